Context: an optimization exercise on an open-source flow, tuned for small area, a short achievable clock period and few clock cycles per item. The choices shown serve that exercise and are no tape-out recipe.
The RTL was checked by simulation tests, not by an equivalence proof against the original design.
The runs stand in the order in which they began. Some may have run side by side, so a run need not build on the results above it, and the first need not be the original design.
Some runs may be left out. An edit can pass the tests and still lose a function that they never use.

**design.v**
```verilog
module mdu (
   input  logic        clk,
   input  logic        rst_n,
   input  logic        start,
   input  logic [3:0]  opMDU,
   input  logic [31:0] SrcA,
   input  logic [31:0] SrcB,
   output logic        busy,
   output logic        stall_req,
   output logic [31:0] HI,
   output logic [31:0] LO
);
   localparam int SD = 2;    
   logic w_isMult, w_isMultu, w_isDiv, w_isDivu, w_isMul, w_isDv, w_isMD;
   assign w_isMult  = (opMDU == 4'd1);
   assign w_isMultu = (opMDU == 4'd2);
   assign w_isDiv   = (opMDU == 4'd3);
   assign w_isDivu  = (opMDU == 4'd4);
   assign w_isMul   = w_isMult | w_isMultu;
   assign w_isDv    = w_isDiv | w_isDivu;
   assign w_isMD    = w_isMul | w_isDv;
   logic r_busy;
   logic w_go;
   assign w_go = start & ~r_busy;
   logic [31:0] r_hi, r_lo;
   logic [32:0] r_m;       
   logic [32:0] r_a;       
   logic [31:0] r_p;       
   logic        r_yp;      
   logic        r_yx;      
   logic [2:0]  r_n;       
   logic [3:0]  r_cnt;     
   logic        r_dv;      
   logic        r_sq, r_sr;  
   function automatic logic [2:0] ngrp(input logic [31:0] x, input logic sgn);
      logic e;
      e = sgn & x[31];
      if (x[31:7] == {25{e}})       ngrp = 3'd1;
      else if (x[31:15] == {17{e}}) ngrp = 3'd2;
      else if (x[31:23] == {9{e}})  ngrp = 3'd3;
      else if (x[31] == e)          ngrp = 3'd4;
      else                          ngrp = 3'd5;
   endfunction
   logic [2:0]  w_nA, w_nB, w_nMin;
   logic        w_swap;
   logic [31:0] w_x, w_y;
   assign w_nA   = ngrp(SrcA, w_isMult);
   assign w_nB   = ngrp(SrcB, w_isMult);
   assign w_swap = (w_nA < w_nB);
   assign w_x    = w_swap ? SrcB : SrcA;
   assign w_y    = w_swap ? SrcA : SrcB;
   assign w_nMin = w_swap ? w_nA : w_nB;
   logic        w_sA, w_sB;
   logic [31:0] w_absA, w_absB;
   logic        w_dz, w_q0, w_c24, w_c16, w_c8;
   assign w_sA   = w_isDiv & SrcA[31];
   assign w_sB   = w_isDiv & SrcB[31];
   mdu_cneg u_negA (.x(SrcA), .n(w_sA), .y(w_absA));
   mdu_cneg u_negB (.x(SrcB), .n(w_sB), .y(w_absB));
   assign w_dz   = (SrcB == 32'd0);
   assign w_q0   = (w_absA < w_absB);
   assign w_c24  = ({8'd0,  w_absA[31:8]}  < w_absB);
   assign w_c16  = ({16'd0, w_absA[31:16]} < w_absB);
   assign w_c8   = ({24'd0, w_absA[31:24]} < w_absB);
   logic [32:0] w_dvR;
   logic [31:0] w_dvQ;
   logic [3:0]  w_dvCnt;
   always_comb begin
      if (w_c24) begin
         w_dvR = {9'd0, w_absA[31:8]};  w_dvQ = {w_absA[7:0], 24'd0};
         w_dvCnt = 4'(8/SD - 1);
      end else if (w_c16) begin
         w_dvR = {17'd0, w_absA[31:16]}; w_dvQ = {w_absA[15:0], 16'd0};
         w_dvCnt = 4'(16/SD - 1);
      end else if (w_c8) begin
         w_dvR = {25'd0, w_absA[31:24]}; w_dvQ = {w_absA[23:0], 8'd0};
         w_dvCnt = 4'(24/SD - 1);
      end else begin
         w_dvR = 33'd0; w_dvQ = w_absA;
         w_dvCnt = 4'(32/SD - 1);
      end
   end
   logic        w_ext;
   logic [7:0]  w_yb;
   logic [8:0]  w_yw;
   assign w_ext = (r_n == 3'd5) & (r_cnt == 4'd0);
   assign w_yb  = w_ext ? {8{r_yx}} : r_p[7:0];
   assign w_yw  = {w_yb, r_yp};
   logic [40:0] w_pp [4];
   logic [40:0] w_nb;
   always_comb begin
      w_nb = '0;
      for (int i = 0; i < 4; i++) begin
         logic b0, b1, b2, one, two, neg;
         logic [33:0] mx, mag;
         b0  = w_yw[2*i];
         b1  = w_yw[2*i+1];
         b2  = w_yw[2*i+2];
         one = b1 ^ b0;
         two = (b2 & ~b1 & ~b0) | (~b2 & b1 & b0);
         neg = b2;
         mx  = {r_m[32], r_m};
         mag = ({34{one}} & mx) | ({34{two}} & {mx[32:0], 1'b0});
         mag = mag ^ {34{neg}};
         w_pp[i] = 41'({{7{mag[33]}}, mag} << (2*i));
         w_nb[2*i] = neg;
      end
   end
   logic [40:0] w_acc;
   assign w_acc = {{8{r_a[32]}}, r_a};
   logic [40:0] s1, c1, s2, c2, s3, c3, s4, c4;
   assign s1 = w_pp[0] ^ w_pp[1] ^ w_pp[2];
   assign c1 = ((w_pp[0] & w_pp[1]) | (w_pp[0] & w_pp[2]) | (w_pp[1] & w_pp[2])) << 1;
   assign s2 = w_pp[3] ^ w_acc ^ w_nb;
   assign c2 = ((w_pp[3] & w_acc) | (w_pp[3] & w_nb) | (w_acc & w_nb)) << 1;
   assign s3 = s1 ^ c1 ^ s2;
   assign c3 = ((s1 & c1) | (s1 & s2) | (c1 & s2)) << 1;
   assign s4 = s3 ^ c3 ^ c2;
   assign c4 = ((s3 & c3) | (s3 & c2) | (c3 & c2)) << 1;
   logic [40:0] w_t;
   logic        w_tco;
   mdu_rca #(.W(41)) u_cpa (.a(s4), .b(c4), .ci(1'b0), .s(w_t), .co(w_tco));
   logic [63:0] w_tx;
   logic [63:0] w_prod;
   assign w_tx = {{23{w_t[40]}}, w_t};
   always_comb begin
      case (r_n)
         3'd1:    w_prod = w_tx;
         3'd2:    w_prod = {w_tx[55:0], r_p[31:24]};
         3'd3:    w_prod = {w_tx[47:0], r_p[31:16]};
         3'd4:    w_prod = {w_tx[39:0], r_p[31:8]};
         default: w_prod = {w_tx[31:0], r_p};
      endcase
   end
   logic [32:0] w_sr [SD+1];
   logic [31:0] w_sq [SD+1];
   logic [32:0] w_dn;
   assign w_sr[0] = r_a;
   assign w_sq[0] = r_p;
   assign w_dn    = ~{1'b0, r_m[31:0]};
   for (genvar s = 0; s < SD; s++) begin : g_dstep
      logic [32:0] rr, df;
      logic        cy;
      assign rr = {w_sr[s][31:0], w_sq[s][31]};
      mdu_rca #(.W(33)) u_sub (.a(rr), .b(w_dn), .ci(1'b1), .s(df), .co(cy));
      assign w_sr[s+1] = cy ? df : rr;
      assign w_sq[s+1] = {w_sq[s][30:0], cy};
   end
   logic [32:0] w_dR;
   logic [31:0] w_dQ;
   assign w_dR = w_sr[SD];
   assign w_dQ = w_sq[SD];
   logic [31:0] w_divHi, w_divLo;
   mdu_cneg u_negR (.x(w_dR[31:0]), .n(r_sr), .y(w_divHi));
   mdu_cneg u_negQ (.x(w_dQ), .n(r_sq), .y(w_divLo));
   logic w_acc_md, w_last;
   assign w_acc_md = w_go & w_isMD & ~(w_isDv & (w_dz | w_q0));
   assign w_last   = r_busy & (r_cnt == 4'd0);
   always_ff @(posedge clk or negedge rst_n) begin
      if (!rst_n) r_busy <= 1'b0;
      else if (w_acc_md) r_busy <= 1'b1;
      else if (w_last) r_busy <= 1'b0;
   end
   always_ff @(posedge clk) begin
      if (!r_busy) begin
         r_dv <= w_isDv;
         r_sq <= w_sA ^ w_sB;
         r_sr <= w_sA;
         r_yp <= 1'b0;
         r_yx <= w_isMult & w_y[31];
         r_n  <= w_nMin;
         if (w_isDv) begin
            r_m   <= {1'b0, w_absB};
            r_a   <= w_dvR;
            r_p   <= w_dvQ;
            r_cnt <= w_dvCnt;
         end else begin
            r_m   <= {w_isMult & w_x[31], w_x};
            r_a   <= 33'd0;
            r_p   <= w_y;
            r_cnt <= 4'(w_nMin - 3'd1);
         end
      end else begin
         r_cnt <= r_cnt - 4'd1;
         if (r_dv) begin
            r_a <= w_dR;
            r_p <= w_dQ;
         end else begin
            r_a  <= w_t[40:8];
            r_p  <= {w_t[7:0], r_p[31:8]};
            r_yp <= w_yb[7];
         end
      end
   end
   always_ff @(posedge clk or negedge rst_n) begin
      if (!rst_n) begin
         r_hi <= 32'd0;
         r_lo <= 32'd0;
      end else if (w_last) begin
         if (r_dv) begin
            r_hi <= w_divHi;
            r_lo <= w_divLo;
         end else begin
            r_hi <= w_prod[63:32];
            r_lo <= w_prod[31:0];
         end
      end else if (w_go) begin
         if (opMDU == 4'd5 || (w_isDv && !w_dz && w_q0))
            r_hi <= SrcA;
         if (opMDU == 4'd6)
            r_lo <= SrcA;
         else if (w_isDv && !w_dz && w_q0)
            r_lo <= 32'd0;
      end
   end
   assign busy      = r_busy;
   assign stall_req = r_busy | (start & w_isMD);
   assign HI        = r_hi;
   assign LO        = r_lo;
endmodule
module mdu_rca #(parameter int W = 8) (
   input  logic [W-1:0] a,
   input  logic [W-1:0] b,
   input  logic         ci,
   output logic [W-1:0] s,
   output logic         co
);
   logic [W:0] c;
   assign c[0] = ci;
   for (genvar i = 0; i < W; i++) begin : g_bit
      assign s[i]   = a[i] ^ b[i] ^ c[i];
      assign c[i+1] = (a[i] & b[i]) | ((a[i] ^ b[i]) & c[i]);
   end
   assign co = c[W];
endmodule
module mdu_cneg (
   input  logic [31:0] x,
   input  logic        n,
   output logic [31:0] y
);
   logic [32:0] c;
   logic [31:0] xi;
   assign xi   = x ^ {32{n}};
   assign c[0] = n;
   for (genvar i = 0; i < 32; i++) begin : g_bit
      assign y[i]   = xi[i] ^ c[i];
      assign c[i+1] = xi[i] & c[i];
   end
endmodule
```
**constraint.sdc**
```tcl
create_clock -name core_clock -period 105.0 [get_ports {clk}]
set_input_delay 21.0000 -clock core_clock [delete_from_list [all_inputs] [get_ports {clk}]]
set_output_delay 21.0000 -clock core_clock [all_outputs]
set_load 0.01 [all_outputs]
```
**config.mk**
```make
export PLATFORM = sky130hd
export DESIGN_NAME = mdu
export DESIGN_NICKNAME = mdu
export VERILOG_FILES = /design/flow/design.v
export SDC_FILE = /design/flow/constraint.sdc
export NUM_CORES = 4
export LEC_CHECK = 0
export CAP_MARGIN = 20
export CORE_MARGIN = 2
export CORE_UTILIZATION = 40
export SLEW_MARGIN = 20
```
**run.sh**
```bash
#!/bin/bash
# synth_recipe.tcl (not shown) runs the flow's synth.tcl, then flattens the netlist and writes it again
# the make line also repeats each setting of config.mk as NAME=value (left out here)
make -C /OpenROAD-flow-scripts/flow DESIGN_CONFIG=/design/flow/config.mk WORK_HOME=/design/flow/orfs CLKGATE_MAP_FILE= SYNTH_SCRIPT=/design/flow/synth_recipe.tcl finish
```
==> results of run 1 <==
[routing by layer]
metal | vias to the layer above | wire, um | track usage (%)
li1 | 10798 | - | -
met1 | 12694 | 45500 | 43.7
met2 | 1633 | 50100 | 50.5
met3 | 389 | 12600 | 8.56
met4 | 8 | 7470 | 18.7
met5 | - | 40 | 0
[metrics by stage]
step	std cells	setup slack, ps	utilization [%]	cell area (um^2)
after floorplan	2953	62150	-	26600
after global placement	3750	61270	43.5	28600
after detailed placement	3750	61220	43.5	28600
after CTS	3782	61210	44.4	29200
after global routing	3783	61080	44.4	29200
final	3786	61220	44.4	29200
[final timing paths]
check / from / end / depth (start not counted)
max in group asynchronous: rst_n / r_busy$_DFFE_PN0P_ / 2
worst min-delay path: r_cnt[0]$_DFF_P_ / r_cnt[0]$_DFF_P_ / 1
min in group asynchronous: rst_n / r_hi[25]$_DFFE_PN0P_ / 2
worst min register to register: r_cnt[0]$_DFF_P_ / r_cnt[0]$_DFF_P_ / 1
worst max-delay path: opMDU[1] / stall_req / 4
worst max register to register: r_m[1]$_DFFE_PN_ / r_hi[31]$_DFFE_PN0P_ / 108
[flip-flops by register name, indices dropped and copies added, names as in the netlist]
register and cells:
r_a 33, r_m 33, r_hi 32, r_lo 32, r_p 32, r_cnt 4
r_n 3, r_busy 1, r_dv 1, r_sq 1, r_sr 1, r_yp 1
r_yx 1
[cell usage after synthesis (all sizes together), types with 10 or more instances]
cell	n
o211ai	18
nand3	33
or4	16
nor2b	10
o21ai	115
a21o	18
a31oi	14
a221oi	83
clkbuf	225
dfxtp	70
nor2	169
buf	58
nand2b	12
ha	251
fa	206
edfxtp	40
nand2	189
nor3	34
mux2i	211
nand4	38
xor2	93
mux2	67
nor4	17
a22oi	141
a21oi	154
inv	128
o31ai	12
xnor2	145
a211oi	50
o22ai	49
dfrtp	65
o41ai	30
or3	20
a22o	15
a221o	29
[worst reg2reg max path, delay by kind of cell (launching register included)]
kind	cells	cell delay (ps)
adders and majority gates	93	31610
AOI/OAI and AO/OA	5	760
and+or+nand+nor	2	410
muxes	1	190
DFF	1	760
buffers and inverters	5	700
xor gates and xnor gates	2	520
[logic make-up (layout without fill, tap and decap cells)]
logic type / Yosys count / after routing / synth area share [%]
xor gates and xnor gates: 239 / 239 / 7.92
and+or+nand+nor: 586 / 586 / 10.5
muxes: 279 / 279 / 10.9
adders and majority gates: 460 / 460 / 27.4
DFF: 175 / 175 / 15.9
other: 0 / 3 / 0
buffers and inverters: 411 / 377 / 6.16
AOI/OAI and AO/OA: 803 / 803 / 21.2
[area by class of cell]
class | instances | area share [%]
Sequential cell | 175 | 14.5
Antenna cell | 3 | 0.0257
Multi-Input combinational cell | 2367 | 71.4
Clock buffer | 18 | 1.47
Tap cell | 864 | 3.70
Clock inverter | 14 | 0.506
Inverter | 128 | 1.65
Timing Repair Buffer | 217 | 6.78
==> flow_summary.toml, run 1 <==
[route]
post_drt_via_cell_ratio = 6.74
ant_nets = 0
post_drt_wl_per_cell_um = 30.6
detail_route.first_pass.iterations = 7
drc = 0
wl_um = 116000
vias = 25522
dr.first_iter.drc_count = 3456

[cts]
clock_insertion_delay_worst_skew_ps = 520
cts.hold.buffers_added = 0
cts.sink_count = 175
clock-root-buffer = "clkbuf_16"
post-cts-setup-buffers = 0
bufs_on_longest_clock_path = 2
tritoncts = "done"
h_tree_depth = 4
post_cts_resize_count = 0
clkTransAtPathRegs_ps = 70
cts_made_buffers = 17

[global_route]
grt.overflow.total = 0
grt_start_max_net_pins = 141
grt_pass1_vias = 24842
grt_antenna_before_repair = 7
grt_first_pass_wirelength_um = 168000
grtUsageTotal_pct = 33.5

[synthesis]
yosysSeqAreaShare_pct = 15.9
post-synth-top-area-cell = "fa_1"
yosys.cell_types.count = 87
syn_inst = 2953
synth_top_flop_cell = "dfxtp_1"
synth_top_area_share_pct = 15.5
post_synthesis_mean_instance_area_um2 = 9.01
top_cells_by_area_synth = "fa_1 16%, ha_1 12%, mux2i_1 7.9%, dfrtp_1 6.1%, dfxtp_1 5.3%"
mappedNetlistNets = 3481
synth.cell_area_um2 = 26600
async_flop_share_pct = 37.1
yosysWarnings = 4
synth.ff_latch_count = 175
synth_edf_count = 40

[sta]
max_freq_ghz = 0.0228
worst_hold_slack_ps = 494
post-route-period-util_pct = 41.7
final_report_hold_violation_count = 0
final.setup_skew_ps = 20.4
post-route-min-period_ps = 43780
grt_setup_unrepaired = "no"
final_total_negative_setup_slack_ps = 0
final_max_slew_viol_count = 0
slew_headroom_pct = 16.6
setup_violations = 0
max_slew.worst_pin.slew_ps = 1240

[flow_run]
max_cap_violations = 0

[setup_path]
timing.critical_path.cells = "clkdlybuf4s50_1, o21a_1, o41ai_1, clkdlybuf4s50_1"
cp_data_arrival_time_ps = 22780
setup.worst_path.start_class = "primary input"
critPathRequiredTime_ps = 84000
critical-path-top-delay-family = "buffers and inverters"
timing.reg2reg.setup_slack_ps = 70030
crit_path_top_delay_cell = "clkdlybuf4s50_1"
cp_max_fo = 11
criticalPathCategory = "in -> out"
critical_path.most_common_cell = "clkdlybuf4s50_1"
cp-end-kind = "output pin"
critical_path.max_stage_delay_ps = 620
critical_path.n_buffers_inverters = 2

[place]
portBuffers = 136
globalplace.congestion = 1.01
detailed_place_hpwl_um = 86500

[cells_and_area]
design.final.nets = 3434
mostFrequentLayoutCells = "251 x ha_1, 211 x mux2i_1, 206 x fa_1, 189 x nand2_1, 163 x nor2_1"
area_used_by_multi_input_combinational_logic_um2 = 20800
num-fill-cells = 6442
drive_above_1_share_pct = 7.33
final_common_cell = "ha_1"
seqCellArea_um2 = 4230
layout-area-overhead-vs-synth_pct = 9.72

[outcome]
result_of_the_run = "timing/DRC/antenna clean"

[floorplan]
core_um2 = 65700
die_h_um = 262
num_io_pins = 137
fp.dieArea_um2 = 68600
starting_density_of_the_core_pct = 40.4
floorplan.rows = 94
fp.dieW_um = 262

[hold_path]
worstHoldPathType = "reg -> reg"
Testbench counts, summed over its fixed seeds: cycles 43,460, items 12,000.
Power of run 1 is not shown: default switching activity piles up to over one toggle a cycle in this logic, so the estimate is an artifact.
==> run 2: changes to the inputs <==
--- a/design.v
+++ b/design.v
@@ -28,20 +28,18 @@
    logic [31:0] r_p;       
    logic        r_yp;      
    logic        r_yx;      
-   logic [2:0]  r_n;       
+   logic [1:0]  r_n;       
    logic [3:0]  r_cnt;     
    logic        r_dv;      
    logic        r_sq, r_sr;  
-   function automatic logic [2:0] ngrp(input logic [31:0] x, input logic sgn);
+   function automatic logic [1:0] ngrp(input logic [31:0] x, input logic sgn);
       logic e;
       e = sgn & x[31];
-      if (x[31:7] == {25{e}})       ngrp = 3'd1;
-      else if (x[31:15] == {17{e}}) ngrp = 3'd2;
-      else if (x[31:23] == {9{e}})  ngrp = 3'd3;
-      else if (x[31] == e)          ngrp = 3'd4;
-      else                          ngrp = 3'd5;
+      if (x[31:15] == {17{e}}) ngrp = 2'd1;
+      else if (x[31] == e)     ngrp = 2'd2;
+      else                     ngrp = 2'd3;
    endfunction
-   logic [2:0]  w_nA, w_nB, w_nMin;
+   logic [1:0]  w_nA, w_nB, w_nMin;
    logic        w_swap;
    logic [31:0] w_x, w_y;
    assign w_nA   = ngrp(SrcA, w_isMult);
@@ -58,10 +56,10 @@
    mdu_cneg u_negA (.x(SrcA), .n(w_sA), .y(w_absA));
    mdu_cneg u_negB (.x(SrcB), .n(w_sB), .y(w_absB));
    assign w_dz   = (SrcB == 32'd0);
-   assign w_q0   = (w_absA < w_absB);
-   assign w_c24  = ({8'd0,  w_absA[31:8]}  < w_absB);
-   assign w_c16  = ({16'd0, w_absA[31:16]} < w_absB);
-   assign w_c8   = ({24'd0, w_absA[31:24]} < w_absB);
+   mdu_ltu u_lt0  (.a(w_absA),                  .b(w_absB), .lt(w_q0));
+   mdu_ltu u_lt24 (.a({8'd0,  w_absA[31:8]}),  .b(w_absB), .lt(w_c24));
+   mdu_ltu u_lt16 (.a({16'd0, w_absA[31:16]}), .b(w_absB), .lt(w_c16));
+   mdu_ltu u_lt8  (.a({24'd0, w_absA[31:24]}), .b(w_absB), .lt(w_c8));
    logic [32:0] w_dvR;
    logic [31:0] w_dvQ;
    logic [3:0]  w_dvCnt;
@@ -80,56 +78,56 @@
          w_dvCnt = 4'(32/SD - 1);
       end
    end
+   localparam int TW = 50;
+   localparam logic [TW-1:0] K_SE = -(TW'(1) << 32)
+      - (TW'(1) << 33) - (TW'(1) << 35) - (TW'(1) << 37) - (TW'(1) << 39)
+      - (TW'(1) << 41) - (TW'(1) << 43) - (TW'(1) << 45) - (TW'(1) << 47);
    logic        w_ext;
-   logic [7:0]  w_yb;
-   logic [8:0]  w_yw;
-   assign w_ext = (r_n == 3'd5) & (r_cnt == 4'd0);
-   assign w_yb  = w_ext ? {8{r_yx}} : r_p[7:0];
+   logic [15:0] w_yb;
+   logic [16:0] w_yw;
+   assign w_ext = (r_n == 2'd3) & (r_cnt == 4'd0);
+   assign w_yb  = w_ext ? {16{r_yx}} : r_p[15:0];
    assign w_yw  = {w_yb, r_yp};
-   logic [40:0] w_pp [4];
-   logic [40:0] w_nb;
-   always_comb begin
-      w_nb = '0;
-      for (int i = 0; i < 4; i++) begin
-         logic b0, b1, b2, one, two, neg;
-         logic [33:0] mx, mag;
-         b0  = w_yw[2*i];
-         b1  = w_yw[2*i+1];
-         b2  = w_yw[2*i+2];
-         one = b1 ^ b0;
-         two = (b2 & ~b1 & ~b0) | (~b2 & b1 & b0);
-         neg = b2;
-         mx  = {r_m[32], r_m};
-         mag = ({34{one}} & mx) | ({34{two}} & {mx[32:0], 1'b0});
-         mag = mag ^ {34{neg}};
-         w_pp[i] = 41'({{7{mag[33]}}, mag} << (2*i));
-         w_nb[2*i] = neg;
-      end
-   end
-   logic [40:0] w_acc;
-   assign w_acc = {{8{r_a[32]}}, r_a};
-   logic [40:0] s1, c1, s2, c2, s3, c3, s4, c4;
-   assign s1 = w_pp[0] ^ w_pp[1] ^ w_pp[2];
-   assign c1 = ((w_pp[0] & w_pp[1]) | (w_pp[0] & w_pp[2]) | (w_pp[1] & w_pp[2])) << 1;
-   assign s2 = w_pp[3] ^ w_acc ^ w_nb;
-   assign c2 = ((w_pp[3] & w_acc) | (w_pp[3] & w_nb) | (w_acc & w_nb)) << 1;
-   assign s3 = s1 ^ c1 ^ s2;
-   assign c3 = ((s1 & c1) | (s1 & s2) | (c1 & s2)) << 1;
-   assign s4 = s3 ^ c3 ^ c2;
-   assign c4 = ((s3 & c3) | (s3 & c2) | (c3 & c2)) << 1;
-   logic [40:0] w_t;
-   logic        w_tco;
-   mdu_rca #(.W(41)) u_cpa (.a(s4), .b(c4), .ci(1'b0), .s(w_t), .co(w_tco));
-   logic [63:0] w_tx;
+   logic [TW-1:0] w_row [10];
+   logic [7:0]    w_neg;
+   logic [33:0]   w_mx;
+   assign w_mx = {r_m[32], r_m};
+   for (genvar i = 0; i < 8; i++) begin : g_booth
+      logic b0, b1, b2, one, two;
+      logic [33:0] pv;
+      assign b0  = w_yw[2*i];
+      assign b1  = w_yw[2*i+1];
+      assign b2  = w_yw[2*i+2];
+      assign one = b1 ^ b0;
+      assign two = (b2 & ~b1 & ~b0) | (~b2 & b1 & b0);
+      assign w_neg[i] = b2;
+      assign pv  = (({34{one}} & w_mx) | ({34{two}} & {w_mx[32:0], 1'b0})) ^ {34{b2}};
+      if (i == 0) begin : g_r0
+         assign w_row[1] = TW'({~pv[33], pv[32:0]});
+      end else begin : g_rn
+         assign w_row[i+1] = TW'({~pv[33], pv[32:0], 1'b0, w_neg[i-1]} << (2*i-2));
+      end
+   end
+   assign w_row[0] = TW'({~r_a[32], r_a[31:0]});
+   assign w_row[9] = K_SE | (TW'(w_neg[7]) << 14);
+   logic [TW-1:0] s1a, c1a, s1b, c1b, s1c, c1c, s2a, c2a, s2b, c2b, s3, c3, s4, c4, s5, c5;
+   mdu_csa #(.W(TW)) u_c1a (.a(w_row[0]), .b(w_row[1]), .c(w_row[2]), .s(s1a), .cy(c1a));
+   mdu_csa #(.W(TW)) u_c1b (.a(w_row[3]), .b(w_row[4]), .c(w_row[5]), .s(s1b), .cy(c1b));
+   mdu_csa #(.W(TW)) u_c1c (.a(w_row[6]), .b(w_row[7]), .c(w_row[8]), .s(s1c), .cy(c1c));
+   mdu_csa #(.W(TW)) u_c2a (.a(s1a), .b(c1a), .c(s1b), .s(s2a), .cy(c2a));
+   mdu_csa #(.W(TW)) u_c2b (.a(c1b), .b(s1c), .c(c1c), .s(s2b), .cy(c2b));
+   mdu_csa #(.W(TW)) u_c3  (.a(s2a), .b(c2a), .c(s2b), .s(s3), .cy(c3));
+   mdu_csa #(.W(TW)) u_c4  (.a(s3), .b(c3), .c(c2b), .s(s4), .cy(c4));
+   mdu_csa #(.W(TW)) u_c5  (.a(s4), .b(c4), .c(w_row[9]), .s(s5), .cy(c5));
+   logic [TW-1:0] w_t;
+   logic          w_tco;
+   mdu_rca #(.W(TW)) u_cpa (.a(s5), .b(c5), .ci(1'b0), .s(w_t), .co(w_tco));
    logic [63:0] w_prod;
-   assign w_tx = {{23{w_t[40]}}, w_t};
    always_comb begin
       case (r_n)
-         3'd1:    w_prod = w_tx;
-         3'd2:    w_prod = {w_tx[55:0], r_p[31:24]};
-         3'd3:    w_prod = {w_tx[47:0], r_p[31:16]};
-         3'd4:    w_prod = {w_tx[39:0], r_p[31:8]};
-         default: w_prod = {w_tx[31:0], r_p};
+         2'd1:    w_prod = {{(64-TW){w_t[TW-1]}}, w_t};
+         2'd2:    w_prod = {w_t[47:0], r_p[31:16]};
+         default: w_prod = {w_t[31:0], r_p};
       endcase
    end
    logic [32:0] w_sr [SD+1];
@@ -178,7 +176,7 @@
             r_m   <= {w_isMult & w_x[31], w_x};
             r_a   <= 33'd0;
             r_p   <= w_y;
-            r_cnt <= 4'(w_nMin - 3'd1);
+            r_cnt <= 4'(w_nMin - 2'd1);
          end
       end else begin
          r_cnt <= r_cnt - 4'd1;
@@ -186,9 +184,9 @@
             r_a <= w_dR;
             r_p <= w_dQ;
          end else begin
-            r_a  <= w_t[40:8];
-            r_p  <= {w_t[7:0], r_p[31:8]};
-            r_yp <= w_yb[7];
+            r_a  <= w_t[48:16];
+            r_p  <= {w_t[15:0], r_p[31:16]};
+            r_yp <= w_yb[15];
          end
       end
    end
@@ -247,3 +245,27 @@
       assign c[i+1] = xi[i] & c[i];
    end
 endmodule
+module mdu_csa #(parameter int W = 8) (
+   input  logic [W-1:0] a,
+   input  logic [W-1:0] b,
+   input  logic [W-1:0] c,
+   output logic [W-1:0] s,
+   output logic [W-1:0] cy
+);
+   assign s  = a ^ b ^ c;
+   assign cy = W'(((a & b) | (a & c) | (b & c)) << 1);
+endmodule
+module mdu_ltu (
+   input  logic [31:0] a,
+   input  logic [31:0] b,
+   output logic        lt
+);
+   logic [32:0] c;
+   logic [31:0] nb;
+   assign nb   = ~b;
+   assign c[0] = 1'b1;
+   for (genvar i = 0; i < 32; i++) begin : g_bit
+      assign c[i+1] = (a[i] & nb[i]) | ((a[i] ^ nb[i]) & c[i]);
+   end
+   assign lt = ~c[32];
+endmodule
==> run 2 against run 1 <==
Wire length grew 3.3%. First-iteration DRC count decreased by 2.5%. Die area up 16%. Non-clock buffer count fell by 7. Highest routed layer is now met4. Core utilization fell by 0.64 points. Sequential share of layout area fell by 2.0 points. Still clean on timing, DRC and antenna. Sequential cell count is 1 lower.
==> flow_summary.toml, run 2 <==
[synthesis]
synth_edf_count = 39
synthMostInstantiatedCell = "inv_1"
yosys.cell_types.count = 76
synth_top_flop_cell = "dfxtp_1"
post-synth-top-area-cell = "fa_1"
top_cells_by_area_synth = "fa_1 21%, ha_1 12%, xnor2_1 8.4%, a22oi_1 6.7%, inv_1 6.1%"
async_flop_share_pct = 37.4
yosysWarnings = 7
syn_inst = 3493
mappedNetlistNets = 4182
yosysSeqAreaShare_pct = 13.5
synth.cell_area_um2 = 31000
post_synthesis_mean_instance_area_um2 = 8.88
synth.ff_latch_count = 174
synth_top_area_share_pct = 20.9
synth.cells.most_frequent = "501 x inv_1, 323 x fa_1, 299 x xnor2_1"

[sta]
post-route-period-util_pct = 41.6
max_freq_ghz = 0.0229
post-route-min-period_ps = 43690
max_slew.worst_pin.slew_ps = 1240
setup_violations = 0
final.setup_skew_ps = 24.4
final_total_negative_setup_slack_ps = 0
final_report_hold_violation_count = 0
slew_headroom_pct = 17.2
final_max_slew_viol_count = 0
grt_setup_unrepaired = "no"

[hold_path]
worstHoldPathCells = 1
hold_end = "r_lo[0]$_DFFE_PN0P_"
hold_start = "r_lo[0]$_DFFE_PN0P_"
worstHoldPathType = "reg -> reg"

[cts]
clkTransAtPathRegs_ps = 80
h_tree_depth = 4
cts_made_buffers = 17
post-cts-setup-buffers = 0
tritoncts = "done"
bufs_on_longest_clock_path = 2
clock-root-buffer = "clkbuf_16"
clock_insertion_delay_worst_skew_ps = 480
cts.hold.buffers_added = 0
post_cts_resize_count = 0
cts.sink_count = 174

[global_route]
grt_first_pass_wirelength_um = 176000
grt.overflow.total = 0
grt_use_met1_pct = 41.5
grtUsageTotal_pct = 30.0
grt.met2_usage_pct = 44.8
busiest_layer = "met2"
grt_antenna_before_repair = 0
grt_start_max_net_pins = 221
gr_util_met3_pct = 5.13
grt_pass1_vias = 25981

[outcome]
result_of_the_run = "timing/DRC/antenna clean"

[setup_path]
critical_path.most_common_cell = "clkdlybuf4s50_1"
timing.critical_path.cells = "clkdlybuf4s50_1, nor2_1, xor2_1, o21ai_0, clkdlybuf4s50_1"
crit_path_top_delay_cell = "clkdlybuf4s50_1"
setup.worst_path.start_class = "primary input"
timing.reg2reg.setup_slack_ps = 69780
cp-end-kind = "output pin"
r2r_end = "r_hi[31]$_DFFE_PN0P_"
critPathRequiredTime_ps = 84000
cp_max_fo = 8
critical_path.max_stage_delay_ps = 560
criticalPathCategory = "in -> out"
critical-path-top-delay-family = "buffers and inverters"
critical_path.n_buffers_inverters = 2
r2r_cells = 107
startpoint_of_the_lowest_slack_register_to_register_path = "r_m[0]$_DFFE_PN_"
cp_data_arrival_time_ps = 22690

[place]
detailed_place_hpwl_um = 90200
portBuffers = 136
globalplace.congestion = 0.998

[cells_and_area]
drive_above_1_share_pct = 5.15
mostFrequentLayoutCells = "501 x inv_1, 323 x fa_1, 298 x xnor2_1, 294 x ha_1, 275 x a22oi_1"
antenna_cells_inserted = 0
final_common_cell = "inv_1"
biggestRegsByFlops = "r_a x33, r_m x33"
design.final.nets = 4096
layout-area-overhead-vs-synth_pct = 8.73

[floorplan]
num_io_pins = 137
fp.dieW_um = 282
die_h_um = 282
fp.dieArea_um2 = 79800
starting_density_of_the_core_pct = 40.2
floorplan.rows = 102
core_um2 = 77100

[route]
dr.first_iter.drc_count = 3370
detail_route.first_pass.iterations = 9
post_drt_via_cell_ratio = 6.04
ant_nets = 0
vias = 26929
post_drt_wl_per_cell_um = 26.8
drc = 0
wl_um = 119000

[flow_run]
max_cap_violations = 0
==> run 2: cell types whose count changed in the layout (fill, tap and decap cells not counted), moves of 43 or more <==
cell and delta:
mux2i_1 -49, nand2_1 -43, a211oi_1 +46, inv_1 +378
a22oi_1 +134, fa_1 +117, ha_1 +43, xnor2_1 +155
==> run 2: cell families (layout without fill, tap and decap cells) <==
logic type,after synthesis,after routing,synth area share [%]
AO/OA/AOI/OAI,861,861,19.4
buffers and inverters,820,747,10.3
adder cells (fa/ha/maj),622,622,32.9
AND/OR/NAND/NOR,420,420,6.16
XOR/XNOR,406,406,11.5
multiplexers,190,190,6.25
flip-flops,174,174,13.5
==> run 2: worst max path at each step <==
stage	to	slack (ps)	startpoint	cells after the start
after floorplan	stall_req	62260	opMDU[1]	4
after global placement	stall_req	61320	opMDU[1]	5
after detailed placement	stall_req	61310	opMDU[1]	5
after CTS	stall_req	61310	opMDU[1]	5
after global routing	stall_req	61160	opMDU[1]	5
final	stall_req	61310	opMDU[1]	5
==> run 2: layout make-up <==
class                      instances  area (um^2)
tap                             1040         1300
inverter                         505         1900
timing repair buffer             210         1920
multi-input combinational       2499        23800
sequential                       174         4200
clock buffer                      18          429
clock inverter                    14          173
fill                            7724        43400
==> run 2: metrics by stage <==
stage          utilization, %  instance area [um^2]  hold slack [ps]  cells  worst slack (ps)
3_3_place_gp             43.0                 33100              485   4428             61320
3_5_place_dp             43.0                 33100              503   4428             61310
2_1_floorplan               -                 31000              460   3493             62260
5_1_grt                  43.7                 33700              534   4460             61160
4_1_cts                  43.7                 33700              521   4460             61310
6_report                 43.7                 33700              514   4460             61310
==> run 2: worst register-to-register path: cells and delay by family (launching register included) <==
family | cells | cell delay, ps
compound gates | 4 | 670
xor+xnor | 3 | 400
fa+ha+maj | 93 | 31860
buf+inv | 4 | 700
flops | 1 | 880
mux | 1 | 360
simple gates | 2 | 210
==> run 2: routing by layer <==
metal / part of all wire, % / vias to the layer above
met2: 43 / 1580
met5: 0 / -
met3: 10 / 300
met1: 41 / 13261
met4: 6.1 / 0
li1: - / 11788
Testbench counts for the RTL of run 2, summed over its fixed seeds: cycles 34,922, items 12,000.
Power of run 2 is left out for the same reason.
==> run 3: changes to the inputs <==
--- a/design.v
+++ b/design.v
@@ -32,6 +32,7 @@
    logic [3:0]  r_cnt;     
    logic        r_dv;      
    logic        r_sq, r_sr;  
+   logic        r_dci;     
    function automatic logic [1:0] ngrp(input logic [31:0] x, input logic sgn);
       logic e;
       e = sgn & x[31];
@@ -49,17 +50,17 @@
    assign w_y    = w_swap ? SrcA : SrcB;
    assign w_nMin = w_swap ? w_nA : w_nB;
    logic        w_sA, w_sB;
-   logic [31:0] w_absA, w_absB;
+   logic [31:0] w_absA, w_bx;
    logic        w_dz, w_q0, w_c24, w_c16, w_c8;
    assign w_sA   = w_isDiv & SrcA[31];
    assign w_sB   = w_isDiv & SrcB[31];
    mdu_cneg u_negA (.x(SrcA), .n(w_sA), .y(w_absA));
-   mdu_cneg u_negB (.x(SrcB), .n(w_sB), .y(w_absB));
+   assign w_bx   = SrcB ^ {32{~w_sB}};
    assign w_dz   = (SrcB == 32'd0);
-   mdu_ltu u_lt0  (.a(w_absA),                  .b(w_absB), .lt(w_q0));
-   mdu_ltu u_lt24 (.a({8'd0,  w_absA[31:8]}),  .b(w_absB), .lt(w_c24));
-   mdu_ltu u_lt16 (.a({16'd0, w_absA[31:16]}), .b(w_absB), .lt(w_c16));
-   mdu_ltu u_lt8  (.a({24'd0, w_absA[31:24]}), .b(w_absB), .lt(w_c8));
+   mdu_ltu u_lt0  (.a(w_absA),                  .nb(w_bx), .ci(~w_sB), .lt(w_q0));
+   mdu_ltu u_lt24 (.a({8'd0,  w_absA[31:8]}),  .nb(w_bx), .ci(~w_sB), .lt(w_c24));
+   mdu_ltu u_lt16 (.a({16'd0, w_absA[31:16]}), .nb(w_bx), .ci(~w_sB), .lt(w_c16));
+   mdu_ltu u_lt8  (.a({24'd0, w_absA[31:24]}), .nb(w_bx), .ci(~w_sB), .lt(w_c8));
    logic [32:0] w_dvR;
    logic [31:0] w_dvQ;
    logic [3:0]  w_dvCnt;
@@ -79,16 +80,13 @@
       end
    end
    localparam int TW = 50;
-   localparam logic [TW-1:0] K_SE = -(TW'(1) << 32)
-      - (TW'(1) << 33) - (TW'(1) << 35) - (TW'(1) << 37) - (TW'(1) << 39)
-      - (TW'(1) << 41) - (TW'(1) << 43) - (TW'(1) << 45) - (TW'(1) << 47);
    logic        w_ext;
    logic [15:0] w_yb;
    logic [16:0] w_yw;
    assign w_ext = (r_n == 2'd3) & (r_cnt == 4'd0);
    assign w_yb  = w_ext ? {16{r_yx}} : r_p[15:0];
    assign w_yw  = {w_yb, r_yp};
-   logic [TW-1:0] w_row [10];
+   logic [33:0]   w_pp [8];
    logic [7:0]    w_neg;
    logic [33:0]   w_mx;
    assign w_mx = {r_m[32], r_m};
@@ -102,26 +100,14 @@
       assign two = (b2 & ~b1 & ~b0) | (~b2 & b1 & b0);
       assign w_neg[i] = b2;
       assign pv  = (({34{one}} & w_mx) | ({34{two}} & {w_mx[32:0], 1'b0})) ^ {34{b2}};
-      if (i == 0) begin : g_r0
-         assign w_row[1] = TW'({~pv[33], pv[32:0]});
-      end else begin : g_rn
-         assign w_row[i+1] = TW'({~pv[33], pv[32:0], 1'b0, w_neg[i-1]} << (2*i-2));
-      end
+      assign w_pp[i] = {~pv[33], pv[32:0]};
    end
-   assign w_row[0] = TW'({~r_a[32], r_a[31:0]});
-   assign w_row[9] = K_SE | (TW'(w_neg[7]) << 14);
-   logic [TW-1:0] s1a, c1a, s1b, c1b, s1c, c1c, s2a, c2a, s2b, c2b, s3, c3, s4, c4, s5, c5;
-   mdu_csa #(.W(TW)) u_c1a (.a(w_row[0]), .b(w_row[1]), .c(w_row[2]), .s(s1a), .cy(c1a));
-   mdu_csa #(.W(TW)) u_c1b (.a(w_row[3]), .b(w_row[4]), .c(w_row[5]), .s(s1b), .cy(c1b));
-   mdu_csa #(.W(TW)) u_c1c (.a(w_row[6]), .b(w_row[7]), .c(w_row[8]), .s(s1c), .cy(c1c));
-   mdu_csa #(.W(TW)) u_c2a (.a(s1a), .b(c1a), .c(s1b), .s(s2a), .cy(c2a));
-   mdu_csa #(.W(TW)) u_c2b (.a(c1b), .b(s1c), .c(c1c), .s(s2b), .cy(c2b));
-   mdu_csa #(.W(TW)) u_c3  (.a(s2a), .b(c2a), .c(s2b), .s(s3), .cy(c3));
-   mdu_csa #(.W(TW)) u_c4  (.a(s3), .b(c3), .c(c2b), .s(s4), .cy(c4));
-   mdu_csa #(.W(TW)) u_c5  (.a(s4), .b(c4), .c(w_row[9]), .s(s5), .cy(c5));
    logic [TW-1:0] w_t;
-   logic          w_tco;
-   mdu_rca #(.W(TW)) u_cpa (.a(s5), .b(c5), .ci(1'b0), .s(w_t), .co(w_tco));
+   mdu_mtree u_tree (
+      .acc({~r_a[32], r_a[31:0]}),
+      .pp0(w_pp[0]), .pp1(w_pp[1]), .pp2(w_pp[2]), .pp3(w_pp[3]),
+      .pp4(w_pp[4]), .pp5(w_pp[5]), .pp6(w_pp[6]), .pp7(w_pp[7]),
+      .neg(w_neg), .t(w_t));
    logic [63:0] w_prod;
    always_comb begin
       case (r_n)
@@ -135,12 +121,12 @@
    logic [32:0] w_dn;
    assign w_sr[0] = r_a;
    assign w_sq[0] = r_p;
-   assign w_dn    = ~{1'b0, r_m[31:0]};
+   assign w_dn    = {1'b1, r_m[31:0]};
    for (genvar s = 0; s < SD; s++) begin : g_dstep
       logic [32:0] rr, df;
       logic        cy;
       assign rr = {w_sr[s][31:0], w_sq[s][31]};
-      mdu_rca #(.W(33)) u_sub (.a(rr), .b(w_dn), .ci(1'b1), .s(df), .co(cy));
+      mdu_rca #(.W(33)) u_sub (.a(rr), .b(w_dn), .ci(r_dci), .s(df), .co(cy));
       assign w_sr[s+1] = cy ? df : rr;
       assign w_sq[s+1] = {w_sq[s][30:0], cy};
    end
@@ -164,11 +150,12 @@
          r_dv <= w_isDv;
          r_sq <= w_sA ^ w_sB;
          r_sr <= w_sA;
+         r_dci <= ~w_sB;
          r_yp <= 1'b0;
          r_yx <= w_isMult & w_y[31];
          r_n  <= w_nMin;
          if (w_isDv) begin
-            r_m   <= {1'b0, w_absB};
+            r_m   <= {1'b1, w_bx};
             r_a   <= w_dvR;
             r_p   <= w_dvQ;
             r_cnt <= w_dvCnt;
@@ -245,27 +232,567 @@
       assign c[i+1] = xi[i] & c[i];
    end
 endmodule
-module mdu_csa #(parameter int W = 8) (
-   input  logic [W-1:0] a,
-   input  logic [W-1:0] b,
-   input  logic [W-1:0] c,
-   output logic [W-1:0] s,
-   output logic [W-1:0] cy
-);
-   assign s  = a ^ b ^ c;
-   assign cy = W'(((a & b) | (a & c) | (b & c)) << 1);
-endmodule
 module mdu_ltu (
    input  logic [31:0] a,
-   input  logic [31:0] b,
+   input  logic [31:0] nb,
+   input  logic        ci,
    output logic        lt
 );
    logic [32:0] c;
-   logic [31:0] nb;
-   assign nb   = ~b;
-   assign c[0] = 1'b1;
+   assign c[0] = ci;
    for (genvar i = 0; i < 32; i++) begin : g_bit
       assign c[i+1] = (a[i] & nb[i]) | ((a[i] ^ nb[i]) & c[i]);
    end
    assign lt = ~c[32];
 endmodule
+module mdu_mtree (
+   input  logic [32:0] acc,
+   input  logic [33:0] pp0,
+   input  logic [33:0] pp1,
+   input  logic [33:0] pp2,
+   input  logic [33:0] pp3,
+   input  logic [33:0] pp4,
+   input  logic [33:0] pp5,
+   input  logic [33:0] pp6,
+   input  logic [33:0] pp7,
+   input  logic [7:0]  neg,
+   output logic [49:0] t
+);
+   wire hs1 = acc[14] ^ pp0[14];
+   wire hc2 = acc[14] & pp0[14];
+   wire hs3 = acc[15] ^ pp0[15];
+   wire hc4 = acc[15] & pp0[15];
+   wire hs5 = acc[16] ^ pp0[16];
+   wire hc6 = acc[16] & pp0[16];
+   wire hs7 = acc[17] ^ pp0[17];
+   wire hc8 = acc[17] & pp0[17];
+   wire hs9 = acc[18] ^ pp0[18];
+   wire hc10 = acc[18] & pp0[18];
+   wire hs11 = acc[19] ^ pp0[19];
+   wire hc12 = acc[19] & pp0[19];
+   wire hs13 = acc[20] ^ pp0[20];
+   wire hc14 = acc[20] & pp0[20];
+   wire hs15 = acc[21] ^ pp0[21];
+   wire hc16 = acc[21] & pp0[21];
+   wire hs17 = acc[22] ^ pp0[22];
+   wire hc18 = acc[22] & pp0[22];
+   wire hs19 = acc[23] ^ pp0[23];
+   wire hc20 = acc[23] & pp0[23];
+   wire hs21 = acc[24] ^ pp0[24];
+   wire hc22 = acc[24] & pp0[24];
+   wire hs23 = acc[25] ^ pp0[25];
+   wire hc24 = acc[25] & pp0[25];
+   wire hs25 = acc[26] ^ pp0[26];
+   wire hc26 = acc[26] & pp0[26];
+   wire hs27 = acc[27] ^ pp0[27];
+   wire hc28 = acc[27] & pp0[27];
+   wire hs29 = acc[28] ^ pp0[28];
+   wire hc30 = acc[28] & pp0[28];
+   wire hs31 = acc[29] ^ pp0[29];
+   wire hc32 = acc[29] & pp0[29];
+   wire hs33 = acc[30] ^ pp0[30];
+   wire hc34 = acc[30] & pp0[30];
+   wire hs35 = acc[31] ^ pp0[31];
+   wire hc36 = acc[31] & pp0[31];
+   wire fs37 = acc[32] ^ pp0[32] ^ pp1[30];
+   wire fc38 = (acc[32] & pp0[32]) | (acc[32] & pp1[30]) | (pp0[32] & pp1[30]);
+   wire hs39 = acc[8] ^ pp0[8];
+   wire hc40 = acc[8] & pp0[8];
+   wire hs41 = acc[9] ^ pp0[9];
+   wire hc42 = acc[9] & pp0[9];
+   wire fs43 = acc[10] ^ pp0[10] ^ pp1[8];
+   wire fc44 = (acc[10] & pp0[10]) | (acc[10] & pp1[8]) | (pp0[10] & pp1[8]);
+   wire hs45 = pp2[6] ^ pp3[4];
+   wire hc46 = pp2[6] & pp3[4];
+   wire fs47 = acc[11] ^ pp0[11] ^ pp1[9];
+   wire fc48 = (acc[11] & pp0[11]) | (acc[11] & pp1[9]) | (pp0[11] & pp1[9]);
+   wire hs49 = pp2[7] ^ pp3[5];
+   wire hc50 = pp2[7] & pp3[5];
+   wire fs51 = acc[12] ^ pp0[12] ^ pp1[10];
+   wire fc52 = (acc[12] & pp0[12]) | (acc[12] & pp1[10]) | (pp0[12] & pp1[10]);
+   wire fs53 = pp2[8] ^ pp3[6] ^ pp4[4];
+   wire fc54 = (pp2[8] & pp3[6]) | (pp2[8] & pp4[4]) | (pp3[6] & pp4[4]);
+   wire hs55 = pp5[2] ^ pp6[0];
+   wire hc56 = pp5[2] & pp6[0];
+   wire fs57 = acc[13] ^ pp0[13] ^ pp1[11];
+   wire fc58 = (acc[13] & pp0[13]) | (acc[13] & pp1[11]) | (pp0[13] & pp1[11]);
+   wire fs59 = pp2[9] ^ pp3[7] ^ pp4[5];
+   wire fc60 = (pp2[9] & pp3[7]) | (pp2[9] & pp4[5]) | (pp3[7] & pp4[5]);
+   wire hs61 = pp5[3] ^ pp6[1];
+   wire hc62 = pp5[3] & pp6[1];
+   wire fs63 = hs1 ^ pp1[12] ^ pp2[10];
+   wire fc64 = (hs1 & pp1[12]) | (hs1 & pp2[10]) | (pp1[12] & pp2[10]);
+   wire fs65 = pp3[8] ^ pp4[6] ^ pp5[4];
+   wire fc66 = (pp3[8] & pp4[6]) | (pp3[8] & pp5[4]) | (pp4[6] & pp5[4]);
+   wire fs67 = pp6[2] ^ pp7[0] ^ neg[7];
+   wire fc68 = (pp6[2] & pp7[0]) | (pp6[2] & neg[7]) | (pp7[0] & neg[7]);
+   wire fs69 = hs3 ^ pp1[13] ^ pp2[11];
+   wire fc70 = (hs3 & pp1[13]) | (hs3 & pp2[11]) | (pp1[13] & pp2[11]);
+   wire fs71 = pp3[9] ^ pp4[7] ^ pp5[5];
+   wire fc72 = (pp3[9] & pp4[7]) | (pp3[9] & pp5[5]) | (pp4[7] & pp5[5]);
+   wire fs73 = pp6[3] ^ pp7[1] ^ hc2;
+   wire fc74 = (pp6[3] & pp7[1]) | (pp6[3] & hc2) | (pp7[1] & hc2);
+   wire fs75 = hs5 ^ pp1[14] ^ pp2[12];
+   wire fc76 = (hs5 & pp1[14]) | (hs5 & pp2[12]) | (pp1[14] & pp2[12]);
+   wire fs77 = pp3[10] ^ pp4[8] ^ pp5[6];
+   wire fc78 = (pp3[10] & pp4[8]) | (pp3[10] & pp5[6]) | (pp4[8] & pp5[6]);
+   wire fs79 = pp6[4] ^ pp7[2] ^ hc4;
+   wire fc80 = (pp6[4] & pp7[2]) | (pp6[4] & hc4) | (pp7[2] & hc4);
+   wire fs81 = hs7 ^ pp1[15] ^ pp2[13];
+   wire fc82 = (hs7 & pp1[15]) | (hs7 & pp2[13]) | (pp1[15] & pp2[13]);
+   wire fs83 = pp3[11] ^ pp4[9] ^ pp5[7];
+   wire fc84 = (pp3[11] & pp4[9]) | (pp3[11] & pp5[7]) | (pp4[9] & pp5[7]);
+   wire fs85 = pp6[5] ^ pp7[3] ^ hc6;
+   wire fc86 = (pp6[5] & pp7[3]) | (pp6[5] & hc6) | (pp7[3] & hc6);
+   wire fs87 = hs9 ^ pp1[16] ^ pp2[14];
+   wire fc88 = (hs9 & pp1[16]) | (hs9 & pp2[14]) | (pp1[16] & pp2[14]);
+   wire fs89 = pp3[12] ^ pp4[10] ^ pp5[8];
+   wire fc90 = (pp3[12] & pp4[10]) | (pp3[12] & pp5[8]) | (pp4[10] & pp5[8]);
+   wire fs91 = pp6[6] ^ pp7[4] ^ hc8;
+   wire fc92 = (pp6[6] & pp7[4]) | (pp6[6] & hc8) | (pp7[4] & hc8);
+   wire fs93 = hs11 ^ pp1[17] ^ pp2[15];
+   wire fc94 = (hs11 & pp1[17]) | (hs11 & pp2[15]) | (pp1[17] & pp2[15]);
+   wire fs95 = pp3[13] ^ pp4[11] ^ pp5[9];
+   wire fc96 = (pp3[13] & pp4[11]) | (pp3[13] & pp5[9]) | (pp4[11] & pp5[9]);
+   wire fs97 = pp6[7] ^ pp7[5] ^ hc10;
+   wire fc98 = (pp6[7] & pp7[5]) | (pp6[7] & hc10) | (pp7[5] & hc10);
+   wire fs99 = hs13 ^ pp1[18] ^ pp2[16];
+   wire fc100 = (hs13 & pp1[18]) | (hs13 & pp2[16]) | (pp1[18] & pp2[16]);
+   wire fs101 = pp3[14] ^ pp4[12] ^ pp5[10];
+   wire fc102 = (pp3[14] & pp4[12]) | (pp3[14] & pp5[10]) | (pp4[12] & pp5[10]);
+   wire fs103 = pp6[8] ^ pp7[6] ^ hc12;
+   wire fc104 = (pp6[8] & pp7[6]) | (pp6[8] & hc12) | (pp7[6] & hc12);
+   wire fs105 = hs15 ^ pp1[19] ^ pp2[17];
+   wire fc106 = (hs15 & pp1[19]) | (hs15 & pp2[17]) | (pp1[19] & pp2[17]);
+   wire fs107 = pp3[15] ^ pp4[13] ^ pp5[11];
+   wire fc108 = (pp3[15] & pp4[13]) | (pp3[15] & pp5[11]) | (pp4[13] & pp5[11]);
+   wire fs109 = pp6[9] ^ pp7[7] ^ hc14;
+   wire fc110 = (pp6[9] & pp7[7]) | (pp6[9] & hc14) | (pp7[7] & hc14);
+   wire fs111 = hs17 ^ pp1[20] ^ pp2[18];
+   wire fc112 = (hs17 & pp1[20]) | (hs17 & pp2[18]) | (pp1[20] & pp2[18]);
+   wire fs113 = pp3[16] ^ pp4[14] ^ pp5[12];
+   wire fc114 = (pp3[16] & pp4[14]) | (pp3[16] & pp5[12]) | (pp4[14] & pp5[12]);
+   wire fs115 = pp6[10] ^ pp7[8] ^ hc16;
+   wire fc116 = (pp6[10] & pp7[8]) | (pp6[10] & hc16) | (pp7[8] & hc16);
+   wire fs117 = hs19 ^ pp1[21] ^ pp2[19];
+   wire fc118 = (hs19 & pp1[21]) | (hs19 & pp2[19]) | (pp1[21] & pp2[19]);
+   wire fs119 = pp3[17] ^ pp4[15] ^ pp5[13];
+   wire fc120 = (pp3[17] & pp4[15]) | (pp3[17] & pp5[13]) | (pp4[15] & pp5[13]);
+   wire fs121 = pp6[11] ^ pp7[9] ^ hc18;
+   wire fc122 = (pp6[11] & pp7[9]) | (pp6[11] & hc18) | (pp7[9] & hc18);
+   wire fs123 = hs21 ^ pp1[22] ^ pp2[20];
+   wire fc124 = (hs21 & pp1[22]) | (hs21 & pp2[20]) | (pp1[22] & pp2[20]);
+   wire fs125 = pp3[18] ^ pp4[16] ^ pp5[14];
+   wire fc126 = (pp3[18] & pp4[16]) | (pp3[18] & pp5[14]) | (pp4[16] & pp5[14]);
+   wire fs127 = pp6[12] ^ pp7[10] ^ hc20;
+   wire fc128 = (pp6[12] & pp7[10]) | (pp6[12] & hc20) | (pp7[10] & hc20);
+   wire fs129 = hs23 ^ pp1[23] ^ pp2[21];
+   wire fc130 = (hs23 & pp1[23]) | (hs23 & pp2[21]) | (pp1[23] & pp2[21]);
+   wire fs131 = pp3[19] ^ pp4[17] ^ pp5[15];
+   wire fc132 = (pp3[19] & pp4[17]) | (pp3[19] & pp5[15]) | (pp4[17] & pp5[15]);
+   wire fs133 = pp6[13] ^ pp7[11] ^ hc22;
+   wire fc134 = (pp6[13] & pp7[11]) | (pp6[13] & hc22) | (pp7[11] & hc22);
+   wire fs135 = hs25 ^ pp1[24] ^ pp2[22];
+   wire fc136 = (hs25 & pp1[24]) | (hs25 & pp2[22]) | (pp1[24] & pp2[22]);
+   wire fs137 = pp3[20] ^ pp4[18] ^ pp5[16];
+   wire fc138 = (pp3[20] & pp4[18]) | (pp3[20] & pp5[16]) | (pp4[18] & pp5[16]);
+   wire fs139 = pp6[14] ^ pp7[12] ^ hc24;
+   wire fc140 = (pp6[14] & pp7[12]) | (pp6[14] & hc24) | (pp7[12] & hc24);
+   wire fs141 = hs27 ^ pp1[25] ^ pp2[23];
+   wire fc142 = (hs27 & pp1[25]) | (hs27 & pp2[23]) | (pp1[25] & pp2[23]);
+   wire fs143 = pp3[21] ^ pp4[19] ^ pp5[17];
+   wire fc144 = (pp3[21] & pp4[19]) | (pp3[21] & pp5[17]) | (pp4[19] & pp5[17]);
+   wire fs145 = pp6[15] ^ pp7[13] ^ hc26;
+   wire fc146 = (pp6[15] & pp7[13]) | (pp6[15] & hc26) | (pp7[13] & hc26);
+   wire fs147 = hs29 ^ pp1[26] ^ pp2[24];
+   wire fc148 = (hs29 & pp1[26]) | (hs29 & pp2[24]) | (pp1[26] & pp2[24]);
+   wire fs149 = pp3[22] ^ pp4[20] ^ pp5[18];
+   wire fc150 = (pp3[22] & pp4[20]) | (pp3[22] & pp5[18]) | (pp4[20] & pp5[18]);
+   wire fs151 = pp6[16] ^ pp7[14] ^ hc28;
+   wire fc152 = (pp6[16] & pp7[14]) | (pp6[16] & hc28) | (pp7[14] & hc28);
+   wire fs153 = hs31 ^ pp1[27] ^ pp2[25];
+   wire fc154 = (hs31 & pp1[27]) | (hs31 & pp2[25]) | (pp1[27] & pp2[25]);
+   wire fs155 = pp3[23] ^ pp4[21] ^ pp5[19];
+   wire fc156 = (pp3[23] & pp4[21]) | (pp3[23] & pp5[19]) | (pp4[21] & pp5[19]);
+   wire fs157 = pp6[17] ^ pp7[15] ^ hc30;
+   wire fc158 = (pp6[17] & pp7[15]) | (pp6[17] & hc30) | (pp7[15] & hc30);
+   wire fs159 = hs33 ^ pp1[28] ^ pp2[26];
+   wire fc160 = (hs33 & pp1[28]) | (hs33 & pp2[26]) | (pp1[28] & pp2[26]);
+   wire fs161 = pp3[24] ^ pp4[22] ^ pp5[20];
+   wire fc162 = (pp3[24] & pp4[22]) | (pp3[24] & pp5[20]) | (pp4[22] & pp5[20]);
+   wire fs163 = pp6[18] ^ pp7[16] ^ hc32;
+   wire fc164 = (pp6[18] & pp7[16]) | (pp6[18] & hc32) | (pp7[16] & hc32);
+   wire fs165 = hs35 ^ pp1[29] ^ pp2[27];
+   wire fc166 = (hs35 & pp1[29]) | (hs35 & pp2[27]) | (pp1[29] & pp2[27]);
+   wire fs167 = pp3[25] ^ pp4[23] ^ pp5[21];
+   wire fc168 = (pp3[25] & pp4[23]) | (pp3[25] & pp5[21]) | (pp4[23] & pp5[21]);
+   wire fs169 = pp6[19] ^ pp7[17] ^ hc34;
+   wire fc170 = (pp6[19] & pp7[17]) | (pp6[19] & hc34) | (pp7[17] & hc34);
+   wire fs171 = fs37 ^ pp2[28] ^ pp3[26];
+   wire fc172 = (fs37 & pp2[28]) | (fs37 & pp3[26]) | (pp2[28] & pp3[26]);
+   wire fs173 = pp4[24] ^ pp5[22] ^ pp6[20];
+   wire fc174 = (pp4[24] & pp5[22]) | (pp4[24] & pp6[20]) | (pp5[22] & pp6[20]);
+   wire fs175 = pp7[18] ^ 1'b1 ^ hc36;
+   wire fc176 = (pp7[18] & 1'b1) | (pp7[18] & hc36) | (1'b1 & hc36);
+   wire fs177 = pp0[33] ^ pp1[31] ^ pp2[29];
+   wire fc178 = (pp0[33] & pp1[31]) | (pp0[33] & pp2[29]) | (pp1[31] & pp2[29]);
+   wire fs179 = pp3[27] ^ pp4[25] ^ pp5[23];
+   wire fc180 = (pp3[27] & pp4[25]) | (pp3[27] & pp5[23]) | (pp4[25] & pp5[23]);
+   wire fs181 = pp6[21] ^ pp7[19] ^ fc38;
+   wire fc182 = (pp6[21] & pp7[19]) | (pp6[21] & fc38) | (pp7[19] & fc38);
+   wire fs183 = pp1[32] ^ pp2[30] ^ pp3[28];
+   wire fc184 = (pp1[32] & pp2[30]) | (pp1[32] & pp3[28]) | (pp2[30] & pp3[28]);
+   wire fs185 = pp4[26] ^ pp5[24] ^ pp6[22];
+   wire fc186 = (pp4[26] & pp5[24]) | (pp4[26] & pp6[22]) | (pp5[24] & pp6[22]);
+   wire hs187 = pp7[20] ^ 1'b1;
+   wire hc188 = pp7[20] & 1'b1;
+   wire fs189 = pp1[33] ^ pp2[31] ^ pp3[29];
+   wire fc190 = (pp1[33] & pp2[31]) | (pp1[33] & pp3[29]) | (pp2[31] & pp3[29]);
+   wire fs191 = pp4[27] ^ pp5[25] ^ pp6[23];
+   wire fc192 = (pp4[27] & pp5[25]) | (pp4[27] & pp6[23]) | (pp5[25] & pp6[23]);
+   wire fs193 = pp2[32] ^ pp3[30] ^ pp4[28];
+   wire fc194 = (pp2[32] & pp3[30]) | (pp2[32] & pp4[28]) | (pp3[30] & pp4[28]);
+   wire hs195 = pp5[26] ^ pp6[24];
+   wire hc196 = pp5[26] & pp6[24];
+   wire fs197 = pp2[33] ^ pp3[31] ^ pp4[29];
+   wire fc198 = (pp2[33] & pp3[31]) | (pp2[33] & pp4[29]) | (pp3[31] & pp4[29]);
+   wire hs199 = pp3[32] ^ pp4[30];
+   wire hc200 = pp3[32] & pp4[30];
+   wire hs201 = acc[4] ^ pp0[4];
+   wire hc202 = acc[4] & pp0[4];
+   wire hs203 = acc[5] ^ pp0[5];
+   wire hc204 = acc[5] & pp0[5];
+   wire fs205 = acc[6] ^ pp0[6] ^ pp1[4];
+   wire fc206 = (acc[6] & pp0[6]) | (acc[6] & pp1[4]) | (pp0[6] & pp1[4]);
+   wire hs207 = pp2[2] ^ pp3[0];
+   wire hc208 = pp2[2] & pp3[0];
+   wire fs209 = acc[7] ^ pp0[7] ^ pp1[5];
+   wire fc210 = (acc[7] & pp0[7]) | (acc[7] & pp1[5]) | (pp0[7] & pp1[5]);
+   wire hs211 = pp2[3] ^ pp3[1];
+   wire hc212 = pp2[3] & pp3[1];
+   wire fs213 = hs39 ^ pp1[6] ^ pp2[4];
+   wire fc214 = (hs39 & pp1[6]) | (hs39 & pp2[4]) | (pp1[6] & pp2[4]);
+   wire fs215 = pp3[2] ^ pp4[0] ^ neg[4];
+   wire fc216 = (pp3[2] & pp4[0]) | (pp3[2] & neg[4]) | (pp4[0] & neg[4]);
+   wire fs217 = hs41 ^ pp1[7] ^ pp2[5];
+   wire fc218 = (hs41 & pp1[7]) | (hs41 & pp2[5]) | (pp1[7] & pp2[5]);
+   wire fs219 = pp3[3] ^ pp4[1] ^ hc40;
+   wire fc220 = (pp3[3] & pp4[1]) | (pp3[3] & hc40) | (pp4[1] & hc40);
+   wire fs221 = fs43 ^ hs45 ^ pp4[2];
+   wire fc222 = (fs43 & hs45) | (fs43 & pp4[2]) | (hs45 & pp4[2]);
+   wire fs223 = pp5[0] ^ neg[5] ^ hc42;
+   wire fc224 = (pp5[0] & neg[5]) | (pp5[0] & hc42) | (neg[5] & hc42);
+   wire fs225 = fs47 ^ hs49 ^ pp4[3];
+   wire fc226 = (fs47 & hs49) | (fs47 & pp4[3]) | (hs49 & pp4[3]);
+   wire fs227 = pp5[1] ^ fc44 ^ hc46;
+   wire fc228 = (pp5[1] & fc44) | (pp5[1] & hc46) | (fc44 & hc46);
+   wire fs229 = fs51 ^ fs53 ^ hs55;
+   wire fc230 = (fs51 & fs53) | (fs51 & hs55) | (fs53 & hs55);
+   wire fs231 = neg[6] ^ fc48 ^ hc50;
+   wire fc232 = (neg[6] & fc48) | (neg[6] & hc50) | (fc48 & hc50);
+   wire fs233 = fs57 ^ fs59 ^ hs61;
+   wire fc234 = (fs57 & fs59) | (fs57 & hs61) | (fs59 & hs61);
+   wire fs235 = fc52 ^ fc54 ^ hc56;
+   wire fc236 = (fc52 & fc54) | (fc52 & hc56) | (fc54 & hc56);
+   wire fs237 = fs63 ^ fs65 ^ fs67;
+   wire fc238 = (fs63 & fs65) | (fs63 & fs67) | (fs65 & fs67);
+   wire fs239 = fc58 ^ fc60 ^ hc62;
+   wire fc240 = (fc58 & fc60) | (fc58 & hc62) | (fc60 & hc62);
+   wire fs241 = fs69 ^ fs71 ^ fs73;
+   wire fc242 = (fs69 & fs71) | (fs69 & fs73) | (fs71 & fs73);
+   wire fs243 = fc64 ^ fc66 ^ fc68;
+   wire fc244 = (fc64 & fc66) | (fc64 & fc68) | (fc66 & fc68);
+   wire fs245 = fs75 ^ fs77 ^ fs79;
+   wire fc246 = (fs75 & fs77) | (fs75 & fs79) | (fs77 & fs79);
+   wire fs247 = fc70 ^ fc72 ^ fc74;
+   wire fc248 = (fc70 & fc72) | (fc70 & fc74) | (fc72 & fc74);
+   wire fs249 = fs81 ^ fs83 ^ fs85;
+   wire fc250 = (fs81 & fs83) | (fs81 & fs85) | (fs83 & fs85);
+   wire fs251 = fc76 ^ fc78 ^ fc80;
+   wire fc252 = (fc76 & fc78) | (fc76 & fc80) | (fc78 & fc80);
+   wire fs253 = fs87 ^ fs89 ^ fs91;
+   wire fc254 = (fs87 & fs89) | (fs87 & fs91) | (fs89 & fs91);
+   wire fs255 = fc82 ^ fc84 ^ fc86;
+   wire fc256 = (fc82 & fc84) | (fc82 & fc86) | (fc84 & fc86);
+   wire fs257 = fs93 ^ fs95 ^ fs97;
+   wire fc258 = (fs93 & fs95) | (fs93 & fs97) | (fs95 & fs97);
+   wire fs259 = fc88 ^ fc90 ^ fc92;
+   wire fc260 = (fc88 & fc90) | (fc88 & fc92) | (fc90 & fc92);
+   wire fs261 = fs99 ^ fs101 ^ fs103;
+   wire fc262 = (fs99 & fs101) | (fs99 & fs103) | (fs101 & fs103);
+   wire fs263 = fc94 ^ fc96 ^ fc98;
+   wire fc264 = (fc94 & fc96) | (fc94 & fc98) | (fc96 & fc98);
+   wire fs265 = fs105 ^ fs107 ^ fs109;
+   wire fc266 = (fs105 & fs107) | (fs105 & fs109) | (fs107 & fs109);
+   wire fs267 = fc100 ^ fc102 ^ fc104;
+   wire fc268 = (fc100 & fc102) | (fc100 & fc104) | (fc102 & fc104);
+   wire fs269 = fs111 ^ fs113 ^ fs115;
+   wire fc270 = (fs111 & fs113) | (fs111 & fs115) | (fs113 & fs115);
+   wire fs271 = fc106 ^ fc108 ^ fc110;
+   wire fc272 = (fc106 & fc108) | (fc106 & fc110) | (fc108 & fc110);
+   wire fs273 = fs117 ^ fs119 ^ fs121;
+   wire fc274 = (fs117 & fs119) | (fs117 & fs121) | (fs119 & fs121);
+   wire fs275 = fc112 ^ fc114 ^ fc116;
+   wire fc276 = (fc112 & fc114) | (fc112 & fc116) | (fc114 & fc116);
+   wire fs277 = fs123 ^ fs125 ^ fs127;
+   wire fc278 = (fs123 & fs125) | (fs123 & fs127) | (fs125 & fs127);
+   wire fs279 = fc118 ^ fc120 ^ fc122;
+   wire fc280 = (fc118 & fc120) | (fc118 & fc122) | (fc120 & fc122);
+   wire fs281 = fs129 ^ fs131 ^ fs133;
+   wire fc282 = (fs129 & fs131) | (fs129 & fs133) | (fs131 & fs133);
+   wire fs283 = fc124 ^ fc126 ^ fc128;
+   wire fc284 = (fc124 & fc126) | (fc124 & fc128) | (fc126 & fc128);
+   wire fs285 = fs135 ^ fs137 ^ fs139;
+   wire fc286 = (fs135 & fs137) | (fs135 & fs139) | (fs137 & fs139);
+   wire fs287 = fc130 ^ fc132 ^ fc134;
+   wire fc288 = (fc130 & fc132) | (fc130 & fc134) | (fc132 & fc134);
+   wire fs289 = fs141 ^ fs143 ^ fs145;
+   wire fc290 = (fs141 & fs143) | (fs141 & fs145) | (fs143 & fs145);
+   wire fs291 = fc136 ^ fc138 ^ fc140;
+   wire fc292 = (fc136 & fc138) | (fc136 & fc140) | (fc138 & fc140);
+   wire fs293 = fs147 ^ fs149 ^ fs151;
+   wire fc294 = (fs147 & fs149) | (fs147 & fs151) | (fs149 & fs151);
+   wire fs295 = fc142 ^ fc144 ^ fc146;
+   wire fc296 = (fc142 & fc144) | (fc142 & fc146) | (fc144 & fc146);
+   wire fs297 = fs153 ^ fs155 ^ fs157;
+   wire fc298 = (fs153 & fs155) | (fs153 & fs157) | (fs155 & fs157);
+   wire fs299 = fc148 ^ fc150 ^ fc152;
+   wire fc300 = (fc148 & fc150) | (fc148 & fc152) | (fc150 & fc152);
+   wire fs301 = fs159 ^ fs161 ^ fs163;
+   wire fc302 = (fs159 & fs161) | (fs159 & fs163) | (fs161 & fs163);
+   wire fs303 = fc154 ^ fc156 ^ fc158;
+   wire fc304 = (fc154 & fc156) | (fc154 & fc158) | (fc156 & fc158);
+   wire fs305 = fs165 ^ fs167 ^ fs169;
+   wire fc306 = (fs165 & fs167) | (fs165 & fs169) | (fs167 & fs169);
+   wire fs307 = fc160 ^ fc162 ^ fc164;
+   wire fc308 = (fc160 & fc162) | (fc160 & fc164) | (fc162 & fc164);
+   wire fs309 = fs171 ^ fs173 ^ fs175;
+   wire fc310 = (fs171 & fs173) | (fs171 & fs175) | (fs173 & fs175);
+   wire fs311 = fc166 ^ fc168 ^ fc170;
+   wire fc312 = (fc166 & fc168) | (fc166 & fc170) | (fc168 & fc170);
+   wire fs313 = fs177 ^ fs179 ^ fs181;
+   wire fc314 = (fs177 & fs179) | (fs177 & fs181) | (fs179 & fs181);
+   wire fs315 = fc172 ^ fc174 ^ fc176;
+   wire fc316 = (fc172 & fc174) | (fc172 & fc176) | (fc174 & fc176);
+   wire fs317 = fs183 ^ fs185 ^ hs187;
+   wire fc318 = (fs183 & fs185) | (fs183 & hs187) | (fs185 & hs187);
+   wire fs319 = fc178 ^ fc180 ^ fc182;
+   wire fc320 = (fc178 & fc180) | (fc178 & fc182) | (fc180 & fc182);
+   wire fs321 = fs189 ^ fs191 ^ pp7[21];
+   wire fc322 = (fs189 & fs191) | (fs189 & pp7[21]) | (fs191 & pp7[21]);
+   wire fs323 = fc184 ^ fc186 ^ hc188;
+   wire fc324 = (fc184 & fc186) | (fc184 & hc188) | (fc186 & hc188);
+   wire fs325 = fs193 ^ hs195 ^ pp7[22];
+   wire fc326 = (fs193 & hs195) | (fs193 & pp7[22]) | (hs195 & pp7[22]);
+   wire fs327 = 1'b1 ^ fc190 ^ fc192;
+   wire fc328 = (1'b1 & fc190) | (1'b1 & fc192) | (fc190 & fc192);
+   wire fs329 = fs197 ^ pp5[27] ^ pp6[25];
+   wire fc330 = (fs197 & pp5[27]) | (fs197 & pp6[25]) | (pp5[27] & pp6[25]);
+   wire fs331 = pp7[23] ^ fc194 ^ hc196;
+   wire fc332 = (pp7[23] & fc194) | (pp7[23] & hc196) | (fc194 & hc196);
+   wire fs333 = hs199 ^ pp5[28] ^ pp6[26];
+   wire fc334 = (hs199 & pp5[28]) | (hs199 & pp6[26]) | (pp5[28] & pp6[26]);
+   wire fs335 = pp7[24] ^ 1'b1 ^ fc198;
+   wire fc336 = (pp7[24] & 1'b1) | (pp7[24] & fc198) | (1'b1 & fc198);
+   wire fs337 = pp3[33] ^ pp4[31] ^ pp5[29];
+   wire fc338 = (pp3[33] & pp4[31]) | (pp3[33] & pp5[29]) | (pp4[31] & pp5[29]);
+   wire fs339 = pp6[27] ^ pp7[25] ^ hc200;
+   wire fc340 = (pp6[27] & pp7[25]) | (pp6[27] & hc200) | (pp7[25] & hc200);
+   wire fs341 = pp4[32] ^ pp5[30] ^ pp6[28];
+   wire fc342 = (pp4[32] & pp5[30]) | (pp4[32] & pp6[28]) | (pp5[30] & pp6[28]);
+   wire hs343 = pp7[26] ^ 1'b1;
+   wire hc344 = pp7[26] & 1'b1;
+   wire fs345 = pp4[33] ^ pp5[31] ^ pp6[29];
+   wire fc346 = (pp4[33] & pp5[31]) | (pp4[33] & pp6[29]) | (pp5[31] & pp6[29]);
+   wire hs347 = pp5[32] ^ pp6[30];
+   wire hc348 = pp5[32] & pp6[30];
+   wire hs349 = acc[2] ^ pp0[2];
+   wire hc350 = acc[2] & pp0[2];
+   wire hs351 = acc[3] ^ pp0[3];
+   wire hc352 = acc[3] & pp0[3];
+   wire fs353 = hs201 ^ pp1[2] ^ pp2[0];
+   wire fc354 = (hs201 & pp1[2]) | (hs201 & pp2[0]) | (pp1[2] & pp2[0]);
+   wire fs355 = hs203 ^ pp1[3] ^ pp2[1];
+   wire fc356 = (hs203 & pp1[3]) | (hs203 & pp2[1]) | (pp1[3] & pp2[1]);
+   wire fs357 = fs205 ^ hs207 ^ neg[3];
+   wire fc358 = (fs205 & hs207) | (fs205 & neg[3]) | (hs207 & neg[3]);
+   wire fs359 = fs209 ^ hs211 ^ fc206;
+   wire fc360 = (fs209 & hs211) | (fs209 & fc206) | (hs211 & fc206);
+   wire fs361 = fs213 ^ fs215 ^ fc210;
+   wire fc362 = (fs213 & fs215) | (fs213 & fc210) | (fs215 & fc210);
+   wire fs363 = fs217 ^ fs219 ^ fc214;
+   wire fc364 = (fs217 & fs219) | (fs217 & fc214) | (fs219 & fc214);
+   wire fs365 = fs221 ^ fs223 ^ fc218;
+   wire fc366 = (fs221 & fs223) | (fs221 & fc218) | (fs223 & fc218);
+   wire fs367 = fs225 ^ fs227 ^ fc222;
+   wire fc368 = (fs225 & fs227) | (fs225 & fc222) | (fs227 & fc222);
+   wire fs369 = fs229 ^ fs231 ^ fc226;
+   wire fc370 = (fs229 & fs231) | (fs229 & fc226) | (fs231 & fc226);
+   wire fs371 = fs233 ^ fs235 ^ fc230;
+   wire fc372 = (fs233 & fs235) | (fs233 & fc230) | (fs235 & fc230);
+   wire fs373 = fs237 ^ fs239 ^ fc234;
+   wire fc374 = (fs237 & fs239) | (fs237 & fc234) | (fs239 & fc234);
+   wire fs375 = fs241 ^ fs243 ^ fc238;
+   wire fc376 = (fs241 & fs243) | (fs241 & fc238) | (fs243 & fc238);
+   wire fs377 = fs245 ^ fs247 ^ fc242;
+   wire fc378 = (fs245 & fs247) | (fs245 & fc242) | (fs247 & fc242);
+   wire fs379 = fs249 ^ fs251 ^ fc246;
+   wire fc380 = (fs249 & fs251) | (fs249 & fc246) | (fs251 & fc246);
+   wire fs381 = fs253 ^ fs255 ^ fc250;
+   wire fc382 = (fs253 & fs255) | (fs253 & fc250) | (fs255 & fc250);
+   wire fs383 = fs257 ^ fs259 ^ fc254;
+   wire fc384 = (fs257 & fs259) | (fs257 & fc254) | (fs259 & fc254);
+   wire fs385 = fs261 ^ fs263 ^ fc258;
+   wire fc386 = (fs261 & fs263) | (fs261 & fc258) | (fs263 & fc258);
+   wire fs387 = fs265 ^ fs267 ^ fc262;
+   wire fc388 = (fs265 & fs267) | (fs265 & fc262) | (fs267 & fc262);
+   wire fs389 = fs269 ^ fs271 ^ fc266;
+   wire fc390 = (fs269 & fs271) | (fs269 & fc266) | (fs271 & fc266);
+   wire fs391 = fs273 ^ fs275 ^ fc270;
+   wire fc392 = (fs273 & fs275) | (fs273 & fc270) | (fs275 & fc270);
+   wire fs393 = fs277 ^ fs279 ^ fc274;
+   wire fc394 = (fs277 & fs279) | (fs277 & fc274) | (fs279 & fc274);
+   wire fs395 = fs281 ^ fs283 ^ fc278;
+   wire fc396 = (fs281 & fs283) | (fs281 & fc278) | (fs283 & fc278);
+   wire fs397 = fs285 ^ fs287 ^ fc282;
+   wire fc398 = (fs285 & fs287) | (fs285 & fc282) | (fs287 & fc282);
+   wire fs399 = fs289 ^ fs291 ^ fc286;
+   wire fc400 = (fs289 & fs291) | (fs289 & fc286) | (fs291 & fc286);
+   wire fs401 = fs293 ^ fs295 ^ fc290;
+   wire fc402 = (fs293 & fs295) | (fs293 & fc290) | (fs295 & fc290);
+   wire fs403 = fs297 ^ fs299 ^ fc294;
+   wire fc404 = (fs297 & fs299) | (fs297 & fc294) | (fs299 & fc294);
+   wire fs405 = fs301 ^ fs303 ^ fc298;
+   wire fc406 = (fs301 & fs303) | (fs301 & fc298) | (fs303 & fc298);
+   wire fs407 = fs305 ^ fs307 ^ fc302;
+   wire fc408 = (fs305 & fs307) | (fs305 & fc302) | (fs307 & fc302);
+   wire fs409 = fs309 ^ fs311 ^ fc306;
+   wire fc410 = (fs309 & fs311) | (fs309 & fc306) | (fs311 & fc306);
+   wire fs411 = fs313 ^ fs315 ^ fc310;
+   wire fc412 = (fs313 & fs315) | (fs313 & fc310) | (fs315 & fc310);
+   wire fs413 = fs317 ^ fs319 ^ fc314;
+   wire fc414 = (fs317 & fs319) | (fs317 & fc314) | (fs319 & fc314);
+   wire fs415 = fs321 ^ fs323 ^ fc318;
+   wire fc416 = (fs321 & fs323) | (fs321 & fc318) | (fs323 & fc318);
+   wire fs417 = fs325 ^ fs327 ^ fc322;
+   wire fc418 = (fs325 & fs327) | (fs325 & fc322) | (fs327 & fc322);
+   wire fs419 = fs329 ^ fs331 ^ fc326;
+   wire fc420 = (fs329 & fs331) | (fs329 & fc326) | (fs331 & fc326);
+   wire fs421 = fs333 ^ fs335 ^ fc330;
+   wire fc422 = (fs333 & fs335) | (fs333 & fc330) | (fs335 & fc330);
+   wire fs423 = fs337 ^ fs339 ^ fc334;
+   wire fc424 = (fs337 & fs339) | (fs337 & fc334) | (fs339 & fc334);
+   wire fs425 = fs341 ^ hs343 ^ fc338;
+   wire fc426 = (fs341 & hs343) | (fs341 & fc338) | (hs343 & fc338);
+   wire fs427 = fs345 ^ pp7[27] ^ fc342;
+   wire fc428 = (fs345 & pp7[27]) | (fs345 & fc342) | (pp7[27] & fc342);
+   wire fs429 = hs347 ^ pp7[28] ^ 1'b1;
+   wire fc430 = (hs347 & pp7[28]) | (hs347 & 1'b1) | (pp7[28] & 1'b1);
+   wire fs431 = pp5[33] ^ pp6[31] ^ pp7[29];
+   wire fc432 = (pp5[33] & pp6[31]) | (pp5[33] & pp7[29]) | (pp6[31] & pp7[29]);
+   wire hs433 = pp6[32] ^ pp7[30];
+   wire hc434 = pp6[32] & pp7[30];
+   wire hs435 = acc[0] ^ pp0[0];
+   wire hc436 = acc[0] & pp0[0];
+   wire hs437 = acc[1] ^ pp0[1];
+   wire hc438 = acc[1] & pp0[1];
+   wire fs439 = hs349 ^ pp1[0] ^ neg[1];
+   wire fc440 = (hs349 & pp1[0]) | (hs349 & neg[1]) | (pp1[0] & neg[1]);
+   wire fs441 = hs351 ^ pp1[1] ^ hc350;
+   wire fc442 = (hs351 & pp1[1]) | (hs351 & hc350) | (pp1[1] & hc350);
+   wire fs443 = fs353 ^ neg[2] ^ hc352;
+   wire fc444 = (fs353 & neg[2]) | (fs353 & hc352) | (neg[2] & hc352);
+   wire fs445 = fs355 ^ hc202 ^ fc354;
+   wire fc446 = (fs355 & hc202) | (fs355 & fc354) | (hc202 & fc354);
+   wire fs447 = fs357 ^ hc204 ^ fc356;
+   wire fc448 = (fs357 & hc204) | (fs357 & fc356) | (hc204 & fc356);
+   wire fs449 = fs359 ^ hc208 ^ fc358;
+   wire fc450 = (fs359 & hc208) | (fs359 & fc358) | (hc208 & fc358);
+   wire fs451 = fs361 ^ hc212 ^ fc360;
+   wire fc452 = (fs361 & hc212) | (fs361 & fc360) | (hc212 & fc360);
+   wire fs453 = fs363 ^ fc216 ^ fc362;
+   wire fc454 = (fs363 & fc216) | (fs363 & fc362) | (fc216 & fc362);
+   wire fs455 = fs365 ^ fc220 ^ fc364;
+   wire fc456 = (fs365 & fc220) | (fs365 & fc364) | (fc220 & fc364);
+   wire fs457 = fs367 ^ fc224 ^ fc366;
+   wire fc458 = (fs367 & fc224) | (fs367 & fc366) | (fc224 & fc366);
+   wire fs459 = fs369 ^ fc228 ^ fc368;
+   wire fc460 = (fs369 & fc228) | (fs369 & fc368) | (fc228 & fc368);
+   wire fs461 = fs371 ^ fc232 ^ fc370;
+   wire fc462 = (fs371 & fc232) | (fs371 & fc370) | (fc232 & fc370);
+   wire fs463 = fs373 ^ fc236 ^ fc372;
+   wire fc464 = (fs373 & fc236) | (fs373 & fc372) | (fc236 & fc372);
+   wire fs465 = fs375 ^ fc240 ^ fc374;
+   wire fc466 = (fs375 & fc240) | (fs375 & fc374) | (fc240 & fc374);
+   wire fs467 = fs377 ^ fc244 ^ fc376;
+   wire fc468 = (fs377 & fc244) | (fs377 & fc376) | (fc244 & fc376);
+   wire fs469 = fs379 ^ fc248 ^ fc378;
+   wire fc470 = (fs379 & fc248) | (fs379 & fc378) | (fc248 & fc378);
+   wire fs471 = fs381 ^ fc252 ^ fc380;
+   wire fc472 = (fs381 & fc252) | (fs381 & fc380) | (fc252 & fc380);
+   wire fs473 = fs383 ^ fc256 ^ fc382;
+   wire fc474 = (fs383 & fc256) | (fs383 & fc382) | (fc256 & fc382);
+   wire fs475 = fs385 ^ fc260 ^ fc384;
+   wire fc476 = (fs385 & fc260) | (fs385 & fc384) | (fc260 & fc384);
+   wire fs477 = fs387 ^ fc264 ^ fc386;
+   wire fc478 = (fs387 & fc264) | (fs387 & fc386) | (fc264 & fc386);
+   wire fs479 = fs389 ^ fc268 ^ fc388;
+   wire fc480 = (fs389 & fc268) | (fs389 & fc388) | (fc268 & fc388);
+   wire fs481 = fs391 ^ fc272 ^ fc390;
+   wire fc482 = (fs391 & fc272) | (fs391 & fc390) | (fc272 & fc390);
+   wire fs483 = fs393 ^ fc276 ^ fc392;
+   wire fc484 = (fs393 & fc276) | (fs393 & fc392) | (fc276 & fc392);
+   wire fs485 = fs395 ^ fc280 ^ fc394;
+   wire fc486 = (fs395 & fc280) | (fs395 & fc394) | (fc280 & fc394);
+   wire fs487 = fs397 ^ fc284 ^ fc396;
+   wire fc488 = (fs397 & fc284) | (fs397 & fc396) | (fc284 & fc396);
+   wire fs489 = fs399 ^ fc288 ^ fc398;
+   wire fc490 = (fs399 & fc288) | (fs399 & fc398) | (fc288 & fc398);
+   wire fs491 = fs401 ^ fc292 ^ fc400;
+   wire fc492 = (fs401 & fc292) | (fs401 & fc400) | (fc292 & fc400);
+   wire fs493 = fs403 ^ fc296 ^ fc402;
+   wire fc494 = (fs403 & fc296) | (fs403 & fc402) | (fc296 & fc402);
+   wire fs495 = fs405 ^ fc300 ^ fc404;
+   wire fc496 = (fs405 & fc300) | (fs405 & fc404) | (fc300 & fc404);
+   wire fs497 = fs407 ^ fc304 ^ fc406;
+   wire fc498 = (fs407 & fc304) | (fs407 & fc406) | (fc304 & fc406);
+   wire fs499 = fs409 ^ fc308 ^ fc408;
+   wire fc500 = (fs409 & fc308) | (fs409 & fc408) | (fc308 & fc408);
+   wire fs501 = fs411 ^ fc312 ^ fc410;
+   wire fc502 = (fs411 & fc312) | (fs411 & fc410) | (fc312 & fc410);
+   wire fs503 = fs413 ^ fc316 ^ fc412;
+   wire fc504 = (fs413 & fc316) | (fs413 & fc412) | (fc316 & fc412);
+   wire fs505 = fs415 ^ fc320 ^ fc414;
+   wire fc506 = (fs415 & fc320) | (fs415 & fc414) | (fc320 & fc414);
+   wire fs507 = fs417 ^ fc324 ^ fc416;
+   wire fc508 = (fs417 & fc324) | (fs417 & fc416) | (fc324 & fc416);
+   wire fs509 = fs419 ^ fc328 ^ fc418;
+   wire fc510 = (fs419 & fc328) | (fs419 & fc418) | (fc328 & fc418);
+   wire fs511 = fs421 ^ fc332 ^ fc420;
+   wire fc512 = (fs421 & fc332) | (fs421 & fc420) | (fc332 & fc420);
+   wire fs513 = fs423 ^ fc336 ^ fc422;
+   wire fc514 = (fs423 & fc336) | (fs423 & fc422) | (fc336 & fc422);
+   wire fs515 = fs425 ^ fc340 ^ fc424;
+   wire fc516 = (fs425 & fc340) | (fs425 & fc424) | (fc340 & fc424);
+   wire fs517 = fs427 ^ hc344 ^ fc426;
+   wire fc518 = (fs427 & hc344) | (fs427 & fc426) | (hc344 & fc426);
+   wire fs519 = fs429 ^ fc346 ^ fc428;
+   wire fc520 = (fs429 & fc346) | (fs429 & fc428) | (fc346 & fc428);
+   wire fs521 = fs431 ^ hc348 ^ fc430;
+   wire fc522 = (fs431 & hc348) | (fs431 & fc430) | (hc348 & fc430);
+   wire fs523 = hs433 ^ 1'b1 ^ fc432;
+   wire fc524 = (hs433 & 1'b1) | (hs433 & fc432) | (1'b1 & fc432);
+   wire fs525 = pp6[33] ^ pp7[31] ^ hc434;
+   wire fc526 = (pp6[33] & pp7[31]) | (pp6[33] & hc434) | (pp7[31] & hc434);
+   wire hs527 = pp7[32] ^ 1'b1;
+   wire hc528 = pp7[32] & 1'b1;
+   logic [49:0] xa, xb;
+   assign xa = {1'b1, 1'b1, pp7[33], hs527, fs525, fs523, fs521, fs519, fs517, fs515, fs513, fs511, fs509, fs507, fs505, fs503, fs501, fs499, fs497, fs495, fs493, fs491, fs489, fs487, fs485, fs483, fs481, fs479, fs477, fs475, fs473, fs471, fs469, fs467, fs465, fs463, fs461, fs459, fs457, fs455, fs453, fs451, fs449, fs447, fs445, fs443, fs441, fs439, hs437, hs435};
+   assign xb = {1'b0, 1'b0, hc528, fc526, fc524, fc522, fc520, fc518, fc516, fc514, fc512, fc510, fc508, fc506, fc504, fc502, fc500, fc498, fc496, fc494, fc492, fc490, fc488, fc486, fc484, fc482, fc480, fc478, fc476, fc474, fc472, fc470, fc468, fc466, fc464, fc462, fc460, fc458, fc456, fc454, fc452, fc450, fc448, fc446, fc444, fc442, fc440, hc438, hc436, neg[0]};
+   logic [50:0] c;
+   assign c[0] = 1'b0;
+   for (genvar i = 0; i < 50; i++) begin : g_cpa
+      assign t[i]   = xa[i] ^ xb[i] ^ c[i];
+      assign c[i+1] = (xa[i] & xb[i]) | ((xa[i] ^ xb[i]) & c[i]);
+   end
+endmodule
==> run 3 against run 2 <==
Die area shrank 4.2%. Register-to-register slack lost 920 ps. Sequential share of layout area grew 0.56 points.
==> flow_summary.toml, run 3 <==
[sta]
worst_hold_slack_ps = 526
final_report_hold_violation_count = 0
max_freq_ghz = 0.0229
final_max_slew_viol_count = 0
setup_violations = 0
final.setup_skew_ps = 21.2
post-route-min-period_ps = 43720
post-route-period-util_pct = 41.6
slew_headroom_pct = 27.3
grt_setup_unrepaired = "no"
max_slew.worst_pin.slew_ps = 1090
final_total_negative_setup_slack_ps = 0

[synthesis]
yosysSeqAreaShare_pct = 14.2
area_share_of_xor_xnor_cells_in_the_synthesized_design_pct = 11.9
simple_logic_cell_fraction_of_the_synthesized_area_pct = 7.50
synth.cells.most_frequent = "429 x inv_1, 327 x fa_1, 306 x a22oi_1"
synth.ff_latch_count = 175
syn_inst = 3381
top_cells_by_area_synth = "fa_1 22%, ha_1 9.2%, xnor2_1 8.8%, a22oi_1 7.7%, dfrtp_1 5.5%"
synth.cell_area_um2 = 29700
synth-compound-area-share_pct = 20.0
yosys.cell_types.count = 74
synth_top_flop_cell = "dfxtp_1"
mappedNetlistNets = 3997
dominant_combinational_cell_family_by_area_after_synthesis = "adder cells"
synth_edf_count = 40
synth_adder_area_share_pct = 31.4
post_synthesis_mean_instance_area_um2 = 8.78
synth_top_area_share_pct = 22.0
portion_of_netlist_area_occupied_by_mux_cells_pct = 5.32
yosysWarnings = 7
async_flop_share_pct = 37.1
post-synth-top-area-cell = "fa_1"
synthMostInstantiatedCell = "inv_1"

[setup_path]
criticalPathCategory = "in -> out"
cp-end-kind = "output pin"
timing.critical_path.cells = "clkdlybuf4s50_1, nor2_1, xnor2_1, nand2_1, o21ai_0, clkdlybuf4s50_1"
r2r_cells = 107
crit_path_top_delay_cell = "clkdlybuf4s50_1"
critical_path.most_common_cell = "clkdlybuf4s50_1"
cp_data_arrival_time_ps = 22720
critPathRequiredTime_ps = 84000
timing.reg2reg.setup_slack_ps = 68860
cp_max_fo = 8
critical_path.max_stage_delay_ps = 560
startpoint_of_the_lowest_slack_register_to_register_path = "r_m[1]$_DFFE_PN_"
r2r_end = "r_hi[31]$_DFFE_PN0P_"
setup.worst_path.start_class = "primary input"

[cells_and_area]
final_common_cell = "inv_1"
biggestRegsByFlops = "r_a x33, r_m x33"
design.final.nets = 3917
num-fill-cells = 7196
drive_above_1_share_pct = 6.73
mostFrequentLayoutCells = "429 x inv_1, 327 x fa_1, 306 x a22oi_1, 295 x xnor2_1, 217 x ha_1"
layout-area-overhead-vs-synth_pct = 9.44

[route]
wl_um = 119000
detail_route.first_pass.iterations = 8
post_drt_wl_per_cell_um = 27.8
dr.first_iter.drc_count = 3882
post_drt_via_cell_ratio = 6.20
ant_nets = 0
vias = 26480
drc = 0

[cts]
tritoncts = "done"
clock-root-buffer = "clkbuf_16"
bufs_on_longest_clock_path = 2
clkTransAtPathRegs_ps = 90
cts.hold.buffers_added = 0
clock_insertion_delay_worst_skew_ps = 510
post_cts_resize_count = 0
cts.sink_count = 175
h_tree_depth = 4
cts_made_buffers = 17
post-cts-setup-buffers = 0

[place]
globalplace.congestion = 0.982
portBuffers = 136
detailed_place_hpwl_um = 88500

[global_route]
grt_first_pass_wirelength_um = 176000
grt_antenna_before_repair = 6
grt_pass1_vias = 25942
grtUsageTotal_pct = 30.9
grt.overflow.total = 0
grt_start_max_net_pins = 203

[floorplan]
fp.dieW_um = 276
floorplan.rows = 99
die_h_um = 276
fp.dieArea_um2 = 76400
num_io_pins = 137
starting_density_of_the_core_pct = 40.6
core_um2 = 73200

[hold_path]
hold_end = "r_cnt[0]$_DFF_P_"
hold_start = "r_cnt[0]$_DFF_P_"
worstHoldPathType = "reg -> reg"
worstHoldPathCells = 1

[flow_run]
max_cap_violations = 0

[outcome]
result_of_the_run = "timing/DRC/antenna clean"
run 3: critical path: cells and delay by family:
kind	cells	cell delay [ps]
xor gates and xnor gates	1	140
AOI/OAI and AO/OA	1	180
and+or+nand+nor	2	310
buffers and inverters	2	1080
run 3: cells by family after synthesis:
kind of cell,Yosys count
AOI/OAI and AO/OA,831
buffers and inverters,758
adders and majority gates,549
and+or+nand+nor,511
xor gates and xnor gates,403
DFF,175
muxes,154
run 3: worst max path at each step:
stage | from | end | slack, ps | cells past startpoint
after detailed placement | opMDU[0] | stall_req | 61300 | 6
after global routing | opMDU[0] | stall_req | 61200 | 6
after CTS | opMDU[0] | stall_req | 61280 | 6
final | opMDU[0] | stall_req | 61280 | 6
after floorplan | opMDU[0] | stall_req | 62380 | 4
after global placement | opMDU[0] | stall_req | 61270 | 6
run 3: area by class of cell:
cell class	instances	area (um^2)	area share (%)
flip-flops and latches	175	4230	13.0
clock inverters	15	190	0.585
clock buffers	17	425	1.31
multi-input cells	2448	22800	70.1
well taps	959	1200	3.69
diodes	1	2.50	0.00770
repair buffers	226	2040	6.29
inverters	433	1630	5.00
run 3: metal layers:
metal,track usage [%],up-vias,wire [um],part of all wire (%)
li1,-,11410,-,-
met1,42.0,13078,47700,40
met2,46.4,1628,51200,43
met3,5.35,364,12100,10
met4,17.1,0,7850,6.6
met5,0,-,0,0
run 3: per-stage QoR:
| step | cells | cell area, um^2 | util, % | worst slack, ps |
|---|---|---|---|---|
| 2_1_floorplan | 3381 | 29700 | - | 62380 |
| 3_3_place_gp | 4241 | 31900 | 43.5 | 61270 |
| 3_5_place_dp | 4241 | 31900 | 43.5 | 61300 |
| 4_1_cts | 4273 | 32500 | 44.4 | 61280 |
| 5_1_grt | 4273 | 32500 | 44.4 | 61200 |
| 6_report | 4274 | 32500 | 44.4 | 61280 |
Testbench counts for the RTL of run 3, summed over its fixed seeds: cycles 34,922, items 12,000.
Power of run 3 is left out for the same reason.
==> run 4: changes to the inputs <==
==> flow/run.sh (new file) <==
#!/bin/bash
# The standard layout (standard.sh: ORFS synthesis to finish), except that the
# port buffers are sky130_fd_sc_hd__buf_1 instead of the default delay-buffer
# cell: every input and output port still gets its own buffer.
set -euo pipefail
bash standard.sh 'BUFFER_PORTS_ARGS=-buffer_cell sky130_fd_sc_hd__buf_1' finish > standard_flow.log 2>&1
==> standard.sh (new file) <==
#!/bin/bash
# synth_recipe.tcl (not shown) runs the flow's synth.tcl, then flattens the netlist and writes it again
# the make line also repeats each setting of config.mk as NAME=value (left out here)
make -C /OpenROAD-flow-scripts/flow DESIGN_CONFIG=/design/flow/config.mk WORK_HOME=/design/flow/orfs CLKGATE_MAP_FILE= SYNTH_SCRIPT=/design/flow/synth_recipe.tcl "${@:-finish}"
removed: run.sh
==> run 4 against run 3 <==
Global-route usage down 0.38 points. Non-clock buffer count is 5 higher. Via count is 0.36% lower. Critical path depth stayed put. Worst setup slack improved by 780 ps. Cell count hardly changed. Synthesized cell count stayed put. Maximum frequency rose by 1.8%. Wire length fell by 1.0%. Clock skew down 7.5 ps. Worst hold slack worse by 16 ps. Critical endpoint unchanged. Largest cell class unchanged. Highest routed layer unchanged.
==> flow_summary.toml, run 4 <==
[route]
vias = 26384
ant_nets = 0
post_drt_wl_per_cell_um = 27.5
wl_um = 118000
dr.first_iter.drc_count = 3585
post_drt_via_cell_ratio = 6.17
drc = 0
detail_route.first_pass.iterations = 10

[cells_and_area]
seqCellArea_um2 = 4230
design.final.nets = 3922
biggestRegsByFlops = "r_a x33, r_m x33"
area_used_by_multi_input_combinational_logic_um2 = 22800
drive_above_1_share_pct = 6.84
final_common_cell = "inv_1"
layout-area-overhead-vs-synth_pct = 6.60
antenna_cells_inserted = 0
num-fill-cells = 7256
mostFrequentLayoutCells = "429 x inv_1, 327 x fa_1, 306 x a22oi_1, 295 x xnor2_1, 217 x ha_1"

[sta]
final_report_hold_violation_count = 0
slew_headroom_pct = 21.4
max_freq_ghz = 0.0233
final_total_negative_setup_slack_ps = 0
grt_setup_unrepaired = "no"
final.setup_skew_ps = 13.7
post-route-min-period_ps = 42930
setup_violations = 0
max_slew.worst_pin.slew_ps = 1170
post-route-period-util_pct = 40.9
final_max_slew_viol_count = 0

[global_route]
grt_pass1_vias = 25649
grt.overflow.total = 0
grt_start_max_net_pins = 203
grtUsageTotal_pct = 30.5
grt_antenna_before_repair = 3
grt_first_pass_wirelength_um = 174000

[setup_path]
cp_max_fo = 8
setup.worst_path.start_class = "primary input"
critical-path-top-delay-family = "buffers and inverters"
cp_data_arrival_time_ps = 21930
critical_path.most_common_cell = "buf_1"
timing.critical_path.cells = "buf_1, nor2_1, xnor2_1, nand2_1, o21ai_0, buf_1"
critical_path.max_stage_delay_ps = 240
criticalPathCategory = "in -> out"
cp-end-kind = "output pin"
critPathRequiredTime_ps = 84000
crit_path_top_delay_cell = "buf_1"
critical_path.n_buffers_inverters = 2

[floorplan]
starting_density_of_the_core_pct = 40.6
fp.dieW_um = 276
fp.dieArea_um2 = 76400
floorplan.rows = 99
core_um2 = 73200
die_h_um = 276
num_io_pins = 137

[cts]
cts.sink_count = 175
post_cts_resize_count = 0
bufs_on_longest_clock_path = 2
cts.hold.buffers_added = 0
tritoncts = "done"
cts_made_buffers = 17
clock-root-buffer = "clkbuf_16"
h_tree_depth = 4
clock_insertion_delay_worst_skew_ps = 480
post-cts-setup-buffers = 0
clkTransAtPathRegs_ps = 70

[outcome]
result_of_the_run = "timing/DRC/antenna clean"

[synthesis]
synth.cells.most_frequent = "429 x inv_1, 327 x fa_1, 306 x a22oi_1"
synth_top_flop_cell = "dfxtp_1"
synth_top_area_share_pct = 22.0
synth.cell_area_um2 = 29700
synth.ff_latch_count = 175
synth_edf_count = 40
mappedNetlistNets = 3997
post_synthesis_mean_instance_area_um2 = 8.78
async_flop_share_pct = 37.1
yosysSeqAreaShare_pct = 14.2
yosysWarnings = 7
post-synth-top-area-cell = "fa_1"
yosys.cell_types.count = 74
synthMostInstantiatedCell = "inv_1"
top_cells_by_area_synth = "fa_1 22%, ha_1 9.2%, xnor2_1 8.8%, a22oi_1 7.7%, dfrtp_1 5.5%"
syn_inst = 3381

[place]
globalplace.congestion = 0.969
portBuffers = 136
detailed_place_hpwl_um = 88000

[hold_path]
worstHoldPathType = "reg -> reg"

[flow_run]
max_cap_violations = 0
-- run 4: cell families after synthesis --
family	synth area share, %
and+or+nand+nor	7.50
muxes	5.32
AOI/OAI and AO/OA	20.0
adders and majority gates	31.4
buffers and inverters	9.74
DFF	14.2
xor gates and xnor gates	11.9
-- run 4: worst paths after layout --
kind                                       start              endpoint  slack (ps)  cells after the start
worst min-delay path            r_cnt[0]$_DFF_P_      r_cnt[0]$_DFF_P_         510                      1
worst max register to register  r_m[0]$_DFFE_PN_  r_hi[31]$_DFFE_PN0P_       68510                    108
worst min register to register  r_cnt[0]$_DFF_P_      r_cnt[0]$_DFF_P_         510                      1
worst max-delay path                    opMDU[0]             stall_req       62070                      6
min in group asynchronous                  rst_n  r_lo[11]$_DFFE_PN0P_       20730                      2
max in group asynchronous                  rst_n  r_hi[30]$_DFFE_PN0P_       83700                      2
-- run 4: metal layers --
| layer | GRT usage (%) | wire length, um |
|---|---|---|
| met1 | 41.8 | 47200 |
| met5 | 0 | 0 |
| met4 | 16.4 | 7280 |
| met3 | 5.64 | 12500 |
| met2 | 45.5 | 50700 |
-- run 4: area by class of cell --
cell class | instances | share of cell area, %
Multi-Input combinational cell | 2448 | 72.0
Timing Repair Buffer | 231 | 3.91
Clock inverter | 12 | 0.300
Sequential cell | 175 | 13.4
Tap cell | 959 | 3.79
Inverter | 433 | 5.13
Clock buffer | 20 | 1.51
-- run 4: metrics by stage --
step | hold WS (ps) | worst slack [ps] | util, % | area (um^2) | std cells
finish | 509 | 62070 | 43.2 | 31700 | 4278
global route | 525 | 61940 | 43.2 | 31700 | 4278
CTS | 504 | 62080 | 43.2 | 31700 | 4278
detailed placement | 486 | 62090 | 42.5 | 31100 | 4246
global placement | 493 | 62110 | 42.5 | 31100 | 4246
floorplan | 459 | 62380 | - | 29700 | 3381
Power of run 4 is left out for the same reason.
==> run 5: changes to the inputs <==
--- a/design.v
+++ b/design.v
@@ -85,11 +85,11 @@
    logic [16:0] w_yw;
    assign w_ext = (r_n == 2'd3) & (r_cnt == 4'd0);
    assign w_yb  = w_ext ? {16{r_yx}} : r_p[15:0];
-   assign w_yw  = {w_yb, r_yp};
+   assign w_yw  = r_busy ? {w_yb, r_yp} : {w_y[15:0], 1'b0};
    logic [33:0]   w_pp [8];
    logic [7:0]    w_neg;
    logic [33:0]   w_mx;
-   assign w_mx = {r_m[32], r_m};
+   assign w_mx = r_busy ? {r_m[32], r_m} : {{2{w_isMult & w_x[31]}}, w_x};
    for (genvar i = 0; i < 8; i++) begin : g_booth
       logic b0, b1, b2, one, two;
       logic [33:0] pv;
@@ -104,17 +104,15 @@
    end
    logic [TW-1:0] w_t;
    mdu_mtree u_tree (
-      .acc({~r_a[32], r_a[31:0]}),
+      .acc(r_busy ? {~r_a[32], r_a[31:0]} : {1'b1, 32'd0}),
       .pp0(w_pp[0]), .pp1(w_pp[1]), .pp2(w_pp[2]), .pp3(w_pp[3]),
       .pp4(w_pp[4]), .pp5(w_pp[5]), .pp6(w_pp[6]), .pp7(w_pp[7]),
       .neg(w_neg), .t(w_t));
    logic [63:0] w_prod;
    always_comb begin
-      case (r_n)
-         2'd1:    w_prod = {{(64-TW){w_t[TW-1]}}, w_t};
-         2'd2:    w_prod = {w_t[47:0], r_p[31:16]};
-         default: w_prod = {w_t[31:0], r_p};
-      endcase
+      if (!r_busy)           w_prod = {{(64-TW){w_t[TW-1]}}, w_t};
+      else if (r_n == 2'd2)  w_prod = {w_t[47:0], r_p[31:16]};
+      else                   w_prod = {w_t[31:0], r_p};
    end
    logic [32:0] w_sr [SD+1];
    logic [31:0] w_sq [SD+1];
@@ -137,8 +135,9 @@
    logic [31:0] w_divHi, w_divLo;
    mdu_cneg u_negR (.x(w_dR[31:0]), .n(r_sr), .y(w_divHi));
    mdu_cneg u_negQ (.x(w_dQ), .n(r_sq), .y(w_divLo));
-   logic w_acc_md, w_last;
-   assign w_acc_md = w_go & w_isMD & ~(w_isDv & (w_dz | w_q0));
+   logic w_acc_md, w_last, w_mul1;
+   assign w_mul1   = w_isMul & (w_nMin == 2'd1);
+   assign w_acc_md = w_go & w_isMD & ~(w_isDv & (w_dz | w_q0)) & ~w_mul1;
    assign w_last   = r_busy & (r_cnt == 4'd0);
    always_ff @(posedge clk or negedge rst_n) begin
       if (!rst_n) r_busy <= 1'b0;
@@ -151,7 +150,6 @@
          r_sq <= w_sA ^ w_sB;
          r_sr <= w_sA;
          r_dci <= ~w_sB;
-         r_yp <= 1'b0;
          r_yx <= w_isMult & w_y[31];
          r_n  <= w_nMin;
          if (w_isDv) begin
@@ -161,9 +159,10 @@
             r_cnt <= w_dvCnt;
          end else begin
             r_m   <= {w_isMult & w_x[31], w_x};
-            r_a   <= 33'd0;
-            r_p   <= w_y;
-            r_cnt <= 4'(w_nMin - 2'd1);
+            r_a   <= w_t[48:16];
+            r_p   <= {w_t[15:0], w_y[31:16]};
+            r_yp  <= w_y[15];
+            r_cnt <= 4'(w_nMin - 2'd2);
          end
       end else begin
          r_cnt <= r_cnt - 4'd1;
@@ -189,6 +188,9 @@
             r_hi <= w_prod[63:32];
             r_lo <= w_prod[31:0];
          end
+      end else if (w_go && w_mul1) begin
+         r_hi <= w_prod[63:32];
+         r_lo <= w_prod[31:0];
       end else if (w_go) begin
          if (opMDU == 4'd5 || (w_isDv && !w_dz && w_q0))
             r_hi <= SrcA;
@@ -789,10 +791,71 @@
    logic [49:0] xa, xb;
    assign xa = {1'b1, 1'b1, pp7[33], hs527, fs525, fs523, fs521, fs519, fs517, fs515, fs513, fs511, fs509, fs507, fs505, fs503, fs501, fs499, fs497, fs495, fs493, fs491, fs489, fs487, fs485, fs483, fs481, fs479, fs477, fs475, fs473, fs471, fs469, fs467, fs465, fs463, fs461, fs459, fs457, fs455, fs453, fs451, fs449, fs447, fs445, fs443, fs441, fs439, hs437, hs435};
    assign xb = {1'b0, 1'b0, hc528, fc526, fc524, fc522, fc520, fc518, fc516, fc514, fc512, fc510, fc508, fc506, fc504, fc502, fc500, fc498, fc496, fc494, fc492, fc490, fc488, fc486, fc484, fc482, fc480, fc478, fc476, fc474, fc472, fc470, fc468, fc466, fc464, fc462, fc460, fc458, fc456, fc454, fc452, fc450, fc448, fc446, fc444, fc442, fc440, hc438, hc436, neg[0]};
-   logic [50:0] c;
-   assign c[0] = 1'b0;
-   for (genvar i = 0; i < 50; i++) begin : g_cpa
-      assign t[i]   = xa[i] ^ xb[i] ^ c[i];
-      assign c[i+1] = (xa[i] & xb[i]) | ((xa[i] ^ xb[i]) & c[i]);
+   logic [5:0] bc;
+   assign bc[0] = 1'b0;
+   logic [10:0] k0c;
+   logic [9:0] k0s;
+   assign k0c[0] = 1'b0;
+   for (genvar i = 0; i < 10; i++) begin : g_k0
+      assign k0s[i] = xa[0+i] ^ xb[0+i] ^ k0c[i];
+      assign k0c[i+1] = (xa[0+i] & xb[0+i]) | ((xa[0+i] ^ xb[0+i]) & k0c[i]);
    end
+   assign t[9:0] = k0s;
+   assign bc[1] = k0c[10];
+   logic [10:0] k1c;
+   logic [9:0] k1s;
+   assign k1c[0] = 1'b0;
+   for (genvar i = 0; i < 10; i++) begin : g_k1
+      assign k1s[i] = xa[10+i] ^ xb[10+i] ^ k1c[i];
+      assign k1c[i+1] = (xa[10+i] & xb[10+i]) | ((xa[10+i] ^ xb[10+i]) & k1c[i]);
+   end
+   logic [10:0] k1p;
+   assign k1p[0] = 1'b1;
+   for (genvar i = 0; i < 10; i++) begin : g_i1
+      assign t[10+i] = k1s[i] ^ (bc[1] & k1p[i]);
+      assign k1p[i+1] = k1s[i] & k1p[i];
+   end
+   assign bc[2] = k1c[10] | (bc[1] & k1p[10]);
+   logic [10:0] k2c;
+   logic [9:0] k2s;
+   assign k2c[0] = 1'b0;
+   for (genvar i = 0; i < 10; i++) begin : g_k2
+      assign k2s[i] = xa[20+i] ^ xb[20+i] ^ k2c[i];
+      assign k2c[i+1] = (xa[20+i] & xb[20+i]) | ((xa[20+i] ^ xb[20+i]) & k2c[i]);
+   end
+   logic [10:0] k2p;
+   assign k2p[0] = 1'b1;
+   for (genvar i = 0; i < 10; i++) begin : g_i2
+      assign t[20+i] = k2s[i] ^ (bc[2] & k2p[i]);
+      assign k2p[i+1] = k2s[i] & k2p[i];
+   end
+   assign bc[3] = k2c[10] | (bc[2] & k2p[10]);
+   logic [10:0] k3c;
+   logic [9:0] k3s;
+   assign k3c[0] = 1'b0;
+   for (genvar i = 0; i < 10; i++) begin : g_k3
+      assign k3s[i] = xa[30+i] ^ xb[30+i] ^ k3c[i];
+      assign k3c[i+1] = (xa[30+i] & xb[30+i]) | ((xa[30+i] ^ xb[30+i]) & k3c[i]);
+   end
+   logic [10:0] k3p;
+   assign k3p[0] = 1'b1;
+   for (genvar i = 0; i < 10; i++) begin : g_i3
+      assign t[30+i] = k3s[i] ^ (bc[3] & k3p[i]);
+      assign k3p[i+1] = k3s[i] & k3p[i];
+   end
+   assign bc[4] = k3c[10] | (bc[3] & k3p[10]);
+   logic [10:0] k4c;
+   logic [9:0] k4s;
+   assign k4c[0] = 1'b0;
+   for (genvar i = 0; i < 10; i++) begin : g_k4
+      assign k4s[i] = xa[40+i] ^ xb[40+i] ^ k4c[i];
+      assign k4c[i+1] = (xa[40+i] & xb[40+i]) | ((xa[40+i] ^ xb[40+i]) & k4c[i]);
+   end
+   logic [10:0] k4p;
+   assign k4p[0] = 1'b1;
+   for (genvar i = 0; i < 10; i++) begin : g_i4
+      assign t[40+i] = k4s[i] ^ (bc[4] & k4p[i]);
+      assign k4p[i+1] = k4s[i] & k4p[i];
+   end
+   assign bc[5] = k4c[10] | (bc[4] & k4p[10]);
 endmodule
==> run.sh (new file) <==
#!/bin/bash
# synth_recipe.tcl (not shown) runs the flow's synth.tcl, then flattens the netlist and writes it again
# the make line also repeats each setting of config.mk as NAME=value (left out here)
make -C /OpenROAD-flow-scripts/flow DESIGN_CONFIG=/design/flow/config.mk WORK_HOME=/design/flow/orfs CLKGATE_MAP_FILE= SYNTH_SCRIPT=/design/flow/synth_recipe.tcl finish
--- a/config.mk
+++ b/config.mk
@@ -5,6 +5,7 @@
 export SDC_FILE = /design/flow/constraint.sdc
 export NUM_CORES = 4
 export LEC_CHECK = 0
+export ABC_AREA = 1
 export CAP_MARGIN = 20
 export CORE_MARGIN = 2
 export CORE_UTILIZATION = 40
removed: flow/run.sh
removed: standard.sh
==> run 5 against run 4 <==
Still clean on timing, DRC and antenna. Worst setup slack lost 950 ps. Cell count rose by 22%. Worst hold slack worse by 39 ps. Global-route usage increased by 3.0 points. First-iteration DRC count rose by 5.0%. Critical endpoint unchanged.
==> flow_summary.toml, run 5 <==
[synthesis]
synth.cell_area_um2 = 31400
async_flop_share_pct = 37.1
synthMostInstantiatedCell = "nand2_1"
yosys.cell_types.count = 53
mappedNetlistNets = 4808
area_share_of_xor_xnor_cells_in_the_synthesized_design_pct = 11.4
post-synth-top-area-cell = "fa_1"
synth_top_flop_cell = "dfxtp_1"
syn_inst = 4192
synth_top_area_share_pct = 20.6
post_synthesis_mean_instance_area_um2 = 7.48
synth.ff_latch_count = 175
top_cells_by_area_synth = "fa_1 21%, xor2_1 11%, ha_1 8.9%, nand2_1 8.6%, inv_1 7.7%"
synth_adder_area_share_pct = 29.5
yosysWarnings = 7
dominant_combinational_cell_family_by_area_after_synthesis = "adder cells"
portion_of_netlist_area_occupied_by_mux_cells_pct = 1.12
synth-compound-area-share_pct = 19.1
synth_edf_count = 41
simple_logic_cell_fraction_of_the_synthesized_area_pct = 13.8
synth.cells.most_frequent = "715 x nand2_1, 646 x inv_1, 387 x xor2_1"
yosysSeqAreaShare_pct = 13.5

[sta]
post-route-period-util_pct = 41.8
final_total_negative_setup_slack_ps = 0
post-route-min-period_ps = 43890
max_slew.worst_pin.slew_ps = 1240
final_max_slew_viol_count = 0
grt_setup_unrepaired = "no"
final.setup_skew_ps = 18.9
setup_violations = 0
max_freq_ghz = 0.0228
slew_headroom_pct = 17.2
final_report_hold_violation_count = 0

[route]
detail_route.first_pass.iterations = 6
drc = 0
ant_nets = 0
wl_um = 137000
post_drt_wl_per_cell_um = 26.2
post_drt_via_cell_ratio = 5.85
vias = 30476
dr.first_iter.drc_count = 3765

[cells_and_area]
final_common_cell = "nand2_1"
drive_above_1_share_pct = 5.28
layoutNonFillerInstCount = 5208
design.final.nets = 4769
biggestRegsByFlops = "r_a x33, r_m x33"
layout-area-overhead-vs-synth_pct = 9.80
mostFrequentLayoutCells = "710 x nand2_1, 643 x inv_1, 387 x xor2_1, 336 x o21ai_0, 323 x fa_1"
utilization_pct = 44.4
num-fill-cells = 8003

[cts]
cts.sink_count = 175
post-cts-setup-buffers = 0
tritoncts = "done"
clkTransAtPathRegs_ps = 70
bufs_on_longest_clock_path = 2
cts.hold.buffers_added = 0
post_cts_resize_count = 0
clock-root-buffer = "clkbuf_16"
clock_insertion_delay_worst_skew_ps = 510
cts_made_buffers = 17
h_tree_depth = 4

[setup_path]
cp_data_arrival_time_ps = 22890
cp_max_fo = 5
critical_path.n_buffers_inverters = 2
criticalPathCategory = "in -> out"
setup.worst_path.start_class = "primary input"
critical_path.most_common_cell = "clkdlybuf4s50_1"
critical-path-top-delay-family = "buffers and inverters"
timing.critical_path.cells = "clkdlybuf4s50_1, or2_2, nor2_1, a21oi_1, o21ai_0, clkdlybuf4s50_1"
crit_path_top_delay_cell = "clkdlybuf4s50_1"
cp-end-kind = "output pin"
critPathRequiredTime_ps = 84000
critical_path.max_stage_delay_ps = 550

[floorplan]
starting_density_of_the_core_pct = 40.4
die_h_um = 284
core_um2 = 77600
num_io_pins = 137
fp.dieW_um = 284
floorplan.rows = 102
fp.dieArea_um2 = 80700

[place]
portBuffers = 136
globalplace.congestion = 1.05
placedCellCount = 5173
detailed_place_hpwl_um = 106000

[global_route]
grt_pass1_vias = 28679
grt_first_pass_wirelength_um = 199000
grtUsageTotal_pct = 33.5
grt_antenna_before_repair = 8
grt.overflow.total = 0
grt_start_max_net_pins = 82

[outcome]
result_of_the_run = "timing/DRC/antenna clean"

[hold_path]
worstHoldPathType = "reg -> reg"

[flow_run]
max_cap_violations = 0
## run 5: cell count changes in the layout (fill, tap and decap cells not counted), sizes merged, moves of 135 or more
cell	before	now
nand2	166	717
o22ai	13	299
inv	439	671
a22oi	306	43
o21ai	68	409
xor2	106	387
clkdlybuf4s50	0	135
xnor2	297	21
## run 5: worst reg2reg max path, delay by kind of cell (launching register included)
| kind | cells | cell delay, ps |
|---|---|---|
| fa+ha+maj | 94 | 33800 |
| buf+inv | 6 | 1160 |
| compound gates | 5 | 860 |
| flops | 1 | 510 |
| simple gates | 5 | 370 |
| xor+xnor | 1 | 180 |
## run 5: per-stage QoR
step,cell area [um^2],hold slack (ps),setup WS [ps]
floorplan,31400,508,62210
global placement,33800,454,61140
detailed placement,33800,457,61120
CTS,34400,476,61120
global route,34400,489,61000
finish,34400,470,61110
## run 5: area by class of cell
cell class	count	area, um^2	area share (%)
Antenna cell	2	5.00	0.0145
Clock inverter	14	153	0.443
Inverter	673	2530	7.34
Timing Repair Buffer	232	2100	6.09
Multi-Input combinational cell	3054	23700	68.7
Sequential cell	175	4240	12.3
Tap cell	1040	1300	3.78
Clock buffer	18	439	1.27
## run 5: kinds of logic after synthesis
group	Yosys count
muxes	35
and+or+nand+nor	1055
AOI/OAI and AO/OA	1011
buffers and inverters	963
adders and majority gates	545
xor gates and xnor gates	408
DFF	175
## run 5: worst paths after layout
check	startpoint	cells past startpoint	endpoint	slack (ps)
worst max-delay path	opMDU[0]	6	stall_req	61110
worst min-delay path	r_hi[8]$_DFFE_PN0P_	2	r_hi[8]$_DFFE_PN0P_	470
worst max register to register	r_p[31]$_DFF_P_	111	r_hi[31]$_DFFE_PN0P_	68070
max in group asynchronous	rst_n	2	r_busy$_DFFE_PN0P_	83760
worst min register to register	r_hi[8]$_DFFE_PN0P_	2	r_hi[8]$_DFFE_PN0P_	470
min in group asynchronous	rst_n	2	r_lo[13]$_DFFE_PN0P_	20660
## run 5: per-layer routing
metal	up-vias	GRT usage, %	routed length [um]	share of wire [%]
li1	13667	-	-	-
met1	14645	46.3	56500	41
met2	1799	47.5	55300	40
met3	361	8.41	16000	12
met4	4	18.4	8800	6.4
met5	-	0	23	0.017
Testbench counts for the RTL of run 5, summed over its fixed seeds: cycles 27,140, items 12,000.
Power of run 5 is left out for the same reason.
==> run 6: changes to the inputs <==
--- a/design.v
+++ b/design.v
@@ -10,7 +10,7 @@
    output logic [31:0] HI,
    output logic [31:0] LO
 );
-   localparam int SD = 2;    
+   localparam int SD = 4;    
    logic w_isMult, w_isMultu, w_isDiv, w_isDivu, w_isMul, w_isDv, w_isMD;
    assign w_isMult  = (opMDU == 4'd1);
    assign w_isMultu = (opMDU == 4'd2);
@@ -124,7 +124,7 @@
       logic [32:0] rr, df;
       logic        cy;
       assign rr = {w_sr[s][31:0], w_sq[s][31]};
-      mdu_rca #(.W(33)) u_sub (.a(rr), .b(w_dn), .ci(r_dci), .s(df), .co(cy));
+      mdu_cia #(.W(33), .BS(7)) u_sub (.a(rr), .b(w_dn), .ci(r_dci), .s(df), .co(cy));
       assign w_sr[s+1] = cy ? df : rr;
       assign w_sq[s+1] = {w_sq[s][30:0], cy};
    end
@@ -220,6 +220,46 @@
    end
    assign co = c[W];
 endmodule
+module mdu_cia #(parameter int W = 33, parameter int BS = 7) (
+   input  logic [W-1:0] a,
+   input  logic [W-1:0] b,
+   input  logic         ci,
+   output logic [W-1:0] s,
+   output logic         co
+);
+   localparam int NB = (W + BS - 1) / BS;
+   logic [NB:0] bc;
+   assign bc[0] = ci;
+   for (genvar k = 0; k < NB; k++) begin : g_blk
+      localparam int LO = k * BS;
+      localparam int HI = (LO + BS < W) ? LO + BS : W;
+      localparam int BW = HI - LO;
+      logic [BW:0]   c;
+      logic [BW-1:0] ss;
+      if (k == 0) begin : g_c0
+         assign c[0] = ci;
+      end else begin : g_cn
+         assign c[0] = 1'b0;
+      end
+      for (genvar i = 0; i < BW; i++) begin : g_bit
+         assign ss[i]  = a[LO+i] ^ b[LO+i] ^ c[i];
+         assign c[i+1] = (a[LO+i] & b[LO+i]) | ((a[LO+i] ^ b[LO+i]) & c[i]);
+      end
+      if (k == 0) begin : g_first
+         assign s[HI-1:LO] = ss;
+         assign bc[1]      = c[BW];
+      end else begin : g_inc
+         logic [BW:0] p;
+         assign p[0] = 1'b1;
+         for (genvar i = 0; i < BW; i++) begin : g_ibit
+            assign s[LO+i] = ss[i] ^ (bc[k] & p[i]);
+            assign p[i+1]  = ss[i] & p[i];
+         end
+         assign bc[k+1] = c[BW] | (bc[k] & p[BW]);
+      end
+   end
+   assign co = bc[NB];
+endmodule
 module mdu_cneg (
    input  logic [31:0] x,
    input  logic        n,
==> flow/run.sh (new file) <==
#!/bin/bash
# The standard layout (standard.sh: ORFS synthesis to finish), except that the
# port buffers are sky130_fd_sc_hd__buf_1 instead of the default delay-buffer
# cell: every input and output port still gets its own buffer.
set -euo pipefail
bash standard.sh 'BUFFER_PORTS_ARGS=-buffer_cell sky130_fd_sc_hd__buf_1' finish > standard_flow.log 2>&1
==> standard.sh (new file) <==
#!/bin/bash
# synth_recipe.tcl (not shown) runs the flow's synth.tcl, then flattens the netlist and writes it again
# the make line also repeats each setting of config.mk as NAME=value (left out here)
make -C /OpenROAD-flow-scripts/flow DESIGN_CONFIG=/design/flow/config.mk WORK_HOME=/design/flow/orfs CLKGATE_MAP_FILE= SYNTH_SCRIPT=/design/flow/synth_recipe.tcl "${@:-finish}"
removed: run.sh
==> run 6 against run 5 <==
Worst hold slack barely moved. Synthesized area rose by 12%. Cell area rose by 8.6%. Maximum frequency rose by 2.0%. Via count rose by 12%. Cell count rose by 13%. Die area rose by 12%. Register-to-register slack improved by 1100 ps. Wire length rose by 12%.
==> flow_summary.toml, run 6 <==
[cells_and_area]
layout-area-overhead-vs-synth_pct = 6.75
mostFrequentLayoutCells = "813 x nand2_1, 743 x inv_1, 408 x o21ai_0, 390 x xor2_1, 371 x fa_1"
final_common_cell = "nand2_1"
utilization_pct = 43.1
drive_above_1_share_pct = 5.46
biggestRegsByFlops = "r_a x33, r_m x33"
design.final.nets = 5433

[sta]
max_slew.worst_pin.slew_ps = 1260
final.setup_skew_ps = 16.8
final_total_negative_setup_slack_ps = 0
final_max_slew_viol_count = 0
setup_violations = 0
slew_headroom_pct = 15.9
post-route-min-period_ps = 43020
max_freq_ghz = 0.0232
post-route-period-util_pct = 41.0
final_report_hold_violation_count = 0
grt_setup_unrepaired = "no"

[place]
globalplace.congestion = 1.05
portBuffers = 136
detailed_place_hpwl_um = 119000

[cts]
tritoncts = "done"
post-cts-setup-buffers = 0
post_cts_resize_count = 0
cts_made_buffers = 17
clock_insertion_delay_worst_skew_ps = 530
bufs_on_longest_clock_path = 2
clock-root-buffer = "clkbuf_16"
cts.sink_count = 175
clkTransAtPathRegs_ps = 80
h_tree_depth = 4
cts.hold.buffers_added = 0

[synthesis]
post_synthesis_mean_instance_area_um2 = 7.34
yosysWarnings = 7
async_flop_share_pct = 37.1
syn_inst = 4774
synth.ff_latch_count = 175
yosys.cell_types.count = 57
mappedNetlistNets = 5475
synthMostInstantiatedCell = "nand2_1"
post-synth-top-area-cell = "fa_1"
synth_edf_count = 41
top_cells_by_area_synth = "fa_1 21%, xor2_1 9.7%, ha_1 9.2%, nand2_1 8.7%, inv_1 8.0%"
synth_top_flop_cell = "dfxtp_1"
yosysSeqAreaShare_pct = 12.1
synth.cells.most_frequent = "815 x nand2_1, 746 x inv_1, 409 x o21ai_0"
synth.cell_area_um2 = 35000
synth_top_area_share_pct = 21.2

[route]
post_drt_wl_per_cell_um = 26.0
drc = 0
ant_nets = 0
dr.first_iter.drc_count = 4539
post_drt_via_cell_ratio = 5.80
vias = 34266
detail_route.first_pass.iterations = 7
wl_um = 153000

[setup_path]
critPathRequiredTime_ps = 84000
critical-path-top-delay-family = "simple AND/OR/NAND/NOR gates"
cp-end-kind = "output pin"
critical_path.most_common_cell = "buf_1"
cp_max_fo = 7
timing.critical_path.cells = "buf_1, nor2_1, a21oi_1, o21ai_0, buf_1"
critical_path.max_stage_delay_ps = 420
critical_path.n_buffers_inverters = 2
criticalPathCategory = "in -> out"
crit_path_top_delay_cell = "nor2_1"
cp_data_arrival_time_ps = 22020
setup.worst_path.start_class = "primary input"

[floorplan]
num_io_pins = 137
core_um2 = 86800
fp.dieArea_um2 = 90000
fp.dieW_um = 300
die_h_um = 300
floorplan.rows = 108
starting_density_of_the_core_pct = 40.4

[global_route]
grt_pass1_vias = 31647
grt.overflow.total = 0
grt_first_pass_wirelength_um = 221000
grtUsageTotal_pct = 33.7
grt_start_max_net_pins = 75
grt_antenna_before_repair = 3

[hold_path]
worstHoldPathType = "reg -> reg"

[outcome]
result_of_the_run = "timing/DRC/antenna clean"

[flow_run]
max_cap_violations = 0
[run 6: changes by cell type after synthesis, moves of 10 or more]
cell      before  now
xnor2_1       21   45
inv_1        646  746
nand2_1      715  815
o31ai_1        9   19
o221ai_1      51   37
o21ai_0      336  409
ha_1         222  259
mux2i_1       35   22
o21ai_1       73   56
nand3_1       93  132
fa_1         323  371
nor2_1       164  277
o211ai_1      42   52
[run 6: worst paths after layout]
path                                 startpoint              endpoint  slack [ps]  cells after the start
setup / recovery                       opMDU[2]             stall_req       61980                      5
hold / removal             r_hi[24]$_DFFE_PN0P_  r_hi[24]$_DFFE_PN0P_         470                      2
setup reg to reg                r_p[31]$_DFF_P_  r_hi[31]$_DFFE_PN0P_       69130                    188
hold reg to reg            r_hi[24]$_DFFE_PN0P_  r_hi[24]$_DFFE_PN0P_         470                      2
max in group asynchronous                 rst_n    r_busy$_DFFE_PN0P_       83770                      2
min in group asynchronous                 rst_n  r_lo[17]$_DFFE_PN0P_       20630                      2
[run 6: routing by layer]
metal / global-route usage, % / up-vias / wire, um
met5: 0 / - / 8
met4: 14.7 / 2 / 6860
met3: 8.11 / 274 / 18600
met2: 47.9 / 2034 / 62800
met1: 48.2 / 16482 / 65100
li1: - / 15474 / -
[run 6: worst register-to-register path, delay by kind of cell (launching register included)]
| family | cells | cell delay, ps |
|---|---|---|
| flops | 1 | 610 |
| xor+xnor | 2 | 300 |
| fa+ha+maj | 58 | 16650 |
| compound gates | 16 | 4220 |
| buf+inv | 46 | 5240 |
| simple gates | 66 | 8750 |
[run 6: cell type report]
cell class / instances / area (um^2)
fill: 9076 / 49300
multi-input combinational: 3517 / 26800
sequential: 175 / 4240
inverter: 777 / 2920
tap: 1155 / 1450
timing repair buffer: 244 / 1330
clock buffer: 17 / 425
clock inverter: 15 / 181
antenna: 7 / 17.5
[run 6: kinds of logic (layout without fill, tap and decap cells)]
family | count (synthesis) | after routing | synth area share [%]
AND/OR/NAND/NOR | 1331 | 1331 | 15.6
AO/OA/AOI/OAI | 1099 | 1099 | 18.6
buffers and inverters | 1082 | 1053 | 11.7
adder cells (fa/ha/maj) | 630 | 630 | 30.4
XOR/XNOR | 435 | 435 | 10.9
flip-flops | 175 | 175 | 12.1
multiplexers | 22 | 22 | 0.628
other | 0 | 7 | 0
[run 6: per-stage QoR]
step           hold slack, ps  instance area, um^2  worst slack [ps]  instances
2_1_floorplan             473                35000             62320       4774
5_1_grt                   497                37400             61860       5900
3_5_place_dp              457                36800             61990       5867
6_report                  470                37400             61980       5907
3_3_place_gp              456                36800             62000       5866
4_1_cts                   477                37400             61990       5899
Testbench counts for the RTL of run 6, summed over its fixed seeds: cycles 21,684, items 12,000.
Power of run 6 is left out for the same reason.
==> run 7: changes to the inputs <==
--- a/design.v
+++ b/design.v
@@ -66,13 +66,13 @@
    logic [3:0]  w_dvCnt;
    always_comb begin
       if (w_c24) begin
-         w_dvR = {9'd0, w_absA[31:8]};  w_dvQ = {w_absA[7:0], 24'd0};
+         w_dvR = {9'd0, w_absA[31:8]};  w_dvQ = {w_absA[7:0], {24{w_sA ^ w_sB}}};
          w_dvCnt = 4'(8/SD - 1);
       end else if (w_c16) begin
-         w_dvR = {17'd0, w_absA[31:16]}; w_dvQ = {w_absA[15:0], 16'd0};
+         w_dvR = {17'd0, w_absA[31:16]}; w_dvQ = {w_absA[15:0], {16{w_sA ^ w_sB}}};
          w_dvCnt = 4'(16/SD - 1);
       end else if (w_c8) begin
-         w_dvR = {25'd0, w_absA[31:24]}; w_dvQ = {w_absA[23:0], 8'd0};
+         w_dvR = {25'd0, w_absA[31:24]}; w_dvQ = {w_absA[23:0], {8{w_sA ^ w_sB}}};
          w_dvCnt = 4'(24/SD - 1);
       end else begin
          w_dvR = 33'd0; w_dvQ = w_absA;
@@ -126,7 +126,7 @@
       assign rr = {w_sr[s][31:0], w_sq[s][31]};
       mdu_cia #(.W(33), .BS(7)) u_sub (.a(rr), .b(w_dn), .ci(r_dci), .s(df), .co(cy));
       assign w_sr[s+1] = cy ? df : rr;
-      assign w_sq[s+1] = {w_sq[s][30:0], cy};
+      assign w_sq[s+1] = {w_sq[s][30:0], cy ^ r_sq};
    end
    logic [32:0] w_dR;
    logic [31:0] w_dQ;
@@ -134,7 +134,7 @@
    assign w_dQ = w_sq[SD];
    logic [31:0] w_divHi, w_divLo;
    mdu_cneg u_negR (.x(w_dR[31:0]), .n(r_sr), .y(w_divHi));
-   mdu_cneg u_negQ (.x(w_dQ), .n(r_sq), .y(w_divLo));
+   mdu_inc  u_incQ (.x(w_dQ), .ci(r_sq), .y(w_divLo));
    logic w_acc_md, w_last, w_mul1;
    assign w_mul1   = w_isMul & (w_nMin == 2'd1);
    assign w_acc_md = w_go & w_isMD & ~(w_isDv & (w_dz | w_q0)) & ~w_mul1;
@@ -260,6 +260,18 @@
    end
    assign co = bc[NB];
 endmodule
+module mdu_inc (
+   input  logic [31:0] x,
+   input  logic        ci,
+   output logic [31:0] y
+);
+   logic [32:0] c;
+   assign c[0] = ci;
+   for (genvar i = 0; i < 32; i++) begin : g_bit
+      assign y[i]   = x[i] ^ c[i];
+      assign c[i+1] = x[i] & c[i];
+   end
+endmodule
 module mdu_cneg (
    input  logic [31:0] x,
    input  logic        n,
--- a/config.mk
+++ b/config.mk
@@ -6,7 +6,7 @@
 export NUM_CORES = 4
 export LEC_CHECK = 0
 export ABC_AREA = 1
-export CAP_MARGIN = 20
+export CAP_MARGIN = 0
 export CORE_MARGIN = 2
 export CORE_UTILIZATION = 40
-export SLEW_MARGIN = 20
+export SLEW_MARGIN = 0
==> run 7 against run 6 <==
Cell area is 0.22% lower. Critical path type unchanged. Worst hold slack better by 5.0 ps. Via count is 1.3% higher. Critical endpoint unchanged. Die area barely moved. First-iteration DRC count shrank 5.0%. Wire length increased by 4.5%. Count of clock-buffer cells in the layout is the same. Core utilization down 0.095 points. Cell count is 0.51% lower. Register-to-register slack improved by 20 ps. Non-clock buffer count is 12 higher. Sequential share of layout area hardly changed.
==> flow_summary.toml, run 7 <==
[place]
portBuffers = 136
placedCellCount = 5839
detailed_place_hpwl_um = 126000
globalplace.congestion = 1.06

[floorplan]
num_io_pins = 137
starting_density_of_the_core_pct = 40.4
fp.dieW_um = 300
core_um2 = 86800
floorplan.rows = 108
fp.dieArea_um2 = 90000
die_h_um = 300

[cts]
h_tree_depth = 4
tritoncts = "done"
post-cts-setup-buffers = 0
clock_insertion_delay_worst_skew_ps = 540
clkTransAtPathRegs_ps = 80
bufs_on_longest_clock_path = 2
cts_made_buffers = 17
cts.hold.buffers_added = 0
post_cts_resize_count = 0
cts.sink_count = 175
clock-root-buffer = "clkbuf_16"

[synthesis]
post_synthesis_mean_instance_area_um2 = 7.43
synth.cell_area_um2 = 35100
post-synth-top-area-cell = "fa_1"
synth.ff_latch_count = 175
synth_top_area_share_pct = 21.2
synth_edf_count = 41
yosysWarnings = 7
synth.cells.most_frequent = "827 x nand2_1, 736 x inv_1, 404 x o21ai_0"
async_flop_share_pct = 37.1
synthMostInstantiatedCell = "nand2_1"
mappedNetlistNets = 5421
yosysSeqAreaShare_pct = 12.1
syn_inst = 4720
synth_top_flop_cell = "dfxtp_1"
top_cells_by_area_synth = "fa_1 21%, xor2_1 9.4%, ha_1 9.2%, nand2_1 8.9%, inv_1 7.9%"
yosys.cell_types.count = 59

[setup_path]
cp_max_fo = 2
cp_data_arrival_time_ps = 22040
cp-end-kind = "output pin"
critPathRequiredTime_ps = 84000
timing.reg2reg.setup_slack_ps = 69150
criticalPathCategory = "in -> out"
setup.worst_path.start_class = "primary input"

[global_route]
grt_start_max_net_pins = 80
grt_antenna_before_repair = 5
grtUsageTotal_pct = 35.3
grt_first_pass_wirelength_um = 230000
grt.overflow.total = 0
grt_pass1_vias = 32772

[route]
post_drt_via_cell_ratio = 5.91
vias = 34712
ant_nets = 0
wl_um = 160000
dr.first_iter.drc_count = 4310
post_drt_wl_per_cell_um = 27.3
detail_route.first_pass.iterations = 8
drc = 0

[sta]
post-route-min-period_ps = 43040
final_report_hold_violation_count = 0
grt_setup_unrepaired = "no"
final_max_slew_viol_count = 0
post-route-period-util_pct = 41.0
max_slew.worst_pin.slew_ps = 1260
max_freq_ghz = 0.0232
setup_violations = 0
slew_headroom_pct = 16.2
final_total_negative_setup_slack_ps = 0
final.setup_skew_ps = 25.6

[outcome]
result_of_the_run = "timing/DRC/antenna clean"

[cells_and_area]
final_common_cell = "nand2_1"
layout-area-overhead-vs-synth_pct = 6.48
utilization_pct = 43.0
drive_above_1_share_pct = 5.96
design.final.nets = 5404
biggestRegsByFlops = "r_a x33, r_m x33"
mostFrequentLayoutCells = "824 x nand2_1, 734 x inv_1, 404 x o21ai_0, 375 x xor2_1, 371 x fa_1"
layoutNonFillerInstCount = 5877

[flow_run]
max_cap_violations = 0

[hold_path]
worstHoldPathType = "reg -> reg"
-- run 7: cell types whose count changed after synthesis, sizes merged, moves of 8 or more --
| cell | previous run | this run |
|---|---|---|
| a21oi | 122 | 135 |
| nand2 | 821 | 832 |
| nor2 | 305 | 283 |
| nor3 | 21 | 13 |
| o21ai | 471 | 451 |
| xnor2 | 45 | 34 |
| xor2 | 390 | 375 |
-- run 7: final cells by class --
type | instances | area [um^2]
fillers | 9023 | 49400
multi-input cells | 3483 | 26700
flip-flops and latches | 175 | 4240
inverters | 770 | 2890
well taps | 1155 | 1450
repair buffers | 256 | 1410
clock buffers | 17 | 425
clock inverters | 15 | 205
diodes | 6 | 15.0
-- run 7: worst paths after layout --
check,from,endpoint,cells after the start
setup / recovery,opMDU[2],stall_req,8
hold / removal,r_lo[4]$_DFFE_PN0P_,r_lo[4]$_DFFE_PN0P_,2
setup reg to reg,r_p[31]$_DFF_P_,r_hi[31]$_DFFE_PN0P_,181
hold reg to reg,r_lo[4]$_DFFE_PN0P_,r_lo[4]$_DFFE_PN0P_,2
max in group asynchronous,rst_n,r_busy$_DFFE_PN0P_,2
min in group asynchronous,rst_n,r_hi[20]$_DFFE_PN0P_,2
-- run 7: kinds of logic after synthesis --
kind of cell,count (synthesis),share of synthesized area [%]
buffers and inverters,1062,12.3
flip-flops,175,12.1
AND/OR/NAND/NOR,1319,15.5
AO/OA/AOI/OAI,1094,18.5
adder cells (fa/ha/maj),630,30.4
XOR/XNOR,409,10.2
multiplexers,31,0.903
-- run 7: per-stage QoR --
step	worst slack [ps]	area, um^2	hold slack (ps)
finish	61960	37300	475
global route	61820	37300	500
CTS	61960	37300	477
detailed placement	61980	36700	456
global placement	62000	36700	455
floorplan	62350	35100	490
-- run 7: metal layers --
layer	track usage, %	wire length (um)	vias up
met1	47.6	63800	16797
li1	-	-	15376
met3	9.50	19800	419
met5	0.952	122	-
met4	19.1	10400	8
met2	51.1	66100	2112
-- run 7: worst max-delay path: stages --
cell	delay [ps]
buf_1	90
inv_1	40
nor2_1	120
inv_1	80
nor2_1	220
a21oi_1	110
o21ai_0	200
buf_1	170
Testbench counts for the RTL of run 7, summed over its fixed seeds: cycles 21,684, items 12,000.
Power of run 7 is left out for the same reason.
==> run 8: changes to the inputs <==
--- a/config.mk
+++ b/config.mk
@@ -6,7 +6,7 @@
 export NUM_CORES = 4
 export LEC_CHECK = 0
 export ABC_AREA = 1
-export CAP_MARGIN = 0
+export CAP_MARGIN = 20
 export CORE_MARGIN = 2
 export CORE_UTILIZATION = 40
-export SLEW_MARGIN = 0
+export SLEW_MARGIN = 20
==> run 8 against run 7 <==
Via count fell by 0.13%. Non-clock buffer count did not move. Sequential cell count did not move. Register-to-register slack barely moved. Highest routed layer unchanged. Global-route usage did not move. Wire length barely moved. Sequential share of layout area barely moved. Critical path type unchanged. Die area did not move. Count of clock-buffer cells in the layout did not move. First-iteration DRC count rose by 0.21%. Maximum frequency barely moved. Cell count barely moved.
==> flow_summary.toml, run 8 <==
[synthesis]
synth_adder_area_share_pct = 30.4
area_share_of_xor_xnor_cells_in_the_synthesized_design_pct = 10.2
synth.cells.most_frequent = "827 x nand2_1, 736 x inv_1, 404 x o21ai_0"
synth.ff_latch_count = 175
synth_edf_count = 41
post-synth-top-area-cell = "fa_1"
top_cells_by_area_synth = "fa_1 21%, xor2_1 9.4%, ha_1 9.2%, nand2_1 8.9%, inv_1 7.9%"
syn_inst = 4720
simple_logic_cell_fraction_of_the_synthesized_area_pct = 15.5
async_flop_share_pct = 37.1
synth_top_flop_cell = "dfxtp_1"
synthMostInstantiatedCell = "nand2_1"
portion_of_netlist_area_occupied_by_mux_cells_pct = 0.903
yosysWarnings = 7
synth.cell_area_um2 = 35100
synth_top_area_share_pct = 21.2
mappedNetlistNets = 5421
yosysSeqAreaShare_pct = 12.1
synth-compound-area-share_pct = 18.5
yosys.cell_types.count = 59
dominant_combinational_cell_family_by_area_after_synthesis = "adder cells"
post_synthesis_mean_instance_area_um2 = 7.43

[floorplan]
die_h_um = 300
core_um2 = 86800
fp.dieW_um = 300
starting_density_of_the_core_pct = 40.4
floorplan.rows = 108
num_io_pins = 137
fp.dieArea_um2 = 90000

[place]
portBuffers = 136
detailed_place_hpwl_um = 126000
globalplace.congestion = 1.06
placedInstanceArea_um2 = 36700
placement.setup.worst_slack_ps = 61980

[route]
post_drt_via_cell_ratio = 5.90
dr.first_iter.drc_count = 4319
wl_um = 160000
drc = 0
post_drt_wl_per_cell_um = 27.3
ant_nets = 0
detail_route.first_pass.iterations = 6
vias = 34667

[setup_path]
startpoint_of_the_lowest_slack_register_to_register_path = "r_p[31]$_DFF_P_"
critical-path-top-delay-family = "buffers and inverters"
critical_path.max_stage_delay_ps = 230
timing.reg2reg.setup_slack_ps = 69140
cp_data_arrival_time_ps = 22050
r2r_end = "r_hi[31]$_DFFE_PN0P_"
critical_path.n_buffers_inverters = 4
crit_path_top_delay_cell = "nor2_1"
setup.worst_path.start_class = "primary input"
r2r_cells = 181
cp-end-kind = "output pin"
cp_max_fo = 2
criticalPathCategory = "in -> out"
critPathRequiredTime_ps = 84000
timing.critical_path.cells = "buf_1, inv_1, nor2_1, inv_1, nor2_1, a21oi_1, o21ai_0, buf_1"

[hold_path]
worstHoldPathType = "reg -> reg"
hold_end = "r_lo[4]$_DFFE_PN0P_"
hold_start = "r_lo[4]$_DFFE_PN0P_"
worstHoldPathCells = 2

[cells_and_area]
design.final.nets = 5404
stdcell_area_um2 = 37300
biggestRegsByFlops = "r_a x33, r_m x33"
layout-area-overhead-vs-synth_pct = 6.46
final_common_cell = "nand2_1"
num-fill-cells = 9020
mostFrequentLayoutCells = "823 x nand2_1, 734 x inv_1, 404 x o21ai_0, 375 x xor2_1, 371 x fa_1"
drive_above_1_share_pct = 5.98

[global_route]
grt_pass1_vias = 32772
grt_antenna_before_repair = 5
grt_first_pass_wirelength_um = 230000
grtUsageTotal_pct = 35.3
grt_start_max_net_pins = 80
grt.overflow.total = 0

[sta]
slew_headroom_pct = 19.0
max_freq_ghz = 0.0232
setup_ws_ps = 61950
final_max_slew_viol_count = 0
post-route-period-util_pct = 41.0
final.setup_skew_ps = 24.5
post-route-min-period_ps = 43050
grt_setup_unrepaired = "no"
final_report_hold_violation_count = 0
worst_hold_slack_ps = 474
final_total_negative_setup_slack_ps = 0
setup_violations = 0
max_slew.worst_pin.slew_ps = 1200

[cts]
clock_insertion_delay_worst_skew_ps = 530
cts.sink_count = 175
clock-root-buffer = "clkbuf_16"
clkTransAtPathRegs_ps = 80
bufs_on_longest_clock_path = 2
cts_made_buffers = 17
post_cts_resize_count = 0
cts.hold.buffers_added = 0
post-cts-setup-buffers = 0
tritoncts = "done"
h_tree_depth = 4

[flow_run]
max_cap_violations = 0

[outcome]
result_of_the_run = "timing/DRC/antenna clean"
run 8: cell counts after synthesis:
No cell type changed its count.
run 8: final cells by class:
type / count / area (um^2) / area share [%]
clock inverters: 15 / 205 / 0.550
repair buffers: 256 / 1410 / 3.79
clock buffers: 17 / 425 / 1.14
well taps: 1155 / 1450 / 3.87
inverters: 770 / 2890 / 7.75
diodes: 2 / 5.00 / 0.0134
flip-flops and latches: 175 / 4240 / 11.4
multi-input cells: 3483 / 26700 / 71.5
run 8: per-stage QoR:
stage               instances  utilization (%)
global route             5871             43.0
finish                   5873             43.0
CTS                      5871             43.0
detailed placement       5839             42.3
floorplan                4720                -
global placement         5839             42.3
run 8: worst max path at each step:
stage / startpoint / endpoint / slack, ps / depth (start not counted)
final: opMDU[2] / stall_req / 61950 / 8
after global routing: opMDU[2] / stall_req / 61820 / 8
after CTS: opMDU[2] / stall_req / 61960 / 8
after detailed placement: opMDU[2] / stall_req / 61980 / 8
after global placement: opMDU[2] / stall_req / 62000 / 8
after floorplan: opMDU[2] / stall_req / 62350 / 3
run 8: logic make-up after synthesis:
| family | after synthesis |
|---|---|
| AND/OR/NAND/NOR | 1319 |
| adder cells (fa/ha/maj) | 630 |
| flip-flops | 175 |
| multiplexers | 31 |
| AO/OA/AOI/OAI | 1094 |
| XOR/XNOR | 409 |
| buffers and inverters | 1062 |
run 8: per-layer routing:
layer	wire length [um]	global-route usage (%)	vias up
li1	-	-	15368
met4	10300	19.1	10
met2	66300	51.1	2057
met1	64200	47.6	16805
met3	19300	9.50	427
met5	140	0.952	-
run 8: worst register-to-register path, delay by kind of cell, from the launching register on:
| kind | cells | cell delay [ps] |
|---|---|---|
| xor gates and xnor gates | 2 | 410 |
| AOI/OAI and AO/OA | 17 | 4020 |
| DFF | 1 | 610 |
| buffers and inverters | 45 | 5250 |
| and+or+nand+nor | 59 | 8270 |
| adders and majority gates | 57 | 16810 |
| muxes | 1 | 450 |
Power of run 8 is left out for the same reason.
==> run 9: changes to the inputs <==
==> flow/run.sh (replaced) <==
#!/bin/bash
# The standard layout (standard.sh: ORFS synthesis to finish) with two
# changes: the port buffers are sky130_fd_sc_hd__buf_1 instead of the default
# delay-buffer cell (every input and output port still gets its own buffer),
# and global placement is not timing driven; the buffers that synthesis (ABC)
# left in the netlist are removed after the floorplan instead, as the
# timing-driven placement step would do.
set -euo pipefail
bash standard.sh floorplan > standard_floorplan.log 2>&1
R=orfs/results/sky130hd/mdu/base
cat > remove_buffers.tcl <<EOT
read_db $R/2_floorplan.odb
read_liberty $FLOW_HOME/platforms/sky130hd/lib/sky130_fd_sc_hd__tt_025C_1v80.lib
remove_buffers
write_db $R/2_floorplan.odb
EOT
openroad -no_init -exit remove_buffers.tcl > remove_buffers.log 2>&1
bash standard.sh 'BUFFER_PORTS_ARGS=-buffer_cell sky130_fd_sc_hd__buf_1' 'GPL_TIMING_DRIVEN=0' finish > standard_flow.log 2>&1
==> run 9 against run 8 <==
Count of clock-buffer cells in the layout unchanged. Register-to-register slack got worse by 1600 ps. Critical path depth shrank 3. Sequential share of layout area decreased by 0.36 points. Sequential cell count is the same. Synthesized cell count unchanged. Non-clock buffer count decreased by 28.
==> flow_summary.toml, run 9 <==
[cells_and_area]
final_common_cell = "nand2_1"
drive_above_1_share_pct = 6.68
mostFrequentLayoutCells = "803 x nand2_1, 730 x inv_1, 403 x o21ai_0, 375 x xor2_1, 371 x fa_1"
layout-area-overhead-vs-synth_pct = 9.92
biggestRegsByFlops = "r_a x33, r_m x33"
design.final.nets = 5376

[sta]
max_slew.worst_pin.slew_ps = 1280
final.setup_skew_ps = 20.5
final_total_negative_setup_slack_ps = 0
final_report_hold_violation_count = 0
setup_violations = 0
final_max_slew_viol_count = 0
post-route-min-period_ps = 43100
max_freq_ghz = 0.0232
grt_setup_unrepaired = "no"
post-route-period-util_pct = 41.1
slew_headroom_pct = 13.8

[route]
drc = 0
vias = 34943
post_drt_wl_per_cell_um = 27.4
ant_nets = 0
post_drt_via_cell_ratio = 5.98
dr.first_iter.drc_count = 4653
wl_um = 160000
detail_route.first_pass.iterations = 8

[setup_path]
r2r_end = "r_hi[31]$_DFFE_PN0P_"
worstSetupEndpoint = "stall_req"
worstSetupStartpoint = "opMDU[2]"
critPathRequiredTime_ps = 84000
cp_max_fo = 6
startpoint_of_the_lowest_slack_register_to_register_path = "r_p[31]$_DFF_P_"
setup.worst_path.start_class = "primary input"
cp-end-kind = "output pin"
r2r_cells = 178
cp_data_arrival_time_ps = 22100
criticalPathCategory = "in -> out"
timing.reg2reg.setup_slack_ps = 67500

[synthesis]
synth.cell_area_um2 = 35100
yosysSeqAreaShare_pct = 12.1
post-synth-top-area-cell = "fa_1"
synth.ff_latch_count = 175
synth_top_area_share_pct = 21.2
synth.cells.most_frequent = "827 x nand2_1, 736 x inv_1, 404 x o21ai_0"
mappedNetlistNets = 5421
async_flop_share_pct = 37.1
yosys.cell_types.count = 59
synth_edf_count = 41
synthMostInstantiatedCell = "nand2_1"
post_synthesis_mean_instance_area_um2 = 7.43
yosysWarnings = 7
top_cells_by_area_synth = "fa_1 21%, xor2_1 9.4%, ha_1 9.2%, nand2_1 8.9%, inv_1 7.9%"
syn_inst = 4720
synth_top_flop_cell = "dfxtp_1"

[cts]
h_tree_depth = 4
clkTransAtPathRegs_ps = 90
clock-root-buffer = "clkbuf_16"
bufs_on_longest_clock_path = 2
cts.hold.buffers_added = 0
post-cts-setup-buffers = 0
post_cts_resize_count = 0
clock_insertion_delay_worst_skew_ps = 530
cts_made_buffers = 17
cts.sink_count = 175
tritoncts = "done"

[floorplan]
starting_density_of_the_core_pct = 40.4
fp.dieArea_um2 = 90000
core_um2 = 86800
die_h_um = 300
num_io_pins = 137
floorplan.rows = 108
fp.dieW_um = 300

[global_route]
grt_antenna_before_repair = 2
grt_first_pass_wirelength_um = 230000
grtUsageTotal_pct = 35.2
grt.overflow.total = 0
grt_start_max_net_pins = 78
grt_pass1_vias = 32841

[outcome]
result_of_the_run = "timing/DRC/antenna clean"

[place]
detailed_place_hpwl_um = 128000
portBuffers = 136
globalplace.congestion = 1.05

[hold_path]
worstHoldPathType = "reg -> reg"
hold_start = "r_hi[22]$_DFFE_PN0P_"

[flow_run]
max_cap_violations = 0
==> run 9: cell type report <==
| type | instances | area [um^2] |
|---|---|---|
| fillers | 8862 | 48200 |
| multi-input cells | 3483 | 27000 |
| flip-flops and latches | 175 | 4240 |
| inverters | 770 | 2900 |
| repair buffers | 228 | 2330 |
| well taps | 1155 | 1450 |
| clock buffers | 17 | 425 |
| clock inverters | 15 | 191 |
| diodes | 5 | 12.5 |
==> run 9: how the worst min path moves through the flow <==
stage	slack [ps]	endpoint	depth (start not counted)
6_report	470	r_hi[22]$_DFFE_PN0P_	2
5_1_grt	490	r_lo[15]$_DFFE_PN0P_	2
4_1_cts	480	r_hi[16]$_DFFE_PN0P_	2
3_5_place_dp	460	r_hi[16]$_DFFE_PN0P_	2
3_3_place_gp	450	r_lo[12]$_DFFE_PN0P_	2
2_1_floorplan	490	r_p[11]$_DFF_P_	2
==> run 9: metrics by stage <==
step / hold slack (ps) / instance area, um^2 / setup WS (ps) / util [%] / std cells
floorplan: 490 / 35100 / 62350 / - / 4720
global placement: 455 / 35600 / 59150 / 41.0 / 5719
detailed placement: 457 / 37900 / 61940 / 43.7 / 5811
CTS: 477 / 38500 / 61930 / 44.4 / 5843
global route: 491 / 38500 / 61840 / 44.4 / 5844
finish: 474 / 38500 / 61900 / 44.4 / 5848
==> run 9: critical path: stages <==
cell,delay (ps)
buf_1,90
nor2_1,470
a21oi_1,160
o21ai_0,190
buf_1,190
==> run 9: metal layers <==
layer	GRT usage [%]	vias to the layer above	share of wire (%)
met5	0	-	0.0087
met4	19.9	2	6.5
met3	9.23	408	12
met2	51.0	2226	42
met1	47.4	16963	40
li1	-	15344	-
==> run 9: logic make-up (layout without fill, tap and decap cells) <==
kind of cell    after synthesis  after routing  synth area share (%)
fa+ha+maj                   630            630                  30.4
mux                          31             31                 0.903
flops                       175            175                  12.1
buf+inv                    1062           1030                  12.3
other cells                   0              5                     0
xor+xnor                    409            409                  10.2
simple gates               1319           1319                  15.5
compound gates             1094           1094                  18.5
Power of run 9 is left out for the same reason.
==> run 10: changes to the inputs <==
==> flow/run.sh (replaced) <==
#!/bin/bash
# The standard layout (standard.sh: ORFS synthesis to finish) with two
# changes: the port buffers are sky130_fd_sc_hd__buf_1 instead of the default
# delay-buffer cell (every input and output port still gets its own buffer),
# and timing repair aims at a 63 ns setup slack margin, so that it works on
# the one path (start/opMDU to stall_req) that sets the achieved period.
set -euo pipefail
bash standard.sh 'BUFFER_PORTS_ARGS=-buffer_cell sky130_fd_sc_hd__buf_1' 'SETUP_SLACK_MARGIN=63' finish > standard_flow.log 2>&1
--- a/config.mk
+++ b/config.mk
@@ -8,5 +8,5 @@
 export ABC_AREA = 1
 export CAP_MARGIN = 20
 export CORE_MARGIN = 2
-export CORE_UTILIZATION = 40
+export CORE_UTILIZATION = 60
 export SLEW_MARGIN = 20
==> run 10 against run 9 <==
Still clean. Synthesized area unchanged. Core utilization is 20 points higher. Critical path depth up 3. Non-clock buffer count rose by 26. Sequential share of layout area grew 0.48 points. Largest cell class unchanged.
==> flow_summary.toml, run 10 <==
[outcome]
result_of_the_run = "timing/DRC/antenna clean"

[global_route]
grt_start_max_net_pins = 89
grt_antenna_before_repair = 13
grt_pass1_vias = 33033
grt_first_pass_wirelength_um = 223000
grtUsageTotal_pct = 51.3
grt.overflow.total = 0

[synthesis]
post_synthesis_mean_instance_area_um2 = 7.43
yosysSeqAreaShare_pct = 12.1
synth_top_flop_cell = "dfxtp_1"
synth.ff_latch_count = 175
mappedNetlistNets = 5421
yosys.cell_types.count = 59
synth_top_area_share_pct = 21.2
synth_edf_count = 41
top_cells_by_area_synth = "fa_1 21%, xor2_1 9.4%, ha_1 9.2%, nand2_1 8.9%, inv_1 7.9%"
syn_inst = 4720
synthMostInstantiatedCell = "nand2_1"
synth.cells.most_frequent = "827 x nand2_1, 736 x inv_1, 404 x o21ai_0"
async_flop_share_pct = 37.1
synth.cell_area_um2 = 35100
post-synth-top-area-cell = "fa_1"
yosysWarnings = 7

[route]
dr.first_iter.drc_count = 5544
wl_um = 155000
drc = 0
post_drt_via_cell_ratio = 6.51
post_drt_wl_per_cell_um = 28.3
ant_nets = 0
vias = 35731
detail_route.first_pass.iterations = 9

[place]
detailed_place_hpwl_um = 120000
placedCellCount = 5439
globalplace.congestion = 1.11
portBuffers = 136

[sta]
post-route-min-period_ps = 42660
final.setup_skew_ps = 28.1
max_slew.worst_pin.slew_ps = 1280
final_total_negative_setup_slack_ps = 0
slew_headroom_pct = 14.6
max_freq_ghz = 0.0234
setup_violations = 0
final_report_hold_violation_count = 0
post-route-period-util_pct = 40.6
final_max_slew_viol_count = 0
grt_setup_unrepaired = "yes"

[cts]
tritoncts = "done"
bufs_on_longest_clock_path = 2
clkTransAtPathRegs_ps = 80
h_tree_depth = 4
cts_made_buffers = 17
cts.sink_count = 175
clock-root-buffer = "clkbuf_16"
clock_insertion_delay_worst_skew_ps = 530

[cells_and_area]
area_used_by_multi_input_combinational_logic_um2 = 26700
final_common_cell = "nand2_1"
biggestRegsByFlops = "r_a x33, r_m x33"
layout-area-overhead-vs-synth_pct = 5.35
design.final.nets = 5402
mostFrequentLayoutCells = "823 x nand2_1, 731 x inv_1, 399 x o21ai_0, 375 x xor2_1, 371 x fa_1"
seqCellArea_um2 = 4240
layoutNonFillerInstCount = 5492
drive_above_1_share_pct = 6.22
num-fill-cells = 5264

[setup_path]
cp_data_arrival_time_ps = 21660
setup.worst_path.start_class = "primary input"
critical_path.most_common_cell = "nor2_4"
timing.critical_path.cells = "buf_8, inv_8, nor2_4, inv_2, nor2_4, a21oi_2, o21ai_2, buf_2"
criticalPathCategory = "in -> out"
critPathRequiredTime_ps = 84000
crit_path_top_delay_cell = "a21oi_2"
critical-path-top-delay-family = "buffers and inverters"
cp-end-kind = "output pin"
startpoint_of_the_lowest_slack_register_to_register_path = "r_p[31]$_DFF_P_"
critical_path.max_stage_delay_ps = 160
critical_path.n_buffers_inverters = 4
worstSetupStartpoint = "opMDU[2]"
cp_max_fo = 2

[floorplan]
num_io_pins = 137
starting_density_of_the_core_pct = 60.8
floorplan.rows = 88
fp.dieW_um = 246
core_um2 = 57700
fp.dieArea_um2 = 60400
die_h_um = 246

[hold_path]
worstHoldPathType = "reg -> reg"
hold_start = "r_lo[14]$_DFFE_PN0P_"

[flow_run]
max_cap_violations = 0
-- run 10: cell counts after synthesis --
No cell type changed its count.
-- run 10: metal layers --
layer	up-vias	wire length, um	GRT usage (%)
met3	703	24400	21.1
met1	16853	55700	64.9
met4	14	13100	34.5
li1	15379	-	-
met2	2782	61900	71.0
met5	-	224	1.47
-- run 10: timing repair --
action | CTS | global route
hold buffers | 0 | 0
pin swaps | 4 | 0
setup buffers | 6 | 0
endpoints found under the setup margin | 1 | 1
resized for setup | 20 | 0
-- run 10: kinds of logic (layout without fill, tap and decap cells) --
kind of cell,count (synthesis),after routing,synth area share [%]
AO/OA/AOI/OAI,1094,1094,18.5
XOR/XNOR,409,409,10.2
multiplexers,31,31,0.903
other,0,13,0
buffers and inverters,1062,1056,12.3
adder cells (fa/ha/maj),630,630,30.4
AND/OR/NAND/NOR,1319,1319,15.5
flip-flops,175,175,12.1
-- run 10: worst register-to-register path: cells and delay by family, from the launching register on --
kind / cells / cell delay (ps)
AOI/OAI and AO/OA: 16 / 4040
DFF: 1 / 670
xor gates and xnor gates: 3 / 590
and+or+nand+nor: 57 / 7860
buffers and inverters: 41 / 4100
muxes: 3 / 1030
adders and majority gates: 57 / 16830
-- run 10: path summary, 6_finish.rpt --
check | end | slack (ps) | cells after the start
worst min-delay path | r_lo[14]$_DFFE_PN0P_ | 480 | 2
worst max register to register | r_hi[31]$_DFFE_PN0P_ | 69860 | 177
max in group asynchronous | r_busy$_DFFE_PN0P_ | 83720 | 2
min in group asynchronous | r_hi[10]$_DFFE_PN0P_ | 20640 | 2
worst min register to register | r_lo[14]$_DFFE_PN0P_ | 480 | 2
worst max-delay path | stall_req | 62340 | 8
-- run 10: per-stage QoR --
step | util, % | setup slack [ps] | hold WS [ps] | cell area (um^2)
finish | 64.0 | 62340 | 477 | 36900
CTS | 63.9 | 62360 | 480 | 36900
floorplan | - | 62500 | 490 | 35100
detailed placement | 62.6 | 62010 | 458 | 36100
global route | 63.9 | 62260 | 498 | 36900
global placement | 62.6 | 62010 | 452 | 36100
-- run 10: area by class of cell --
| type | count | area share [%] |
|---|---|---|
| Multi-Input combinational cell | 3483 | 72.4 |
| Sequential cell | 175 | 11.5 |
| Inverter | 770 | 7.86 |
| Timing Repair Buffer | 254 | 3.94 |
| Tap cell | 765 | 2.59 |
| Clock buffer | 17 | 1.15 |
| Clock inverter | 15 | 0.515 |
| Antenna cell | 13 | 0.0881 |
Power of run 10 is left out for the same reason.
==> run 11: changes to the inputs <==
==> flow/run.sh (replaced) <==
#!/bin/bash
# The standard layout (standard.sh: ORFS synthesis to finish), except that the
# port buffers are sky130_fd_sc_hd__buf_1 instead of the default delay-buffer
# cell: every input and output port still gets its own buffer.
set -euo pipefail
bash standard.sh 'BUFFER_PORTS_ARGS=-buffer_cell sky130_fd_sc_hd__buf_1' finish > standard_flow.log 2>&1
==> run 11 against run 10 <==
Still clean on timing, DRC and antenna. First-iteration DRC count is 11% lower. Sequential cell count did not move. Count of clock-buffer cells in the layout grew 1. Die area is the same. Synthesized cell count unchanged. Highest routed layer unchanged. Register-to-register slack got worse by 390 ps. Cell area fell by 0.58%. Core utilization is 0.37 points lower. Worst setup slack worse by 390 ps.
==> flow_summary.toml, run 11 <==
[cts]
post-cts-setup-buffers = 0
cts_made_buffers = 17
cts.sink_count = 175
clkTransAtPathRegs_ps = 70
h_tree_depth = 4
tritoncts = "done"
clock-root-buffer = "clkbuf_16"
bufs_on_longest_clock_path = 2
cts.hold.buffers_added = 0
clock_insertion_delay_worst_skew_ps = 530
post_cts_resize_count = 0

[cells_and_area]
design.final.nets = 5394
layout-area-overhead-vs-synth_pct = 4.74
utilization_pct = 63.6
mostFrequentLayoutCells = "823 x nand2_1, 734 x inv_1, 400 x o21ai_0, 375 x xor2_1, 371 x fa_1"
final_common_cell = "nand2_1"
drive_above_1_share_pct = 5.78
biggestRegsByFlops = "r_a x33, r_m x33"

[route]
vias = 35423
post_drt_wl_per_cell_um = 28.4
post_drt_via_cell_ratio = 6.47
detail_route.first_pass.iterations = 7
wl_um = 155000
dr.first_iter.drc_count = 4929
ant_nets = 0
drc = 0

[global_route]
grtUsageTotal_pct = 51.4
grt_start_max_net_pins = 80
grt_antenna_before_repair = 6
grt.overflow.total = 0
grt_first_pass_wirelength_um = 223000
grt_pass1_vias = 33222

[setup_path]
critPathRequiredTime_ps = 84000
startpoint_of_the_lowest_slack_register_to_register_path = "r_p[31]$_DFF_P_"
cp-end-kind = "output pin"
worstSetupEndpoint = "stall_req"
cp_data_arrival_time_ps = 22050
worstSetupStartpoint = "opMDU[2]"
setup.worst_path.start_class = "primary input"
criticalPathCategory = "in -> out"
cp_max_fo = 2
r2r_end = "r_hi[31]$_DFFE_PN0P_"
r2r_cells = 176
timing.reg2reg.setup_slack_ps = 69470

[sta]
worst_hold_slack_ps = 472
final_total_negative_setup_slack_ps = 0
setup_violations = 0
slew_headroom_pct = 15.2
final_report_hold_violation_count = 0
final.setup_skew_ps = 36.1
post-route-min-period_ps = 43050
max_freq_ghz = 0.0232
grt_setup_unrepaired = "no"
final_max_slew_viol_count = 0
post-route-period-util_pct = 41.0
setup_ws_ps = 61950
max_slew.worst_pin.slew_ps = 1270

[place]
globalplace.congestion = 1.09
placement.setup.worst_slack_ps = 62000
detailed_place_hpwl_um = 122000
portBuffers = 136

[synthesis]
top_cells_by_area_synth = "fa_1 21%, xor2_1 9.4%, ha_1 9.2%, nand2_1 8.9%, inv_1 7.9%"
synth.cells.most_frequent = "827 x nand2_1, 736 x inv_1, 404 x o21ai_0"
yosysWarnings = 7
synth_edf_count = 41
mappedNetlistNets = 5421
post_synthesis_mean_instance_area_um2 = 7.43
yosysSeqAreaShare_pct = 12.1
syn_inst = 4720
synth.ff_latch_count = 175
synth_top_area_share_pct = 21.2
post-synth-top-area-cell = "fa_1"
async_flop_share_pct = 37.1
synthMostInstantiatedCell = "nand2_1"
synth.cell_area_um2 = 35100
yosys.cell_types.count = 59
synth_top_flop_cell = "dfxtp_1"

[floorplan]
fp.dieArea_um2 = 60400
fp.dieW_um = 246
die_h_um = 246
floorplan.rows = 88
starting_density_of_the_core_pct = 60.8
num_io_pins = 137
core_um2 = 57700

[flow_run]
max_cap_violations = 0

[hold_path]
worstHoldPathType = "reg -> reg"

[outcome]
result_of_the_run = "timing/DRC/antenna clean"
==> run 11: kinds of logic (layout without fill, tap and decap cells) <==
| kind of cell | after synthesis | count (layout) | synth area share [%] |
|---|---|---|---|
| other cells | 0 | 5 | 0 |
| fa+ha+maj | 630 | 630 | 30.4 |
| flops | 175 | 175 | 12.1 |
| simple gates | 1319 | 1319 | 15.5 |
| xor+xnor | 409 | 409 | 10.2 |
| mux | 31 | 31 | 0.903 |
| buf+inv | 1062 | 1048 | 12.3 |
| compound gates | 1094 | 1094 | 18.5 |
==> run 11: critical path, cell delays in order <==
cell,delay [ps]
buf_1,90
inv_1,40
nor2_1,150
inv_1,90
nor2_1,220
a21oi_1,100
o21ai_0,180
buf_1,180
==> run 11: final cells by class <==
type / count / area, um^2
inverter: 770 / 2890
sequential: 175 / 4240
fill: 5161 / 21000
antenna: 5 / 12.5
multi-input combinational: 3483 / 26700
clock inverter: 14 / 138
timing repair buffer: 246 / 1340
tap: 765 / 957
clock buffer: 18 / 429
==> run 11: worst min-delay path by stage <==
stage	start	to	slack, ps	cells after the start
CTS	r_hi[24]$_DFFE_PN0P_	r_hi[24]$_DFFE_PN0P_	480	2
global placement	r_hi[16]$_DFFE_PN0P_	r_hi[16]$_DFFE_PN0P_	450	2
finish	r_hi[24]$_DFFE_PN0P_	r_hi[24]$_DFFE_PN0P_	470	2
global route	r_hi[12]$_DFFE_PN0P_	r_hi[12]$_DFFE_PN0P_	490	2
detailed placement	r_hi[15]$_DFFE_PN0P_	r_hi[15]$_DFFE_PN0P_	460	2
floorplan	r_p[27]$_DFF_P_	r_p[11]$_DFF_P_	490	2
==> run 11: through the flow <==
step           instance area (um^2)  cells
2_1_floorplan                 35100   4720
4_1_cts                       36700   5469
3_3_place_gp                  36100   5437
6_report                      36700   5476
3_5_place_dp                  36100   5437
5_1_grt                       36700   5471
==> run 11: per-layer routing <==
metal	routed length, um	part of all wire [%]	track usage, %
met3	25300	16	22.4
met2	62400	40	72.2
met4	12200	7.9	31.7
met1	55300	36	64.6
met5	220	0.14	1.80
Power of run 11 is left out for the same reason.
==> run 12: changes to the inputs <==
==> flow/run.sh (replaced) <==
#!/bin/bash
# The standard layout (standard.sh: ORFS synthesis to finish) with two
# changes: the port buffers are sky130_fd_sc_hd__buf_1 instead of the default
# delay-buffer cell (every input and output port still gets its own buffer),
# and timing repair aims at a 63 ns setup slack margin, so that it works on
# the one path (start/opMDU to stall_req) that sets the achieved period.
set -euo pipefail
bash standard.sh 'BUFFER_PORTS_ARGS=-buffer_cell sky130_fd_sc_hd__buf_1' 'SETUP_SLACK_MARGIN=63' finish > standard_flow.log 2>&1
--- a/config.mk
+++ b/config.mk
@@ -8,5 +8,5 @@
 export ABC_AREA = 1
 export CAP_MARGIN = 20
 export CORE_MARGIN = 2
-export CORE_UTILIZATION = 60
+export CORE_UTILIZATION = 75
 export SLEW_MARGIN = 20
==> run 12 against run 11 <==
Highest routed layer unchanged. Still clean on timing, DRC and antenna. Maximum frequency rose by 0.86%. Register-to-register slack got worse by 770 ps. Critical endpoint unchanged. Synthesized cell count did not move. First-iteration DRC count rose by 59%. Critical path depth fell by 1. Worst hold slack barely moved. Worst setup slack improved by 370 ps.
==> flow_summary.toml, run 12 <==
[outcome]
result_of_the_run = "timing/DRC/antenna clean"

[flow_run]
max_cap_violations = 0

[cts]
clkTransAtPathRegs_ps = 70
h_tree_depth = 4
tritoncts = "done"
cts.hold.buffers_added = 0
cts.sink_count = 175
clock-root-buffer = "clkbuf_16"
cts_made_buffers = 17
clock_insertion_delay_worst_skew_ps = 520
bufs_on_longest_clock_path = 2

[place]
placedInstanceArea_um2 = 35800
portBuffers = 136
detailed_place_hpwl_um = 114000
globalplace.congestion = 1.21

[setup_path]
critPathRequiredTime_ps = 84000
cp_data_arrival_time_ps = 21680
cp_max_fo = 2
criticalPathCategory = "in -> out"
cp-end-kind = "output pin"
setup.worst_path.start_class = "primary input"

[route]
post_drt_via_cell_ratio = 7.14
detail_route.first_pass.iterations = 17
vias = 37916
ant_nets = 0
dr.first_iter.drc_count = 7844
drc = 0
wl_um = 152000
post_drt_wl_per_cell_um = 28.6

[floorplan]
fp.dieArea_um2 = 48500
core_um2 = 46400
num_io_pins = 137
floorplan.rows = 79
starting_density_of_the_core_pct = 75.6
die_h_um = 220
fp.dieW_um = 220

[sta]
final_total_negative_setup_slack_ps = 0
grt_setup_unrepaired = "yes"
max_slew.worst_pin.slew_ps = 1400
slew_headroom_pct = 6.60
setup_violations = 0
post-route-period-util_pct = 40.7
final_report_hold_violation_count = 0
final_max_slew_viol_count = 0
post-route-min-period_ps = 42680
final.setup_skew_ps = 14.8
max_freq_ghz = 0.0234
worst_hold_slack_ps = 472

[synthesis]
synth_edf_count = 41
yosysWarnings = 7
synth_top_area_share_pct = 21.2
synth.ff_latch_count = 175
top_cells_by_area_synth = "fa_1 21%, xor2_1 9.4%, ha_1 9.2%, nand2_1 8.9%, inv_1 7.9%"
synth_top_flop_cell = "dfxtp_1"
async_flop_share_pct = 37.1
post_synthesis_mean_instance_area_um2 = 7.43
synth.cell_area_um2 = 35100
mappedNetlistNets = 5421
synthMostInstantiatedCell = "nand2_1"
syn_inst = 4720
yosysSeqAreaShare_pct = 12.1
synth.cells.most_frequent = "827 x nand2_1, 736 x inv_1, 404 x o21ai_0"
post-synth-top-area-cell = "fa_1"
yosys.cell_types.count = 59

[cells_and_area]
design.final.nets = 5375
layout-area-overhead-vs-synth_pct = 4.40
drive_above_1_share_pct = 5.93
biggestRegsByFlops = "r_a x33, r_m x33"
mostFrequentLayoutCells = "824 x nand2_1, 730 x inv_1, 395 x o21ai_0, 373 x xor2_1, 371 x fa_1"
final_common_cell = "nand2_1"
utilization_pct = 78.9
stdcell_area_um2 = 36600

[global_route]
grt_start_max_net_pins = 190
grt_pass1_vias = 36029
grtUsageTotal_pct = 63.2
grt_first_pass_wirelength_um = 225000
grt.overflow.total = 0
grt_antenna_before_repair = 21

[hold_path]
worstHoldPathType = "reg -> reg"
## run 12: changes by cell type in the layout (fill, tap and decap cells not counted), moves of 4 or more
cell     delta
o21ai_1     -8
buf_1       -5
inv_1       -4
diode_2    +13
buf_4      -19
o21ai_0     -5
o21ai_2    +11
## run 12: layout make-up
type	instances	area (um^2)
Inverter	770	2900
Tap cell	607	759
Timing Repair Buffer	227	1250
Sequential cell	175	4240
Clock buffer	17	425
Fill cell	3224	9760
Clock inverter	15	173
Multi-Input combinational cell	3483	26800
Antenna cell	18	45.0
## run 12: cell families (layout without fill, tap and decap cells)
group           count (synthesis)  count (layout)  synth area share [%]
simple gates                 1319            1319                  15.5
compound gates               1094            1094                  18.5
buf+inv                      1062            1029                  12.3
fa+ha+maj                     630             630                  30.4
xor+xnor                      409             409                  10.2
flops                         175             175                  12.1
mux                            31              31                 0.903
other cells                     0              18                     0
## run 12: path summary, 6_finish.rpt
| kind | startpoint | to | slack (ps) | cells after the start |
|---|---|---|---|---|
| max | opMDU[3] | stall_req | 62320 | 7 |
| min | r_hi[0]$_DFFE_PN0P_ | r_hi[0]$_DFFE_PN0P_ | 470 | 2 |
| max reg2reg | r_p[31]$_DFF_P_ | r_hi[31]$_DFFE_PN0P_ | 68700 | 178 |
| min reg2reg | r_hi[0]$_DFFE_PN0P_ | r_hi[0]$_DFFE_PN0P_ | 470 | 2 |
| max in group asynchronous | rst_n | r_busy$_DFFE_PN0P_ | 83680 | 2 |
| min in group asynchronous | rst_n | r_hi[6]$_DFFE_PN0P_ | 20680 | 2 |
## run 12: per-layer routing
| metal | track usage [%] | wire [um] | up-vias |
|---|---|---|---|
| li1 | - | - | 15323 |
| met4 | 50.3 | 17300 | 32 |
| met5 | 4.04 | 597 | - |
| met1 | 72.0 | 47300 | 17183 |
| met3 | 37.1 | 28800 | 1474 |
| met2 | 85.2 | 58100 | 3904 |
## run 12: worst max-delay path, stage by stage
cell     delay, ps
buf_8          110
nor2_4         110
inv_2           60
nor2_4         100
a21oi_2         50
o21ai_2        110
buf_2          140
## run 12: per-stage QoR
stage / worst slack, ps / instances
floorplan: 62500 / 4720
global placement: 62030 / 5254
detailed placement: 62000 / 5254
CTS: 62370 / 5291
global route: 62270 / 5295
finish: 62320 / 5312
## run 12: what timing repair did
action / CTS / global route
gates resized for setup: 20 / 0
setup buffers: 5 / 0
setup endpoints to repair: 1 / 1
pin swaps: 4 / 0
Power of run 12 is left out for the same reason.

## what the ideal ports hide
No port has a modelled driver above. Below, the same layouts with a new extraction and two added sets of constraints.
Step 1 sets driving cells, clkbuf_16 on the clock port and buf_2 on the other inputs (assumed; they add their load-dependent delay and slew).
Step 2 also shifts input and output timing later by t, the mid clock arrival at the registers, as if the neighbouring blocks saw the same clock.
Three values: ideal, step 1, step 2; two values: the first two.
run | t, ns | setup WS [ns] | worst setup path after step 2 | latest minus earliest clock arrival (ns)
run 1 | 0.569 | 61.219 / 61.196 / 61.196 | input to output | 0.020 / 0.020
run 2 | 0.524 | 61.314 / 61.294 / 61.294 | input to output | 0.024 / 0.025
run 3 | 0.558 | 61.283 / 61.262 / 61.262 | input to output | 0.022 / 0.022
run 4 | 0.526 | 62.065 / 62.042 / 62.042 | input to output | 0.014 / 0.014
run 5 | 0.562 | 61.111 / 61.090 / 61.090 | input to output | 0.019 / 0.019
run 6 | 0.585 | 61.979 / 61.959 / 61.959 | input to output | 0.017 / 0.017
run 7 | 0.587 | 61.955 / 61.932 / 61.932 | input to output | 0.026 / 0.025
run 8 | 0.584 | 61.951 / 61.928 / 61.928 | input to output | 0.024 / 0.024
run 9 | 0.584 | 61.895 / 61.867 / 61.867 | input to output | 0.020 / 0.020
run 10 | 0.579 | 62.340 / 62.291 / 62.291 | input to output | 0.028 / 0.029
run 11 | 0.573 | 61.952 / 61.929 / 61.929 | input to output | 0.036 / 0.036
run 12 | 0.573 | 62.317 / 62.233 / 62.233 | input to output | 0.015 / 0.015
After both steps every run listed still meets setup and hold. The setup slack of run 12, which loses most, moves by -0.084 ns with the drivers and by -0.084 ns with both steps.
